This design comes from an exercise in tuning for small area, a short achievable clock period and few clock cycles per item on the open sky130 flow, not from production work.
RTL that was checked went through simulation tests only; none was proved equivalent to the original.
Order is by start time. A run may have started before the one above it ended, and the first run may already hold edits.
The series may have gaps, and a smaller design here may also do less where the tests do not look.
No functional check of the RTL was part of runs 4 to 6, 8 to 13 and 17 to 19.
Power is estimated from default activity; no workload was simulated.

[flow/constraint.sdc]
create_clock -name core_clock -period 8.0 [get_ports {clk_i}]
set_input_delay 1.6000 -clock core_clock [delete_from_list [all_inputs] [get_ports {clk_i}]]
set_output_delay 1.6000 -clock core_clock [all_outputs]
set_load 0.01 [all_outputs]
[flow/config.mk]
export PLATFORM = sky130hd
export DESIGN_NAME = modrm_address_register_stack_unit
export DESIGN_NICKNAME = modrm_address_register_stack_unit
export VERILOG_FILES = /design/flow/design.v
export SDC_FILE = /design/flow/constraint.sdc
export NUM_CORES = 4
export LEC_CHECK = 0
export CAP_MARGIN = 20
export CORE_MARGIN = 2
export CORE_UTILIZATION = 40
export SLEW_MARGIN = 20
[flow/design.v]
package mars_pkg;
  localparam int StackBytesDef = 256;
  localparam logic [2:0] OP_READ  = 3'd0;
  localparam logic [2:0] OP_WRITE = 3'd1;
  localparam logic [2:0] OP_EA    = 3'd2;
  localparam logic [2:0] OP_PUSH  = 3'd3;
  localparam logic [2:0] OP_POP   = 3'd4;
  localparam logic [2:0] REG_BX = 3'd3;
  localparam logic [2:0] REG_SP = 3'd4;
  localparam logic [2:0] REG_BP = 3'd5;
  localparam logic [2:0] REG_SI = 3'd6;
  localparam logic [2:0] REG_DI = 3'd7;
  localparam logic [1:0] MOD_NODISP = 2'd0;
  localparam logic [1:0] MOD_DISP8  = 2'd1;
  localparam logic [1:0] MOD_DISP16 = 2'd2;
  localparam logic [1:0] MOD_REG    = 2'd3;
  localparam logic [2:0] RM_DIRECT = 3'b110;
  localparam logic [15:0] LOW_BYTE_MASK  = 16'h00FF;
  localparam logic [15:0] HIGH_BYTE_MASK = 16'hFF00;
  typedef struct packed {
    logic [2:0]  operation;
    logic [2:0]  register_index;
    logic        wide;
    logic [15:0] value;
    logic [1:0]  mode;
    logic [2:0]  rm;
    logic [7:0]  disp_low;
    logic [7:0]  disp_high;
  } item_t;
  typedef struct packed {
    logic [15:0] read_data;
    logic [15:0] address;
    logic        is_register;
    logic [1:0]  disp_bytes;
    logic        stack_fault;
  } result_t;
  typedef enum logic [4:0] {
    CMD_IDLE,
    CMD_CLEAR,
    CMD_LOAD,
    CMD_RD_REG,
    CMD_RD_SP,
    CMD_RD_BASE,
    CMD_RD_INDEX,
    CMD_FIN_READ,
    CMD_FIN_WRITE,
    CMD_FIN_EA_FIXED,
    CMD_FIN_EA_SUM,
    CMD_PUSH_LO,
    CMD_PUSH_HI,
    CMD_POP_RD_LO,
    CMD_POP_LO,
    CMD_POP_HI,
    CMD_FIN_SP_WB,
    CMD_FIN_FAULT,
    CMD_FIN_NULL
  } cmd_e;
  typedef struct packed {
    cmd_e cmd;
    logic finish;
  } ctl_t;
  typedef struct packed {
    logic [2:0] op;
    logic       wide;
    logic       ea_fixed;
    logic       push_fault;
    logic       pop_fault;
    logic       clr_last;
  } sts_t;
endpackage
module mars_dp #(
  parameter int STACK_BYTES = mars_pkg::StackBytesDef
) (
  input  logic              clk_i,
  input  logic              rst_ni,
  input  mars_pkg::item_t   item_i,
  input  mars_pkg::ctl_t    ctl_i,
  output mars_pkg::sts_t    sts_o,
  output mars_pkg::result_t result_o
);
  localparam int AW = (STACK_BYTES > 1) ? $clog2(STACK_BYTES) : 1;
  localparam logic [16:0] STACK_TOP = 17'(STACK_BYTES);
  localparam logic [AW-1:0] CLR_LAST = AW'(STACK_BYTES - 1);
  mars_pkg::item_t         req_q;
  logic [15:0]   rf_q [8];
  logic [15:0]   rf_rdata_q;
  logic [15:0]   acc_q;
  logic [7:0]    mem [STACK_BYTES];
  logic [7:0]    mem_rdata_q;
  logic [AW-1:0] ptr_q, ptr_d;
  logic [15:0]   sp_new_q, sp_new_d;
  logic [7:0]    pop_lo_q, pop_hi_q;
  logic [AW-1:0] clr_cnt_q;
  mars_pkg::result_t       res_q, res_d;
  logic [2:0]    reg_sel, base_sel, idx_sel, rf_raddr, rf_waddr;
  logic          rf_re, rf_we;
  logic [15:0]   rf_wdata;
  logic          mem_we, mem_re;
  logic [AW-1:0] mem_waddr, mem_raddr;
  logic [7:0]    mem_wdata;
  logic [15:0]   sp, sp_push, sp_pop, disp, idx_term, ea_sum, merged;
  logic [15:0]   byte_rd;
  logic [16:0]   sp_ext;
  assign reg_sel = req_q.wide ? req_q.register_index : {1'b0, req_q.register_index[1:0]};
  assign idx_sel = req_q.rm[0] ? mars_pkg::REG_DI : mars_pkg::REG_SI;
  always_comb begin
    case (req_q.rm)
      3'd0, 3'd1, 3'd7: base_sel = mars_pkg::REG_BX;
      3'd2, 3'd3, 3'd6: base_sel = mars_pkg::REG_BP;
      3'd4:             base_sel = mars_pkg::REG_SI;
      default:          base_sel = mars_pkg::REG_DI;
    endcase
  end
  assign sp      = rf_rdata_q;
  assign sp_ext  = {1'b0, sp};
  assign sp_push = sp - 16'd1 - {15'd0, req_q.wide};
  assign sp_pop  = sp + 16'd1 + {15'd0, req_q.wide};
  always_comb begin
    case (req_q.mode)
      mars_pkg::MOD_DISP8:  disp = {{8{req_q.disp_low[7]}}, req_q.disp_low};
      mars_pkg::MOD_DISP16: disp = {req_q.disp_high, req_q.disp_low};
      default:    disp = '0;
    endcase
  end
  assign idx_term = req_q.rm[2] ? 16'd0 : rf_rdata_q;
  assign ea_sum   = acc_q + idx_term + disp;
  assign byte_rd = req_q.wide ? rf_rdata_q :
                   req_q.register_index[2] ? {8'd0, rf_rdata_q[15:8]} :
                                             {8'd0, rf_rdata_q[7:0]};
  assign merged  = req_q.wide ? req_q.value :
                   req_q.register_index[2] ?
                     ((rf_rdata_q & mars_pkg::LOW_BYTE_MASK) | {req_q.value[7:0], 8'd0}) :
                     ((rf_rdata_q & mars_pkg::HIGH_BYTE_MASK) | {8'd0, req_q.value[7:0]});
  always_comb begin
    rf_re     = 1'b0;
    rf_raddr  = reg_sel;
    rf_we     = 1'b0;
    rf_waddr  = reg_sel;
    rf_wdata  = merged;
    mem_we    = 1'b0;
    mem_waddr = clr_cnt_q;
    mem_wdata = '0;
    mem_re    = 1'b0;
    mem_raddr = sp[AW-1:0];
    ptr_d     = ptr_q;
    sp_new_d  = sp_new_q;
    case (ctl_i.cmd)
      mars_pkg::CMD_RD_REG: rf_re = 1'b1;
      mars_pkg::CMD_RD_SP: begin
        rf_re    = 1'b1;
        rf_raddr = mars_pkg::REG_SP;
      end
      mars_pkg::CMD_RD_BASE: begin
        rf_re    = 1'b1;
        rf_raddr = base_sel;
      end
      mars_pkg::CMD_RD_INDEX: begin
        rf_re    = 1'b1;
        rf_raddr = idx_sel;
      end
      mars_pkg::CMD_FIN_WRITE: rf_we = 1'b1;
      mars_pkg::CMD_CLEAR: mem_we = 1'b1;
      mars_pkg::CMD_PUSH_LO: begin
        mem_we    = 1'b1;
        mem_waddr = sp_push[AW-1:0];
        mem_wdata = req_q.value[7:0];
        ptr_d     = sp_push[AW-1:0];
        sp_new_d  = sp_push;
      end
      mars_pkg::CMD_PUSH_HI: begin
        mem_we    = 1'b1;
        mem_waddr = ptr_q + AW'(1);
        mem_wdata = req_q.value[15:8];
      end
      mars_pkg::CMD_POP_RD_LO: begin
        mem_re   = 1'b1;
        ptr_d    = sp[AW-1:0];
        sp_new_d = sp_pop;
      end
      mars_pkg::CMD_POP_LO: begin
        mem_re    = req_q.wide;
        mem_raddr = ptr_q + AW'(1);
      end
      mars_pkg::CMD_FIN_SP_WB: begin
        rf_we    = 1'b1;
        rf_waddr = mars_pkg::REG_SP;
        rf_wdata = sp_new_q;
      end
      default: ;
    endcase
  end
  always_comb begin
    res_d = '0;
    case (ctl_i.cmd)
      mars_pkg::CMD_FIN_READ: res_d.read_data = byte_rd;
      mars_pkg::CMD_FIN_EA_FIXED: begin
        if (req_q.mode == mars_pkg::MOD_REG) begin
          res_d.is_register = 1'b1;
        end else begin
          res_d.address    = {req_q.disp_high, req_q.disp_low};
          res_d.disp_bytes = 2'd2;
        end
      end
      mars_pkg::CMD_FIN_EA_SUM: begin
        res_d.address = ea_sum;
        case (req_q.mode)
          mars_pkg::MOD_DISP8:  res_d.disp_bytes = 2'd1;
          mars_pkg::MOD_DISP16: res_d.disp_bytes = 2'd2;
          default:    res_d.disp_bytes = 2'd0;
        endcase
      end
      mars_pkg::CMD_FIN_SP_WB: begin
        if (req_q.operation == mars_pkg::OP_POP) begin
          res_d.read_data = {pop_hi_q, pop_lo_q};
        end
      end
      mars_pkg::CMD_FIN_FAULT: res_d.stack_fault = 1'b1;
      default: ;
    endcase
  end
  always_ff @(posedge clk_i or negedge rst_ni) begin
    if (!rst_ni) begin
      for (int i = 0; i < 8; i++) begin
        rf_q[i] <= (3'(i) == mars_pkg::REG_SP) ? 16'(STACK_BYTES) : 16'd0;
      end
    end else if (rf_we) begin
      rf_q[rf_waddr] <= rf_wdata;
    end
  end
  always_ff @(posedge clk_i) begin
    if (rf_re) begin
      rf_rdata_q <= rf_q[rf_raddr];
    end
  end
  always_ff @(posedge clk_i) begin
    if (mem_we) begin
      mem[mem_waddr] <= mem_wdata;
    end
    if (mem_re) begin
      mem_rdata_q <= mem[mem_raddr];
    end
  end
  always_ff @(posedge clk_i or negedge rst_ni) begin
    if (!rst_ni) begin
      clr_cnt_q <= '0;
    end else if (ctl_i.cmd == mars_pkg::CMD_CLEAR) begin
      clr_cnt_q <= clr_cnt_q + AW'(1);
    end
  end
  always_ff @(posedge clk_i) begin
    if (ctl_i.cmd == mars_pkg::CMD_LOAD) begin
      req_q <= item_i;
    end
    if (ctl_i.cmd == mars_pkg::CMD_RD_INDEX) begin
      acc_q <= rf_rdata_q;
    end
    if (ctl_i.cmd == mars_pkg::CMD_POP_LO) begin
      pop_lo_q <= mem_rdata_q;
      pop_hi_q <= '0;
    end
    if (ctl_i.cmd == mars_pkg::CMD_POP_HI) begin
      pop_hi_q <= mem_rdata_q;
    end
    if (ctl_i.finish) begin
      res_q <= res_d;
    end
    ptr_q    <= ptr_d;
    sp_new_q <= sp_new_d;
  end
  assign sts_o.op         = req_q.operation;
  assign sts_o.wide       = req_q.wide;
  assign sts_o.ea_fixed   = (req_q.mode == mars_pkg::MOD_REG) ||
                            (req_q.mode == mars_pkg::MOD_NODISP && req_q.rm == mars_pkg::RM_DIRECT);
  assign sts_o.push_fault = (sp_ext < 17'd1 + {16'd0, req_q.wide}) || (sp_ext > STACK_TOP);
  assign sts_o.pop_fault  = (sp_ext + {16'd0, req_q.wide}) >= STACK_TOP;
  assign sts_o.clr_last   = (clr_cnt_q == CLR_LAST);
  assign result_o         = res_q;
endmodule
module mars_ctrl (
  input  logic           clk_i,
  input  logic           rst_ni,
  input  logic           start,
  output logic           busy,
  output logic           done_o,
  input  mars_pkg::sts_t sts_i,
  output mars_pkg::ctl_t ctl_o
);
  typedef enum logic [3:0] {
    S_CLEAR,
    S_IDLE,
    S_DECODE,
    S_R_DONE,
    S_W_DONE,
    S_EA_IDX,
    S_EA_SUM,
    S_PUSH_CHK,
    S_PUSH_HI,
    S_POP_CHK,
    S_POP_LO,
    S_POP_HI,
    S_SP_WB
  } state_e;
  state_e state_q, state_d;
  logic   busy_q, done_q;
  mars_pkg::ctl_t   ctl;
  always_comb begin
    state_d    = state_q;
    ctl.cmd    = mars_pkg::CMD_IDLE;
    ctl.finish = 1'b0;
    case (state_q)
      S_CLEAR: begin
        ctl.cmd = mars_pkg::CMD_CLEAR;
        if (sts_i.clr_last) begin
          state_d = S_IDLE;
        end
      end
      S_IDLE: begin
        if (start && !busy_q) begin
          ctl.cmd = mars_pkg::CMD_LOAD;
          state_d = S_DECODE;
        end
      end
      S_DECODE: begin
        case (sts_i.op)
          mars_pkg::OP_READ: begin
            ctl.cmd = mars_pkg::CMD_RD_REG;
            state_d = S_R_DONE;
          end
          mars_pkg::OP_WRITE: begin
            ctl.cmd = mars_pkg::CMD_RD_REG;
            state_d = S_W_DONE;
          end
          mars_pkg::OP_EA: begin
            if (sts_i.ea_fixed) begin
              ctl.cmd    = mars_pkg::CMD_FIN_EA_FIXED;
              ctl.finish = 1'b1;
              state_d    = S_IDLE;
            end else begin
              ctl.cmd = mars_pkg::CMD_RD_BASE;
              state_d = S_EA_IDX;
            end
          end
          mars_pkg::OP_PUSH: begin
            ctl.cmd = mars_pkg::CMD_RD_SP;
            state_d = S_PUSH_CHK;
          end
          mars_pkg::OP_POP: begin
            ctl.cmd = mars_pkg::CMD_RD_SP;
            state_d = S_POP_CHK;
          end
          default: begin
            ctl.cmd    = mars_pkg::CMD_FIN_NULL;
            ctl.finish = 1'b1;
            state_d    = S_IDLE;
          end
        endcase
      end
      S_R_DONE: begin
        ctl.cmd    = mars_pkg::CMD_FIN_READ;
        ctl.finish = 1'b1;
        state_d    = S_IDLE;
      end
      S_W_DONE: begin
        ctl.cmd    = mars_pkg::CMD_FIN_WRITE;
        ctl.finish = 1'b1;
        state_d    = S_IDLE;
      end
      S_EA_IDX: begin
        ctl.cmd = mars_pkg::CMD_RD_INDEX;
        state_d = S_EA_SUM;
      end
      S_EA_SUM: begin
        ctl.cmd    = mars_pkg::CMD_FIN_EA_SUM;
        ctl.finish = 1'b1;
        state_d    = S_IDLE;
      end
      S_PUSH_CHK: begin
        if (sts_i.push_fault) begin
          ctl.cmd    = mars_pkg::CMD_FIN_FAULT;
          ctl.finish = 1'b1;
          state_d    = S_IDLE;
        end else begin
          ctl.cmd = mars_pkg::CMD_PUSH_LO;
          state_d = sts_i.wide ? S_PUSH_HI : S_SP_WB;
        end
      end
      S_PUSH_HI: begin
        ctl.cmd = mars_pkg::CMD_PUSH_HI;
        state_d = S_SP_WB;
      end
      S_POP_CHK: begin
        if (sts_i.pop_fault) begin
          ctl.cmd    = mars_pkg::CMD_FIN_FAULT;
          ctl.finish = 1'b1;
          state_d    = S_IDLE;
        end else begin
          ctl.cmd = mars_pkg::CMD_POP_RD_LO;
          state_d = S_POP_LO;
        end
      end
      S_POP_LO: begin
        ctl.cmd = mars_pkg::CMD_POP_LO;
        state_d = sts_i.wide ? S_POP_HI : S_SP_WB;
      end
      S_POP_HI: begin
        ctl.cmd = mars_pkg::CMD_POP_HI;
        state_d = S_SP_WB;
      end
      S_SP_WB: begin
        ctl.cmd    = mars_pkg::CMD_FIN_SP_WB;
        ctl.finish = 1'b1;
        state_d    = S_IDLE;
      end
      default: state_d = S_IDLE;
    endcase
  end
  always_ff @(posedge clk_i or negedge rst_ni) begin
    if (!rst_ni) begin
      state_q <= S_CLEAR;
      busy_q  <= 1'b1;
      done_q  <= 1'b0;
    end else begin
      state_q <= state_d;
      busy_q  <= (state_d != S_IDLE);
      done_q  <= ctl.finish;
    end
  end
  assign ctl_o  = ctl;
  assign busy   = busy_q;
  assign done_o = done_q;
endmodule
module modrm_address_register_stack_unit (
  input  logic        clk_i,
  input  logic        rst_ni,
  input  logic        start,
  output logic        busy,
  input  logic [2:0]  op_i,
  input  logic [2:0]  reg_i,
  input  logic        wide_i,
  input  logic [15:0] value_i,
  input  logic [1:0]  mode_i,
  input  logic [2:0]  rm_i,
  input  logic [7:0]  disp_lo_i,
  input  logic [7:0]  disp_hi_i,
  output logic        done_o,
  output logic [15:0] read_data_o,
  output logic [15:0] address_o,
  output logic        is_register_o,
  output logic [1:0]  disp_bytes_o,
  output logic        stack_fault_o
);
  mars_pkg::item_t   item;
  mars_pkg::result_t result;
  assign item.operation      = op_i;
  assign item.register_index = reg_i;
  assign item.wide           = wide_i;
  assign item.value          = value_i;
  assign item.mode           = mode_i;
  assign item.rm             = rm_i;
  assign item.disp_low       = disp_lo_i;
  assign item.disp_high      = disp_hi_i;
  assign read_data_o   = result.read_data;
  assign address_o     = result.address;
  assign is_register_o = result.is_register;
  assign disp_bytes_o  = result.disp_bytes;
  assign stack_fault_o = result.stack_fault;
  mars_pkg::ctl_t ctl;
  mars_pkg::sts_t sts;
  mars_ctrl u_ctrl (
    .clk_i  (clk_i),
    .rst_ni (rst_ni),
    .start  (start),
    .busy   (busy),
    .done_o (done_o),
    .sts_i  (sts),
    .ctl_o  (ctl)
  );
  mars_dp #(
    .STACK_BYTES (mars_pkg::StackBytesDef)
  ) u_dp (
    .clk_i    (clk_i),
    .rst_ni   (rst_ni),
    .item_i   (item),
    .ctl_i    (ctl),
    .sts_o    (sts),
    .result_o (result)
  );
endmodule
[flow/run.sh]
#!/bin/bash
# synth_recipe.tcl (not shown) runs the flow's synth.tcl, then flattens the netlist and writes it again
# the make line also repeats each setting of config.mk as NAME=value (left out here)
make -C /OpenROAD-flow-scripts/flow DESIGN_CONFIG=/design/flow/config.mk WORK_HOME=/design/flow/orfs CLKGATE_MAP_FILE= SYNTH_SCRIPT=/design/flow/synth_recipe.tcl finish
==> results.py, run 1 <==
metrics = {
    "status": {
        "outcome": "finished clean",
    },
    "placed_design": {
        "gp_congestion": 0.866,
        "pre_cts_slack_ps": 2070,
        "hpwl_um": 153000,
        "port_buffers": 84,
    },
    "timing": {
        "report.final.setup_viol": 0,
        "finalCriticalPeriod_ps": 6140,
        "fmax_mhz": 163,
        "fin_skew_ps": 62.1,
        "maxSlewViolCount": 0,
        "finalHoldViolCount": 0,
        "timing.final.crit_share_pct": 76.7,
        "max_slew_margin_pct": 19.0,
        "max_slew.worst_pin.slew_ps": 1210,
        "rsz0062_at_grt": "no",
        "final.setup.tns_ps": 0,
        "final.setup.worst_slack_ps": 1860,
    },
    "worst_setup_path": {
        "worst_setup_path_start_kind": "flop",
        "r2r_end": "u_dp.mem[192][5]",
        "arrival_ps": 6650,
        "critPathMaxFanout": 21,
        "cp.required_ps": 8510,
        "r2r-start": "u_dp.req_q[37]",
        "critPathCaptureType": "flop",
        "crit_type": "flop to flop",
        "reg2regPathDepth": 10,
        "r2r_slack_ps": 1860,
    },
    "synth": {
        "synth_fp_nets": 6880,
        "ys_warn_count": 3,
        "yosysTopAreaCellShare_pct": 68.7,
        "synth-edff-count": 2208,
        "synthArstFlopShare_pct": 6.04,
        "synth_top_flop_cell": "edfxtp_1",
        "syn_area_um2": 96600,
        "synth_cell_types": 85,
        "yosysTopAreaCell": "edfxtp_1",
        "synth_seq_cells": 2350,
        "yosysSeqAreaShare_pct": 72.3,
        "ys_top_cells_by_area": "edfxtp_1 (69%), nand2_1 (5.9%), mux4_2 (4.5%)",
        "syn_avg_cell_area_um2": 14.2,
        "syn_inst": 6790,
    },
    "cts": {
        "cts_setup_buffers": 0,
        "cts_root_buf": "clkbuf_16",
        "numCtsBuffers": 225,
        "cts_tree": "built",
        "clk_path_buf_depth": 3,
        "cts_resized": 0,
        "clk_latency_ps": 890,
        "clk_pin_slew_ps": 70,
        "cts_max_level": 4,
        "numClockSinks": 2350,
        "hold_buffers": 0,
    },
    "hold_path": {
        "min-delay-start": "u_dp.rf_q[1][3]",
        "hold-path-cell-count": 2,
        "worstHoldPathType": "flop to flop",
        "holdPathEnd": "u_dp.rf_q[1][3]",
    },
    "global_routing": {
        "grt_start_max_net_pins": 175,
        "grt_first_pass_wirelength_um": 379000,
        "overflow": 0,
        "grt_pass1_vias": 56400,
        "antenna_found_initial": 11,
        "grtUsageTotal_pct": 20.8,
    },
    "route": {
        "wl_um": 260000,
        "route.detailed.drc": 0,
        "drtPass1Iterations": 8,
        "drt_iter0_markers": 6658,
        "avgViaCountPerCell": 5.71,
        "wire_per_inst_um": 25.6,
        "vias": 58100,
        "postRouteAntennaNets": 0,
    },
    "die": {
        "io_pins": 85,
        "die_w_um": 495,
        "coreArea_um2": 240000,
        "rows": 180,
        "start_util_pct": 40.2,
        "die_h_um": 495,
        "die_area_um2": 245000,
    },
    "pwr": {
        "power.density_nw_per_um2": 312,
        "ir_drop_uv": 254,
        "leakage_nw": 35.9,
    },
    "finish": {
        "area_delta_synth_final_pct": 12.6,
        "finalNetCount": 6867,
        "fill_cells": 20900,
        "final_cell_mix": "edfxtp_1 (2208), nand2_1 (1521), nor2_1 (353), a311oi_1 (311), nand3_1 (275)",
        "layout_commonest_cell": "edfxtp_1",
        "drive_gt1_share_pct": 10.8,
    },
    "run": {
        "drv_cap": 0,
    },
}
-- layer usage --
metal | routed length [µm] | vias to the layer above | GRT usage (%) | share of wire, %
li1 | - | 25600 | - | -
met1 | 109000 | 29600 | 29.0 | 42
met2 | 120000 | 2485 | 32.4 | 46
met3 | 22100 | 401 | 4.20 | 8.5
met4 | 8650 | 6 | 7.09 | 3.3
met5 | 77 | - | 0 | 0.030
-- cell usage after synthesis (all sizes together) (98+ instances only) --
master  instances
buf           175
nor2          357
mux2i         146
mux4          192
nand3         283
nand2        1522
dfrtp         140
edfxtp       2208
a211oi         98
a311oi        311
clkbuf        293
o21ai         236
and3          236
-- how the worst max path moves through the flow --
stage,to,cells after the start,startpoint,slack [ps]
2_1_floorplan,u_dp.req_q[0],2,start,1580
3_3_place_gp,u_dp.mem[234][7],11,u_dp.req_q[37],2100
3_5_place_dp,u_dp.mem[196][3],10,u_dp.req_q[37],2070
4_1_cts,u_dp.mem[192][5],10,u_dp.req_q[37],2050
5_1_grt,u_dp.mem[207][2],10,u_dp.req_q[37],1530
6_report,u_dp.mem[192][5],10,u_dp.req_q[37],1860
-- cells by family (layout without fill, tap and decap cells) --
group / count (synthesis) / count (layout) / synth area share [%]
flops: 2350 / 2350 / 72.3
xor+xnor: 56 / 56 / 0.508
buf+inv: 541 / 725 / 2.34
mux: 353 / 353 / 6.17
fa+ha+maj: 43 / 43 / 0.681
compound gates: 857 / 857 / 6.34
simple gates: 2590 / 2590 / 11.6
other cells: 0 / 2 / 0
-- metrics by stage --
| step | area (µm²) | power [mW] | util [%] | hold slack (ps) | std cells |
|---|---|---|---|---|---|
| floorplan | 96600 | 20.0 | - | 417 | 6790 |
| global placement | 101000 | 23.1 | 42.0 | 454 | 9733 |
| detailed placement | 101000 | 23.2 | 42.1 | 462 | 9734 |
| CTS | 109000 | 34.0 | 45.2 | 473 | 10200 |
| global route | 109000 | 35.2 | 45.3 | 500 | 10200 |
| finish | 109000 | 34.0 | 45.3 | 468 | 10200 |
-- area by class of cell --
| cell class | count | area (µm²) | share of cell area (%) |
|---|---|---|---|
| sequential | 2350 | 69900 | 64.2 |
| tap | 3185 | 3990 | 3.66 |
| clock inverter | 152 | 1760 | 1.62 |
| clock buffer | 272 | 5900 | 5.42 |
| inverter | 73 | 274 | 0.252 |
| antenna | 2 | 5.00 | 0.00460 |
| multi-input combinational | 3899 | 24800 | 22.8 |
| timing repair buffer | 228 | 2230 | 2.05 |
-- critical path: stages (launching register included) --
cell      delay [ps]
edfxtp_1         810
inv_1            290
ha_1             280
nor3_1           170
and4_1           340
nor4_2           100
nor2_1           660
a221oi_1         380
nor2_1          1010
nand3_1          820
nor2_1           890
-- where the power goes --
group	total (mW)	internal, mW	switching (mW)
Combinational	8.59	2.67	5.92
Clock	10.9	6.17	4.76
Sequential	14.4	14.1	0.365
Total	34.0	22.9	11.1
-- state kept, by name, indices dropped and copies added, names as in the netlist --
| name | count |
|---|---|
| u_dp.mem | 2048 |
| u_dp.rf_q | 128 |
| u_dp.req_q | 44 |
| u_dp.res_q | 36 |
| u_dp.acc_q | 16 |
| u_dp.rf_rdata_q | 16 |
| u_dp.sp_new_q | 16 |
| u_dp.clr_cnt_q | 8 |
| u_dp.mem_rdata_q | 8 |
| u_dp.pop_hi_q | 8 |
| u_dp.pop_lo_q | 8 |
| u_dp.ptr_q | 8 |
| u_ctrl.state_q | 4 |
| u_ctrl.busy_q | 1 |
| u_ctrl.done_q | 1 |
Testbench counts, summed over its fixed seeds: cycles 123,736, items 32,000.
==> run 2: changes to the inputs <==
==> flow/design.v (replaced) <==
package mars_pkg;
  localparam int StackBytesDef = 256;
  localparam logic [2:0] OP_READ  = 3'd0;
  localparam logic [2:0] OP_WRITE = 3'd1;
  localparam logic [2:0] OP_EA    = 3'd2;
  localparam logic [2:0] OP_PUSH  = 3'd3;
  localparam logic [2:0] OP_POP   = 3'd4;
  localparam logic [2:0] REG_BX = 3'd3;
  localparam logic [2:0] REG_SP = 3'd4;
  localparam logic [2:0] REG_BP = 3'd5;
  localparam logic [2:0] REG_SI = 3'd6;
  localparam logic [2:0] REG_DI = 3'd7;
  localparam logic [1:0] MOD_NODISP = 2'd0;
  localparam logic [1:0] MOD_DISP8  = 2'd1;
  localparam logic [1:0] MOD_DISP16 = 2'd2;
  localparam logic [1:0] MOD_REG    = 2'd3;
  localparam logic [2:0] RM_DIRECT = 3'b110;
endpackage
module mars_dp (
  input  logic        clk_i,
  input  logic        rst_ni,
  input  logic        clr_i,
  input  logic        vb_i,
  input  logic [2:0]  op_i,
  input  logic [2:0]  reg_i,
  input  logic        wide_i,
  input  logic [15:0] value_i,
  input  logic [1:0]  mode_i,
  input  logic [2:0]  rm_i,
  input  logic [7:0]  disp_lo_i,
  input  logic [7:0]  disp_hi_i,
  output logic [15:0] read_data_o,
  output logic [15:0] address_o,
  output logic        is_register_o,
  output logic [1:0]  disp_bytes_o,
  output logic        stack_fault_o
);
  logic [2:0]  op_q, rg_q, rm_q;
  logic        wide_q;
  logic [15:0] value_q;
  logic [1:0]  mode_q;
  logic [7:0]  dlo_q, dhi_q;
  always_ff @(posedge clk_i) begin
    op_q    <= op_i;
    rg_q    <= reg_i;
    wide_q  <= wide_i;
    value_q <= value_i;
    mode_q  <= mode_i;
    rm_q    <= rm_i;
    dlo_q   <= disp_lo_i;
    dhi_q   <= disp_hi_i;
  end
  logic [15:0] rf_q [8];
  logic        is_rd, is_wr, is_ea, is_push, is_pop;
  logic [2:0]  sel, base_sel;
  logic [15:0] rv, base, idx;
  logic [15:0] sp;
  logic        sp_hi_zero, sp_le_top, sp_ge_n, sp_pop_fits;
  logic        push_ok, pop_ok, fault_b;
  logic [7:0]  sp_dn, a8;
  logic [8:0]  sp_up;
  logic        direct;
  assign is_rd   = vb_i & (op_q == mars_pkg::OP_READ);
  assign is_wr   = vb_i & (op_q == mars_pkg::OP_WRITE);
  assign is_ea   = vb_i & (op_q == mars_pkg::OP_EA);
  assign is_push = vb_i & (op_q == mars_pkg::OP_PUSH);
  assign is_pop  = vb_i & (op_q == mars_pkg::OP_POP);
  assign sel = wide_q ? rg_q : {1'b0, rg_q[1:0]};
  assign rv  = rf_q[sel];
  assign sp          = rf_q[mars_pkg::REG_SP];
  assign sp_hi_zero  = (sp[15:9] == 7'd0);
  assign sp_le_top   = sp_hi_zero & (~sp[8] | (sp[7:0] == 8'd0));
  assign sp_ge_n     = (sp[15:1] != 15'd0) | (sp[0] & ~wide_q);
  assign sp_pop_fits = sp_hi_zero & ~sp[8] & ~(wide_q & (sp[7:0] == 8'hFF));
  assign push_ok     = is_push & sp_le_top & sp_ge_n;
  assign pop_ok      = is_pop & sp_pop_fits;
  assign fault_b     = (is_push & ~(sp_le_top & sp_ge_n)) | (is_pop & ~sp_pop_fits);
  assign sp_dn       = sp[7:0] - {6'd0, wide_q, ~wide_q};
  assign sp_up       = {1'b0, sp[7:0]} + {7'd0, wide_q, ~wide_q};
  assign a8          = is_push ? sp_dn : sp[7:0];
  always_ff @(posedge clk_i or negedge rst_ni) begin
    if (!rst_ni) begin
      for (int i = 0; i < 8; i++) begin
        rf_q[i] <= (3'(i) == mars_pkg::REG_SP) ? 16'(mars_pkg::StackBytesDef) : 16'd0;
      end
    end else begin
      for (int i = 0; i < 8; i++) begin
        if (is_wr && sel == 3'(i) && (wide_q || rg_q[2])) begin
          rf_q[i][15:8] <= wide_q ? value_q[15:8] : value_q[7:0];
        end else if (3'(i) == mars_pkg::REG_SP && (push_ok || pop_ok)) begin
          rf_q[i][15:8] <= {7'd0, pop_ok & sp_up[8]};
        end
        if (is_wr && sel == 3'(i) && (wide_q || !rg_q[2])) begin
          rf_q[i][7:0] <= value_q[7:0];
        end else if (3'(i) == mars_pkg::REG_SP && (push_ok || pop_ok)) begin
          rf_q[i][7:0] <= push_ok ? sp_dn : sp_up[7:0];
        end
      end
    end
  end
  always_comb begin
    case (rm_q)
      3'd0, 3'd1, 3'd7: base_sel = mars_pkg::REG_BX;
      3'd2, 3'd3, 3'd6: base_sel = mars_pkg::REG_BP;
      3'd4:             base_sel = mars_pkg::REG_SI;
      default:          base_sel = mars_pkg::REG_DI;
    endcase
  end
  assign base   = rf_q[base_sel];
  assign idx    = rm_q[2] ? 16'd0 : (rm_q[0] ? rf_q[mars_pkg::REG_DI] : rf_q[mars_pkg::REG_SI]);
  assign direct = (mode_q == mars_pkg::MOD_NODISP) && (rm_q == mars_pkg::RM_DIRECT);
  logic [15:0] rd_b, sum_b, disp_b;
  logic [1:0]  db_b;
  logic        isr_b;
  always_comb begin
    rd_b = 16'd0;
    if (is_rd) begin
      rd_b = wide_q ? rv : rg_q[2] ? {8'd0, rv[15:8]} : {8'd0, rv[7:0]};
    end
    sum_b  = 16'd0;
    disp_b = 16'd0;
    db_b   = 2'd0;
    isr_b  = 1'b0;
    if (is_ea) begin
      if (mode_q == mars_pkg::MOD_REG) begin
        isr_b = 1'b1;
      end else if (direct) begin
        disp_b = {dhi_q, dlo_q};
        db_b   = 2'd2;
      end else begin
        sum_b = base + idx;
        case (mode_q)
          mars_pkg::MOD_DISP8: begin
            disp_b = {{8{dlo_q[7]}}, dlo_q};
            db_b   = 2'd1;
          end
          mars_pkg::MOD_DISP16: begin
            disp_b = {dhi_q, dlo_q};
            db_b   = 2'd2;
          end
          default: ;
        endcase
      end
    end
  end
  logic [15:0] rd_c, sum_c, disp_c;
  logic [1:0]  db_c;
  logic        isr_c, flt_c, pop_c, wide_c, a0_c, we_e_c, we_o_c;
  logic [6:0]  ie_c, io_c;
  logic [7:0]  de_c, do_c;
  always_ff @(posedge clk_i) begin
    rd_c   <= rd_b;
    sum_c  <= sum_b;
    disp_c <= disp_b;
    db_c   <= db_b;
    isr_c  <= isr_b;
    flt_c  <= fault_b;
    pop_c  <= pop_ok;
    wide_c <= wide_q;
    a0_c   <= a8[0];
    ie_c   <= 7'((9'(a8) + 9'd1) >> 1);
    io_c   <= a8[7:1];
    de_c   <= a8[0] ? value_q[15:8] : value_q[7:0];
    do_c   <= a8[0] ? value_q[7:0] : value_q[15:8];
    we_e_c <= push_ok & (~a8[0] | wide_q);
    we_o_c <= push_ok & (a8[0] | wide_q);
  end
  logic [1023:0] bank_e, bank_o;
  logic [7:0]    rd_e, rd_o, pop_lo, pop_hi;
  for (genvar i = 0; i < 128; i++) begin : g_stack
    always_ff @(posedge clk_i) begin
      if (clr_i || (we_e_c && ie_c == 7'(i))) begin
        bank_e[8*i +: 8] <= clr_i ? 8'd0 : de_c;
      end
      if (clr_i || (we_o_c && io_c == 7'(i))) begin
        bank_o[8*i +: 8] <= clr_i ? 8'd0 : do_c;
      end
    end
  end
  assign rd_e   = bank_e[8*ie_c +: 8];
  assign rd_o   = bank_o[8*io_c +: 8];
  assign pop_lo = a0_c ? rd_o : rd_e;
  assign pop_hi = wide_c ? (a0_c ? rd_e : rd_o) : 8'd0;
  always_ff @(posedge clk_i) begin
    read_data_o   <= pop_c ? {pop_hi, pop_lo} : rd_c;
    address_o     <= sum_c + disp_c;
    is_register_o <= isr_c;
    disp_bytes_o  <= db_c;
    stack_fault_o <= flt_c;
  end
endmodule
module mars_ctrl (
  input  logic clk_i,
  input  logic rst_ni,
  input  logic start,
  output logic busy,
  output logic clr_o,    
  output logic take_o,   
  output logic vb_o,     
  output logic vc_o,     
  output logic done_o
);
  logic clr_q, vb_q, vc_q, done_q;
  assign take_o = start & ~clr_q;
  always_ff @(posedge clk_i or negedge rst_ni) begin
    if (!rst_ni) begin
      clr_q  <= 1'b1;
      vb_q   <= 1'b0;
      vc_q   <= 1'b0;
      done_q <= 1'b0;
    end else begin
      clr_q  <= 1'b0;
      vb_q   <= take_o;
      vc_q   <= vb_q;
      done_q <= vc_q;
    end
  end
  assign busy   = clr_q;
  assign clr_o  = clr_q;
  assign vb_o   = vb_q;
  assign vc_o   = vc_q;
  assign done_o = done_q;
endmodule
module modrm_address_register_stack_unit (
  input  logic        clk_i,
  input  logic        rst_ni,
  input  logic        start,
  output logic        busy,
  input  logic [2:0]  op_i,
  input  logic [2:0]  reg_i,
  input  logic        wide_i,
  input  logic [15:0] value_i,
  input  logic [1:0]  mode_i,
  input  logic [2:0]  rm_i,
  input  logic [7:0]  disp_lo_i,
  input  logic [7:0]  disp_hi_i,
  output logic        done_o,
  output logic [15:0] read_data_o,
  output logic [15:0] address_o,
  output logic        is_register_o,
  output logic [1:0]  disp_bytes_o,
  output logic        stack_fault_o
);
  logic clr, take, vb, vc;
  mars_ctrl u_ctrl (
    .clk_i  (clk_i),
    .rst_ni (rst_ni),
    .start  (start),
    .busy   (busy),
    .clr_o  (clr),
    .take_o (take),
    .vb_o   (vb),
    .vc_o   (vc),
    .done_o (done_o)
  );
  mars_dp u_dp (
    .clk_i         (clk_i),
    .rst_ni        (rst_ni),
    .clr_i         (clr),
    .vb_i          (vb),
    .op_i          (op_i),
    .reg_i         (reg_i),
    .wide_i        (wide_i),
    .value_i       (value_i),
    .mode_i        (mode_i),
    .rm_i          (rm_i),
    .disp_lo_i     (disp_lo_i),
    .disp_hi_i     (disp_hi_i),
    .read_data_o   (read_data_o),
    .address_o     (address_o),
    .is_register_o (is_register_o),
    .disp_bytes_o  (disp_bytes_o),
    .stack_fault_o (stack_fault_o)
  );
endmodule
==> results.py, run 2 <==
metrics = {
    "status": {
        "outcome": "finished clean",
    },
    "synth": {
        "synth_fa_ha_area_share_pct": 0.633,
        "yosys.area_share.simple_pct": 3.79,
        "netlist_top_cells_count": "edfxtp_1 (2048), mux4_2 (471), nand2_1 (292)",
        "synth_comb_area_leader": "multiplexers",
        "yosysTopAreaCellShare_pct": 65.6,
        "yosysTopAreaCell": "edfxtp_1",
        "syn_area_um2": 93700,
        "yosysSeqAreaShare_pct": 72.7,
        "synth.area.mux_share_pct": 13.8,
        "synthArstFlopShare_pct": 5.62,
        "syn_avg_cell_area_um2": 18.1,
        "synth_top_flop_cell": "edfxtp_1",
        "synth_seq_cells": 2347,
        "synth-edff-count": 2048,
        "synth_fp_nets": 5269,
        "synth_xor_area_share_pct": 0.336,
        "synth_compound_area_share_pct": 6.87,
        "ys_top_cells_by_area": "edfxtp_1 (66%), mux4_2 (11%), dfxtp_1 (3.6%)",
        "synth_most_common_cell": "edfxtp_1",
        "ys_warn_count": 3,
        "synth_cell_types": 77,
        "syn_inst": 5177,
    },
    "route": {
        "avgViaCountPerCell": 5.75,
        "drt_iter0_markers": 5417,
        "postRouteAntennaNets": 0,
        "drtPass1Iterations": 6,
        "route.detailed.drc": 0,
        "wire_per_inst_um": 27.8,
        "vias": 49500,
        "wl_um": 239000,
    },
    "global_routing": {
        "grtUsageTotal_pct": 19.9,
        "grt_first_pass_wirelength_um": 349000,
        "grt_pass1_vias": 49400,
        "antenna_found_initial": 7,
        "overflow": 0,
        "grt_start_max_net_pins": 125,
    },
    "cts": {
        "cts_setup_buffers": 0,
        "cts_resized": 0,
        "cts_tree": "built",
        "numCtsBuffers": 234,
        "clk_latency_ps": 900,
        "clk_path_buf_depth": 3,
        "cts_root_buf": "clkbuf_16",
        "cts_max_level": 4,
        "clk_pin_slew_ps": 60,
        "numClockSinks": 2347,
        "hold_buffers": 0,
    },
    "pwr": {
        "ir_drop_uv": 245,
        "leakage_nw": 36.9,
        "power.density_nw_per_um2": 341,
    },
    "finish": {
        "fill_cells": 19800,
        "largestRegisters": "u_dp.bank_e (1024), u_dp.bank_o (1024), u_dp.rf_q (128)",
        "drive_gt1_share_pct": 19.4,
        "final_cell_mix": "edfxtp_1 (2048), mux4_2 (471), nand2_1 (292), clkbuf_16 (236), nor2_1 (180)",
        "area_delta_synth_final_pct": 12.8,
        "finalNetCount": 5367,
        "fin_cells": 8609,
        "layout_commonest_cell": "edfxtp_1",
    },
    "run": {
        "drv_cap": 0,
    },
    "timing": {
        "maxSlewViolCount": 0,
        "timing.final.crit_share_pct": 55.8,
        "final.setup.worst_slack_ps": 3530,
        "finalHoldViolCount": 0,
        "fmax_mhz": 224,
        "max_slew_margin_pct": 21.0,
        "max_slew.worst_pin.slew_ps": 1180,
        "finalCriticalPeriod_ps": 4470,
        "report.final.setup_viol": 0,
        "final.setup.tns_ps": 0,
        "fin_skew_ps": 81.6,
        "rsz0062_at_grt": "no",
    },
    "die": {
        "io_pins": 85,
        "die_area_um2": 238000,
        "die_w_um": 488,
        "start_util_pct": 40.3,
        "die_h_um": 488,
        "rows": 177,
        "coreArea_um2": 233000,
    },
    "placed_design": {
        "gp_congestion": 0.836,
        "port_buffers": 84,
        "dp_cells": 8166,
        "hpwl_um": 148000,
        "pre_cts_slack_ps": 3570,
    },
    "worst_setup_path": {
        "worstPathCellList": "buf_12, buf_4, mux4_2, a22o_1, o21ai_0, o21ai_0, o311a_1, a22oi_1, o21ai_0",
        "r2r-start": "u_dp.io_c[0]",
        "max_stage_delay_ps": 700,
        "cpMaxStageDelayCell": "dfxtp_4",
        "cp_top_family": "compound AO/OA/AOI/OAI gates",
        "crit_path_frequent_cell": "o21ai_0",
        "critPathCaptureType": "flop",
        "critPathMaxFanout": 99,
        "critPathBufInv": 2,
        "crit_type": "flop to flop",
        "startpoint": "u_dp.io_c[0]",
        "arrival_ps": 5180,
        "cp.required_ps": 8720,
        "worst_setup_path_start_kind": "flop",
    },
    "hold_path": {
        "worstHoldPathType": "flop to flop",
        "min-delay-start": "u_dp.flt_c",
    },
}
==> run 2: cell types whose count changed after synthesis, moves of 156 or more <==
| cell | change |
|---|---|
| dfxtp_1 | +167 |
| a311oi_1 | -305 |
| nand3_1 | -235 |
| mux4_2 | +279 |
| edfxtp_1 | -160 |
| o21bai_1 | +156 |
| nand2_1 | -1230 |
| and3_1 | -226 |
| nor2_1 | -169 |
==> run 2: layer usage <==
layer,track usage (%),up-vias,wire length (µm)
met5,0,-,16
met4,5.55,2,6480
met3,3.30,391,16400
met2,31.4,1893,113000
met1,28.6,26200,103000
li1,-,21100,-
==> run 2: final cells by class <==
class	count	area, µm²	share of cell area [%]
flip-flops and latches	2347	68200	64.5
multi-input cells	2464	24100	22.8
clock buffers	301	6250	5.91
well taps	3132	3920	3.71
repair buffers	182	1740	1.64
clock inverters	136	1370	1.29
inverters	46	173	0.163
diodes	1	2.50	0.00237
==> run 2: final timing paths <==
check                      slack (ps)                    to  cells past startpoint
max in group asynchronous        5860       u_dp.rf_q[1][2]                      2
max                              3530  u_dp.read_data_o[11]                      9
min                               270    u_dp.stack_fault_o                      0
max reg2reg                      3530  u_dp.read_data_o[11]                      9
min reg2reg                       270    u_dp.stack_fault_o                      0
min in group asynchronous         690         u_ctrl.done_q                      1
==> run 2: through the flow <==
stage / total power, mW / hold slack (ps) / area, µm² / util, %
floorplan: 22.3 / 310 / 93700 / -
global placement: 25.3 / 319 / 97900 / 42.1
detailed placement: 25.4 / 321 / 98000 / 42.1
CTS: 36.2 / 263 / 106000 / 45.4
global route: 37.3 / 270 / 106000 / 45.4
finish: 36.0 / 273 / 106000 / 45.4
==> run 2: worst reg2reg max path: stages (launching register included) <==
cell,delay [ps]
dfxtp_4,700
buf_12,640
buf_4,780
mux4_2,610
a22o_1,250
o21ai_0,360
o21ai_0,180
o311a_1,510
a22oi_1,200
o21ai_0,110
==> run 2: logic make-up after synthesis <==
group / count (synthesis)
DFF: 2347
AOI/OAI and AO/OA: 918
and+or+nand+nor: 770
muxes: 694
buffers and inverters: 366
adders and majority gates: 45
xor gates and xnor gates: 36
other: 1
==> run 2: where the power goes <==
group	leakage, nW	switching, mW	internal [mW]	total (mW)
Sequential	24.1	0.680	15.7	16.4
Clock	3.70	4.75	6.11	10.9
Combinational	9.18	5.36	3.42	8.78
Total	36.9	10.8	25.2	36.0
Testbench counts for the RTL of run 2, summed over its fixed seeds: cycles 32,024, items 32,000.
==> run 3: changes to the inputs <==
--- a/flow/config.mk
+++ b/flow/config.mk
@@ -7,5 +7,6 @@
 export LEC_CHECK = 0
 export CAP_MARGIN = 20
 export CORE_MARGIN = 2
-export CORE_UTILIZATION = 40
+export CORE_UTILIZATION = 55
+export SETUP_SLACK_MARGIN = 4.5
 export SLEW_MARGIN = 20
==> results.py, run 3 <==
metrics = {
    "global_routing": {
        "grtUsageTotal_pct": 28.2,
        "grt_pass1_vias": 49300,
        "grt_start_max_net_pins": 109,
        "overflow": 0,
        "antenna_found_initial": 11,
        "grt_first_pass_wirelength_um": 352000,
    },
    "timing": {
        "final.setup.worst_slack_ps": 4450,
        "report.final.setup_viol": 0,
        "rsz0062_at_grt": "yes",
        "maxSlewViolCount": 0,
        "fmax_mhz": 281,
        "timing.final.crit_share_pct": 44.4,
        "max_slew.worst_pin.slew_ps": 1230,
        "fin_skew_ps": 37.4,
        "final.setup.tns_ps": 0,
        "holdWs_ps": 326,
        "finalHoldViolCount": 0,
        "max_slew_margin_pct": 18.0,
        "finalCriticalPeriod_ps": 3550,
    },
    "route": {
        "wl_um": 244000,
        "wire_per_inst_um": 31.5,
        "vias": 50200,
        "avgViaCountPerCell": 6.49,
        "postRouteAntennaNets": 0,
        "route.detailed.drc": 0,
        "drtPass1Iterations": 6,
        "drt_iter0_markers": 6241,
    },
    "worst_setup_path": {
        "crit_path_frequent_cell": "o21ai_0",
        "cp_top_family": "compound AO/OA/AOI/OAI gates",
        "cpMaxStageDelayCell": "o311a_1",
        "crit_type": "flop to flop",
        "critPathBufInv": 3,
        "worstPathCellList": "buf_12, buf_6, buf_8, mux4_2, a22o_1, o21ai_0, o21ai_0, o311a_1, a22oi_1, o21ai_0",
        "cp.required_ps": 8710,
        "arrival_ps": 4260,
        "critPathCaptureType": "flop",
        "critPathMaxFanout": 42,
        "max_stage_delay_ps": 600,
        "worst_setup_path_start_kind": "flop",
    },
    "synth": {
        "yosysTopAreaCell": "edfxtp_1",
        "syn_area_um2": 93700,
        "netlist_top_cells_count": "edfxtp_1 (2048), mux4_2 (471), nand2_1 (292)",
        "synth-edff-count": 2048,
        "syn_avg_cell_area_um2": 18.1,
        "yosysTopAreaCellShare_pct": 65.6,
        "syn_inst": 5177,
        "yosysSeqAreaShare_pct": 72.7,
        "synth_seq_cells": 2347,
        "ys_top_cells_by_area": "edfxtp_1 (66%), mux4_2 (11%), dfxtp_1 (3.6%)",
        "synth_top_flop_cell": "edfxtp_1",
        "ys_warn_count": 3,
        "synth_fp_nets": 5269,
        "synth_cell_types": 77,
        "synth_most_common_cell": "edfxtp_1",
        "synthArstFlopShare_pct": 5.62,
    },
    "status": {
        "outcome": "finished clean",
    },
    "cts": {
        "numClockSinks": 2347,
        "cts_max_level": 4,
        "clk_path_buf_depth": 3,
        "cts_tree": "built",
        "hold_buffers": 0,
        "clk_latency_ps": 860,
        "clk_pin_slew_ps": 60,
        "cts_root_buf": "clkbuf_16",
        "numCtsBuffers": 231,
    },
    "finish": {
        "area_delta_synth_final_pct": 12.7,
        "final_cell_mix": "edfxtp_1 (2048), mux4_2 (471), nand2_1 (291), clkbuf_16 (236), nor2_1 (175)",
        "register_area_um2": 68200,
        "layout_commonest_cell": "edfxtp_1",
        "num_antenna_cells": 0,
        "drive_gt1_share_pct": 21.8,
        "fill_cells": 12100,
        "multi_input_area_um2": 24500,
        "final_core_util_pct": 62.4,
        "finalNetCount": 5416,
        "largestRegisters": "u_dp.bank_e (1024), u_dp.bank_o (1024), u_dp.rf_q (128)",
    },
    "die": {
        "start_util_pct": 55.4,
        "die_w_um": 417,
        "coreArea_um2": 169000,
        "rows": 151,
        "io_pins": 85,
        "die_h_um": 417,
        "die_area_um2": 174000,
    },
    "placed_design": {
        "pre_cts_slack_ps": 3500,
        "gp_congestion": 0.892,
        "port_buffers": 84,
        "hpwl_um": 151000,
    },
    "pwr": {
        "totalPowerFinal_mw": 36.2,
        "power.density_nw_per_um2": 343,
        "ir_drop_uv": 264,
        "leakage_nw": 37.5,
    },
    "run": {
        "drv_cap": 0,
    },
    "hold_path": {
        "worstHoldPathType": "flop to flop",
    },
}
==> run 3: cell counts after synthesis <==
No cell type changed its count.
==> run 3: worst reg2reg max path: stages (launching register included) <==
cell and delay [ps]:
dfxtp_4 380, buf_12 140, buf_6 310, buf_8 390, mux4_2 420, a22o_1 240, o21ai_0 250, o21ai_0 410
o311a_1 600, a22oi_1 180, o21ai_0 100
==> run 3: repair_timing <==
action,CTS,global route
gates cloned,7,1
setup endpoints to repair,852,354
gates resized for setup,118,51
pin swaps,4,7
hold endpoints to repair,0,0
setup buffers,29,5
==> run 3: power breakdown <==
group          switching (mW)  internal [mW]  total [mW]
Combinational            5.63           3.75        9.38
Sequential              0.567           15.7        16.3
Clock                    4.62           5.94        10.6
==> run 3: logic make-up after synthesis <==
logic type / count (synthesis) / synth area share, %
other: 1 / 0.00400
xor gates and xnor gates: 36 / 0.336
muxes: 694 / 13.8
buffers and inverters: 366 / 1.83
AOI/OAI and AO/OA: 918 / 6.87
and+or+nand+nor: 770 / 3.79
DFF: 2347 / 72.7
adders and majority gates: 45 / 0.633
==> run 3: final cells by class <==
class,instances,area share [%]
Clock inverter,135,1.07
Inverter,46,0.172
Clock buffer,301,5.90
Sequential cell,2347,64.6
Timing Repair Buffer,234,2.44
Multi-Input combinational cell,2464,23.2
Tap cell,2218,2.63
==> run 3: path summary, 6_finish.rpt <==
check / from / depth (start not counted) / end / slack (ps)
setup / recovery: u_dp.io_c[1] / 10 / u_dp.read_data_o[3] / 4450
hold / removal: u_dp.flt_c / 0 / u_dp.stack_fault_o / 330
setup reg to reg: u_dp.io_c[1] / 10 / u_dp.read_data_o[3] / 4450
hold reg to reg: u_dp.flt_c / 0 / u_dp.stack_fault_o / 330
max in group asynchronous: rst_ni / 2 / u_dp.rf_q[1][15] / 5960
min in group asynchronous: rst_ni / 1 / u_dp.rf_q[7][2] / 770
==> run 3: metrics by stage <==
stage | cell area [µm²] | instances
floorplan | 93700 | 5177
global placement | 96900 | 7263
detailed placement | 97000 | 7266
CTS | 105000 | 7738
global route | 106000 | 7745
finish | 106000 | 7745
==> run 3: metal layers <==
| metal | track usage (%) | vias up | share of wire (%) |
|---|---|---|---|
| li1 | - | 21200 | - |
| met1 | 43.3 | 26500 | 43 |
| met2 | 41.6 | 2220 | 45 |
| met3 | 6.28 | 328 | 9.4 |
| met4 | 6.38 | 2 | 2.1 |
| met5 | 0 | - | 0.0053 |
==> run 4: changes to the inputs <==
==> flow/design.v (replaced) <==
package mars_pkg;
  localparam int StackBytesDef = 256;
  localparam logic [2:0] OP_READ  = 3'd0;
  localparam logic [2:0] OP_WRITE = 3'd1;
  localparam logic [2:0] OP_EA    = 3'd2;
  localparam logic [2:0] OP_PUSH  = 3'd3;
  localparam logic [2:0] OP_POP   = 3'd4;
  localparam logic [2:0] REG_BX = 3'd3;
  localparam logic [2:0] REG_SP = 3'd4;
  localparam logic [2:0] REG_BP = 3'd5;
  localparam logic [2:0] REG_SI = 3'd6;
  localparam logic [2:0] REG_DI = 3'd7;
  localparam logic [1:0] MOD_NODISP = 2'd0;
  localparam logic [1:0] MOD_DISP8  = 2'd1;
  localparam logic [1:0] MOD_DISP16 = 2'd2;
  localparam logic [1:0] MOD_REG    = 2'd3;
  localparam logic [2:0] RM_DIRECT = 3'b110;
endpackage
module mars_dp (
  input  logic        clk_i,
  input  logic        clr_i,
  input  logic        vb_i,
  input  logic [2:0]  op_i,
  input  logic [2:0]  reg_i,
  input  logic        wide_i,
  input  logic [15:0] value_i,
  input  logic [1:0]  mode_i,
  input  logic [2:0]  rm_i,
  input  logic [7:0]  disp_lo_i,
  input  logic [7:0]  disp_hi_i,
  output logic [15:0] read_data_o,
  output logic [15:0] address_o,
  output logic        is_register_o,
  output logic [1:0]  disp_bytes_o,
  output logic        stack_fault_o
);
  logic        direct_a, eareg_a;
  assign direct_a = (mode_i == mars_pkg::MOD_NODISP) && (rm_i == mars_pkg::RM_DIRECT);
  assign eareg_a  = (mode_i == mars_pkg::MOD_REG);
  logic        rd_q, wr_q, push_q, pop_q;
  logic [2:0]  sel_q, rm_q;
  logic        wide_q, hib_q, we_hi_q, we_lo_q;
  logic [15:0] wdata_q, disp_q;
  logic        add_q, isr_q;
  logic [1:0]  db_q;
  always_ff @(posedge clk_i) begin
    rd_q    <= (op_i == mars_pkg::OP_READ);
    wr_q    <= (op_i == mars_pkg::OP_WRITE);
    push_q  <= (op_i == mars_pkg::OP_PUSH);
    pop_q   <= (op_i == mars_pkg::OP_POP);
    sel_q   <= wide_i ? reg_i : {1'b0, reg_i[1:0]};
    wide_q  <= wide_i;
    hib_q   <= reg_i[2];
    we_hi_q <= wide_i | reg_i[2];
    we_lo_q <= wide_i | ~reg_i[2];
    wdata_q <= wide_i ? value_i : {value_i[7:0], value_i[7:0]};
    rm_q    <= rm_i;
    add_q   <= (op_i == mars_pkg::OP_EA) && !eareg_a && !direct_a;
    isr_q   <= (op_i == mars_pkg::OP_EA) && eareg_a;
    if (op_i != mars_pkg::OP_EA || eareg_a) begin
      disp_q <= 16'd0;
      db_q   <= 2'd0;
    end else if (direct_a || mode_i == mars_pkg::MOD_DISP16) begin
      disp_q <= {disp_hi_i, disp_lo_i};
      db_q   <= 2'd2;
    end else if (mode_i == mars_pkg::MOD_DISP8) begin
      disp_q <= {{8{disp_lo_i[7]}}, disp_lo_i};
      db_q   <= 2'd1;
    end else begin
      disp_q <= 16'd0;
      db_q   <= 2'd0;
    end
  end
  logic [15:0] rf_q [8];
  logic        is_wr, is_push, is_pop;
  logic [2:0]  base_sel;
  logic [15:0] rv, base, idx;
  logic [15:0] sp;
  logic        sp_hi_zero, sp_le_top, sp_ge_n, sp_pop_fits;
  logic        push_ok, pop_ok, fault_b;
  logic [7:0]  sp_dn, a8;
  logic [8:0]  sp_up;
  assign is_wr   = vb_i & wr_q;
  assign is_push = vb_i & push_q;
  assign is_pop  = vb_i & pop_q;
  assign rv = rf_q[sel_q];
  assign sp          = rf_q[mars_pkg::REG_SP];
  assign sp_hi_zero  = (sp[15:9] == 7'd0);
  assign sp_le_top   = sp_hi_zero & (~sp[8] | (sp[7:0] == 8'd0));
  assign sp_ge_n     = (sp[15:1] != 15'd0) | (sp[0] & ~wide_q);
  assign sp_pop_fits = sp_hi_zero & ~sp[8] & ~(wide_q & (sp[7:0] == 8'hFF));
  assign push_ok     = is_push & sp_le_top & sp_ge_n;
  assign pop_ok      = is_pop & sp_pop_fits;
  assign fault_b     = (push_q & ~(sp_le_top & sp_ge_n)) | (pop_q & ~sp_pop_fits);
  assign sp_dn       = sp[7:0] - {6'd0, wide_q, ~wide_q};
  assign sp_up       = {1'b0, sp[7:0]} + {7'd0, wide_q, ~wide_q};
  assign a8          = push_q ? sp_dn : sp[7:0];
  logic [7:0] sp_hi_new, sp_lo_new;
  logic       sp_move;
  assign sp_move   = push_ok | pop_ok;
  assign sp_hi_new = {7'd0, pop_ok & sp_up[8]};
  assign sp_lo_new = push_ok ? sp_dn : sp_up[7:0];
  always_ff @(posedge clk_i) begin
    for (int i = 0; i < 8; i++) begin
      if (3'(i) == mars_pkg::REG_SP) begin
        if (clr_i || (is_wr && sel_q == 3'(i)) || sp_move) begin
          rf_q[i][15:8] <= clr_i ? 8'd1 : (is_wr ? wdata_q[15:8] : sp_hi_new);
          rf_q[i][7:0]  <= clr_i ? 8'd0 : (is_wr ? wdata_q[7:0] : sp_lo_new);
        end
      end else begin
        if (clr_i || (is_wr && sel_q == 3'(i) && we_hi_q)) begin
          rf_q[i][15:8] <= clr_i ? 8'd0 : wdata_q[15:8];
        end
        if (clr_i || (is_wr && sel_q == 3'(i) && we_lo_q)) begin
          rf_q[i][7:0] <= clr_i ? 8'd0 : wdata_q[7:0];
        end
      end
    end
  end
  always_comb begin
    case (rm_q)
      3'd0, 3'd1, 3'd7: base_sel = mars_pkg::REG_BX;
      3'd2, 3'd3, 3'd6: base_sel = mars_pkg::REG_BP;
      3'd4:             base_sel = mars_pkg::REG_SI;
      default:          base_sel = mars_pkg::REG_DI;
    endcase
  end
  assign base = rf_q[base_sel];
  assign idx  = rm_q[2] ? 16'd0 : (rm_q[0] ? rf_q[mars_pkg::REG_DI] : rf_q[mars_pkg::REG_SI]);
  logic [15:0] rd_b, sum_b;
  assign rd_b  = !rd_q ? 16'd0 : wide_q ? rv : hib_q ? {8'd0, rv[15:8]} : {8'd0, rv[7:0]};
  assign sum_b = add_q ? base + idx : 16'd0;
  logic [15:0] rd_c, sum_c, disp_c;
  logic [1:0]  db_c;
  logic        isr_c, flt_c, pop_c, wide_c, a0_c, we_e_c, we_o_c;
  logic [6:0]  ie_c, io_c;
  logic [7:0]  de_c, do_c;
  always_ff @(posedge clk_i) begin
    rd_c   <= rd_b;
    sum_c  <= sum_b;
    disp_c <= disp_q;
    db_c   <= db_q;
    isr_c  <= isr_q;
    flt_c  <= fault_b;
    pop_c  <= pop_ok;
    wide_c <= wide_q;
    a0_c   <= a8[0];
    ie_c   <= 7'((9'(a8) + 9'd1) >> 1);
    io_c   <= a8[7:1];
    de_c   <= a8[0] ? wdata_q[15:8] : wdata_q[7:0];
    do_c   <= a8[0] ? wdata_q[7:0] : wdata_q[15:8];
    we_e_c <= push_ok & (~a8[0] | wide_q);
    we_o_c <= push_ok & (a8[0] | wide_q);
  end
  logic [1023:0] bank_e, bank_o;
  for (genvar i = 0; i < 128; i++) begin : g_stack
    always_ff @(posedge clk_i) begin
      if (clr_i || (we_e_c && ie_c == 7'(i))) begin
        bank_e[8*i +: 8] <= clr_i ? 8'd0 : de_c;
      end
      if (clr_i || (we_o_c && io_c == 7'(i))) begin
        bank_o[8*i +: 8] <= clr_i ? 8'd0 : do_c;
      end
    end
  end
  logic [15:0] rd_d, addr_d;
  logic [1:0]  db_d;
  logic        isr_d, flt_d, pop_d, wide_d, a0_d, ie6_d, io6_d;
  logic [7:0]  e0_d, e1_d, o0_d, o1_d;
  always_ff @(posedge clk_i) begin
    rd_d   <= rd_c;
    addr_d <= sum_c + disp_c;
    db_d   <= db_c;
    isr_d  <= isr_c;
    flt_d  <= flt_c;
    pop_d  <= pop_c;
    wide_d <= wide_c;
    a0_d   <= a0_c;
    ie6_d  <= ie_c[6];
    io6_d  <= io_c[6];
    e0_d   <= bank_e[8*ie_c[5:0] +: 8];
    e1_d   <= bank_e[512 + 8*ie_c[5:0] +: 8];
    o0_d   <= bank_o[8*io_c[5:0] +: 8];
    o1_d   <= bank_o[512 + 8*io_c[5:0] +: 8];
  end
  logic [7:0] rd_e, rd_o, pop_lo, pop_hi;
  assign rd_e   = ie6_d ? e1_d : e0_d;
  assign rd_o   = io6_d ? o1_d : o0_d;
  assign pop_lo = a0_d ? rd_o : rd_e;
  assign pop_hi = wide_d ? (a0_d ? rd_e : rd_o) : 8'd0;
  always_ff @(posedge clk_i) begin
    read_data_o   <= pop_d ? {pop_hi, pop_lo} : rd_d;
    address_o     <= addr_d;
    is_register_o <= isr_d;
    disp_bytes_o  <= db_d;
    stack_fault_o <= flt_d;
  end
endmodule
module mars_ctrl (
  input  logic clk_i,
  input  logic rst_ni,
  input  logic start,
  output logic busy,
  output logic clr_o,    
  output logic vb_o,     
  output logic done_o
);
  logic clr_q, vb_q, vc_q, vd_q, done_q;
  always_ff @(posedge clk_i or negedge rst_ni) begin
    if (!rst_ni) begin
      clr_q  <= 1'b1;
      vb_q   <= 1'b0;
      vc_q   <= 1'b0;
      vd_q   <= 1'b0;
      done_q <= 1'b0;
    end else begin
      clr_q  <= 1'b0;
      vb_q   <= start & ~clr_q;
      vc_q   <= vb_q;
      vd_q   <= vc_q;
      done_q <= vd_q;
    end
  end
  assign busy   = clr_q;
  assign clr_o  = clr_q;
  assign vb_o   = vb_q;
  assign done_o = done_q;
endmodule
module modrm_address_register_stack_unit (
  input  logic        clk_i,
  input  logic        rst_ni,
  input  logic        start,
  output logic        busy,
  input  logic [2:0]  op_i,
  input  logic [2:0]  reg_i,
  input  logic        wide_i,
  input  logic [15:0] value_i,
  input  logic [1:0]  mode_i,
  input  logic [2:0]  rm_i,
  input  logic [7:0]  disp_lo_i,
  input  logic [7:0]  disp_hi_i,
  output logic        done_o,
  output logic [15:0] read_data_o,
  output logic [15:0] address_o,
  output logic        is_register_o,
  output logic [1:0]  disp_bytes_o,
  output logic        stack_fault_o
);
  logic clr, vb;
  mars_ctrl u_ctrl (
    .clk_i  (clk_i),
    .rst_ni (rst_ni),
    .start  (start),
    .busy   (busy),
    .clr_o  (clr),
    .vb_o   (vb),
    .done_o (done_o)
  );
  mars_dp u_dp (
    .clk_i         (clk_i),
    .clr_i         (clr),
    .vb_i          (vb),
    .op_i          (op_i),
    .reg_i         (reg_i),
    .wide_i        (wide_i),
    .value_i       (value_i),
    .mode_i        (mode_i),
    .rm_i          (rm_i),
    .disp_lo_i     (disp_lo_i),
    .disp_hi_i     (disp_hi_i),
    .read_data_o   (read_data_o),
    .address_o     (address_o),
    .is_register_o (is_register_o),
    .disp_bytes_o  (disp_bytes_o),
    .stack_fault_o (stack_fault_o)
  );
endmodule
==> results.py, run 4 <==
metrics = {
    "worst_setup_path": {
        "cp_top_family": "buffers and inverters",
        "max_stage_delay_ps": 570,
        "r2r-start": "u_dp.rm_q[0]",
        "cpMaxStageDelayCell": "clkdlybuf4s50_1",
        "critPathBufInv": 1,
        "worstPathCellList": "clkdlybuf4s50_1",
        "critPathMaxFanout": 1,
        "path_depth": 1,
        "critPathCaptureType": "output pin",
        "r2r_slack_ps": 4730,
        "worst_setup_path_start_kind": "flop",
        "cp.required_ps": 6400,
        "arrival_ps": 1790,
        "reg2regPathDepth": 14,
        "crit_type": "flop to output pin",
        "r2r_end": "u_dp.sum_c[10]",
    },
    "cts": {
        "clk_path_buf_depth": 3,
        "cts_max_level": 4,
        "numCtsBuffers": 238,
        "clk_pin_slew_ps": 60,
        "hold_buffers": 0,
        "clk_latency_ps": 850,
        "cts_root_buf": "clkbuf_16",
        "cts_tree": "built",
        "numClockSinks": 2427,
    },
    "pwr": {
        "leakage_nw": 36.6,
        "power.density_nw_per_um2": 286,
        "ir_drop_uv": 218,
    },
    "placed_design": {
        "pre_cts_slack_ps": 4200,
        "hpwl_um": 133000,
        "gp_congestion": 0.821,
        "port_buffers": 84,
    },
    "finish": {
        "final_cell_mix": "edfxtp_1 (2176), mux4_2 (520), clkbuf_16 (241), dfxtp_1 (238), nand2_1 (177)",
        "drive_gt1_share_pct": 20.7,
        "layout_commonest_cell": "edfxtp_1",
        "area_delta_synth_final_pct": 11.9,
        "largestRegisters": "u_dp.bank_e (1024), u_dp.bank_o (1024), u_dp.rf_q (128)",
        "fill_cells": 11900,
        "finalNetCount": 4968,
    },
    "synth": {
        "ys_warn_count": 3,
        "synth-edff-count": 2176,
        "synth_most_common_cell": "edfxtp_1",
        "ys_top_cells_by_area": "edfxtp_1 (70%), mux4_2 (12%), dfxtp_1 (5.3%)",
        "syn_area_um2": 93800,
        "yosysSeqAreaShare_pct": 75.1,
        "synth_cell_types": 70,
        "yosysTopAreaCellShare_pct": 69.7,
        "synth_fp_nets": 4861,
        "netlist_top_cells_count": "edfxtp_1 (2176), mux4_2 (520), dfxtp_1 (246)",
        "synthArstFlopShare_pct": 0.206,
        "synth_top_flop_cell": "edfxtp_1",
        "yosysTopAreaCell": "edfxtp_1",
        "syn_inst": 4775,
        "synth_seq_cells": 2427,
        "syn_avg_cell_area_um2": 19.6,
    },
    "timing": {
        "final.setup.tns_ps": 0,
        "max_slew_margin_pct": 19.9,
        "final.setup.worst_slack_ps": 4610,
        "timing.final.crit_share_pct": 42.3,
        "fmax_mhz": 295,
        "report.final.setup_viol": 0,
        "rsz0062_at_grt": "yes",
        "max_slew.worst_pin.slew_ps": 1200,
        "maxSlewViolCount": 0,
        "finalCriticalPeriod_ps": 3390,
        "finalHoldViolCount": 0,
        "fin_skew_ps": 35.0,
    },
    "die": {
        "rows": 151,
        "coreArea_um2": 169000,
        "start_util_pct": 55.4,
        "die_area_um2": 174000,
        "io_pins": 85,
        "die_h_um": 417,
        "die_w_um": 417,
    },
    "route": {
        "postRouteAntennaNets": 0,
        "wire_per_inst_um": 30.2,
        "route.detailed.drc": 0,
        "drtPass1Iterations": 8,
        "avgViaCountPerCell": 6.31,
        "wl_um": 220000,
        "vias": 46100,
        "drt_iter0_markers": 4921,
    },
    "run": {
        "drv_cap": 0,
    },
    "hold_path": {
        "hold-path-cell-count": 0,
        "holdPathEnd": "u_dp.wide_d",
        "min-delay-start": "u_dp.wide_c",
        "worstHoldPathType": "flop to flop",
    },
    "global_routing": {
        "antenna_found_initial": 2,
        "grt_pass1_vias": 46400,
        "grtUsageTotal_pct": 25.4,
        "grt_start_max_net_pins": 205,
        "grt_first_pass_wirelength_um": 322000,
        "overflow": 0,
    },
    "status": {
        "outcome": "finished clean",
    },
}
run 4: worst max path at each step:
stage | from | to | slack (ps)
final | u_dp.read_data_o[1] | read_data_o[1] | 4610
after global routing | u_dp.ie_c[0] | u_dp.bank_e[991] | 4490
after detailed placement | u_dp.io_c[0] | u_dp.bank_o[906] | 4200
after CTS | u_ctrl.clr_q | busy | 4320
after global placement | u_dp.rm_q[2] | u_dp.sum_c[10] | 4240
after floorplan | u_ctrl.clr_q | u_dp.bank_e[0] | 3230
run 4: final cells by class:
class                   instances  area, µm²  area share [%]
clock inverters               134       1160            1.11
diodes                          1       2.50         0.00238
inverters                      49        184           0.175
well taps                    2218       2780            2.64
multi-input cells            2007      22300            21.2
repair buffers                159       1640            1.56
flip-flops and latches       2427      70400            67.1
clock buffers                 315       6500            6.19
run 4: timing repair:
item                                    4_1_cts  5_1_grt
setup buffers                                 3        4
pin swaps                                     0        1
endpoints found under the setup margin      206      117
gates resized for setup                      19        7
hold endpoints to repair                      0        0
cloned                                        2        1
run 4: power breakdown:
group,switching (mW),internal (mW)
Clock,4.73,6.21
Sequential,0.383,15.0
Combinational,2.17,1.55
run 4: cells by family after synthesis:
logic type	Yosys count	share of synthesized area, %
DFF	2427	75.1
AOI/OAI and AO/OA	801	6.52
muxes	604	13.4
and+or+nand+nor	522	2.64
buffers and inverters	342	1.41
adders and majority gates	39	0.552
xor gates and xnor gates	39	0.364
other	1	0.00400
run 4: through the flow:
step                      hold WS, ps  cells  instance area (µm²)  util [%]  power, mW
after floorplan                   310   4775                93800         -       18.0
after global placement            311   6848                97000      57.3       19.3
after detailed placement          312   6848                97000      57.3       19.4
after CTS                         321   7302               105000      61.9       30.2
after global routing              320   7310               105000      62.0       31.0
final                             322   7310               105000      62.0       30.0
run 4: layer usage:
layer | vias to the layer above | share of wire [%] | GRT usage, %
li1 | 19900 | - | -
met3 | 310 | 5.7 | 3.65
met5 | - | 0 | 0
met1 | 24400 | 43 | 36.7
met2 | 1501 | 49 | 40.9
met4 | 0 | 2.5 | 7.21
==> run 5: changes to the inputs <==
--- a/flow/design.v
+++ b/flow/design.v
@@ -18,6 +18,7 @@
 endpackage
 module mars_dp (
   input  logic        clk_i,
+  input  logic        rst_ni,
   input  logic        clr_i,
   input  logic        vb_i,
   input  logic [2:0]  op_i,
@@ -34,30 +35,30 @@
   output logic [1:0]  disp_bytes_o,
   output logic        stack_fault_o
 );
-  logic        direct_a, eareg_a;
+  logic        direct_a, eareg_a, ea_a;
+  assign ea_a     = (op_i == mars_pkg::OP_EA);
   assign direct_a = (mode_i == mars_pkg::MOD_NODISP) && (rm_i == mars_pkg::RM_DIRECT);
   assign eareg_a  = (mode_i == mars_pkg::MOD_REG);
-  logic        rd_q, wr_q, push_q, pop_q;
+  logic        rd_q, wr_q, ea_q, push_q, pop_q;
   logic [2:0]  sel_q, rm_q;
-  logic        wide_q, hib_q, we_hi_q, we_lo_q;
+  logic        wide_q, hib_q;
   logic [15:0] wdata_q, disp_q;
   logic        add_q, isr_q;
   logic [1:0]  db_q;
   always_ff @(posedge clk_i) begin
     rd_q    <= (op_i == mars_pkg::OP_READ);
     wr_q    <= (op_i == mars_pkg::OP_WRITE);
+    ea_q    <= ea_a;
     push_q  <= (op_i == mars_pkg::OP_PUSH);
     pop_q   <= (op_i == mars_pkg::OP_POP);
     sel_q   <= wide_i ? reg_i : {1'b0, reg_i[1:0]};
     wide_q  <= wide_i;
     hib_q   <= reg_i[2];
-    we_hi_q <= wide_i | reg_i[2];
-    we_lo_q <= wide_i | ~reg_i[2];
     wdata_q <= wide_i ? value_i : {value_i[7:0], value_i[7:0]};
     rm_q    <= rm_i;
-    add_q   <= (op_i == mars_pkg::OP_EA) && !eareg_a && !direct_a;
-    isr_q   <= (op_i == mars_pkg::OP_EA) && eareg_a;
-    if (op_i != mars_pkg::OP_EA || eareg_a) begin
+    add_q   <= ea_a && !eareg_a && !direct_a;
+    isr_q   <= ea_a && eareg_a;
+    if (!ea_a || eareg_a) begin
       disp_q <= 16'd0;
       db_q   <= 2'd0;
     end else if (direct_a || mode_i == mars_pkg::MOD_DISP16) begin
@@ -108,10 +109,10 @@
           rf_q[i][7:0]  <= clr_i ? 8'd0 : (is_wr ? wdata_q[7:0] : sp_lo_new);
         end
       end else begin
-        if (clr_i || (is_wr && sel_q == 3'(i) && we_hi_q)) begin
+        if (clr_i || (is_wr && sel_q == 3'(i) && (wide_q || hib_q))) begin
           rf_q[i][15:8] <= clr_i ? 8'd0 : wdata_q[15:8];
         end
-        if (clr_i || (is_wr && sel_q == 3'(i) && we_lo_q)) begin
+        if (clr_i || (is_wr && sel_q == 3'(i) && (wide_q || !hib_q))) begin
           rf_q[i][7:0] <= clr_i ? 8'd0 : wdata_q[7:0];
         end
       end
@@ -127,28 +128,41 @@
   end
   assign base = rf_q[base_sel];
   assign idx  = rm_q[2] ? 16'd0 : (rm_q[0] ? rf_q[mars_pkg::REG_DI] : rf_q[mars_pkg::REG_SI]);
-  logic [15:0] rd_b, sum_b;
-  assign rd_b  = !rd_q ? 16'd0 : wide_q ? rv : hib_q ? {8'd0, rv[15:8]} : {8'd0, rv[7:0]};
-  assign sum_b = add_q ? base + idx : 16'd0;
-  logic [15:0] rd_c, sum_c, disp_c;
+  logic [15:0] x_b, ea_b;
+  assign ea_b = (add_q ? base + idx : 16'd0) + disp_q;
+  always_comb begin
+    if (push_q) begin
+      x_b = a8[0] ? {wdata_q[7:0], wdata_q[15:8]} : wdata_q;
+    end else if (ea_q) begin
+      x_b = ea_b;
+    end else if (rd_q) begin
+      x_b = wide_q ? rv : hib_q ? {8'd0, rv[15:8]} : {8'd0, rv[7:0]};
+    end else begin
+      x_b = 16'd0;
+    end
+  end
+  logic [15:0] x_c;
   logic [1:0]  db_c;
-  logic        isr_c, flt_c, pop_c, wide_c, a0_c, we_e_c, we_o_c;
+  logic        isr_c, flt_c, pop_c, wide_c, a0_c, we_e_c, we_o_c, ea_c, rd_c;
   logic [6:0]  ie_c, io_c;
-  logic [7:0]  de_c, do_c;
-  always_ff @(posedge clk_i) begin
-    rd_c   <= rd_b;
-    sum_c  <= sum_b;
-    disp_c <= disp_q;
+  always_ff @(posedge clk_i or negedge rst_ni) begin
+    if (!rst_ni) begin
+      x_c <= 16'd0;
+    end else begin
+      x_c <= x_b;
+    end
+  end
+  always_ff @(posedge clk_i) begin
     db_c   <= db_q;
     isr_c  <= isr_q;
     flt_c  <= fault_b;
     pop_c  <= pop_ok;
     wide_c <= wide_q;
+    ea_c   <= ea_q;
+    rd_c   <= rd_q;
     a0_c   <= a8[0];
     ie_c   <= 7'((9'(a8) + 9'd1) >> 1);
     io_c   <= a8[7:1];
-    de_c   <= a8[0] ? wdata_q[15:8] : wdata_q[7:0];
-    do_c   <= a8[0] ? wdata_q[7:0] : wdata_q[15:8];
     we_e_c <= push_ok & (~a8[0] | wide_q);
     we_o_c <= push_ok & (a8[0] | wide_q);
   end
@@ -156,41 +170,39 @@
   for (genvar i = 0; i < 128; i++) begin : g_stack
     always_ff @(posedge clk_i) begin
       if (clr_i || (we_e_c && ie_c == 7'(i))) begin
-        bank_e[8*i +: 8] <= clr_i ? 8'd0 : de_c;
+        bank_e[8*i +: 8] <= x_c[7:0];
       end
       if (clr_i || (we_o_c && io_c == 7'(i))) begin
-        bank_o[8*i +: 8] <= clr_i ? 8'd0 : do_c;
+        bank_o[8*i +: 8] <= x_c[15:8];
       end
     end
   end
-  logic [15:0] rd_d, addr_d;
-  logic [1:0]  db_d;
-  logic        isr_d, flt_d, pop_d, wide_d, a0_d, ie6_d, io6_d;
-  logic [7:0]  e0_d, e1_d, o0_d, o1_d;
-  always_ff @(posedge clk_i) begin
-    rd_d   <= rd_c;
-    addr_d <= sum_c + disp_c;
+  logic [1:0] db_d;
+  logic       isr_d, flt_d, rsel_d, asel_d, hien_d, a0_d, ie6_d, io6_d;
+  logic [7:0] e0_d, e1_d, o0_d, o1_d;
+  always_ff @(posedge clk_i) begin
     db_d   <= db_c;
     isr_d  <= isr_c;
     flt_d  <= flt_c;
-    pop_d  <= pop_c;
-    wide_d <= wide_c;
-    a0_d   <= a0_c;
-    ie6_d  <= ie_c[6];
-    io6_d  <= io_c[6];
-    e0_d   <= bank_e[8*ie_c[5:0] +: 8];
+    rsel_d <= rd_c | pop_c;
+    asel_d <= ea_c;
+    hien_d <= ~pop_c | wide_c;
+    a0_d   <= pop_c & a0_c;
+    ie6_d  <= pop_c & ie_c[6];
+    io6_d  <= pop_c & io_c[6];
+    e0_d   <= pop_c ? bank_e[8*ie_c[5:0] +: 8] : x_c[7:0];
+    o0_d   <= pop_c ? bank_o[8*io_c[5:0] +: 8] : x_c[15:8];
     e1_d   <= bank_e[512 + 8*ie_c[5:0] +: 8];
-    o0_d   <= bank_o[8*io_c[5:0] +: 8];
     o1_d   <= bank_o[512 + 8*io_c[5:0] +: 8];
   end
-  logic [7:0] rd_e, rd_o, pop_lo, pop_hi;
-  assign rd_e   = ie6_d ? e1_d : e0_d;
-  assign rd_o   = io6_d ? o1_d : o0_d;
-  assign pop_lo = a0_d ? rd_o : rd_e;
-  assign pop_hi = wide_d ? (a0_d ? rd_e : rd_o) : 8'd0;
-  always_ff @(posedge clk_i) begin
-    read_data_o   <= pop_d ? {pop_hi, pop_lo} : rd_d;
-    address_o     <= addr_d;
+  logic [7:0]  rd_e, rd_o;
+  logic [15:0] res_d;
+  assign rd_e  = ie6_d ? e1_d : e0_d;
+  assign rd_o  = io6_d ? o1_d : o0_d;
+  assign res_d = {hien_d ? (a0_d ? rd_e : rd_o) : 8'd0, a0_d ? rd_o : rd_e};
+  always_ff @(posedge clk_i) begin
+    read_data_o   <= rsel_d ? res_d : 16'd0;
+    address_o     <= asel_d ? res_d : 16'd0;
     is_register_o <= isr_d;
     disp_bytes_o  <= db_d;
     stack_fault_o <= flt_d;
@@ -205,24 +217,26 @@
   output logic vb_o,     
   output logic done_o
 );
-  logic clr_q, vb_q, vc_q, vd_q, done_q;
+  logic busy_q, rdy_q, vb_q, vc_q, vd_q, done_q;
   always_ff @(posedge clk_i or negedge rst_ni) begin
     if (!rst_ni) begin
-      clr_q  <= 1'b1;
+      busy_q <= 1'b1;
+      rdy_q  <= 1'b0;
       vb_q   <= 1'b0;
       vc_q   <= 1'b0;
       vd_q   <= 1'b0;
       done_q <= 1'b0;
     end else begin
-      clr_q  <= 1'b0;
-      vb_q   <= start & ~clr_q;
+      busy_q <= 1'b0;
+      rdy_q  <= 1'b1;
+      vb_q   <= start & ~busy_q;
       vc_q   <= vb_q;
       vd_q   <= vc_q;
       done_q <= vd_q;
     end
   end
-  assign busy   = clr_q;
-  assign clr_o  = clr_q;
+  assign busy   = busy_q;
+  assign clr_o  = ~rdy_q;
   assign vb_o   = vb_q;
   assign done_o = done_q;
 endmodule
@@ -258,6 +272,7 @@
   );
   mars_dp u_dp (
     .clk_i         (clk_i),
+    .rst_ni        (rst_ni),
     .clr_i         (clr),
     .vb_i          (vb),
     .op_i          (op_i),
==> flow/flow/run.sh (new file) <==
#!/bin/bash
set -euo pipefail
bash standard.sh \
  MATCH_CELL_FOOTPRINT=0 \
  "BUFFER_PORTS_ARGS=-buffer_cell sky130_fd_sc_hd__buf_4" \
  finish > standard_flow.log 2>&1
==> flow/standard.sh (new file) <==
#!/bin/bash
# synth_recipe.tcl (not shown) runs the flow's synth.tcl, then flattens the netlist and writes it again
# the make line also repeats each setting of config.mk as NAME=value (left out here)
make -C /OpenROAD-flow-scripts/flow DESIGN_CONFIG=/design/flow/config.mk WORK_HOME=/design/flow/orfs CLKGATE_MAP_FILE= SYNTH_SCRIPT=/design/flow/synth_recipe.tcl "${@:-finish}"
--- a/flow/config.mk
+++ b/flow/config.mk
@@ -8,5 +8,7 @@
 export CAP_MARGIN = 20
 export CORE_MARGIN = 2
 export CORE_UTILIZATION = 55
-export SETUP_SLACK_MARGIN = 4.5
+export CTS_CLUSTER_DIAMETER = 80
+export CTS_CLUSTER_SIZE = 25
+export SETUP_SLACK_MARGIN = 5
 export SLEW_MARGIN = 20
removed: flow/run.sh
==> results.py, run 5 <==
metrics = {
    "synth": {
        "syn_inst": 4485,
        "ys_warn_count": 3,
        "synth_most_common_cell": "edfxtp_1",
        "ys_top_cells_by_area": "edfxtp_1 (71%), mux4_2 (16%), dfxtp_1 (3.3%)",
        "yosysTopAreaCell": "edfxtp_1",
        "yosysSeqAreaShare_pct": 74.5,
        "yosysTopAreaCellShare_pct": 70.6,
        "synth_fp_nets": 4571,
        "synthArstFlopShare_pct": 0.936,
        "syn_area_um2": 92600,
        "netlist_top_cells_count": "edfxtp_1 (2176), mux4_2 (658), o21ai_0 (286)",
        "synth_seq_cells": 2350,
        "synth_top_flop_cell": "edfxtp_1",
        "synth_cell_types": 71,
        "synth-edff-count": 2176,
        "syn_avg_cell_area_um2": 20.6,
    },
    "die": {
        "start_util_pct": 55.4,
        "rows": 150,
        "coreArea_um2": 167000,
        "die_area_um2": 172000,
        "io_pins": 85,
        "die_h_um": 414,
        "die_w_um": 414,
    },
    "finish": {
        "drive_gt1_share_pct": 30.5,
        "layout_commonest_cell": "edfxtp_1",
        "final_cell_mix": "edfxtp_1 (2176), mux4_2 (658), buf_4 (419), o21ai_0 (232), dfxtp_1 (138)",
        "fin_cells": 7111,
        "fill_cells": 11800,
        "area_delta_synth_final_pct": 11.2,
        "design_area_um2": 103000,
        "finalNetCount": 4893,
        "largestRegisters": "u_dp.bank_e (1024), u_dp.bank_o (1024), u_dp.rf_q (128)",
    },
    "cts": {
        "hold_buffers": 0,
        "cts_max_level": 3,
        "cts_root_buf": "clkbuf_16",
        "clk_path_buf_depth": 3,
        "clk_latency_ps": 780,
        "numClockSinks": 2350,
        "numCtsBuffers": 117,
        "cts_tree": "built",
        "clk_pin_slew_ps": 90,
    },
    "route": {
        "wl_um": 224000,
        "route.detailed.drc": 0,
        "avgViaCountPerCell": 6.40,
        "drt_iter0_markers": 5185,
        "vias": 45500,
        "drtPass1Iterations": 5,
        "wire_per_inst_um": 31.6,
        "postRouteAntennaNets": 0,
    },
    "placed_design": {
        "gp_congestion": 0.911,
        "placed_area_um2": 97400,
        "hpwl_um": 138000,
        "dp_cells": 6808,
        "port_buffers": 84,
    },
    "pwr": {
        "totalPowerFinal_mw": 25.7,
        "power.density_nw_per_um2": 250,
        "net-switching-power_mw": 6.37,
        "share_comb_of_total_power_pct": 15.0,
        "ir_drop_uv": 224,
        "leakage_nw": 35.2,
        "swShare_pct": 24.8,
        "clkPwrFrac_pct": 27.1,
        "internal_power_mw": 19.3,
        "seq_power_share_pct": 57.9,
    },
    "global_routing": {
        "antenna_found_initial": 3,
        "grt_start_max_net_pins": 117,
        "grt_first_pass_wirelength_um": 323000,
        "overflow": 0,
        "grt_pass1_vias": 44700,
        "grtUsageTotal_pct": 26.0,
    },
    "worst_setup_path": {
        "worstPathCellList": "buf_12, a21boi_4, nor2_4, a221o_1, ha_2, inv_2, fa_2, nor2b_2, o21a_1, o21ai_2, a21o_1, a21boi_2, or3_1, and3_4, ha_4, nand2_1, nor2_1, o2111ai_2, o21ai_2, and4_1, nor3_2, xor2_1, a31o_1",
        "max_stage_delay_ps": 340,
        "critPathCaptureType": "flop",
        "critPathMaxFanout": 9,
        "crit_type": "flop to flop",
        "cp.required_ps": 8670,
        "worst_setup_path_start_kind": "flop",
        "arrival_ps": 5040,
        "crit_path_frequent_cell": "o21ai_2",
        "cpMaxStageDelayCell": "dfxtp_2",
    },
    "timing": {
        "fmax_mhz": 229,
        "report.final.setup_viol": 0,
        "max_slew_margin_pct": 27.8,
        "fin_skew_ps": 33.5,
        "maxSlewViolCount": 0,
        "finalCriticalPeriod_ps": 4370,
        "rsz0062_at_grt": "yes",
        "finalHoldViolCount": 0,
        "final.setup.tns_ps": 0,
        "max_slew.worst_pin.slew_ps": 1080,
        "holdWs_ps": 336,
        "timing.final.crit_share_pct": 54.6,
    },
    "run": {
        "drv_cap": 0,
    },
    "status": {
        "outcome": "finished clean",
    },
    "hold_path": {
        "worstHoldPathType": "flop to flop",
    },
}
[run 5: cell types whose count changed after synthesis, moves of 54 or more]
cell      previous run  this run
a22o_1              67         3
a22oi_1            161         4
clkbuf_1           209       155
mux4_2             520       658
dfxtp_1            246       152
o21bai_1           161         2
a21o_1             125        16
o21ai_0             36       286
nand2_1            177       120
mux2i_1             44        98
a221oi_1            69        12
[run 5: final cells by class]
class,count,area (µm²),share of cell area (%)
Sequential cell,2350,69000,67.1
Multi-Input combinational cell,1818,23000,22.4
Timing Repair Buffer,472,4140,4.02
Clock buffer,159,3230,3.13
Tap cell,2204,2760,2.68
Clock inverter,55,584,0.568
Inverter,48,184,0.179
Antenna cell,5,12.5,0.0122
[run 5: timing repair]
action                                   CTS  global route
gates cloned                              13             1
pin swaps                                 32            19
endpoints found under the setup margin  1352           187
setup buffers                             46            24
gates resized for setup                  151            40
[run 5: power by group through the flow]
| stage | logic, mW | registers [mW] | clock network [mW] |
|---|---|---|---|
| 6_report | 3.85 | 14.9 | 6.97 |
| 5_1_grt | 4.06 | 15.0 | 7.51 |
| 4_1_cts | 3.87 | 14.9 | 7.12 |
| 3_5_place_dp | 3.59 | 15.2 | 0 |
| 3_3_place_gp | 3.58 | 15.2 | 0 |
| 2_1_floorplan | 2.47 | 15.0 | 0 |
[run 5: critical path: cells and delay by family (launching register included)]
kind / cells / cell delay (ps)
adders and majority gates: 3 / 670
AOI/OAI and AO/OA: 9 / 1740
DFF: 1 / 340
buffers and inverters: 2 / 190
and+or+nand+nor: 8 / 1130
xor gates and xnor gates: 1 / 160
[run 5: stage by stage]
step / worst slack [ps] / util (%)
finish: 3630 / 61.6
global route: 3490 / 61.6
CTS: 3690 / 61.3
detailed placement: 2910 / 58.3
global placement: 2890 / 58.3
floorplan: 3770 / -
[run 5: logic make-up after synthesis]
family                     share of synthesized area [%]
DFF                                                 74.5
and+or+nand+nor                                     2.46
muxes                                               17.4
AOI/OAI and AO/OA                                   3.32
adders and majority gates                          0.559
other                                            0.00811
xor gates and xnor gates                           0.359
buffers and inverters                               1.45
[run 5: final timing paths]
| path | startpoint | to | slack, ps | cells past startpoint |
|---|---|---|---|---|
| min in group asynchronous | rst_ni | u_dp.x_c[3] | 710 | 1 |
| max | u_dp.rm_q[0] | u_dp.x_c[15] | 3630 | 23 |
| max in group asynchronous | rst_ni | u_ctrl.busy_q | 6980 | 1 |
| max reg2reg | u_dp.rm_q[0] | u_dp.x_c[15] | 3630 | 23 |
| min reg2reg | u_dp.db_q[1] | u_dp.db_c[1] | 340 | 0 |
| min | u_dp.db_q[1] | u_dp.db_c[1] | 340 | 0 |
[run 5: layer usage]
| layer | wire length (µm) | GRT usage (%) | share of wire [%] | vias to the layer above |
|---|---|---|---|---|
| met3 | 13100 | 3.19 | 5.9 | 231 |
| met5 | 0 | 0 | 0 | - |
| met4 | 5510 | 6.12 | 2.5 | 0 |
| li1 | - | - | - | 19200 |
| met1 | 95800 | 38.6 | 43 | 24600 |
| met2 | 110000 | 42.1 | 49 | 1491 |
==> run 6: changes to the inputs <==
--- a/flow/config.mk
+++ b/flow/config.mk
@@ -5,6 +5,7 @@
 export SDC_FILE = /design/flow/constraint.sdc
 export NUM_CORES = 4
 export LEC_CHECK = 0
+export ABC_AREA = 1
 export CAP_MARGIN = 20
 export CORE_MARGIN = 2
 export CORE_UTILIZATION = 55
==> results.py, run 6 <==
metrics = {
    "pwr": {
        "ir_drop_uv": 241,
        "share_comb_of_total_power_pct": 13.8,
        "clkPwrFrac_pct": 28.1,
        "seq_power_share_pct": 58.1,
        "internal_power_mw": 18.7,
        "swShare_pct": 26.9,
        "net-switching-power_mw": 6.86,
        "totalPowerFinal_mw": 25.5,
        "power.density_nw_per_um2": 254,
        "leakage_nw": 35.5,
    },
    "finish": {
        "fill_cells": 12400,
        "num_antenna_cells": 0,
        "register_area_um2": 69000,
        "largestRegisters": "u_dp.bank_e (1024), u_dp.bank_o (1024), u_dp.rf_q (128)",
        "layout_commonest_cell": "edfxtp_1",
        "fin_cells": 8676,
        "drive_gt1_share_pct": 14.2,
        "design_area_um2": 101000,
        "finalNetCount": 6494,
        "final_cell_mix": "edfxtp_1 (2176), a22oi_1 (1034), nand2_1 (680), a21oi_1 (436), buf_4 (391)",
        "multi_input_area_um2": 20200,
        "final_core_util_pct": 61.7,
        "area_delta_synth_final_pct": 11.4,
    },
    "worst_setup_path": {
        "worst_setup_path_start_kind": "flop",
        "arrival_ps": 4620,
        "r2r_slack_ps": 4070,
        "crit_path_frequent_cell": "nand2_2",
        "r2r_end": "u_dp.x_c[13]",
        "cpMaxStageDelayCell": "dfxtp_4",
        "crit_type": "flop to flop",
        "reg2regPathDepth": 31,
        "cp.required_ps": 8690,
        "r2r-start": "u_dp.rm_q[0]",
        "critPathBufInv": 7,
        "cp_top_family": "compound AO/OA/AOI/OAI gates",
        "critPathCaptureType": "flop",
        "critPathMaxFanout": 6,
        "max_stage_delay_ps": 370,
    },
    "status": {
        "outcome": "finished clean",
    },
    "global_routing": {
        "grt_start_max_net_pins": 176,
        "overflow": 0,
        "grtUsageTotal_pct": 30.0,
        "grt_pass1_vias": 52800,
        "antenna_found_initial": 4,
        "grt_first_pass_wirelength_um": 371000,
    },
    "cts": {
        "cts_tree": "built",
        "clk_path_buf_depth": 3,
        "clk_pin_slew_ps": 90,
        "clk_latency_ps": 780,
        "cts_root_buf": "clkbuf_16",
        "numClockSinks": 2350,
        "numCtsBuffers": 116,
        "cts_max_level": 3,
    },
    "timing": {
        "rsz0062_at_grt": "yes",
        "max_slew_margin_pct": 19.4,
        "report.final.setup_viol": 0,
        "finalCriticalPeriod_ps": 3930,
        "fmax_mhz": 255,
        "timing.final.crit_share_pct": 49.1,
        "finalHoldViolCount": 0,
        "fin_skew_ps": 41.3,
        "final.setup.worst_slack_ps": 4070,
        "final.setup.tns_ps": 0,
        "holdWs_ps": 333,
        "max_slew.worst_pin.slew_ps": 1200,
        "maxSlewViolCount": 0,
    },
    "die": {
        "rows": 148,
        "start_util_pct": 55.4,
        "die_area_um2": 167000,
        "die_w_um": 409,
        "die_h_um": 409,
        "io_pins": 85,
        "coreArea_um2": 163000,
    },
    "placed_design": {
        "port_buffers": 84,
        "pre_cts_slack_ps": 3250,
        "gp_congestion": 0.915,
        "hpwl_um": 153000,
        "dp_cells": 8392,
        "placed_area_um2": 94500,
    },
    "synth": {
        "syn_inst": 6232,
        "yosysSeqAreaShare_pct": 76.4,
        "netlist_top_cells_count": "edfxtp_1 (2176), a22oi_1 (1034), nand2_1 (714)",
        "synth_fp_nets": 6318,
        "synthArstFlopShare_pct": 0.936,
        "yosysTopAreaCellShare_pct": 72.4,
        "synth_most_common_cell": "edfxtp_1",
        "ys_warn_count": 3,
        "synth_top_flop_cell": "edfxtp_1",
        "syn_avg_cell_area_um2": 14.5,
        "synth_seq_cells": 2350,
        "syn_area_um2": 90300,
        "synth-edff-count": 2176,
        "synth_cell_types": 54,
        "yosysTopAreaCell": "edfxtp_1",
        "ys_top_cells_by_area": "edfxtp_1 (72%), a22oi_1 (8.6%), dfxtp_1 (3.4%)",
    },
    "hold_path": {
        "holdPathEnd": "u_dp.is_register_o",
        "hold-path-cell-count": 0,
        "worstHoldPathType": "flop to flop",
        "min-delay-start": "u_dp.isr_d",
    },
    "route": {
        "postRouteAntennaNets": 0,
        "route.detailed.drc": 0,
        "vias": 55800,
        "drt_iter0_markers": 6951,
        "avgViaCountPerCell": 6.44,
        "wl_um": 256000,
        "wire_per_inst_um": 29.5,
        "drtPass1Iterations": 6,
    },
    "run": {
        "drv_cap": 0,
    },
}
## run 6: kinds of logic after synthesis
| logic type | Yosys count | synth area share [%] |
|---|---|---|
| DFF | 2350 | 76.4 |
| adders and majority gates | 39 | 0.574 |
| xor gates and xnor gates | 25 | 0.243 |
| buffers and inverters | 604 | 2.69 |
| and+or+nand+nor | 1203 | 5.57 |
| muxes | 16 | 0.189 |
| AOI/OAI and AO/OA | 1993 | 14.4 |
| other | 2 | 0.00832 |
## run 6: layer usage
| metal | global-route usage (%) | share of wire (%) | vias to the layer above | routed length, µm |
|---|---|---|---|---|
| li1 | - | - | 24400 | - |
| met1 | 45.2 | 43 | 28400 | 109000 |
| met2 | 46.2 | 46 | 2590 | 118000 |
| met3 | 4.31 | 8.2 | 383 | 21100 |
| met4 | 8.27 | 3.0 | 4 | 7760 |
| met5 | 0 | 0.0094 | - | 24 |
## run 6: how the worst max path moves through the flow
stage	start	end	slack, ps	cells past startpoint
after floorplan	u_dp.rm_q[2]	u_dp.x_c[15]	4430	32
after global placement	u_dp.rm_q[2]	u_dp.x_c[15]	3280	29
after detailed placement	u_dp.rm_q[2]	u_dp.x_c[15]	3250	29
after CTS	u_dp.rm_q[0]	u_dp.x_c[15]	4070	31
after global routing	u_dp.rm_q[0]	u_dp.x_c[15]	3800	29
final	u_dp.rm_q[0]	u_dp.x_c[13]	4070	31
## run 6: cell type report
| cell class | count | area share (%) |
|---|---|---|
| inverters | 223 | 0.978 |
| clock inverters | 52 | 0.613 |
| multi-input cells | 3280 | 20.1 |
| well taps | 2175 | 2.71 |
| flip-flops and latches | 2350 | 68.6 |
| clock buffers | 159 | 3.32 |
| repair inverters | 3 | 0.0261 |
| repair buffers | 434 | 3.62 |
## run 6: worst register-to-register path, delay by kind of cell, from the launching register on
| family | cells | cell delay (ps) |
|---|---|---|
| xor+xnor | 1 | 160 |
| fa+ha+maj | 3 | 880 |
| flops | 1 | 370 |
| compound gates | 8 | 980 |
| simple gates | 12 | 900 |
| buf+inv | 7 | 610 |
## run 6: power by group through the flow
stage,registers [mW],logic (mW),clock network (mW)
after floorplan,15.0,1.89,0
after global placement,15.1,3.19,0
after detailed placement,15.1,3.21,0
after CTS,14.8,3.42,7.24
after global routing,14.9,3.75,7.66
final,14.8,3.52,7.18
## run 6: what timing repair did
| item | 4_1_cts | 5_1_grt |
|---|---|---|
| endpoints found under the setup margin | 1536 | 559 |
| hold buffers | 0 | 0 |
| setup buffers | 44 | 18 |
| pin swaps | 53 | 35 |
| resized for setup | 277 | 134 |
| cloned | 10 | 1 |
==> run 7: changes to the inputs <==
--- a/flow/design.v
+++ b/flow/design.v
@@ -79,8 +79,10 @@
   logic [15:0] sp;
   logic        sp_hi_zero, sp_le_top, sp_ge_n, sp_pop_fits;
   logic        push_ok, pop_ok, fault_b;
-  logic [7:0]  sp_dn, a8;
+  logic [7:0]  sp_m1, sp_m2, sp_p1, sp_dn;
   logic [8:0]  sp_up;
+  logic        a0_b;
+  logic [6:0]  ie_b, io_b;
   assign is_wr   = vb_i & wr_q;
   assign is_push = vb_i & push_q;
   assign is_pop  = vb_i & pop_q;
@@ -93,9 +95,26 @@
   assign push_ok     = is_push & sp_le_top & sp_ge_n;
   assign pop_ok      = is_pop & sp_pop_fits;
   assign fault_b     = (push_q & ~(sp_le_top & sp_ge_n)) | (pop_q & ~sp_pop_fits);
-  assign sp_dn       = sp[7:0] - {6'd0, wide_q, ~wide_q};
+  assign sp_m1       = sp[7:0] - 8'd1;
+  assign sp_m2       = sp[7:0] - 8'd2;
+  assign sp_p1       = sp[7:0] + 8'd1;
+  assign sp_dn       = wide_q ? sp_m2 : sp_m1;
   assign sp_up       = {1'b0, sp[7:0]} + {7'd0, wide_q, ~wide_q};
-  assign a8          = push_q ? sp_dn : sp[7:0];
+  always_comb begin
+    if (push_q && wide_q) begin
+      a0_b = sp[0];
+      ie_b = sp_m1[7:1];
+      io_b = sp_m2[7:1];
+    end else if (push_q) begin
+      a0_b = ~sp[0];
+      ie_b = sp[7:1];
+      io_b = sp_m1[7:1];
+    end else begin
+      a0_b = sp[0];
+      ie_b = sp_p1[7:1];
+      io_b = sp[7:1];
+    end
+  end
   logic [7:0] sp_hi_new, sp_lo_new;
   logic       sp_move;
   assign sp_move   = push_ok | pop_ok;
@@ -128,20 +147,24 @@
   end
   assign base = rf_q[base_sel];
   assign idx  = rm_q[2] ? 16'd0 : (rm_q[0] ? rf_q[mars_pkg::REG_DI] : rf_q[mars_pkg::REG_SI]);
-  logic [15:0] x_b, ea_b;
-  assign ea_b = (add_q ? base + idx : 16'd0) + disp_q;
+  logic [15:0] x_b, y_b, base_a, idx_a, ea_s, ea_k;
+  assign base_a = add_q ? base : 16'd0;
+  assign idx_a  = add_q ? idx : 16'd0;
+  assign ea_s   = base_a ^ idx_a ^ disp_q;
+  assign ea_k   = (base_a & idx_a) | (base_a & disp_q) | (idx_a & disp_q);
+  assign y_b    = ea_q ? {ea_k[14:0], 1'b0} : 16'd0;
   always_comb begin
     if (push_q) begin
-      x_b = a8[0] ? {wdata_q[7:0], wdata_q[15:8]} : wdata_q;
+      x_b = a0_b ? {wdata_q[7:0], wdata_q[15:8]} : wdata_q;
     end else if (ea_q) begin
-      x_b = ea_b;
+      x_b = ea_s;
     end else if (rd_q) begin
       x_b = wide_q ? rv : hib_q ? {8'd0, rv[15:8]} : {8'd0, rv[7:0]};
     end else begin
       x_b = 16'd0;
     end
   end
-  logic [15:0] x_c;
+  logic [15:0] x_c, y_c, z_c;
   logic [1:0]  db_c;
   logic        isr_c, flt_c, pop_c, wide_c, a0_c, we_e_c, we_o_c, ea_c, rd_c;
   logic [6:0]  ie_c, io_c;
@@ -153,6 +176,7 @@
     end
   end
   always_ff @(posedge clk_i) begin
+    y_c    <= y_b;
     db_c   <= db_q;
     isr_c  <= isr_q;
     flt_c  <= fault_b;
@@ -160,11 +184,11 @@
     wide_c <= wide_q;
     ea_c   <= ea_q;
     rd_c   <= rd_q;
-    a0_c   <= a8[0];
-    ie_c   <= 7'((9'(a8) + 9'd1) >> 1);
-    io_c   <= a8[7:1];
-    we_e_c <= push_ok & (~a8[0] | wide_q);
-    we_o_c <= push_ok & (a8[0] | wide_q);
+    a0_c   <= a0_b;
+    ie_c   <= ie_b;
+    io_c   <= io_b;
+    we_e_c <= push_ok & (~a0_b | wide_q);
+    we_o_c <= push_ok & (a0_b | wide_q);
   end
   logic [1023:0] bank_e, bank_o;
   for (genvar i = 0; i < 128; i++) begin : g_stack
@@ -177,6 +201,7 @@
       end
     end
   end
+  assign z_c = x_c + y_c;
   logic [1:0] db_d;
   logic       isr_d, flt_d, rsel_d, asel_d, hien_d, a0_d, ie6_d, io6_d;
   logic [7:0] e0_d, e1_d, o0_d, o1_d;
@@ -190,8 +215,8 @@
     a0_d   <= pop_c & a0_c;
     ie6_d  <= pop_c & ie_c[6];
     io6_d  <= pop_c & io_c[6];
-    e0_d   <= pop_c ? bank_e[8*ie_c[5:0] +: 8] : x_c[7:0];
-    o0_d   <= pop_c ? bank_o[8*io_c[5:0] +: 8] : x_c[15:8];
+    e0_d   <= pop_c ? bank_e[8*ie_c[5:0] +: 8] : z_c[7:0];
+    o0_d   <= pop_c ? bank_o[8*io_c[5:0] +: 8] : z_c[15:8];
     e1_d   <= bank_e[512 + 8*ie_c[5:0] +: 8];
     o1_d   <= bank_o[512 + 8*io_c[5:0] +: 8];
   end
--- a/flow/config.mk
+++ b/flow/config.mk
@@ -5,7 +5,6 @@
 export SDC_FILE = /design/flow/constraint.sdc
 export NUM_CORES = 4
 export LEC_CHECK = 0
-export ABC_AREA = 1
 export CAP_MARGIN = 20
 export CORE_MARGIN = 2
 export CORE_UTILIZATION = 55
==> results.py, run 7 <==
metrics = {
    "die": {
        "rows": 150,
        "die_w_um": 415,
        "coreArea_um2": 167000,
        "io_pins": 85,
        "die_area_um2": 172000,
        "start_util_pct": 55.4,
        "die_h_um": 415,
    },
    "route": {
        "wire_per_inst_um": 33.2,
        "drtPass1Iterations": 5,
        "wl_um": 243000,
        "avgViaCountPerCell": 6.56,
        "route.detailed.drc": 0,
        "vias": 48000,
        "postRouteAntennaNets": 0,
        "drt_iter0_markers": 6385,
    },
    "worst_setup_path": {
        "max_stage_delay_ps": 550,
        "cp_top_family": "flip-flops",
        "critPathBufInv": 1,
        "r2r_end": "u_dp.o0_d[5]",
        "cp.required_ps": 6400,
        "worst_setup_path_start_kind": "flop",
        "crit_type": "flop to output pin",
        "cpMaxStageDelayCell": "dfstp_2",
        "critPathCaptureType": "output pin",
        "critPathMaxFanout": 2,
        "worstPathCellList": "buf_6",
        "r2r-start": "u_dp.io_c[0]",
        "arrival_ps": 1450,
        "reg2regPathDepth": 7,
        "path_depth": 1,
        "r2r_slack_ps": 5030,
    },
    "timing": {
        "rsz0062_at_grt": "yes",
        "fmax_mhz": 328,
        "max_slew.worst_pin.slew_ps": 1110,
        "maxSlewViolCount": 0,
        "fin_skew_ps": 21.9,
        "finalHoldViolCount": 0,
        "timing.final.crit_share_pct": 38.1,
        "report.final.setup_viol": 0,
        "finalCriticalPeriod_ps": 3050,
        "max_slew_margin_pct": 25.7,
        "final.setup.tns_ps": 0,
    },
    "hold_path": {
        "min-delay-start": "u_dp.db_d[1]",
        "worstHoldPathType": "flop to flop",
        "hold-path-cell-count": 0,
        "holdPathEnd": "u_dp.disp_bytes_o[1]",
    },
    "synth": {
        "yosysTopAreaCellShare_pct": 70.4,
        "synthArstFlopShare_pct": 0.930,
        "synth_fp_nets": 4890,
        "netlist_top_cells_count": "edfxtp_1 (2176), mux4_2 (523), o21ai_0 (304)",
        "syn_avg_cell_area_um2": 19.3,
        "ys_top_cells_by_area": "edfxtp_1 (70%), mux4_2 (13%), dfxtp_1 (3.6%)",
        "synth_top_flop_cell": "edfxtp_1",
        "yosysSeqAreaShare_pct": 74.6,
        "ys_warn_count": 3,
        "synth_most_common_cell": "edfxtp_1",
        "syn_inst": 4804,
        "syn_area_um2": 92800,
        "yosysTopAreaCell": "edfxtp_1",
        "synth-edff-count": 2176,
        "synth_seq_cells": 2365,
        "synth_cell_types": 75,
    },
    "global_routing": {
        "antenna_found_initial": 3,
        "grt_first_pass_wirelength_um": 344000,
        "grt_start_max_net_pins": 124,
        "grt_pass1_vias": 47000,
        "grtUsageTotal_pct": 28.0,
        "overflow": 0,
    },
    "pwr": {
        "internal_power_mw": 19.6,
        "swShare_pct": 24.8,
        "net-switching-power_mw": 6.46,
        "clkPwrFrac_pct": 29.9,
        "ir_drop_uv": 251,
        "share_comb_of_total_power_pct": 12.8,
        "seq_power_share_pct": 57.3,
        "power.density_nw_per_um2": 254,
        "leakage_nw": 35.5,
    },
    "cts": {
        "numCtsBuffers": 132,
        "numClockSinks": 2365,
        "clk_pin_slew_ps": 90,
        "cts_tree": "built",
        "cts_max_level": 4,
        "hold_buffers": 0,
        "cts_root_buf": "clkbuf_16",
        "clk_path_buf_depth": 3,
        "clk_latency_ps": 810,
    },
    "finish": {
        "finalNetCount": 5090,
        "final_core_util_pct": 61.4,
        "largestRegisters": "u_dp.bank_e (1024), u_dp.bank_o (1024), u_dp.rf_q (128)",
        "final_cell_mix": "edfxtp_1 (2176), mux4_2 (523), buf_4 (308), nand2_1 (204), mux2i_1 (203)",
        "area_delta_synth_final_pct": 10.8,
        "drive_gt1_share_pct": 25.0,
        "layout_commonest_cell": "edfxtp_1",
    },
    "placed_design": {
        "gp_congestion": 0.868,
        "hpwl_um": 146000,
        "port_buffers": 84,
    },
    "run": {
        "drv_cap": 0,
    },
    "status": {
        "outcome": "finished clean",
    },
}
run 7: what timing repair did:
| item | CTS | global route |
|---|---|---|
| setup endpoints to repair | 1324 | 833 |
| gates cloned | 6 | 4 |
| setup buffers | 14 | 9 |
| gates resized for setup | 178 | 36 |
| pin swaps | 0 | 1 |
run 7: metal layers:
layer  vias up  share of wire [%]  track usage, %
li1      20000                  -               -
met1     25500                 42            41.2
met2      2154                 47            43.9
met3       348                8.0            4.72
met4         4                2.9            7.69
met5         -              0.013               0
run 7: how the worst max path moves through the flow:
stage | slack, ps | endpoint | startpoint
floorplan | 5020 | u_dp.bank_e[312] | u_dp.ie_c[1]
global placement | 4020 | u_dp.bank_o[747] | u_dp.io_c[2]
detailed placement | 3890 | u_dp.bank_o[751] | u_dp.io_c[2]
CTS | 4880 | u_dp.e1_d[3] | u_dp.ie_c[0]
global route | 4900 | busy | u_ctrl.busy_q
finish | 4950 | busy | u_ctrl.busy_q
run 7: kinds of logic (layout without fill, tap and decap cells):
kind of cell	count (synthesis)	in the layout	synth area share (%)
AO/OA/AOI/OAI	686	686	4.71
multiplexers	750	750	15.2
adder cells (fa/ha/maj)	39	39	0.663
buffers and inverters	319	621	1.39
flip-flops	2365	2365	74.6
AND/OR/NAND/NOR	611	611	3.14
XOR/XNOR	32	32	0.302
other	2	5	0.00809
run 7: power groups by stage:
stage	Sequential [mW]	Clock [mW]	Combinational, mW
3_5_place_dp	15.3	0	3.14
2_1_floorplan	15.0	0	2.08
3_3_place_gp	15.2	0	3.13
4_1_cts	15.0	7.90	3.29
5_1_grt	15.0	8.31	3.52
6_report	14.9	7.80	3.33
run 7: metrics by stage:
step	cell area, µm²	power (mW)	worst slack, ps	cells	hold slack, ps
after detailed placement	97000	18.4	3890	7041	314
after CTS	102000	26.1	4880	7297	341
after floorplan	92800	17.1	5020	4804	310
after global routing	103000	26.8	4900	7310	347
final	103000	26.1	4950	7313	337
after global placement	96900	18.3	4020	7037	315
run 7: layout make-up:
type                    count  area (µm²)
diodes                      3        7.51
clock buffers             165        3630
clock inverters            71         848
fillers                 11900       64600
inverters                  32         143
multi-input cells        2120       22900
flip-flops and latches   2365       69300
well taps                2204        2760
repair buffers            352        3200
repair inverters            1        5.00
Testbench counts for the RTL of run 7, summed over its fixed seeds: cycles 32,032, items 32,000.
==> run 8: changes to the inputs <==
==> flow/design.v (replaced) <==
package mars_pkg;
  localparam int StackBytesDef = 256;
  localparam logic [2:0] OP_READ  = 3'd0;
  localparam logic [2:0] OP_WRITE = 3'd1;
  localparam logic [2:0] OP_EA    = 3'd2;
  localparam logic [2:0] OP_PUSH  = 3'd3;
  localparam logic [2:0] OP_POP   = 3'd4;
  localparam logic [2:0] REG_BX = 3'd3;
  localparam logic [2:0] REG_SP = 3'd4;
  localparam logic [2:0] REG_BP = 3'd5;
  localparam logic [2:0] REG_SI = 3'd6;
  localparam logic [2:0] REG_DI = 3'd7;
  localparam logic [1:0] MOD_NODISP = 2'd0;
  localparam logic [1:0] MOD_DISP8  = 2'd1;
  localparam logic [1:0] MOD_DISP16 = 2'd2;
  localparam logic [1:0] MOD_REG    = 2'd3;
  localparam logic [2:0] RM_DIRECT = 3'b110;
endpackage
module mars_dp (
  input  logic        clk_i,
  input  logic        rst_ni,
  input  logic        clr_i,
  input  logic        vb_i,
  input  logic [2:0]  op_i,
  input  logic [2:0]  reg_i,
  input  logic        wide_i,
  input  logic [15:0] value_i,
  input  logic [1:0]  mode_i,
  input  logic [2:0]  rm_i,
  input  logic [7:0]  disp_lo_i,
  input  logic [7:0]  disp_hi_i,
  output logic [15:0] read_data_o,
  output logic [15:0] address_o,
  output logic        is_register_o,
  output logic [1:0]  disp_bytes_o,
  output logic        stack_fault_o
);
  logic        direct_a, eareg_a, ea_a;
  assign ea_a     = (op_i == mars_pkg::OP_EA);
  assign direct_a = (mode_i == mars_pkg::MOD_NODISP) && (rm_i == mars_pkg::RM_DIRECT);
  assign eareg_a  = (mode_i == mars_pkg::MOD_REG);
  logic        rd_r, wr_r, ea_r, push_r, pop_r;
  logic [2:0]  sel_r, rm_r;
  logic        wide_r, hib_r;
  logic [15:0] wdata_r, disp_r;
  logic        add_r, isr_r;
  logic [1:0]  db_r;
  always_comb begin
    rd_r    = (op_i == mars_pkg::OP_READ);
    wr_r    = (op_i == mars_pkg::OP_WRITE);
    ea_r    = ea_a;
    push_r  = (op_i == mars_pkg::OP_PUSH);
    pop_r   = (op_i == mars_pkg::OP_POP);
    sel_r   = wide_i ? reg_i : {1'b0, reg_i[1:0]};
    wide_r  = wide_i;
    hib_r   = reg_i[2];
    wdata_r = wide_i ? value_i : {value_i[7:0], value_i[7:0]};
    rm_r    = rm_i;
    add_r   = ea_a && !eareg_a && !direct_a;
    isr_r   = ea_a && eareg_a;
    if (!ea_a || eareg_a) begin
      disp_r = 16'd0;
      db_r   = 2'd0;
    end else if (direct_a || mode_i == mars_pkg::MOD_DISP16) begin
      disp_r = {disp_hi_i, disp_lo_i};
      db_r   = 2'd2;
    end else if (mode_i == mars_pkg::MOD_DISP8) begin
      disp_r = {{8{disp_lo_i[7]}}, disp_lo_i};
      db_r   = 2'd1;
    end else begin
      disp_r = 16'd0;
      db_r   = 2'd0;
    end
  end
  logic [15:0] rf_q [8];
  logic        is_wr, is_push, is_pop;
  logic [2:0]  base_sel;
  logic [15:0] rv, base, idx;
  logic [15:0] sp;
  logic        sp_hi_zero, sp_le_top, sp_ge_n, sp_pop_fits;
  logic        push_ok, pop_ok, fault_b;
  logic [7:0]  sp_m1, sp_m2, sp_p1, sp_dn;
  logic [8:0]  sp_up;
  logic        a0_b;
  logic [6:0]  ie_b, io_b;
  assign is_wr   = vb_i & wr_r;
  assign is_push = vb_i & push_r;
  assign is_pop  = vb_i & pop_r;
  assign rv = rf_q[sel_r];
  assign sp          = rf_q[mars_pkg::REG_SP];
  assign sp_hi_zero  = (sp[15:9] == 7'd0);
  assign sp_le_top   = sp_hi_zero & (~sp[8] | (sp[7:0] == 8'd0));
  assign sp_ge_n     = (sp[15:1] != 15'd0) | (sp[0] & ~wide_r);
  assign sp_pop_fits = sp_hi_zero & ~sp[8] & ~(wide_r & (sp[7:0] == 8'hFF));
  assign push_ok     = is_push & sp_le_top & sp_ge_n;
  assign pop_ok      = is_pop & sp_pop_fits;
  assign fault_b     = (push_r & ~(sp_le_top & sp_ge_n)) | (pop_r & ~sp_pop_fits);
  assign sp_m1       = sp[7:0] - 8'd1;
  assign sp_m2       = sp[7:0] - 8'd2;
  assign sp_p1       = sp[7:0] + 8'd1;
  assign sp_dn       = wide_r ? sp_m2 : sp_m1;
  assign sp_up       = {1'b0, sp[7:0]} + {7'd0, wide_r, ~wide_r};
  always_comb begin
    if (push_r && wide_r) begin
      a0_b = sp[0];
      ie_b = sp_m1[7:1];
      io_b = sp_m2[7:1];
    end else if (push_r) begin
      a0_b = ~sp[0];
      ie_b = sp[7:1];
      io_b = sp_m1[7:1];
    end else begin
      a0_b = sp[0];
      ie_b = sp_p1[7:1];
      io_b = sp[7:1];
    end
  end
  logic [7:0] sp_hi_new, sp_lo_new;
  logic       sp_move;
  assign sp_move   = push_ok | pop_ok;
  assign sp_hi_new = {7'd0, pop_ok & sp_up[8]};
  assign sp_lo_new = push_ok ? sp_dn : sp_up[7:0];
  always_ff @(posedge clk_i) begin
    for (int i = 0; i < 8; i++) begin
      if (3'(i) == mars_pkg::REG_SP) begin
        if (clr_i || (is_wr && sel_r == 3'(i)) || sp_move) begin
          rf_q[i][15:8] <= clr_i ? 8'd1 : (is_wr ? wdata_r[15:8] : sp_hi_new);
          rf_q[i][7:0]  <= clr_i ? 8'd0 : (is_wr ? wdata_r[7:0] : sp_lo_new);
        end
      end else begin
        if (clr_i || (is_wr && sel_r == 3'(i) && (wide_r || hib_r))) begin
          rf_q[i][15:8] <= clr_i ? 8'd0 : wdata_r[15:8];
        end
        if (clr_i || (is_wr && sel_r == 3'(i) && (wide_r || !hib_r))) begin
          rf_q[i][7:0] <= clr_i ? 8'd0 : wdata_r[7:0];
        end
      end
    end
  end
  always_comb begin
    case (rm_r)
      3'd0, 3'd1, 3'd7: base_sel = mars_pkg::REG_BX;
      3'd2, 3'd3, 3'd6: base_sel = mars_pkg::REG_BP;
      3'd4:             base_sel = mars_pkg::REG_SI;
      default:          base_sel = mars_pkg::REG_DI;
    endcase
  end
  assign base = rf_q[base_sel];
  assign idx  = rm_r[2] ? 16'd0 : (rm_r[0] ? rf_q[mars_pkg::REG_DI] : rf_q[mars_pkg::REG_SI]);
  logic [15:0] x_b, y_b, base_a, idx_a, ea_s, ea_k;
  assign base_a = add_r ? base : 16'd0;
  assign idx_a  = add_r ? idx : 16'd0;
  assign ea_s   = base_a ^ idx_a ^ disp_r;
  assign ea_k   = (base_a & idx_a) | (base_a & disp_r) | (idx_a & disp_r);
  assign y_b    = ea_r ? {ea_k[14:0], 1'b0} : 16'd0;
  always_comb begin
    if (push_r) begin
      x_b = a0_b ? {wdata_r[7:0], wdata_r[15:8]} : wdata_r;
    end else if (ea_r) begin
      x_b = ea_s;
    end else if (rd_r) begin
      x_b = wide_r ? rv : hib_r ? {8'd0, rv[15:8]} : {8'd0, rv[7:0]};
    end else begin
      x_b = 16'd0;
    end
  end
  logic [15:0] x_c, y_c, z_c;
  logic [1:0]  db_c;
  logic        isr_c, flt_c, pop_c, wide_c, a0_c, we_e_c, we_o_c, ea_c, rd_c;
  logic [15:0] ieh_c, ioh_c;
  logic [7:0]  iel_c, iol_c;
  always_ff @(posedge clk_i or negedge rst_ni) begin
    if (!rst_ni) begin
      x_c <= 16'd0;
    end else begin
      x_c <= x_b;
    end
  end
  always_ff @(posedge clk_i) begin
    y_c    <= y_b;
    db_c   <= db_r;
    isr_c  <= isr_r;
    flt_c  <= fault_b;
    pop_c  <= pop_ok;
    wide_c <= wide_r;
    ea_c   <= ea_r;
    rd_c   <= rd_r;
    a0_c   <= a0_b;
    ieh_c  <= 16'(1) << ie_b[6:3];
    iel_c  <= 8'(1) << ie_b[2:0];
    ioh_c  <= 16'(1) << io_b[6:3];
    iol_c  <= 8'(1) << io_b[2:0];
    we_e_c <= push_ok & (~a0_b | wide_r);
    we_o_c <= push_ok & (a0_b | wide_r);
  end
  logic [1023:0] bank_e, bank_o;
  logic [127:0]  row_e, row_o;
  for (genvar i = 0; i < 128; i++) begin : g_stack
    assign row_e[i] = ieh_c[i / 8] & iel_c[i % 8];
    assign row_o[i] = ioh_c[i / 8] & iol_c[i % 8];
    always_ff @(posedge clk_i) begin
      if (clr_i || (we_e_c && row_e[i])) begin
        bank_e[8*i +: 8] <= x_c[7:0];
      end
      if (clr_i || (we_o_c && row_o[i])) begin
        bank_o[8*i +: 8] <= x_c[15:8];
      end
    end
  end
  assign z_c = x_c + y_c;
  logic [7:0] e_c, o_c;
  always_comb begin
    e_c = 8'd0;
    o_c = 8'd0;
    for (int r = 0; r < 128; r++) begin
      e_c = e_c | (bank_e[8*r +: 8] & {8{row_e[r]}});
      o_c = o_c | (bank_o[8*r +: 8] & {8{row_o[r]}});
    end
  end
  logic [1:0] db_d;
  logic       isr_d, flt_d, rsel_d, asel_d, hien_d, a0_d;
  logic [7:0] e_d, o_d;
  always_ff @(posedge clk_i) begin
    db_d   <= db_c;
    isr_d  <= isr_c;
    flt_d  <= flt_c;
    rsel_d <= rd_c | pop_c;
    asel_d <= ea_c;
    hien_d <= ~pop_c | wide_c;
    a0_d   <= pop_c & a0_c;
    e_d    <= pop_c ? e_c : z_c[7:0];
    o_d    <= pop_c ? o_c : z_c[15:8];
  end
  logic [15:0] res_d;
  assign res_d = {hien_d ? (a0_d ? e_d : o_d) : 8'd0, a0_d ? o_d : e_d};
  always_ff @(posedge clk_i) begin
    read_data_o   <= rsel_d ? res_d : 16'd0;
    address_o     <= asel_d ? res_d : 16'd0;
    is_register_o <= isr_d;
    disp_bytes_o  <= db_d;
    stack_fault_o <= flt_d;
  end
endmodule
module mars_ctrl (
  input  logic clk_i,
  input  logic rst_ni,
  input  logic start,
  output logic busy,
  output logic clr_o,    
  output logic vb_o,     
  output logic done_o
);
  logic busy_q, rdy_q, vc_q, vd_q, done_q;
  always_ff @(posedge clk_i or negedge rst_ni) begin
    if (!rst_ni) begin
      busy_q <= 1'b1;
      rdy_q  <= 1'b0;
      vc_q   <= 1'b0;
      vd_q   <= 1'b0;
      done_q <= 1'b0;
    end else begin
      busy_q <= 1'b0;
      rdy_q  <= 1'b1;
      vc_q   <= start & ~busy_q;
      vd_q   <= vc_q;
      done_q <= vd_q;
    end
  end
  assign busy   = busy_q;
  assign clr_o  = ~rdy_q;
  assign vb_o   = start & ~busy_q;
  assign done_o = done_q;
endmodule
module modrm_address_register_stack_unit (
  input  logic        clk_i,
  input  logic        rst_ni,
  input  logic        start,
  output logic        busy,
  input  logic [2:0]  op_i,
  input  logic [2:0]  reg_i,
  input  logic        wide_i,
  input  logic [15:0] value_i,
  input  logic [1:0]  mode_i,
  input  logic [2:0]  rm_i,
  input  logic [7:0]  disp_lo_i,
  input  logic [7:0]  disp_hi_i,
  output logic        done_o,
  output logic [15:0] read_data_o,
  output logic [15:0] address_o,
  output logic        is_register_o,
  output logic [1:0]  disp_bytes_o,
  output logic        stack_fault_o
);
  logic clr, vb;
  mars_ctrl u_ctrl (
    .clk_i  (clk_i),
    .rst_ni (rst_ni),
    .start  (start),
    .busy   (busy),
    .clr_o  (clr),
    .vb_o   (vb),
    .done_o (done_o)
  );
  mars_dp u_dp (
    .clk_i         (clk_i),
    .rst_ni        (rst_ni),
    .clr_i         (clr),
    .vb_i          (vb),
    .op_i          (op_i),
    .reg_i         (reg_i),
    .wide_i        (wide_i),
    .value_i       (value_i),
    .mode_i        (mode_i),
    .rm_i          (rm_i),
    .disp_lo_i     (disp_lo_i),
    .disp_hi_i     (disp_hi_i),
    .read_data_o   (read_data_o),
    .address_o     (address_o),
    .is_register_o (is_register_o),
    .disp_bytes_o  (disp_bytes_o),
    .stack_fault_o (stack_fault_o)
  );
endmodule
==> results.py, run 8 <==
metrics = {
    "timing": {
        "fin_skew_ps": 58.7,
        "max_slew.worst_pin.slew_ps": 1290,
        "finalCriticalPeriod_ps": 3250,
        "final.setup.worst_slack_ps": 4750,
        "finalHoldViolCount": 0,
        "maxSlewViolCount": 0,
        "final.setup.tns_ps": 0,
        "timing.final.crit_share_pct": 40.7,
        "holdWs_ps": 331,
        "fmax_mhz": 308,
        "max_slew_margin_pct": 13.7,
        "rsz0062_at_grt": "yes",
        "report.final.setup_viol": 0,
    },
    "finish": {
        "drive_gt1_share_pct": 12.7,
        "fill_cells": 12600,
        "register_area_um2": 68700,
        "multi_input_area_um2": 21100,
        "area_delta_synth_final_pct": 10.2,
        "largestRegisters": "u_dp.bank_e (1024), u_dp.bank_o (1024), u_dp.rf_q (128)",
        "finalNetCount": 6137,
        "layout_commonest_cell": "edfxtp_1",
        "final_cell_mix": "edfxtp_1 (2176), nand2_1 (667), nand3_1 (537), a22oi_1 (474), buf_4 (211)",
    },
    "synth": {
        "yosysTopAreaCellShare_pct": 72.0,
        "yosysSeqAreaShare_pct": 75.6,
        "ys_top_cells_by_area": "edfxtp_1 (72%), a22oi_1 (4.0%), nand3_1 (3.0%)",
        "synth-edff-count": 2176,
        "synth_cell_types": 92,
        "synthArstFlopShare_pct": 0.901,
        "synth_seq_cells": 2331,
        "synth_fp_nets": 6191,
        "synth_most_common_cell": "edfxtp_1",
        "netlist_top_cells_count": "edfxtp_1 (2176), nand2_1 (703), nand3_1 (539)",
        "syn_inst": 6105,
        "synth_top_flop_cell": "edfxtp_1",
        "yosysTopAreaCell": "edfxtp_1",
        "syn_avg_cell_area_um2": 14.9,
        "syn_area_um2": 90700,
        "ys_warn_count": 3,
    },
    "pwr": {
        "ir_drop_uv": 245,
        "internal_power_mw": 18.1,
        "seq_power_share_pct": 60.6,
        "share_comb_of_total_power_pct": 9.2,
        "net-switching-power_mw": 6.38,
        "totalPowerFinal_mw": 24.5,
        "leakage_nw": 33.4,
        "swShare_pct": 26.1,
        "power.density_nw_per_um2": 245,
        "clkPwrFrac_pct": 30.2,
    },
    "cts": {
        "clk_latency_ps": 810,
        "clk_pin_slew_ps": 100,
        "numCtsBuffers": 119,
        "clk_path_buf_depth": 3,
        "cts_root_buf": "clkbuf_16",
        "hold_buffers": 0,
        "numClockSinks": 2331,
        "cts_tree": "built",
        "cts_max_level": 3,
    },
    "global_routing": {
        "grtUsageTotal_pct": 43.2,
        "grt_pass1_vias": 55700,
        "overflow": 0,
        "grt_start_max_net_pins": 151,
        "antenna_found_initial": 21,
        "grt_first_pass_wirelength_um": 492000,
    },
    "route": {
        "postRouteAntennaNets": 0,
        "wire_per_inst_um": 44.7,
        "drt_iter0_markers": 12400,
        "avgViaCountPerCell": 7.42,
        "vias": 62000,
        "drtPass1Iterations": 9,
        "route.detailed.drc": 0,
        "wl_um": 373000,
    },
    "hold_path": {
        "worstHoldPathType": "flop to flop",
    },
    "worst_setup_path": {
        "critPathBufInv": 2,
        "crit_type": "flop to flop",
        "max_stage_delay_ps": 740,
        "arrival_ps": 3910,
        "cpMaxStageDelayCell": "a221oi_1",
        "critPathCaptureType": "flop",
        "cp_top_family": "compound AO/OA/AOI/OAI gates",
        "cp.required_ps": 8660,
        "critPathMaxFanout": 39,
        "worstPathCellList": "buf_4, buf_6, a22o_1, a221oi_1, nand4_1, a2111oi_2, a32oi_1",
        "worst_setup_path_start_kind": "flop",
    },
    "die": {
        "die_area_um2": 168000,
        "die_w_um": 410,
        "coreArea_um2": 164000,
        "die_h_um": 410,
        "io_pins": 85,
        "start_util_pct": 55.2,
        "rows": 149,
    },
    "run": {
        "drv_cap": 0,
    },
    "placed_design": {
        "gp_congestion": 1.01,
        "hpwl_um": 234000,
        "pre_cts_slack_ps": 3670,
        "port_buffers": 84,
    },
    "status": {
        "outcome": "finished clean",
    },
}
run 8: worst reg2reg max path: stages (launching register included):
cell and delay (ps):
dfxtp_2 320, buf_4 270, buf_6 350, a22o_1 310
a221oi_1 740, nand4_1 410, a2111oi_2 530, a32oi_1 200
run 8: routing by layer:
metal / part of all wire [%] / GRT usage (%) / wire (µm) / vias up
met4: 8.5 / 28.7 / 31800 / 16
met2: 44 / 63.6 / 162000 / 5706
met1: 34 / 57.5 / 129000 / 31200
li1: - / - / - / 24000
met5: 0.041 / 0.287 / 154 / -
met3: 13 / 10.4 / 50200 / 1114
run 8: logic make-up (layout without fill, tap and decap cells):
family / count (synthesis) / count (layout) / synth area share, %
other: 2 / 19 / 0.00828
buffers and inverters: 531 / 574 / 2.34
DFF: 2331 / 2331 / 75.6
adders and majority gates: 39 / 39 / 0.679
muxes: 73 / 73 / 0.935
and+or+nand+nor: 1795 / 1795 / 9.38
AOI/OAI and AO/OA: 1294 / 1294 / 10.7
xor gates and xnor gates: 40 / 40 / 0.386
run 8: power by group through the flow:
| stage | Clock, mW | Sequential [mW] | Combinational, mW |
|---|---|---|---|
| 2_1_floorplan | 0 | 14.9 | 0.936 |
| 3_3_place_gp | 0 | 15.1 | 1.97 |
| 3_5_place_dp | 0 | 15.1 | 1.98 |
| 4_1_cts | 7.36 | 14.8 | 2.05 |
| 5_1_grt | 7.75 | 14.9 | 2.24 |
| 6_report | 7.41 | 14.8 | 2.26 |
run 8: area by class of cell:
cell class,instances,area share [%]
Antenna cell,17,0.0426
Clock buffer,156,3.35
Clock inverter,62,0.700
Inverter,55,0.237
Multi-Input combinational cell,3243,21.1
Sequential cell,2331,68.7
Tap cell,2189,2.74
Timing Repair Buffer,301,3.10
run 8: repair_timing:
item	4_1_cts	5_1_grt
pin swaps	22	41
cloned	1	3
setup buffers	27	49
gates resized for setup	175	96
endpoints found under the setup margin	366	460
run 8: per-stage QoR:
| stage | instances | util, % | cell area (µm²) |
|---|---|---|---|
| finish | 8354 | 60.8 | 100000 |
| global route | 8340 | 60.8 | 99900 |
| CTS | 8284 | 60.1 | 98900 |
| detailed placement | 8038 | 57.1 | 93800 |
| global placement | 8038 | 57.0 | 93800 |
| floorplan | 6105 | - | 91100 |
run 8: worst paths after layout:
check / to / cells past startpoint / slack, ps / start
setup / recovery: u_dp.e_d[7] / 7 / 4750 / u_dp.iel_c[1]
hold reg to reg: u_dp.stack_fault_o / 0 / 330 / u_dp.flt_d
setup reg to reg: u_dp.e_d[7] / 7 / 4750 / u_dp.iel_c[1]
hold / removal: u_dp.stack_fault_o / 0 / 330 / u_dp.flt_d
max in group asynchronous: u_dp.x_c[5] / 1 / 6940 / rst_ni
min in group asynchronous: u_dp.x_c[7] / 1 / 740 / rst_ni
==> run 9: changes to the inputs <==
--- a/flow/design.v
+++ b/flow/design.v
@@ -167,8 +167,7 @@
   logic [15:0] x_c, y_c, z_c;
   logic [1:0]  db_c;
   logic        isr_c, flt_c, pop_c, wide_c, a0_c, we_e_c, we_o_c, ea_c, rd_c;
-  logic [15:0] ieh_c, ioh_c;
-  logic [7:0]  iel_c, iol_c;
+  logic [6:0]  ie_c, io_c;
   always_ff @(posedge clk_i or negedge rst_ni) begin
     if (!rst_ni) begin
       x_c <= 16'd0;
@@ -186,40 +185,26 @@
     ea_c   <= ea_r;
     rd_c   <= rd_r;
     a0_c   <= a0_b;
-    ieh_c  <= 16'(1) << ie_b[6:3];
-    iel_c  <= 8'(1) << ie_b[2:0];
-    ioh_c  <= 16'(1) << io_b[6:3];
-    iol_c  <= 8'(1) << io_b[2:0];
+    ie_c   <= ie_b;
+    io_c   <= io_b;
     we_e_c <= push_ok & (~a0_b | wide_r);
     we_o_c <= push_ok & (a0_b | wide_r);
   end
   logic [1023:0] bank_e, bank_o;
-  logic [127:0]  row_e, row_o;
   for (genvar i = 0; i < 128; i++) begin : g_stack
-    assign row_e[i] = ieh_c[i / 8] & iel_c[i % 8];
-    assign row_o[i] = ioh_c[i / 8] & iol_c[i % 8];
     always_ff @(posedge clk_i) begin
-      if (clr_i || (we_e_c && row_e[i])) begin
+      if (clr_i || (we_e_c && ie_c == 7'(i))) begin
         bank_e[8*i +: 8] <= x_c[7:0];
       end
-      if (clr_i || (we_o_c && row_o[i])) begin
+      if (clr_i || (we_o_c && io_c == 7'(i))) begin
         bank_o[8*i +: 8] <= x_c[15:8];
       end
     end
   end
   assign z_c = x_c + y_c;
-  logic [7:0] e_c, o_c;
-  always_comb begin
-    e_c = 8'd0;
-    o_c = 8'd0;
-    for (int r = 0; r < 128; r++) begin
-      e_c = e_c | (bank_e[8*r +: 8] & {8{row_e[r]}});
-      o_c = o_c | (bank_o[8*r +: 8] & {8{row_o[r]}});
-    end
-  end
   logic [1:0] db_d;
-  logic       isr_d, flt_d, rsel_d, asel_d, hien_d, a0_d;
-  logic [7:0] e_d, o_d;
+  logic       isr_d, flt_d, rsel_d, asel_d, hien_d, a0_d, ie6_d, io6_d;
+  logic [7:0] e0_d, e1_d, o0_d, o1_d;
   always_ff @(posedge clk_i) begin
     db_d   <= db_c;
     isr_d  <= isr_c;
@@ -228,11 +213,18 @@
     asel_d <= ea_c;
     hien_d <= ~pop_c | wide_c;
     a0_d   <= pop_c & a0_c;
-    e_d    <= pop_c ? e_c : z_c[7:0];
-    o_d    <= pop_c ? o_c : z_c[15:8];
+    ie6_d  <= pop_c & ie_c[6];
+    io6_d  <= pop_c & io_c[6];
+    e0_d   <= pop_c ? bank_e[8*ie_c[5:0] +: 8] : z_c[7:0];
+    o0_d   <= pop_c ? bank_o[8*io_c[5:0] +: 8] : z_c[15:8];
+    e1_d   <= bank_e[512 + 8*ie_c[5:0] +: 8];
+    o1_d   <= bank_o[512 + 8*io_c[5:0] +: 8];
   end
+  logic [7:0]  rd_e, rd_o;
   logic [15:0] res_d;
-  assign res_d = {hien_d ? (a0_d ? e_d : o_d) : 8'd0, a0_d ? o_d : e_d};
+  assign rd_e  = ie6_d ? e1_d : e0_d;
+  assign rd_o  = io6_d ? o1_d : o0_d;
+  assign res_d = {hien_d ? (a0_d ? rd_e : rd_o) : 8'd0, a0_d ? rd_o : rd_e};
   always_ff @(posedge clk_i) begin
     read_data_o   <= rsel_d ? res_d : 16'd0;
     address_o     <= asel_d ? res_d : 16'd0;
@@ -250,25 +242,25 @@
   output logic vb_o,     
   output logic done_o
 );
-  logic busy_q, rdy_q, vc_q, vd_q, done_q;
+  logic clr_q, rdy_q, vc_q, vd_q, done_q;
   always_ff @(posedge clk_i or negedge rst_ni) begin
     if (!rst_ni) begin
-      busy_q <= 1'b1;
+      clr_q  <= 1'b1;
       rdy_q  <= 1'b0;
       vc_q   <= 1'b0;
       vd_q   <= 1'b0;
       done_q <= 1'b0;
     end else begin
-      busy_q <= 1'b0;
+      clr_q  <= 1'b0;
       rdy_q  <= 1'b1;
-      vc_q   <= start & ~busy_q;
+      vc_q   <= start & ~clr_q;
       vd_q   <= vc_q;
       done_q <= vd_q;
     end
   end
-  assign busy   = busy_q;
-  assign clr_o  = ~rdy_q;
-  assign vb_o   = start & ~busy_q;
+  assign busy   = ~rdy_q;
+  assign clr_o  = clr_q;
+  assign vb_o   = start & ~clr_q;
   assign done_o = done_q;
 endmodule
 module modrm_address_register_stack_unit (
==> results.py, run 9 <==
metrics = {
    "status": {
        "outcome": "finished clean",
    },
    "timing": {
        "fin_skew_ps": 41.7,
        "finalCriticalPeriod_ps": 3120,
        "rsz0062_at_grt": "yes",
        "fmax_mhz": 321,
        "report.final.setup_viol": 0,
        "holdWs_ps": 334,
        "max_slew.worst_pin.slew_ps": 1080,
        "maxSlewViolCount": 0,
        "timing.final.crit_share_pct": 39.0,
        "finalHoldViolCount": 0,
        "final.setup.tns_ps": 0,
        "max_slew_margin_pct": 27.7,
    },
    "global_routing": {
        "grtUsageTotal_pct": 27.1,
        "antenna_found_initial": 4,
        "grt_first_pass_wirelength_um": 332000,
        "grt_start_max_net_pins": 114,
        "overflow": 0,
        "grt_pass1_vias": 45800,
    },
    "synth": {
        "syn_avg_cell_area_um2": 19.4,
        "syn_area_um2": 92400,
        "synthArstFlopShare_pct": 0.907,
        "synth-edff-count": 2176,
        "yosysTopAreaCellShare_pct": 70.7,
        "synth_most_common_cell": "edfxtp_1",
        "synth_top_flop_cell": "edfxtp_1",
        "ys_warn_count": 3,
        "synth_fp_nets": 4855,
        "netlist_top_cells_count": "edfxtp_1 (2176), mux4_2 (523), nand2_1 (211)",
        "synth_cell_types": 80,
        "synth_seq_cells": 2315,
        "ys_top_cells_by_area": "edfxtp_1 (71%), mux4_2 (13%), dfxtp_1 (2.6%)",
        "yosysSeqAreaShare_pct": 73.9,
        "syn_inst": 4769,
        "yosysTopAreaCell": "edfxtp_1",
    },
    "hold_path": {
        "worstHoldPathType": "flop to flop",
    },
    "cts": {
        "clk_path_buf_depth": 3,
        "numCtsBuffers": 118,
        "cts_tree": "built",
        "cts_root_buf": "clkbuf_16",
        "numClockSinks": 2315,
        "clk_latency_ps": 790,
        "cts_max_level": 3,
        "clk_pin_slew_ps": 90,
    },
    "route": {
        "wl_um": 233000,
        "avgViaCountPerCell": 6.50,
        "vias": 46500,
        "drtPass1Iterations": 7,
        "route.detailed.drc": 0,
        "wire_per_inst_um": 32.5,
        "postRouteAntennaNets": 0,
        "drt_iter0_markers": 5325,
    },
    "placed_design": {
        "dp_cells": 6854,
        "gp_congestion": 0.928,
        "hpwl_um": 143000,
        "port_buffers": 84,
    },
    "finish": {
        "layout_commonest_cell": "edfxtp_1",
        "multi_input_area_um2": 24300,
        "largestRegisters": "u_dp.bank_e (1024), u_dp.bank_o (1024), u_dp.rf_q (128)",
        "register_area_um2": 68300,
        "num_antenna_cells": 0,
        "final_core_util_pct": 61.2,
        "fill_cells": 11900,
        "area_delta_synth_final_pct": 10.6,
        "final_cell_mix": "edfxtp_1 (2176), mux4_2 (523), buf_4 (191), mux2i_1 (183), nand2_1 (173)",
        "drive_gt1_share_pct": 26.9,
        "finalNetCount": 4947,
        "fin_cells": 7156,
    },
    "die": {
        "io_pins": 85,
        "rows": 150,
        "die_area_um2": 171000,
        "start_util_pct": 55.3,
        "die_h_um": 414,
        "coreArea_um2": 167000,
        "die_w_um": 414,
    },
    "pwr": {
        "power.density_nw_per_um2": 245,
        "ir_drop_uv": 227,
        "leakage_nw": 35.3,
    },
    "worst_setup_path": {
        "worst_setup_path_start_kind": "primary input",
        "arrival_ps": 3770,
        "cp_top_family": "simple AND/OR/NAND/NOR gates",
        "worstPathCellList": "buf_8, inv_6, or3_4, buf_12, clkinv_8, nand2_8, nor2_4, buf_6, clkbuf_16, nand2_4, fa_2, o22ai_2, a211o_1",
        "critPathBufInv": 6,
        "max_stage_delay_ps": 530,
        "cpMaxStageDelayCell": "fa_2",
        "r2r_slack_ps": 4950,
        "critPathMaxFanout": 6,
        "crit_type": "primary input to flop",
        "critPathCaptureType": "flop",
        "cp.required_ps": 8650,
    },
    "run": {
        "drv_cap": 0,
    },
}
## run 9: cells by family (layout without fill, tap and decap cells)
logic type / count (synthesis) / after routing / share of synthesized area, %
buffers and inverters: 324 / 505 / 1.44
adder cells (fa/ha/maj): 39 / 39 / 0.666
XOR/XNOR: 36 / 36 / 0.341
other: 2 / 2 / 0.00813
flip-flops: 2315 / 2315 / 73.9
AO/OA/AOI/OAI: 699 / 700 / 5.46
multiplexers: 739 / 739 / 15.1
AND/OR/NAND/NOR: 615 / 616 / 3.10
## run 9: through the flow
step / total power [mW] / worst slack, ps / cell area, µm²
2_1_floorplan: 16.8 / 4470 / 92700
3_3_place_gp: 18.0 / 3770 / 95600
3_5_place_dp: 18.0 / 3770 / 95600
4_1_cts: 25.1 / 4720 / 101000
5_1_grt: 25.8 / 4810 / 102000
6_report: 25.1 / 4880 / 102000
## run 9: routing by layer
| metal | vias to the layer above | track usage (%) | part of all wire, % | wire (µm) |
|---|---|---|---|---|
| met5 | - | 0 | 0 | 0 |
| met4 | 0 | 6.52 | 2.7 | 6180 |
| met3 | 283 | 4.27 | 6.8 | 15800 |
| met2 | 1734 | 42.5 | 48 | 111000 |
| met1 | 24900 | 40.3 | 43 | 99500 |
| li1 | 19600 | - | - | - |
## run 9: where the power goes
group / switching (mW) / internal, mW / total (mW)
registers: 0.389 / 14.2 / 14.6
logic: 1.91 / 1.43 / 3.34
clock network: 3.95 / 3.17 / 7.12
total: 6.25 / 18.8 / 25.1
## run 9: final timing paths
kind / startpoint / to / cells after the start
max: op_i[1] / u_dp.x_c[1] / 13
min: u_dp.isr_d / u_dp.is_register_o / 0
max reg2reg: u_dp.ie_c[0] / u_dp.e0_d[6] / 6
min reg2reg: u_dp.isr_d / u_dp.is_register_o / 0
max in group asynchronous: rst_ni / u_ctrl.clr_q / 1
min in group asynchronous: rst_ni / u_dp.x_c[7] / 1
## run 9: repair_timing
item,4_1_cts,5_1_grt
cloned,7,1
hold buffers,0,0
setup buffers,46,36
pin swaps,19,27
endpoints found under the setup margin,1715,934
resized for setup,249,128
## run 9: worst register-to-register path, cell delays in order, from the launching register on
cell and delay, ps:
dfxtp_4 560, buf_16 360, mux4_2 620, a22o_1 250, a221oi_1 400, a31oi_1 330, o32a_1 430
## run 9: layout make-up
type | count | share of cell area, %
Clock buffer | 146 | 3.07
Tap cell | 2204 | 2.70
Clock inverter | 65 | 0.805
Inverter | 31 | 0.142
Multi-Input combinational cell | 2132 | 23.8
Sequential cell | 2315 | 66.9
Timing Repair Buffer | 263 | 2.61
==> run 10: changes to the inputs <==
--- a/flow/config.mk
+++ b/flow/config.mk
@@ -7,7 +7,7 @@
 export LEC_CHECK = 0
 export CAP_MARGIN = 20
 export CORE_MARGIN = 2
-export CORE_UTILIZATION = 55
+export CORE_UTILIZATION = 65
 export CTS_CLUSTER_DIAMETER = 80
 export CTS_CLUSTER_SIZE = 25
 export SETUP_SLACK_MARGIN = 5
==> results.py, run 10 <==
metrics = {
    "hold_path": {
        "worstHoldPathType": "flop to flop",
        "min-delay-start": "u_dp.db_c[1]",
    },
    "finish": {
        "fill_cells": 8649,
        "drive_gt1_share_pct": 25.8,
        "fin_cells": 6840,
        "final_cell_mix": "edfxtp_1 (2176), mux4_2 (523), buf_4 (198), mux2i_1 (184), nand2_1 (174)",
        "design_area_um2": 101000,
        "layout_commonest_cell": "edfxtp_1",
        "largestRegisters": "u_dp.bank_e (1024), u_dp.bank_o (1024), u_dp.rf_q (128)",
        "final_core_util_pct": 71.8,
        "area_delta_synth_final_pct": 9.74,
        "finalNetCount": 4941,
    },
    "worst_setup_path": {
        "r2r_slack_ps": 4960,
        "worst_setup_path_start_kind": "primary input",
        "startpoint": "op_i[0]",
        "critPathCaptureType": "flop",
        "crit_type": "primary input to flop",
        "arrival_ps": 3770,
        "critPathMaxFanout": 7,
        "cp.required_ps": 8650,
        "r2r-start": "u_dp.ie_c[3]",
    },
    "synth": {
        "syn_inst": 4769,
        "syn_avg_cell_area_um2": 19.4,
        "synth-edff-count": 2176,
        "synth_cell_types": 80,
        "ys_warn_count": 3,
        "yosysSeqAreaShare_pct": 73.9,
        "yosysTopAreaCell": "edfxtp_1",
        "syn_area_um2": 92400,
        "netlist_top_cells_count": "edfxtp_1 (2176), mux4_2 (523), nand2_1 (211)",
        "synth_seq_cells": 2315,
        "synthArstFlopShare_pct": 0.907,
        "yosysTopAreaCellShare_pct": 70.7,
        "ys_top_cells_by_area": "edfxtp_1 (71%), mux4_2 (13%), dfxtp_1 (2.6%)",
        "synth_top_flop_cell": "edfxtp_1",
        "synth_fp_nets": 4855,
        "synth_most_common_cell": "edfxtp_1",
    },
    "cts": {
        "clk_pin_slew_ps": 100,
        "numClockSinks": 2315,
        "clk_latency_ps": 760,
        "cts_tree": "built",
        "cts_root_buf": "clkbuf_16",
        "clk_path_buf_depth": 3,
        "numCtsBuffers": 107,
        "cts_max_level": 3,
    },
    "route": {
        "wl_um": 229000,
        "wire_per_inst_um": 33.5,
        "drt_iter0_markers": 6384,
        "route.detailed.drc": 0,
        "avgViaCountPerCell": 6.91,
        "drtPass1Iterations": 6,
        "vias": 47300,
        "postRouteAntennaNets": 0,
    },
    "global_routing": {
        "overflow": 0,
        "grt_pass1_vias": 45900,
        "grt-busiest-layer": "met1",
        "grtUsageTotal_pct": 31.6,
        "grt_first_pass_wirelength_um": 329000,
        "met3_usage_pct": 5.78,
        "grt_start_max_net_pins": 107,
        "grt.met1_usage_pct": 48.7,
        "antenna_found_initial": 6,
        "use_met2_pct": 47.7,
    },
    "status": {
        "outcome": "finished clean",
    },
    "die": {
        "die_w_um": 381,
        "io_pins": 85,
        "rows": 138,
        "coreArea_um2": 141000,
        "start_util_pct": 65.4,
        "die_h_um": 381,
        "die_area_um2": 145000,
    },
    "timing": {
        "report.final.setup_viol": 0,
        "fmax_mhz": 320,
        "maxSlewViolCount": 0,
        "rsz0062_at_grt": "yes",
        "final.setup.tns_ps": 0,
        "finalCriticalPeriod_ps": 3120,
        "holdWs_ps": 335,
        "fin_skew_ps": 38.3,
        "max_slew_margin_pct": 25.0,
        "max_slew.worst_pin.slew_ps": 1120,
        "timing.final.crit_share_pct": 39.0,
        "finalHoldViolCount": 0,
    },
    "run": {
        "drv_cap": 0,
    },
    "placed_design": {
        "port_buffers": 84,
        "placed_area_um2": 95100,
        "hpwl_um": 141000,
        "dp_cells": 6531,
        "gp_congestion": 0.890,
    },
    "pwr": {
        "ir_drop_uv": 256,
        "power.density_nw_per_um2": 241,
        "leakage_nw": 35.1,
    },
}
[run 10: cell types whose count changed in the layout (fill, tap and decap cells not counted), moves of 8 or more]
cell,change
buf_6,-12
buf_12,+15
o21bai_4,+11
o21bai_2,-11
clkbuf_1,+46
clkinv_4,-8
inv_8,-10
[run 10: final timing paths]
kind	end	cells past startpoint
max in group asynchronous	u_ctrl.clr_q	1
worst max register to register	u_dp.e0_d[7]	8
worst max-delay path	u_dp.x_c[13]	12
min in group asynchronous	u_dp.x_c[7]	1
worst min-delay path	u_dp.db_d[1]	0
worst min register to register	u_dp.db_d[1]	0
[run 10: report_power, final]
group / leakage [nW] / internal [mW] / total [mW] / switching [mW]
registers: 23.6 / 14.2 / 14.6 / 0.378
logic: 9.89 / 1.45 / 3.40 / 1.95
clock network: 1.61 / 2.81 / 6.48 / 3.67
total: 35.1 / 18.5 / 24.5 / 5.99
[run 10: final cells by class]
type	count	area (µm²)	share of cell area (%)
clock inverter	19	273	0.269
antenna	3	7.51	0.00740
clock buffer	182	3080	3.04
inverter	31	140	0.138
multi-input combinational	2130	24300	24.0
timing repair buffer	270	2860	2.82
tap	1890	2360	2.33
sequential	2315	68300	67.4
[run 10: cells by family (layout without fill, tap and decap cells)]
logic type / count (synthesis) / count (layout) / share of synthesized area, %
AO/OA/AOI/OAI: 699 / 699 / 5.46
XOR/XNOR: 36 / 36 / 0.341
adder cells (fa/ha/maj): 39 / 39 / 0.666
buffers and inverters: 324 / 502 / 1.44
flip-flops: 2315 / 2315 / 73.9
multiplexers: 739 / 739 / 15.1
other: 2 / 5 / 0.00813
AND/OR/NAND/NOR: 615 / 615 / 3.10
[run 10: per-layer routing]
metal,routed length (µm),up-vias
met5,27,-
met4,6650,4
met3,21200,348
met2,107000,2490
met1,94400,24800
li1,-,19600
[run 10: critical path: stages]
cell and delay, ps:
buf_8 100, or3_4 400, buf_12 150, clkinv_8 50, nand2_8 70, nor2_4 160
buf_12 130, clkbuf_16 160, nand2_4 50, fa_2 460, o221a_4 280, a31oi_4 150
[run 10: repair_timing]
item,CTS,global route
hold buffers,0,0
pin swaps,17,39
resized for setup,239,117
gates cloned,7,0
setup buffers,48,49
endpoints found under the setup margin,1594,961
[run 10: stage by stage]
step                      power [mW]  setup WS (ps)
after floorplan                 16.8           4470
after global placement          17.9           3670
after detailed placement        18.0           3710
after CTS                       24.5           4780
after global routing            25.2           4860
final                           24.5           4880
==> run 11: changes to the inputs <==
--- a/flow/design.v
+++ b/flow/design.v
@@ -39,37 +39,37 @@
   assign ea_a     = (op_i == mars_pkg::OP_EA);
   assign direct_a = (mode_i == mars_pkg::MOD_NODISP) && (rm_i == mars_pkg::RM_DIRECT);
   assign eareg_a  = (mode_i == mars_pkg::MOD_REG);
-  logic        rd_r, wr_r, ea_r, push_r, pop_r;
-  logic [2:0]  sel_r, rm_r;
-  logic        wide_r, hib_r;
-  logic [15:0] wdata_r, disp_r;
-  logic        add_r, isr_r;
-  logic [1:0]  db_r;
-  always_comb begin
-    rd_r    = (op_i == mars_pkg::OP_READ);
-    wr_r    = (op_i == mars_pkg::OP_WRITE);
-    ea_r    = ea_a;
-    push_r  = (op_i == mars_pkg::OP_PUSH);
-    pop_r   = (op_i == mars_pkg::OP_POP);
-    sel_r   = wide_i ? reg_i : {1'b0, reg_i[1:0]};
-    wide_r  = wide_i;
-    hib_r   = reg_i[2];
-    wdata_r = wide_i ? value_i : {value_i[7:0], value_i[7:0]};
-    rm_r    = rm_i;
-    add_r   = ea_a && !eareg_a && !direct_a;
-    isr_r   = ea_a && eareg_a;
+  logic        rd_q, wr_q, ea_q, push_q, pop_q;
+  logic [2:0]  sel_q, rm_q;
+  logic        wide_q, hib_q;
+  logic [15:0] wdata_q, disp_q;
+  logic        add_q, isr_q;
+  logic [1:0]  db_q;
+  always_ff @(posedge clk_i) begin
+    rd_q    <= (op_i == mars_pkg::OP_READ);
+    wr_q    <= (op_i == mars_pkg::OP_WRITE);
+    ea_q    <= ea_a;
+    push_q  <= (op_i == mars_pkg::OP_PUSH);
+    pop_q   <= (op_i == mars_pkg::OP_POP);
+    sel_q   <= wide_i ? reg_i : {1'b0, reg_i[1:0]};
+    wide_q  <= wide_i;
+    hib_q   <= reg_i[2];
+    wdata_q <= wide_i ? value_i : {value_i[7:0], value_i[7:0]};
+    rm_q    <= rm_i;
+    add_q   <= ea_a && !eareg_a && !direct_a;
+    isr_q   <= ea_a && eareg_a;
     if (!ea_a || eareg_a) begin
-      disp_r = 16'd0;
-      db_r   = 2'd0;
+      disp_q <= 16'd0;
+      db_q   <= 2'd0;
     end else if (direct_a || mode_i == mars_pkg::MOD_DISP16) begin
-      disp_r = {disp_hi_i, disp_lo_i};
-      db_r   = 2'd2;
+      disp_q <= {disp_hi_i, disp_lo_i};
+      db_q   <= 2'd2;
     end else if (mode_i == mars_pkg::MOD_DISP8) begin
-      disp_r = {{8{disp_lo_i[7]}}, disp_lo_i};
-      db_r   = 2'd1;
+      disp_q <= {{8{disp_lo_i[7]}}, disp_lo_i};
+      db_q   <= 2'd1;
     end else begin
-      disp_r = 16'd0;
-      db_r   = 2'd0;
+      disp_q <= 16'd0;
+      db_q   <= 2'd0;
     end
   end
   logic [15:0] rf_q [8];
@@ -83,29 +83,29 @@
   logic [8:0]  sp_up;
   logic        a0_b;
   logic [6:0]  ie_b, io_b;
-  assign is_wr   = vb_i & wr_r;
-  assign is_push = vb_i & push_r;
-  assign is_pop  = vb_i & pop_r;
-  assign rv = rf_q[sel_r];
+  assign is_wr   = vb_i & wr_q;
+  assign is_push = vb_i & push_q;
+  assign is_pop  = vb_i & pop_q;
+  assign rv = rf_q[sel_q];
   assign sp          = rf_q[mars_pkg::REG_SP];
   assign sp_hi_zero  = (sp[15:9] == 7'd0);
   assign sp_le_top   = sp_hi_zero & (~sp[8] | (sp[7:0] == 8'd0));
-  assign sp_ge_n     = (sp[15:1] != 15'd0) | (sp[0] & ~wide_r);
-  assign sp_pop_fits = sp_hi_zero & ~sp[8] & ~(wide_r & (sp[7:0] == 8'hFF));
+  assign sp_ge_n     = (sp[15:1] != 15'd0) | (sp[0] & ~wide_q);
+  assign sp_pop_fits = sp_hi_zero & ~sp[8] & ~(wide_q & (sp[7:0] == 8'hFF));
   assign push_ok     = is_push & sp_le_top & sp_ge_n;
   assign pop_ok      = is_pop & sp_pop_fits;
-  assign fault_b     = (push_r & ~(sp_le_top & sp_ge_n)) | (pop_r & ~sp_pop_fits);
+  assign fault_b     = (push_q & ~(sp_le_top & sp_ge_n)) | (pop_q & ~sp_pop_fits);
   assign sp_m1       = sp[7:0] - 8'd1;
   assign sp_m2       = sp[7:0] - 8'd2;
   assign sp_p1       = sp[7:0] + 8'd1;
-  assign sp_dn       = wide_r ? sp_m2 : sp_m1;
-  assign sp_up       = {1'b0, sp[7:0]} + {7'd0, wide_r, ~wide_r};
+  assign sp_dn       = wide_q ? sp_m2 : sp_m1;
+  assign sp_up       = {1'b0, sp[7:0]} + {7'd0, wide_q, ~wide_q};
   always_comb begin
-    if (push_r && wide_r) begin
+    if (push_q && wide_q) begin
       a0_b = sp[0];
       ie_b = sp_m1[7:1];
       io_b = sp_m2[7:1];
-    end else if (push_r) begin
+    end else if (push_q) begin
       a0_b = ~sp[0];
       ie_b = sp[7:1];
       io_b = sp_m1[7:1];
@@ -123,22 +123,22 @@
   always_ff @(posedge clk_i) begin
     for (int i = 0; i < 8; i++) begin
       if (3'(i) == mars_pkg::REG_SP) begin
-        if (clr_i || (is_wr && sel_r == 3'(i)) || sp_move) begin
-          rf_q[i][15:8] <= clr_i ? 8'd1 : (is_wr ? wdata_r[15:8] : sp_hi_new);
-          rf_q[i][7:0]  <= clr_i ? 8'd0 : (is_wr ? wdata_r[7:0] : sp_lo_new);
+        if (clr_i || (is_wr && sel_q == 3'(i)) || sp_move) begin
+          rf_q[i][15:8] <= clr_i ? 8'd1 : (is_wr ? wdata_q[15:8] : sp_hi_new);
+          rf_q[i][7:0]  <= clr_i ? 8'd0 : (is_wr ? wdata_q[7:0] : sp_lo_new);
         end
       end else begin
-        if (clr_i || (is_wr && sel_r == 3'(i) && (wide_r || hib_r))) begin
-          rf_q[i][15:8] <= clr_i ? 8'd0 : wdata_r[15:8];
+        if (clr_i || (is_wr && sel_q == 3'(i) && (wide_q || hib_q))) begin
+          rf_q[i][15:8] <= clr_i ? 8'd0 : wdata_q[15:8];
         end
-        if (clr_i || (is_wr && sel_r == 3'(i) && (wide_r || !hib_r))) begin
-          rf_q[i][7:0] <= clr_i ? 8'd0 : wdata_r[7:0];
+        if (clr_i || (is_wr && sel_q == 3'(i) && (wide_q || !hib_q))) begin
+          rf_q[i][7:0] <= clr_i ? 8'd0 : wdata_q[7:0];
         end
       end
     end
   end
   always_comb begin
-    case (rm_r)
+    case (rm_q)
       3'd0, 3'd1, 3'd7: base_sel = mars_pkg::REG_BX;
       3'd2, 3'd3, 3'd6: base_sel = mars_pkg::REG_BP;
       3'd4:             base_sel = mars_pkg::REG_SI;
@@ -146,20 +146,20 @@
     endcase
   end
   assign base = rf_q[base_sel];
-  assign idx  = rm_r[2] ? 16'd0 : (rm_r[0] ? rf_q[mars_pkg::REG_DI] : rf_q[mars_pkg::REG_SI]);
+  assign idx  = rm_q[2] ? 16'd0 : (rm_q[0] ? rf_q[mars_pkg::REG_DI] : rf_q[mars_pkg::REG_SI]);
   logic [15:0] x_b, y_b, base_a, idx_a, ea_s, ea_k;
-  assign base_a = add_r ? base : 16'd0;
-  assign idx_a  = add_r ? idx : 16'd0;
-  assign ea_s   = base_a ^ idx_a ^ disp_r;
-  assign ea_k   = (base_a & idx_a) | (base_a & disp_r) | (idx_a & disp_r);
-  assign y_b    = ea_r ? {ea_k[14:0], 1'b0} : 16'd0;
+  assign base_a = add_q ? base : 16'd0;
+  assign idx_a  = add_q ? idx : 16'd0;
+  assign ea_s   = base_a ^ idx_a ^ disp_q;
+  assign ea_k   = (base_a & idx_a) | (base_a & disp_q) | (idx_a & disp_q);
+  assign y_b    = ea_q ? {ea_k[14:0], 1'b0} : 16'd0;
   always_comb begin
-    if (push_r) begin
-      x_b = a0_b ? {wdata_r[7:0], wdata_r[15:8]} : wdata_r;
-    end else if (ea_r) begin
+    if (push_q) begin
+      x_b = a0_b ? {wdata_q[7:0], wdata_q[15:8]} : wdata_q;
+    end else if (ea_q) begin
       x_b = ea_s;
-    end else if (rd_r) begin
-      x_b = wide_r ? rv : hib_r ? {8'd0, rv[15:8]} : {8'd0, rv[7:0]};
+    end else if (rd_q) begin
+      x_b = wide_q ? rv : hib_q ? {8'd0, rv[15:8]} : {8'd0, rv[7:0]};
     end else begin
       x_b = 16'd0;
     end
@@ -177,18 +177,18 @@
   end
   always_ff @(posedge clk_i) begin
     y_c    <= y_b;
-    db_c   <= db_r;
-    isr_c  <= isr_r;
+    db_c   <= db_q;
+    isr_c  <= isr_q;
     flt_c  <= fault_b;
     pop_c  <= pop_ok;
-    wide_c <= wide_r;
-    ea_c   <= ea_r;
-    rd_c   <= rd_r;
+    wide_c <= wide_q;
+    ea_c   <= ea_q;
+    rd_c   <= rd_q;
     a0_c   <= a0_b;
     ie_c   <= ie_b;
     io_c   <= io_b;
-    we_e_c <= push_ok & (~a0_b | wide_r);
-    we_o_c <= push_ok & (a0_b | wide_r);
+    we_e_c <= push_ok & (~a0_b | wide_q);
+    we_o_c <= push_ok & (a0_b | wide_q);
   end
   logic [1023:0] bank_e, bank_o;
   for (genvar i = 0; i < 128; i++) begin : g_stack
@@ -242,25 +242,27 @@
   output logic vb_o,     
   output logic done_o
 );
-  logic clr_q, rdy_q, vc_q, vd_q, done_q;
+  logic rdy_q, rdy2_q, vb_q, vc_q, vd_q, done_q;
   always_ff @(posedge clk_i or negedge rst_ni) begin
     if (!rst_ni) begin
-      clr_q  <= 1'b1;
       rdy_q  <= 1'b0;
+      rdy2_q <= 1'b0;
+      vb_q   <= 1'b0;
       vc_q   <= 1'b0;
       vd_q   <= 1'b0;
       done_q <= 1'b0;
     end else begin
-      clr_q  <= 1'b0;
       rdy_q  <= 1'b1;
-      vc_q   <= start & ~clr_q;
+      rdy2_q <= rdy_q;
+      vb_q   <= start & rdy2_q;
+      vc_q   <= vb_q;
       vd_q   <= vc_q;
       done_q <= vd_q;
     end
   end
-  assign busy   = ~rdy_q;
-  assign clr_o  = clr_q;
-  assign vb_o   = start & ~clr_q;
+  assign busy   = ~rdy2_q;
+  assign clr_o  = ~rdy_q;
+  assign vb_o   = vb_q;
   assign done_o = done_q;
 endmodule
 module modrm_address_register_stack_unit (
--- a/flow/config.mk
+++ b/flow/config.mk
@@ -7,7 +7,7 @@
 export LEC_CHECK = 0
 export CAP_MARGIN = 20
 export CORE_MARGIN = 2
-export CORE_UTILIZATION = 65
+export CORE_UTILIZATION = 55
 export CTS_CLUSTER_DIAMETER = 80
 export CTS_CLUSTER_SIZE = 25
 export SETUP_SLACK_MARGIN = 5
==> results.py, run 11 <==
metrics = {
    "cts": {
        "clk_pin_slew_ps": 90,
        "cts_tree": "built",
        "cts_root_buf": "clkbuf_16",
        "clk_latency_ps": 780,
        "cts_max_level": 3,
        "numClockSinks": 2365,
        "clk_path_buf_depth": 3,
        "numCtsBuffers": 121,
        "hold_buffers": 0,
    },
    "route": {
        "wl_um": 238000,
        "avgViaCountPerCell": 6.50,
        "wire_per_inst_um": 32.6,
        "vias": 47500,
        "route.detailed.drc": 0,
        "postRouteAntennaNets": 0,
        "drt_iter0_markers": 5931,
        "drtPass1Iterations": 6,
    },
    "finish": {
        "largestRegisters": "u_dp.bank_e (1024), u_dp.bank_o (1024), u_dp.rf_q (128)",
        "layout_commonest_cell": "edfxtp_1",
        "final_cell_mix": "edfxtp_1 (2176), mux4_2 (528), buf_4 (315), o21ai_0 (200), mux2i_1 (181)",
        "finalNetCount": 5079,
        "drive_gt1_share_pct": 25.8,
        "area_delta_synth_final_pct": 10.4,
        "fill_cells": 11900,
    },
    "synth": {
        "yosysSeqAreaShare_pct": 74.4,
        "synth_xor_area_share_pct": 0.262,
        "synth.area.mux_share_pct": 15.2,
        "yosys.area_share.simple_pct": 3.23,
        "synth-edff-count": 2176,
        "synth_compound_area_share_pct": 4.70,
        "yosysTopAreaCellShare_pct": 70.2,
        "synth_fp_nets": 4876,
        "syn_avg_cell_area_um2": 19.4,
        "synthArstFlopShare_pct": 0.930,
        "syn_inst": 4790,
        "synth_cell_types": 76,
        "syn_area_um2": 93100,
        "synth_seq_cells": 2365,
        "synth_most_common_cell": "edfxtp_1",
        "netlist_top_cells_count": "edfxtp_1 (2176), mux4_2 (528), o21ai_0 (317)",
        "ys_top_cells_by_area": "edfxtp_1 (70%), mux4_2 (13%), dfxtp_1 (3.6%)",
        "synth_top_flop_cell": "edfxtp_1",
        "ys_warn_count": 3,
        "yosysTopAreaCell": "edfxtp_1",
        "synth_fa_ha_area_share_pct": 0.661,
        "synth_comb_area_leader": "multiplexers",
    },
    "worst_setup_path": {
        "cp.required_ps": 8460,
        "critPathBufInv": 2,
        "critPathCaptureType": "flop",
        "cpMaxStageDelayCell": "o21ai_0",
        "crit_type": "flop to flop",
        "arrival_ps": 3550,
        "max_stage_delay_ps": 620,
        "worst_setup_path_start_kind": "flop",
        "crit_path_frequent_cell": "buf_4",
        "cp_top_family": "simple AND/OR/NAND/NOR gates",
        "critPathMaxFanout": 16,
        "worstPathCellList": "nor2_1, buf_4, nand2_1, o21ai_0, buf_4",
    },
    "placed_design": {
        "hpwl_um": 146000,
        "gp_congestion": 0.893,
        "pre_cts_slack_ps": 3670,
        "port_buffers": 84,
    },
    "global_routing": {
        "grt_first_pass_wirelength_um": 340000,
        "grt_start_max_net_pins": 203,
        "grt_pass1_vias": 46500,
        "overflow": 0,
        "antenna_found_initial": 6,
        "grtUsageTotal_pct": 27.3,
    },
    "timing": {
        "rsz0062_at_grt": "yes",
        "max_slew_margin_pct": 24.5,
        "final.setup.worst_slack_ps": 4910,
        "fin_skew_ps": 33.9,
        "maxSlewViolCount": 0,
        "max_slew.worst_pin.slew_ps": 1130,
        "report.final.setup_viol": 0,
        "fmax_mhz": 323,
        "finalCriticalPeriod_ps": 3090,
        "finalHoldViolCount": 0,
        "final.setup.tns_ps": 0,
        "holdWs_ps": 332,
        "timing.final.crit_share_pct": 38.6,
    },
    "die": {
        "die_w_um": 415,
        "die_h_um": 415,
        "start_util_pct": 55.6,
        "coreArea_um2": 168000,
        "rows": 150,
        "io_pins": 85,
        "die_area_um2": 173000,
    },
    "status": {
        "outcome": "finished clean",
    },
    "hold_path": {
        "worstHoldPathType": "flop to flop",
    },
    "pwr": {
        "power.density_nw_per_um2": 249,
        "seq_power_share_pct": 58.4,
        "ir_drop_uv": 194,
        "net-switching-power_mw": 6.33,
        "clkPwrFrac_pct": 28.7,
        "swShare_pct": 24.8,
        "internal_power_mw": 19.2,
        "share_comb_of_total_power_pct": 13.0,
        "leakage_nw": 35.3,
    },
    "run": {
        "drv_cap": 0,
    },
}
[run 11: cell count changes after synthesis, sizes merged, moves of 19 or more]
cell / delta
dfxtp: +49
nand2: -34
clkbuf: -38
a21oi: -19
buf: +35
a221oi: +19
a21o: -82
o21bai: -164
nor2: -39
o21ai: +260
and2: +40
[run 11: per-stage QoR]
| step | utilization [%] | power (mW) | instances | area, µm² |
|---|---|---|---|---|
| floorplan | - | 17.1 | 4790 | 93100 |
| global placement | 57.9 | 18.3 | 7022 | 97000 |
| detailed placement | 57.9 | 18.3 | 7035 | 97100 |
| CTS | 61.0 | 25.6 | 7280 | 102000 |
| global route | 61.3 | 26.3 | 7304 | 103000 |
| finish | 61.3 | 25.5 | 7306 | 103000 |
[run 11: cell type report]
class	instances	area [µm²]	share of cell area, %
clock inverters	65	666	0.648
well taps	2204	2760	2.68
diodes	5	12.5	0.0122
inverters	28	116	0.113
flip-flops and latches	2365	69300	67.5
multi-input cells	2107	23000	22.4
repair buffers	370	3410	3.32
clock buffers	162	3450	3.35
[run 11: metal layers]
| layer | track usage [%] | vias up | wire length, µm |
|---|---|---|---|
| met3 | 3.14 | 294 | 16400 |
| met5 | 0 | - | 0 |
| met1 | 42.0 | 25300 | 103000 |
| met2 | 41.8 | 1868 | 111000 |
| met4 | 7.78 | 0 | 6870 |
| li1 | - | 20000 | - |
[run 11: power groups by stage]
stage / clock network, mW / registers, mW / logic, mW
2_1_floorplan: 0 / 15.0 / 2.10
3_3_place_gp: 0 / 15.2 / 3.04
3_5_place_dp: 0 / 15.3 / 3.06
4_1_cts: 7.45 / 14.9 / 3.24
5_1_grt: 7.86 / 15.0 / 3.49
6_report: 7.32 / 14.9 / 3.31
[run 11: final timing paths]
check / startpoint / end / slack [ps] / cells after the start
max: u_dp.ie_c[4] / u_dp.bank_e[589] / 4910 / 5
min: u_dp.db_c[0] / u_dp.db_d[0] / 330 / 0
max reg2reg: u_dp.ie_c[4] / u_dp.bank_e[589] / 4910 / 5
min reg2reg: u_dp.db_c[0] / u_dp.db_d[0] / 330 / 0
max in group asynchronous: rst_ni / u_dp.x_c[11] / 6970 / 1
min in group asynchronous: rst_ni / u_ctrl.rdy2_q / 710 / 1
[run 11: kinds of logic after synthesis]
group,count (synthesis)
other,1
AO/OA/AOI/OAI,687
adder cells (fa/ha/maj),39
AND/OR/NAND/NOR,606
XOR/XNOR,27
flip-flops,2365
buffers and inverters,318
multiplexers,747
[run 11: timing repair]
item | in CTS | in global routing
gates resized for setup | 215 | 53
gates cloned | 1 | 3
setup buffers | 17 | 17
pin swaps | 0 | 1
setup endpoints to repair | 1853 | 328
[run 11: worst register-to-register path: stages (launching register included)]
cell,delay (ps)
dfxtp_1,530
nor2_1,580
buf_4,340
nand2_1,350
o21ai_0,620
buf_4,360
==> run 12: changes to the inputs <==
--- a/flow/design.v
+++ b/flow/design.v
@@ -40,9 +40,9 @@
   assign direct_a = (mode_i == mars_pkg::MOD_NODISP) && (rm_i == mars_pkg::RM_DIRECT);
   assign eareg_a  = (mode_i == mars_pkg::MOD_REG);
   logic        rd_q, wr_q, ea_q, push_q, pop_q;
-  logic [2:0]  sel_q, rm_q;
+  logic [2:0]  sel_q;
   logic        wide_q, hib_q;
-  logic [15:0] wdata_q, disp_q;
+  logic [15:0] dat_q;
   logic        add_q, isr_q;
   logic [1:0]  db_q;
   always_ff @(posedge clk_i) begin
@@ -51,24 +51,25 @@
     ea_q    <= ea_a;
     push_q  <= (op_i == mars_pkg::OP_PUSH);
     pop_q   <= (op_i == mars_pkg::OP_POP);
-    sel_q   <= wide_i ? reg_i : {1'b0, reg_i[1:0]};
+    sel_q   <= ea_a ? rm_i : wide_i ? reg_i : {1'b0, reg_i[1:0]};
     wide_q  <= wide_i;
     hib_q   <= reg_i[2];
-    wdata_q <= wide_i ? value_i : {value_i[7:0], value_i[7:0]};
-    rm_q    <= rm_i;
     add_q   <= ea_a && !eareg_a && !direct_a;
     isr_q   <= ea_a && eareg_a;
-    if (!ea_a || eareg_a) begin
-      disp_q <= 16'd0;
+    if (!ea_a) begin
+      dat_q  <= wide_i ? value_i : {value_i[7:0], value_i[7:0]};
+      db_q   <= 2'd0;
+    end else if (eareg_a) begin
+      dat_q  <= 16'd0;
       db_q   <= 2'd0;
     end else if (direct_a || mode_i == mars_pkg::MOD_DISP16) begin
-      disp_q <= {disp_hi_i, disp_lo_i};
+      dat_q  <= {disp_hi_i, disp_lo_i};
       db_q   <= 2'd2;
     end else if (mode_i == mars_pkg::MOD_DISP8) begin
-      disp_q <= {{8{disp_lo_i[7]}}, disp_lo_i};
+      dat_q  <= {{8{disp_lo_i[7]}}, disp_lo_i};
       db_q   <= 2'd1;
     end else begin
-      disp_q <= 16'd0;
+      dat_q  <= 16'd0;
       db_q   <= 2'd0;
     end
   end
@@ -124,21 +125,21 @@
     for (int i = 0; i < 8; i++) begin
       if (3'(i) == mars_pkg::REG_SP) begin
         if (clr_i || (is_wr && sel_q == 3'(i)) || sp_move) begin
-          rf_q[i][15:8] <= clr_i ? 8'd1 : (is_wr ? wdata_q[15:8] : sp_hi_new);
-          rf_q[i][7:0]  <= clr_i ? 8'd0 : (is_wr ? wdata_q[7:0] : sp_lo_new);
+          rf_q[i][15:8] <= clr_i ? 8'd1 : (is_wr ? dat_q[15:8] : sp_hi_new);
+          rf_q[i][7:0]  <= clr_i ? 8'd0 : (is_wr ? dat_q[7:0] : sp_lo_new);
         end
       end else begin
         if (clr_i || (is_wr && sel_q == 3'(i) && (wide_q || hib_q))) begin
-          rf_q[i][15:8] <= clr_i ? 8'd0 : wdata_q[15:8];
+          rf_q[i][15:8] <= clr_i ? 8'd0 : dat_q[15:8];
         end
         if (clr_i || (is_wr && sel_q == 3'(i) && (wide_q || !hib_q))) begin
-          rf_q[i][7:0] <= clr_i ? 8'd0 : wdata_q[7:0];
+          rf_q[i][7:0] <= clr_i ? 8'd0 : dat_q[7:0];
         end
       end
     end
   end
   always_comb begin
-    case (rm_q)
+    case (sel_q)
       3'd0, 3'd1, 3'd7: base_sel = mars_pkg::REG_BX;
       3'd2, 3'd3, 3'd6: base_sel = mars_pkg::REG_BP;
       3'd4:             base_sel = mars_pkg::REG_SI;
@@ -146,16 +147,16 @@
     endcase
   end
   assign base = rf_q[base_sel];
-  assign idx  = rm_q[2] ? 16'd0 : (rm_q[0] ? rf_q[mars_pkg::REG_DI] : rf_q[mars_pkg::REG_SI]);
+  assign idx  = sel_q[2] ? 16'd0 : (sel_q[0] ? rf_q[mars_pkg::REG_DI] : rf_q[mars_pkg::REG_SI]);
   logic [15:0] x_b, y_b, base_a, idx_a, ea_s, ea_k;
   assign base_a = add_q ? base : 16'd0;
   assign idx_a  = add_q ? idx : 16'd0;
-  assign ea_s   = base_a ^ idx_a ^ disp_q;
-  assign ea_k   = (base_a & idx_a) | (base_a & disp_q) | (idx_a & disp_q);
+  assign ea_s   = base_a ^ idx_a ^ dat_q;
+  assign ea_k   = (base_a & idx_a) | (base_a & dat_q) | (idx_a & dat_q);
   assign y_b    = ea_q ? {ea_k[14:0], 1'b0} : 16'd0;
   always_comb begin
     if (push_q) begin
-      x_b = a0_b ? {wdata_q[7:0], wdata_q[15:8]} : wdata_q;
+      x_b = a0_b ? {dat_q[7:0], dat_q[15:8]} : dat_q;
     end else if (ea_q) begin
       x_b = ea_s;
     end else if (rd_q) begin
==> results.py, run 12 <==
metrics = {
    "status": {
        "outcome": "finished clean",
    },
    "worst_setup_path": {
        "critPathMaxFanout": 16,
        "worst_setup_path_start_kind": "flop",
        "max_stage_delay_ps": 990,
        "critPathCaptureType": "flop",
        "worstPathCellList": "and2_1, o21ai_0, o21ai_1",
        "arrival_ps": 3530,
        "crit_type": "flop to flop",
        "cpMaxStageDelayCell": "o21ai_1",
        "cp.required_ps": 8400,
    },
    "route": {
        "drt_iter0_markers": 6592,
        "route.detailed.drc": 0,
        "wire_per_inst_um": 33.2,
        "avgViaCountPerCell": 6.56,
        "vias": 47300,
        "wl_um": 239000,
        "postRouteAntennaNets": 0,
        "drtPass1Iterations": 9,
    },
    "finish": {
        "design_area_um2": 102000,
        "fin_cells": 7202,
        "finalNetCount": 4981,
        "layout_commonest_cell": "edfxtp_1",
        "num_antenna_cells": 0,
        "area_delta_synth_final_pct": 10.5,
        "final_cell_mix": "edfxtp_1 (2176), mux4_2 (588), buf_4 (360), o21ai_0 (217), nand2_1 (162)",
        "drive_gt1_share_pct": 27.0,
        "largestRegisters": "u_dp.bank_e (1024), u_dp.bank_o (1024), u_dp.rf_q (128)",
        "final_core_util_pct": 61.1,
    },
    "synth": {
        "yosysSeqAreaShare_pct": 74.5,
        "synth-edff-count": 2176,
        "synth_cell_types": 70,
        "synth_top_flop_cell": "edfxtp_1",
        "yosysTopAreaCellShare_pct": 70.7,
        "synth_seq_cells": 2346,
        "ys_warn_count": 3,
        "syn_avg_cell_area_um2": 19.9,
        "netlist_top_cells_count": "edfxtp_1 (2176), mux4_2 (588), o21ai_0 (310)",
        "synth_fp_nets": 4740,
        "synthArstFlopShare_pct": 0.938,
        "yosysTopAreaCell": "edfxtp_1",
        "ys_top_cells_by_area": "edfxtp_1 (71%), mux4_2 (14%), dfxtp_1 (3.2%)",
        "synth_most_common_cell": "edfxtp_1",
        "syn_area_um2": 92400,
        "syn_inst": 4654,
    },
    "die": {
        "start_util_pct": 55.3,
        "die_area_um2": 171000,
        "die_h_um": 414,
        "io_pins": 85,
        "rows": 150,
        "coreArea_um2": 167000,
        "die_w_um": 414,
    },
    "run": {
        "drv_cap": 0,
    },
    "cts": {
        "clk_path_buf_depth": 3,
        "clk_latency_ps": 790,
        "cts_max_level": 3,
        "hold_buffers": 0,
        "cts_root_buf": "clkbuf_16",
        "numClockSinks": 2346,
        "clk_pin_slew_ps": 100,
        "numCtsBuffers": 119,
        "cts_tree": "built",
    },
    "pwr": {
        "power.density_nw_per_um2": 253,
        "ir_drop_uv": 223,
        "leakage_nw": 34.9,
        "totalPowerFinal_mw": 25.9,
    },
    "timing": {
        "finalCriticalPeriod_ps": 3130,
        "fin_skew_ps": 47.1,
        "max_slew.worst_pin.slew_ps": 1110,
        "max_slew_margin_pct": 25.8,
        "finalHoldViolCount": 0,
        "rsz0062_at_grt": "yes",
        "timing.final.crit_share_pct": 39.1,
        "holdWs_ps": 329,
        "report.final.setup_viol": 0,
        "maxSlewViolCount": 0,
        "final.setup.worst_slack_ps": 4870,
        "fmax_mhz": 320,
        "final.setup.tns_ps": 0,
    },
    "global_routing": {
        "grt_start_max_net_pins": 178,
        "overflow": 0,
        "grt_pass1_vias": 46100,
        "antenna_found_initial": 5,
        "grtUsageTotal_pct": 27.9,
        "grt_first_pass_wirelength_um": 339000,
    },
    "placed_design": {
        "port_buffers": 84,
        "gp_congestion": 0.881,
        "placed_area_um2": 96700,
        "hpwl_um": 145000,
        "pre_cts_slack_ps": 3970,
        "dp_cells": 6921,
    },
    "hold_path": {
        "worstHoldPathType": "flop to flop",
    },
}
[run 12: cell count changes in the layout (fill, tap and decap cells not counted), moves of 11 or more]
cell | before | now
o21ai_2 | 72 | 57
and2_1 | 70 | 58
o21ai_0 | 200 | 217
mux2i_1 | 181 | 106
a22oi_1 | 98 | 66
dfxtp_1 | 154 | 137
a211oi_1 | 19 | 7
a21oi_1 | 58 | 69
nand3_1 | 57 | 46
buf_4 | 315 | 360
o22ai_1 | 3 | 22
mux4_2 | 528 | 588
mux2_2 | 38 | 20
buf_12 | 23 | 11
[run 12: worst paths after layout]
| kind | start | to | slack, ps | depth (start not counted) |
|---|---|---|---|---|
| worst max-delay path | u_ctrl.vb_q | u_dp.rf_q[7][15] | 4870 | 3 |
| worst min-delay path | u_dp.isr_d | u_dp.is_register_o | 330 | 0 |
| worst max register to register | u_ctrl.vb_q | u_dp.rf_q[7][15] | 4870 | 3 |
| worst min register to register | u_dp.isr_d | u_dp.is_register_o | 330 | 0 |
| max in group asynchronous | rst_ni | u_dp.x_c[10] | 6980 | 1 |
| min in group asynchronous | rst_ni | u_ctrl.rdy2_q | 720 | 1 |
[run 12: worst max-delay path, delay by kind of cell, from the launching register on]
| kind | cells | cell delay (ps) |
|---|---|---|
| AND/OR/NAND/NOR | 1 | 640 |
| AO/OA/AOI/OAI | 2 | 1550 |
| flip-flops | 1 | 550 |
[run 12: kinds of logic after synthesis]
kind of cell	Yosys count	share of synthesized area (%)
compound gates	638	4.23
xor+xnor	27	0.264
fa+ha+maj	39	0.666
buf+inv	314	1.53
flops	2346	74.5
mux	714	15.7
other cells	1	0.00406
simple gates	575	3.05
[run 12: report_power, final]
| part | internal [mW] | switching [mW] |
|---|---|---|
| registers | 14.6 | 0.462 |
| clock network | 3.25 | 3.97 |
| logic | 1.57 | 2.05 |
| total | 19.4 | 6.49 |
[run 12: layer usage]
metal / GRT usage (%) / wire length, µm / vias up
met1: 43.5 / 104000 / 25200
met2: 41.1 / 108000 / 2188
met5: 0 / 10 / -
met3: 5.48 / 21700 / 271
met4: 6.63 / 5530 / 2
li1: - / - / 19600
[run 12: area by class of cell]
class	count	area [µm²]
flip-flops and latches	2346	69000
fillers	11900	65000
multi-input cells	1994	22600
repair buffers	404	3660
clock buffers	160	3300
well taps	2204	2760
clock inverters	64	717
inverters	30	113
[run 12: timing repair]
action	CTS	global route
setup buffers	29	17
gates cloned	9	2
gates resized for setup	136	47
pin swaps	1	1
hold endpoints to repair	0	0
endpoints found under the setup margin	1540	568
==> run 13: changes to the inputs <==
--- a/flow/config.mk
+++ b/flow/config.mk
@@ -12,3 +12,4 @@
 export CTS_CLUSTER_SIZE = 25
 export SETUP_SLACK_MARGIN = 5
 export SLEW_MARGIN = 20
+export TNS_END_PERCENT = 5
==> results.py, run 13 <==
metrics = {
    "synth": {
        "synth_top_flop_cell": "edfxtp_1",
        "ys_top_cells_by_area": "edfxtp_1 (71%), mux4_2 (14%), dfxtp_1 (3.2%)",
        "syn_inst": 4654,
        "netlist_top_cells_count": "edfxtp_1 (2176), mux4_2 (588), o21ai_0 (310)",
        "yosys.area_share.simple_pct": 3.05,
        "synth_most_common_cell": "edfxtp_1",
        "synth.area.mux_share_pct": 15.7,
        "synth_cell_types": 70,
        "synthArstFlopShare_pct": 0.938,
        "synth_seq_cells": 2346,
        "synth_xor_area_share_pct": 0.264,
        "syn_area_um2": 92400,
        "ys_warn_count": 3,
        "synth_comb_area_leader": "multiplexers",
        "yosysTopAreaCellShare_pct": 70.7,
        "synth_fa_ha_area_share_pct": 0.666,
        "synth_fp_nets": 4740,
        "synth-edff-count": 2176,
        "synth_compound_area_share_pct": 4.23,
        "yosysTopAreaCell": "edfxtp_1",
        "syn_avg_cell_area_um2": 19.9,
        "yosysSeqAreaShare_pct": 74.5,
    },
    "global_routing": {
        "grt-busiest-layer": "met1",
        "grtUsageTotal_pct": 27.0,
        "overflow": 0,
        "grt_pass1_vias": 45300,
        "antenna_found_initial": 12,
        "met3_usage_pct": 3.89,
        "grt_start_max_net_pins": 121,
        "use_met2_pct": 40.7,
        "grt_first_pass_wirelength_um": 329000,
        "grt.met1_usage_pct": 42.0,
    },
    "pwr": {
        "totalPowerFinal_mw": 25.6,
        "ir_drop_uv": 229,
        "power.density_nw_per_um2": 253,
        "leakage_nw": 34.5,
    },
    "timing": {
        "report.final.setup_viol": 0,
        "timing.final.crit_share_pct": 40.7,
        "finalCriticalPeriod_ps": 3260,
        "maxSlewViolCount": 0,
        "fin_skew_ps": 31.9,
        "max_slew.worst_pin.slew_ps": 1230,
        "max_slew_margin_pct": 17.9,
        "final.setup.tns_ps": 0,
        "fmax_mhz": 307,
        "rsz0062_at_grt": "yes",
        "finalHoldViolCount": 0,
    },
    "route": {
        "wire_per_inst_um": 32.1,
        "drtPass1Iterations": 6,
        "drt_iter0_markers": 6066,
        "postRouteAntennaNets": 0,
        "route.detailed.drc": 0,
        "avgViaCountPerCell": 6.51,
        "wl_um": 229000,
        "vias": 46600,
    },
    "finish": {
        "finalNetCount": 4938,
        "drive_gt1_share_pct": 26.0,
        "area_delta_synth_final_pct": 9.57,
        "final_cell_mix": "edfxtp_1 (2176), mux4_2 (588), buf_4 (334), o21ai_0 (214), nand2_1 (170)",
        "layout_commonest_cell": "edfxtp_1",
        "largestRegisters": "u_dp.bank_e (1024), u_dp.bank_o (1024), u_dp.rf_q (128)",
    },
    "hold_path": {
        "worstHoldPathType": "flop to flop",
        "hold-path-cell-count": 0,
        "holdPathEnd": "u_dp.db_d[1]",
        "min-delay-start": "u_dp.db_c[1]",
    },
    "placed_design": {
        "port_buffers": 84,
        "gp_congestion": 0.867,
        "hpwl_um": 144000,
    },
    "worst_setup_path": {
        "critPathCaptureType": "flop",
        "arrival_ps": 3870,
        "worst_setup_path_start_kind": "flop",
        "r2r_slack_ps": 4740,
        "r2r_end": "u_dp.e1_d[0]",
        "cp.required_ps": 8610,
        "critPathMaxFanout": 117,
        "r2r-start": "u_dp.ie_c[1]",
        "reg2regPathDepth": 5,
        "crit_type": "flop to flop",
    },
    "die": {
        "rows": 150,
        "io_pins": 85,
        "die_h_um": 414,
        "die_w_um": 414,
        "die_area_um2": 171000,
        "start_util_pct": 55.3,
        "coreArea_um2": 167000,
    },
    "cts": {
        "clk_latency_ps": 800,
        "hold_buffers": 0,
        "numClockSinks": 2346,
        "numCtsBuffers": 120,
        "cts_max_level": 3,
        "clk_pin_slew_ps": 90,
        "cts_tree": "built",
        "clk_path_buf_depth": 3,
        "cts_root_buf": "clkbuf_16",
    },
    "status": {
        "outcome": "finished clean",
    },
    "run": {
        "drv_cap": 0,
    },
}
-- run 13: what timing repair did --
action	in CTS	in global routing
hold endpoints to repair	0	0
gates cloned	1	0
pin swaps	3	0
setup buffers	13	15
gates resized for setup	71	70
setup endpoints to repair	1927	1693
-- run 13: through the flow --
stage	instance area (µm²)	hold slack, ps	util, %	setup slack [ps]	std cells
4_1_cts	101000	335	60.4	4540	7136
6_report	101000	335	60.6	4740	7152
5_1_grt	101000	336	60.6	4720	7151
3_5_place_dp	96500	312	57.8	3240	6905
3_3_place_gp	96500	311	57.8	3450	6904
2_1_floorplan	92400	310	-	4880	4654
-- run 13: logic make-up (layout without fill, tap and decap cells) --
family / Yosys count / in the layout
buffers and inverters: 314 / 607
other: 1 / 2
AO/OA/AOI/OAI: 638 / 638
adder cells (fa/ha/maj): 39 / 39
AND/OR/NAND/NOR: 575 / 575
flip-flops: 2346 / 2346
multiplexers: 714 / 714
XOR/XNOR: 27 / 27
-- run 13: layout make-up --
cell class	count	area, µm²
antenna	1	2.50
fill	12000	65800
sequential	2346	69000
tap	2204	2760
clock inverter	71	762
timing repair buffer	360	2930
clock buffer	146	3170
multi-input combinational	1994	22500
inverter	30	113
-- run 13: layer usage --
layer	wire length (µm)	share of wire, %	vias up
li1	-	-	19500
met1	100000	44	24800
met2	106000	46	1975
met3	17400	7.6	291
met4	5590	2.4	0
met5	0	0	-
-- run 13: power breakdown --
group / switching [mW] / total [mW] / leakage [nW] / internal [mW]
clock: 3.99 / 7.10 / 1.90 / 3.11
sequential: 0.515 / 15.1 / 23.7 / 14.6
combinational: 1.91 / 3.42 / 8.93 / 1.51
total: 6.42 / 25.6 / 34.5 / 19.2
-- run 13: how the worst max path moves through the flow --
stage | startpoint | to | depth (start not counted)
final | u_dp.ie_c[1] | u_dp.e1_d[0] | 5
after global routing | u_ctrl.rdy_q | u_dp.bank_o[61] | 3
after CTS | u_dp.ie_c[5] | u_dp.bank_e[263] | 5
after detailed placement | u_dp.io_c[2] | u_dp.bank_o[568] | 4
after global placement | u_dp.io_c[2] | u_dp.bank_o[568] | 4
after floorplan | u_dp.x_c[12] | u_dp.o0_d[7] | 6
-- run 13: worst max-delay path: stages, from the launching register on --
cell     delay (ps)
dfxtp_4         670
buf_12          420
mux4_2          440
mux4_2          550
a22oi_1         410
nand2_1         220
==> run 14: changes to the inputs <==
--- a/flow/design.v
+++ b/flow/design.v
@@ -21,6 +21,7 @@
   input  logic        rst_ni,
   input  logic        clr_i,
   input  logic        vb_i,
+  input  logic        take_i,
   input  logic [2:0]  op_i,
   input  logic [2:0]  reg_i,
   input  logic        wide_i,
@@ -39,7 +40,8 @@
   assign ea_a     = (op_i == mars_pkg::OP_EA);
   assign direct_a = (mode_i == mars_pkg::MOD_NODISP) && (rm_i == mars_pkg::RM_DIRECT);
   assign eareg_a  = (mode_i == mars_pkg::MOD_REG);
-  logic        rd_q, wr_q, ea_q, push_q, pop_q;
+  logic        rd_q, ea_q, push_q, pop_q;
+  logic [7:0]  wrh_q, wrl_q;
   logic [2:0]  sel_q;
   logic        wide_q, hib_q;
   logic [15:0] dat_q;
@@ -47,7 +49,12 @@
   logic [1:0]  db_q;
   always_ff @(posedge clk_i) begin
     rd_q    <= (op_i == mars_pkg::OP_READ);
-    wr_q    <= (op_i == mars_pkg::OP_WRITE);
+    for (int i = 0; i < 8; i++) begin
+      wrh_q[i] <= take_i && op_i == mars_pkg::OP_WRITE &&
+                  (wide_i ? reg_i : {1'b0, reg_i[1:0]}) == 3'(i) && (wide_i || reg_i[2]);
+      wrl_q[i] <= take_i && op_i == mars_pkg::OP_WRITE &&
+                  (wide_i ? reg_i : {1'b0, reg_i[1:0]}) == 3'(i) && (wide_i || !reg_i[2]);
+    end
     ea_q    <= ea_a;
     push_q  <= (op_i == mars_pkg::OP_PUSH);
     pop_q   <= (op_i == mars_pkg::OP_POP);
@@ -74,7 +81,7 @@
     end
   end
   logic [15:0] rf_q [8];
-  logic        is_wr, is_push, is_pop;
+  logic        is_push, is_pop;
   logic [2:0]  base_sel;
   logic [15:0] rv, base, idx;
   logic [15:0] sp;
@@ -84,7 +91,6 @@
   logic [8:0]  sp_up;
   logic        a0_b;
   logic [6:0]  ie_b, io_b;
-  assign is_wr   = vb_i & wr_q;
   assign is_push = vb_i & push_q;
   assign is_pop  = vb_i & pop_q;
   assign rv = rf_q[sel_q];
@@ -124,15 +130,15 @@
   always_ff @(posedge clk_i) begin
     for (int i = 0; i < 8; i++) begin
       if (3'(i) == mars_pkg::REG_SP) begin
-        if (clr_i || (is_wr && sel_q == 3'(i)) || sp_move) begin
-          rf_q[i][15:8] <= clr_i ? 8'd1 : (is_wr ? dat_q[15:8] : sp_hi_new);
-          rf_q[i][7:0]  <= clr_i ? 8'd0 : (is_wr ? dat_q[7:0] : sp_lo_new);
+        if (clr_i || wrl_q[i] || sp_move) begin
+          rf_q[i][15:8] <= clr_i ? 8'd1 : (wrl_q[i] ? dat_q[15:8] : sp_hi_new);
+          rf_q[i][7:0]  <= clr_i ? 8'd0 : (wrl_q[i] ? dat_q[7:0] : sp_lo_new);
         end
       end else begin
-        if (clr_i || (is_wr && sel_q == 3'(i) && (wide_q || hib_q))) begin
+        if (clr_i || wrh_q[i]) begin
           rf_q[i][15:8] <= clr_i ? 8'd0 : dat_q[15:8];
         end
-        if (clr_i || (is_wr && sel_q == 3'(i) && (wide_q || !hib_q))) begin
+        if (clr_i || wrl_q[i]) begin
           rf_q[i][7:0] <= clr_i ? 8'd0 : dat_q[7:0];
         end
       end
@@ -167,7 +173,8 @@
   end
   logic [15:0] x_c, y_c, z_c;
   logic [1:0]  db_c;
-  logic        isr_c, flt_c, pop_c, wide_c, a0_c, we_e_c, we_o_c, ea_c, rd_c;
+  logic        isr_c, flt_c, pop_c, wide_c, a0_c, ea_c, rd_c;
+  logic [7:0]  weh_e_c, weh_o_c;
   logic [6:0]  ie_c, io_c;
   always_ff @(posedge clk_i or negedge rst_ni) begin
     if (!rst_ni) begin
@@ -188,16 +195,16 @@
     a0_c   <= a0_b;
     ie_c   <= ie_b;
     io_c   <= io_b;
-    we_e_c <= push_ok & (~a0_b | wide_q);
-    we_o_c <= push_ok & (a0_b | wide_q);
+    weh_e_c <= (push_ok & (~a0_b | wide_q)) ? 8'(1) << ie_b[6:4] : 8'd0;
+    weh_o_c <= (push_ok & (a0_b | wide_q)) ? 8'(1) << io_b[6:4] : 8'd0;
   end
   logic [1023:0] bank_e, bank_o;
   for (genvar i = 0; i < 128; i++) begin : g_stack
     always_ff @(posedge clk_i) begin
-      if (clr_i || (we_e_c && ie_c == 7'(i))) begin
+      if (clr_i || (weh_e_c[i / 16] && ie_c[3:0] == 4'(i % 16))) begin
         bank_e[8*i +: 8] <= x_c[7:0];
       end
-      if (clr_i || (we_o_c && io_c == 7'(i))) begin
+      if (clr_i || (weh_o_c[i / 16] && io_c[3:0] == 4'(i % 16))) begin
         bank_o[8*i +: 8] <= x_c[15:8];
       end
     end
@@ -241,6 +248,7 @@
   output logic busy,
   output logic clr_o,    
   output logic vb_o,     
+  output logic take_o,   
   output logic done_o
 );
   logic rdy_q, rdy2_q, vb_q, vc_q, vd_q, done_q;
@@ -255,7 +263,7 @@
     end else begin
       rdy_q  <= 1'b1;
       rdy2_q <= rdy_q;
-      vb_q   <= start & rdy2_q;
+      vb_q   <= take_o;
       vc_q   <= vb_q;
       vd_q   <= vc_q;
       done_q <= vd_q;
@@ -263,6 +271,7 @@
   end
   assign busy   = ~rdy2_q;
   assign clr_o  = ~rdy_q;
+  assign take_o = start & rdy2_q;
   assign vb_o   = vb_q;
   assign done_o = done_q;
 endmodule
@@ -286,7 +295,7 @@
   output logic [1:0]  disp_bytes_o,
   output logic        stack_fault_o
 );
-  logic clr, vb;
+  logic clr, vb, take;
   mars_ctrl u_ctrl (
     .clk_i  (clk_i),
     .rst_ni (rst_ni),
@@ -294,6 +303,7 @@
     .busy   (busy),
     .clr_o  (clr),
     .vb_o   (vb),
+    .take_o (take),
     .done_o (done_o)
   );
   mars_dp u_dp (
@@ -301,6 +311,7 @@
     .rst_ni        (rst_ni),
     .clr_i         (clr),
     .vb_i          (vb),
+    .take_i        (take),
     .op_i          (op_i),
     .reg_i         (reg_i),
     .wide_i        (wide_i),
--- a/flow/config.mk
+++ b/flow/config.mk
@@ -7,9 +7,8 @@
 export LEC_CHECK = 0
 export CAP_MARGIN = 20
 export CORE_MARGIN = 2
-export CORE_UTILIZATION = 55
+export CORE_UTILIZATION = 65
 export CTS_CLUSTER_DIAMETER = 80
 export CTS_CLUSTER_SIZE = 25
 export SETUP_SLACK_MARGIN = 5
 export SLEW_MARGIN = 20
-export TNS_END_PERCENT = 5
==> results.py, run 14 <==
metrics = {
    "status": {
        "outcome": "finished clean",
    },
    "synth": {
        "synth_xor_area_share_pct": 0.253,
        "yosysTopAreaCellShare_pct": 69.8,
        "synth_fp_nets": 5143,
        "synthArstFlopShare_pct": 0.927,
        "ys_top_cells_by_area": "edfxtp_1 (70%), mux4_2 (12%), dfxtp_1 (3.8%)",
        "synth_fa_ha_area_share_pct": 0.658,
        "synth_top_flop_cell": "edfxtp_1",
        "syn_area_um2": 93600,
        "syn_inst": 5057,
        "syn_avg_cell_area_um2": 18.5,
        "synth_most_common_cell": "edfxtp_1",
        "yosysTopAreaCell": "edfxtp_1",
        "synth-edff-count": 2176,
        "synth_comb_area_leader": "multiplexers",
        "synth.area.mux_share_pct": 14.7,
        "synth_cell_types": 77,
        "yosys.area_share.simple_pct": 4.95,
        "synth_compound_area_share_pct": 3.64,
        "synth_seq_cells": 2374,
        "ys_warn_count": 3,
        "netlist_top_cells_count": "edfxtp_1 (2176), nand2_1 (655), mux4_2 (519)",
        "yosysSeqAreaShare_pct": 74.1,
    },
    "cts": {
        "clk_latency_ps": 770,
        "numClockSinks": 2374,
        "cts_tree": "built",
        "cts_root_buf": "clkbuf_16",
        "hold_buffers": 0,
        "clk_pin_slew_ps": 100,
        "cts_max_level": 3,
        "numCtsBuffers": 115,
        "clk_path_buf_depth": 3,
    },
    "timing": {
        "maxSlewViolCount": 0,
        "report.final.setup_viol": 0,
        "final.setup.tns_ps": 0,
        "timing.final.crit_share_pct": 38.0,
        "max_slew_margin_pct": 27.3,
        "fmax_mhz": 329,
        "finalCriticalPeriod_ps": 3040,
        "finalHoldViolCount": 0,
        "rsz0062_at_grt": "yes",
        "max_slew.worst_pin.slew_ps": 1090,
        "fin_skew_ps": 22.7,
        "final.setup.worst_slack_ps": 4960,
    },
    "global_routing": {
        "grt_pass1_vias": 47200,
        "grt_first_pass_wirelength_um": 333000,
        "overflow": 0,
        "grt_start_max_net_pins": 169,
        "antenna_found_initial": 4,
        "grtUsageTotal_pct": 31.6,
    },
    "finish": {
        "largestRegisters": "u_dp.bank_e (1024), u_dp.bank_o (1024), u_dp.rf_q (128)",
        "final_core_util_pct": 70.5,
        "register_area_um2": 69500,
        "finalNetCount": 5173,
        "drive_gt1_share_pct": 19.4,
        "area_delta_synth_final_pct": 7.91,
        "fill_cells": 9018,
        "multi_input_area_um2": 23000,
        "final_cell_mix": "edfxtp_1 (2176), nand2_1 (655), mux4_2 (519), mux2i_1 (183), dfxtp_1 (165)",
        "layout_commonest_cell": "edfxtp_1",
        "design_area_um2": 101000,
        "num_antenna_cells": 0,
    },
    "worst_setup_path": {
        "critPathMaxFanout": 16,
        "cp.required_ps": 8620,
        "r2r_slack_ps": 4960,
        "worst_setup_path_start_kind": "flop",
        "r2r_end": "u_dp.o0_d[5]",
        "reg2regPathDepth": 9,
        "cpMaxStageDelayCell": "dfrtp_4",
        "max_stage_delay_ps": 680,
        "arrival_ps": 3660,
        "r2r-start": "u_dp.x_c[1]",
        "crit_type": "flop to flop",
        "worstPathCellList": "ha_1, inv_1, fa_1, nor2b_1, o31a_1, o21ai_0, o311ai_0, xnor2_1, o221ai_1",
        "critPathBufInv": 1,
        "critPathCaptureType": "flop",
        "cp_top_family": "compound AO/OA/AOI/OAI gates",
    },
    "pwr": {
        "power.density_nw_per_um2": 252,
        "leakage_nw": 35.0,
        "ir_drop_uv": 246,
    },
    "run": {
        "drv_cap": 0,
    },
    "placed_design": {
        "pre_cts_slack_ps": 4180,
        "hpwl_um": 138000,
        "gp_congestion": 0.907,
        "port_buffers": 84,
        "placed_area_um2": 96200,
    },
    "die": {
        "die_area_um2": 147000,
        "coreArea_um2": 143000,
        "die_h_um": 384,
        "rows": 139,
        "die_w_um": 384,
        "io_pins": 85,
        "start_util_pct": 65.3,
    },
    "route": {
        "route.detailed.drc": 0,
        "drtPass1Iterations": 8,
        "vias": 48100,
        "wl_um": 230000,
        "avgViaCountPerCell": 6.78,
        "postRouteAntennaNets": 0,
        "wire_per_inst_um": 32.5,
        "drt_iter0_markers": 6263,
    },
    "hold_path": {
        "holdPathEnd": "u_dp.flt_d",
        "min-delay-start": "u_dp.flt_c",
        "worstHoldPathType": "flop to flop",
        "hold-path-cell-count": 0,
    },
}
## run 14: metrics by stage
stage / cells / hold WS, ps / power (mW)
after floorplan: 5057 / 310 / 17.4
after global placement: 6811 / 310 / 18.6
after detailed placement: 6812 / 314 / 18.7
after CTS: 7066 / 335 / 25.5
after global routing: 7083 / 342 / 26.1
final: 7083 / 333 / 25.5
## run 14: what timing repair did
action | 4_1_cts | 5_1_grt
cloned | 8 | 0
pin swaps | 9 | 0
setup buffers | 36 | 16
gates resized for setup | 55 | 17
setup endpoints to repair | 1721 | 367
## run 14: worst max path at each step
stage / startpoint / depth (start not counted) / to / slack, ps
floorplan: u_dp.x_c[2] / 8 / u_dp.o0_d[5] / 5030
global placement: u_dp.sel_q[1] / 9 / u_dp.x_c[11] / 4210
detailed placement: u_dp.x_c[2] / 9 / u_dp.o0_d[5] / 4180
CTS: u_dp.ie_c[3] / 6 / u_dp.bank_e[704] / 4910
global route: u_dp.x_c[1] / 9 / u_dp.o0_d[5] / 4820
finish: u_dp.x_c[1] / 9 / u_dp.o0_d[5] / 4960
## run 14: where the power goes
part	internal, mW	switching, mW	leakage [nW]
combinational	1.43	2.00	9.35
clock	3.01	3.86	1.79
sequential	14.7	0.442	23.9
## run 14: cells by family (layout without fill, tap and decap cells)
kind of cell    after synthesis  in the layout
compound gates              478            478
xor+xnor                     27             27
fa+ha+maj                    39             39
buf+inv                     340            463
flops                      2374           2374
mux                         726            726
other cells                   1              1
simple gates               1072           1072
## run 14: cell type report
type                       count  area share (%)
multi-input combinational   2343            22.7
inverter                      38           0.145
clock buffer                 172            3.24
clock inverter                38           0.421
sequential                  2374            68.8
tap                         1903            2.36
timing repair buffer         215            2.30
## run 14: per-layer routing
| metal | up-vias | global-route usage, % | share of wire [%] |
|---|---|---|---|
| li1 | 20100 | - | - |
| met3 | 408 | 5.63 | 8.9 |
| met2 | 2431 | 50.7 | 49 |
| met4 | 4 | 10.9 | 4.1 |
| met5 | - | 0 | 0.010 |
| met1 | 25100 | 44.8 | 38 |
Testbench counts for the RTL of run 14, summed over its fixed seeds: cycles 32,040, items 32,000.
==> run 15: changes to the inputs <==
--- a/flow/config.mk
+++ b/flow/config.mk
@@ -7,7 +7,7 @@
 export LEC_CHECK = 0
 export CAP_MARGIN = 20
 export CORE_MARGIN = 2
-export CORE_UTILIZATION = 65
+export CORE_UTILIZATION = 55
 export CTS_CLUSTER_DIAMETER = 80
 export CTS_CLUSTER_SIZE = 25
 export SETUP_SLACK_MARGIN = 5
==> results.py, run 15 <==
metrics = {
    "cts": {
        "clk_latency_ps": 790,
        "cts_max_level": 3,
        "numClockSinks": 2374,
        "cts_tree": "built",
        "clk_path_buf_depth": 3,
        "numCtsBuffers": 121,
        "cts_root_buf": "clkbuf_16",
        "clk_pin_slew_ps": 100,
        "hold_buffers": 0,
    },
    "synth": {
        "synth_most_common_cell": "edfxtp_1",
        "syn_area_um2": 93600,
        "syn_avg_cell_area_um2": 18.5,
        "ys_top_cells_by_area": "edfxtp_1 (70%), mux4_2 (12%), dfxtp_1 (3.8%)",
        "synth_cell_types": 77,
        "yosysSeqAreaShare_pct": 74.1,
        "synth_top_flop_cell": "edfxtp_1",
        "synth_fp_nets": 5143,
        "syn_inst": 5057,
        "yosysTopAreaCell": "edfxtp_1",
        "ys_warn_count": 3,
        "synth-edff-count": 2176,
        "yosysTopAreaCellShare_pct": 69.8,
        "synthArstFlopShare_pct": 0.927,
        "netlist_top_cells_count": "edfxtp_1 (2176), nand2_1 (655), mux4_2 (519)",
        "synth_seq_cells": 2374,
    },
    "die": {
        "die_w_um": 417,
        "io_pins": 85,
        "die_h_um": 417,
        "die_area_um2": 174000,
        "rows": 151,
        "coreArea_um2": 169000,
        "start_util_pct": 55.3,
    },
    "route": {
        "vias": 47400,
        "route.detailed.drc": 0,
        "avgViaCountPerCell": 6.38,
        "postRouteAntennaNets": 0,
        "wl_um": 239000,
        "wire_per_inst_um": 32.2,
        "drt_iter0_markers": 5344,
        "drtPass1Iterations": 6,
    },
    "hold_path": {
        "min-delay-start": "u_dp.isr_d",
        "hold-path-cell-count": 0,
        "worstHoldPathType": "flop to flop",
        "holdPathEnd": "u_dp.is_register_o",
    },
    "worst_setup_path": {
        "critPathMaxFanout": 2,
        "arrival_ps": 1330,
        "reg2regPathDepth": 2,
        "r2r_slack_ps": 5090,
        "crit_type": "flop to output pin",
        "cp.required_ps": 6400,
        "worst_setup_path_start_kind": "flop",
        "r2r-start": "u_ctrl.rdy_q",
        "r2r_end": "u_dp.bank_e[1016]",
        "critPathCaptureType": "output pin",
    },
    "timing": {
        "rsz0062_at_grt": "no",
        "timing.final.crit_share_pct": 36.7,
        "max_slew.worst_pin.slew_ps": 1200,
        "finalHoldViolCount": 0,
        "report.final.setup_viol": 0,
        "fin_skew_ps": 24.2,
        "max_slew_margin_pct": 20.2,
        "final.setup.tns_ps": 0,
        "holdWs_ps": 320,
        "fmax_mhz": 341,
        "maxSlewViolCount": 0,
        "finalCriticalPeriod_ps": 2930,
    },
    "status": {
        "outcome": "finished clean",
    },
    "placed_design": {
        "gp_congestion": 0.877,
        "port_buffers": 84,
        "placed_area_um2": 96600,
        "hpwl_um": 142000,
    },
    "finish": {
        "drive_gt1_share_pct": 20.5,
        "area_delta_synth_final_pct": 9.20,
        "final_cell_mix": "edfxtp_1 (2176), nand2_1 (654), mux4_2 (519), mux2i_1 (183), buf_4 (180)",
        "final_core_util_pct": 60.4,
        "layout_commonest_cell": "edfxtp_1",
        "largestRegisters": "u_dp.bank_e (1024), u_dp.bank_o (1024), u_dp.rf_q (128)",
        "finalNetCount": 5203,
        "design_area_um2": 102000,
        "fill_cells": 12200,
    },
    "global_routing": {
        "grtUsageTotal_pct": 27.5,
        "antenna_found_initial": 0,
        "overflow": 0,
        "grt_first_pass_wirelength_um": 342000,
        "grt_start_max_net_pins": 161,
        "grt_pass1_vias": 46800,
    },
    "pwr": {
        "power.density_nw_per_um2": 255,
        "leakage_nw": 35.4,
        "ir_drop_uv": 241,
        "totalPowerFinal_mw": 26.0,
    },
    "run": {
        "drv_cap": 0,
    },
}
run 15: cell types whose count changed in the layout (fill, tap and decap cells not counted), sizes merged:
| cell | delta |
|---|---|
| buf | +19 |
| bufinv | +7 |
| clkbuf | -18 |
| clkinv | +11 |
| clkinvlp | +3 |
| diode | +1 |
| inv | +6 |
run 15: cell type report:
type / instances / area (µm²) / area share (%)
Antenna cell: 1 / 2.50 / 0.00245
Sequential cell: 2374 / 69500 / 68.0
Timing Repair Buffer: 239 / 2580 / 2.52
Clock inverter: 65 / 835 / 0.816
Clock buffer: 149 / 3320 / 3.25
Tap cell: 2218 / 2780 / 2.71
Inverter: 38 / 146 / 0.143
Multi-Input combinational cell: 2343 / 23100 / 22.6
run 15: metal layers:
layer / vias to the layer above / global-route usage (%) / routed length (µm)
li1: 20200 / - / -
met1: 25200 / 38.8 / 97300
met2: 1645 / 45.9 / 121000
met3: 318 / 2.70 / 12600
met4: 0 / 8.81 / 8800
met5: - / 0 / 0
run 15: worst max-delay path by stage:
stage / startpoint / slack, ps / cells after the start / to
finish: u_ctrl.rdy2_q / 5070 / 2 / busy
global route: u_dp.ie_c[0] / 5000 / 6 / u_dp.e0_d[6]
CTS: u_dp.ie_c[1] / 4970 / 6 / u_dp.bank_e[286]
detailed placement: u_dp.io_c[1] / 4070 / 6 / u_dp.o1_d[6]
global placement: u_dp.io_c[1] / 4100 / 6 / u_dp.o1_d[6]
floorplan: u_dp.x_c[2] / 5030 / 8 / u_dp.o0_d[5]
run 15: stage by stage:
step / cells / worst slack (ps)
after floorplan: 5057 / 5030
after global placement: 7131 / 4100
after detailed placement: 7133 / 4070
after CTS: 7403 / 4970
after global routing: 7426 / 5000
final: 7427 / 5070
run 15: what timing repair did:
action / 4_1_cts / 5_1_grt
endpoints found under the setup margin: 2032 / 240
gates resized for setup: 89 / 17
pin swaps: 8 / 2
gates cloned: 9 / 0
setup buffers: 47 / 23
run 15: cells by family (layout without fill, tap and decap cells):
kind of cell,Yosys count,count (layout),synth area share (%)
flops,2374,2374,74.1
simple gates,1072,1072,4.95
mux,726,726,14.7
compound gates,478,478,3.64
buf+inv,340,491,1.61
fa+ha+maj,39,39,0.658
xor+xnor,27,27,0.253
other cells,1,2,0.00401
run 15: power breakdown:
part           total (mW)  internal (mW)  leakage [nW]  switching, mW
Combinational        3.47           1.46          9.50           2.01
Sequential           15.1           14.7          23.9          0.425
Clock                7.45           3.41          2.01           4.04
Total                26.0           19.6          35.4           6.48
run 15: critical path, stage by stage, from the launching register on:
cell	delay (ps)
dfrtp_1	390
inv_1	60
buf_4	110
==> run 16: changes to the inputs <==
--- a/flow/config.mk
+++ b/flow/config.mk
@@ -9,6 +9,6 @@
 export CORE_MARGIN = 2
 export CORE_UTILIZATION = 55
 export CTS_CLUSTER_DIAMETER = 80
-export CTS_CLUSTER_SIZE = 25
+export CTS_CLUSTER_SIZE = 30
 export SETUP_SLACK_MARGIN = 5
 export SLEW_MARGIN = 20
==> results.py, run 16 <==
metrics = {
    "status": {
        "outcome": "finished clean",
    },
    "die": {
        "die_area_um2": 174000,
        "start_util_pct": 55.3,
        "coreArea_um2": 169000,
        "io_pins": 85,
        "die_w_um": 417,
        "rows": 151,
        "die_h_um": 417,
    },
    "global_routing": {
        "grtUsageTotal_pct": 27.4,
        "grt_pass1_vias": 46900,
        "overflow": 0,
        "grt_start_max_net_pins": 161,
        "grt_first_pass_wirelength_um": 342000,
        "antenna_found_initial": 1,
    },
    "hold_path": {
        "worstHoldPathType": "flop to flop",
        "hold-path-cell-count": 0,
        "min-delay-start": "u_dp.isr_d",
        "holdPathEnd": "u_dp.is_register_o",
    },
    "timing": {
        "report.final.setup_viol": 0,
        "max_slew_margin_pct": 21.2,
        "finalCriticalPeriod_ps": 2960,
        "rsz0062_at_grt": "yes",
        "maxSlewViolCount": 0,
        "fmax_mhz": 337,
        "final.setup.tns_ps": 0,
        "max_slew.worst_pin.slew_ps": 1180,
        "fin_skew_ps": 50.8,
        "finalHoldViolCount": 0,
        "timing.final.crit_share_pct": 37.1,
    },
    "synth": {
        "synth_seq_cells": 2374,
        "ys_top_cells_by_area": "edfxtp_1 (70%), mux4_2 (12%), dfxtp_1 (3.8%)",
        "syn_inst": 5057,
        "yosysSeqAreaShare_pct": 74.1,
        "syn_area_um2": 93600,
        "synth_fp_nets": 5143,
        "synth_most_common_cell": "edfxtp_1",
        "yosysTopAreaCell": "edfxtp_1",
        "yosysTopAreaCellShare_pct": 69.8,
        "syn_avg_cell_area_um2": 18.5,
        "netlist_top_cells_count": "edfxtp_1 (2176), nand2_1 (655), mux4_2 (519)",
        "synth-edff-count": 2176,
        "synthArstFlopShare_pct": 0.927,
        "ys_warn_count": 3,
        "synth_cell_types": 77,
        "synth_top_flop_cell": "edfxtp_1",
    },
    "worst_setup_path": {
        "critPathCaptureType": "flop",
        "reg2regPathDepth": 8,
        "critPathMaxFanout": 36,
        "r2r-start": "u_dp.ie_c[3]",
        "crit_type": "flop to flop",
        "r2r_slack_ps": 5040,
        "r2r_end": "u_dp.e0_d[2]",
        "worst_setup_path_start_kind": "flop",
        "arrival_ps": 3700,
        "cp.required_ps": 8730,
    },
    "route": {
        "vias": 47300,
        "postRouteAntennaNets": 0,
        "drt_iter0_markers": 5512,
        "wl_um": 238000,
        "drtPass1Iterations": 5,
        "wire_per_inst_um": 32.0,
        "avgViaCountPerCell": 6.36,
        "route.detailed.drc": 0,
    },
    "finish": {
        "area_delta_synth_final_pct": 9.35,
        "num_antenna_cells": 0,
        "layout_commonest_cell": "edfxtp_1",
        "multi_input_area_um2": 23100,
        "final_cell_mix": "edfxtp_1 (2176), nand2_1 (650), mux4_2 (519), buf_4 (190), mux2i_1 (183)",
        "register_area_um2": 69500,
        "finalNetCount": 5208,
        "largestRegisters": "u_dp.bank_e (1024), u_dp.bank_o (1024), u_dp.rf_q (128)",
        "fill_cells": 12200,
        "drive_gt1_share_pct": 21.0,
    },
    "cts": {
        "cts_max_level": 3,
        "cts_root_buf": "clkbuf_16",
        "cts_tree": "built",
        "numClockSinks": 2374,
        "clk_path_buf_depth": 3,
        "clk_pin_slew_ps": 100,
        "clk_latency_ps": 810,
        "numCtsBuffers": 116,
    },
    "pwr": {
        "totalPowerFinal_mw": 26.1,
        "leakage_nw": 35.5,
        "ir_drop_uv": 257,
        "power.density_nw_per_um2": 255,
    },
    "placed_design": {
        "hpwl_um": 142000,
        "gp_congestion": 0.877,
        "port_buffers": 84,
    },
    "run": {
        "drv_cap": 0,
    },
}
==> run 16: critical path, stage by stage, from the launching register on <==
cell and delay [ps]:
dfxtp_4 600, buf_6 400, nor2b_2 660, buf_4 300, a22o_1 190, a211oi_1 90
a21oi_1 290, a21oi_1 180, o21ai_0 100
==> run 16: layout make-up <==
type / instances / area share [%]
Sequential cell: 2374 / 67.9
Multi-Input combinational cell: 2343 / 22.5
Clock buffer: 132 / 2.97
Tap cell: 2218 / 2.71
Timing Repair Buffer: 249 / 2.58
Clock inverter: 90 / 1.16
Inverter: 38 / 0.143
==> run 16: what timing repair did <==
action,in CTS,in global routing
setup buffers,58,22
resized for setup,94,14
hold endpoints to repair,0,0
gates cloned,8,0
hold buffers,0,0
setup endpoints to repair,2041,302
pin swaps,12,1
==> run 16: cell families (layout without fill, tap and decap cells) <==
kind of cell	count (synthesis)	in the layout	synth area share, %
multiplexers	726	726	14.7
other	1	1	0.00401
XOR/XNOR	27	27	0.253
buffers and inverters	340	509	1.61
adder cells (fa/ha/maj)	39	39	0.658
AND/OR/NAND/NOR	1072	1072	4.95
flip-flops	2374	2374	74.1
AO/OA/AOI/OAI	478	478	3.64
==> run 16: power breakdown <==
part	internal, mW	switching (mW)
combinational	1.46	2.00
clock	3.22	4.28
sequential	14.7	0.426
==> run 16: stage by stage <==
| stage | util [%] | instance area, µm² | cells | hold slack [ps] | worst slack (ps) |
|---|---|---|---|---|---|
| 2_1_floorplan | - | 93600 | 5057 | 310 | 5030 |
| 3_3_place_gp | 57.0 | 96500 | 7131 | 311 | 4100 |
| 3_5_place_dp | 57.0 | 96600 | 7133 | 312 | 4070 |
| 4_1_cts | 60.3 | 102000 | 7421 | 330 | 4930 |
| 5_1_grt | 60.5 | 102000 | 7444 | 344 | 4970 |
| 6_report | 60.5 | 102000 | 7444 | 333 | 5040 |
==> run 16: worst max-delay path by stage <==
stage | start | depth (start not counted) | end | slack [ps]
final | u_dp.ie_c[3] | 8 | u_dp.e0_d[2] | 5040
after floorplan | u_dp.x_c[2] | 8 | u_dp.o0_d[5] | 5030
after global placement | u_dp.io_c[1] | 6 | u_dp.o1_d[6] | 4100
after CTS | u_dp.io_c[1] | 6 | u_dp.o1_d[0] | 4930
after detailed placement | u_dp.io_c[1] | 6 | u_dp.o1_d[6] | 4070
after global routing | u_dp.ie_c[2] | 6 | u_dp.bank_e[992] | 4970
==> run 16: metal layers <==
layer / vias up / global-route usage, % / wire [µm]
met5: - / 0 / 0
li1: 20200 / - / -
met1: 25200 / 38.6 / 97200
met3: 293 / 2.76 / 13000
met4: 0 / 8.15 / 7420
met2: 1620 / 46.1 / 120000
==> run 17: changes to the inputs <==
--- a/flow/design.v
+++ b/flow/design.v
@@ -199,12 +199,18 @@
     weh_o_c <= (push_ok & (a0_b | wide_q)) ? 8'(1) << io_b[6:4] : 8'd0;
   end
   logic [1023:0] bank_e, bank_o;
+  logic [7:0]  grp_e, grp_o;
+  logic [15:0] row_e, row_o;
+  assign grp_e = weh_e_c | {8{clr_i}};
+  assign grp_o = weh_o_c | {8{clr_i}};
+  assign row_e = (16'(1) << ie_c[3:0]) | {16{clr_i}};
+  assign row_o = (16'(1) << io_c[3:0]) | {16{clr_i}};
   for (genvar i = 0; i < 128; i++) begin : g_stack
     always_ff @(posedge clk_i) begin
-      if (clr_i || (weh_e_c[i / 16] && ie_c[3:0] == 4'(i % 16))) begin
+      if (grp_e[i / 16] && row_e[i % 16]) begin
         bank_e[8*i +: 8] <= x_c[7:0];
       end
-      if (clr_i || (weh_o_c[i / 16] && io_c[3:0] == 4'(i % 16))) begin
+      if (grp_o[i / 16] && row_o[i % 16]) begin
         bank_o[8*i +: 8] <= x_c[15:8];
       end
     end
--- a/flow/config.mk
+++ b/flow/config.mk
@@ -9,6 +9,6 @@
 export CORE_MARGIN = 2
 export CORE_UTILIZATION = 55
 export CTS_CLUSTER_DIAMETER = 80
-export CTS_CLUSTER_SIZE = 30
+export CTS_CLUSTER_SIZE = 25
 export SETUP_SLACK_MARGIN = 5
 export SLEW_MARGIN = 20
==> results.py, run 17 <==
metrics = {
    "global_routing": {
        "grt_first_pass_wirelength_um": 338000,
        "grtUsageTotal_pct": 27.4,
        "grt_pass1_vias": 45800,
        "grt_start_max_net_pins": 102,
        "antenna_found_initial": 6,
        "overflow": 0,
    },
    "route": {
        "postRouteAntennaNets": 0,
        "wire_per_inst_um": 33.2,
        "avgViaCountPerCell": 6.53,
        "wl_um": 236000,
        "drt_iter0_markers": 5986,
        "route.detailed.drc": 0,
        "vias": 46500,
        "drtPass1Iterations": 6,
    },
    "synth": {
        "syn_area_um2": 93000,
        "synth_seq_cells": 2374,
        "yosysSeqAreaShare_pct": 74.6,
        "synthArstFlopShare_pct": 0.927,
        "netlist_top_cells_count": "edfxtp_1 (2176), mux4_2 (585), nor2_1 (431)",
        "synth_most_common_cell": "edfxtp_1",
        "ys_warn_count": 3,
        "yosysTopAreaCellShare_pct": 70.2,
        "syn_avg_cell_area_um2": 19.6,
        "ys_top_cells_by_area": "edfxtp_1 (70%), mux4_2 (14%), dfxtp_1 (3.8%)",
        "syn_inst": 4744,
        "synth_fp_nets": 4830,
        "synth-edff-count": 2176,
        "synth_top_flop_cell": "edfxtp_1",
        "yosysTopAreaCell": "edfxtp_1",
        "synth_cell_types": 77,
    },
    "cts": {
        "numCtsBuffers": 119,
        "hold_buffers": 0,
        "numClockSinks": 2374,
        "clk_pin_slew_ps": 90,
        "cts_root_buf": "clkbuf_16",
        "clk_path_buf_depth": 3,
        "cts_tree": "built",
        "clk_latency_ps": 790,
        "cts_max_level": 3,
    },
    "finish": {
        "fill_cells": 12000,
        "num_antenna_cells": 0,
        "register_area_um2": 69500,
        "layout_commonest_cell": "edfxtp_1",
        "finalNetCount": 4909,
        "area_delta_synth_final_pct": 8.96,
        "drive_gt1_share_pct": 24.7,
        "final_core_util_pct": 60.5,
        "largestRegisters": "u_dp.bank_e (1024), u_dp.bank_o (1024), u_dp.rf_q (128)",
        "final_cell_mix": "edfxtp_1 (2176), mux4_2 (585), nor2_1 (302), nand2_1 (173), buf_4 (170)",
        "multi_input_area_um2": 22800,
    },
    "worst_setup_path": {
        "critPathBufInv": 1,
        "max_stage_delay_ps": 1050,
        "cp_top_family": "compound AO/OA/AOI/OAI gates",
        "cpMaxStageDelayCell": "a21oi_2",
        "worst_setup_path_start_kind": "flop",
        "reg2regPathDepth": 4,
        "arrival_ps": 3520,
        "crit_type": "flop to flop",
        "critPathCaptureType": "flop",
        "worstPathCellList": "buf_8, nor2b_1, a21oi_2, nor2_2",
        "path_depth": 4,
        "critPathMaxFanout": 48,
        "cp.required_ps": 8440,
    },
    "die": {
        "io_pins": 85,
        "coreArea_um2": 168000,
        "die_area_um2": 172000,
        "rows": 150,
        "die_w_um": 415,
        "die_h_um": 415,
        "start_util_pct": 55.5,
    },
    "timing": {
        "finalCriticalPeriod_ps": 3070,
        "timing.final.crit_share_pct": 38.4,
        "max_slew.worst_pin.slew_ps": 1360,
        "final.setup.tns_ps": 0,
        "maxSlewViolCount": 0,
        "finalHoldViolCount": 0,
        "report.final.setup_viol": 0,
        "rsz0062_at_grt": "yes",
        "holdWs_ps": 332,
        "fin_skew_ps": 29.1,
        "fmax_mhz": 326,
        "max_slew_margin_pct": 9.02,
    },
    "pwr": {
        "internal_power_mw": 19.2,
        "leakage_nw": 33.5,
        "net-switching-power_mw": 6.56,
        "seq_power_share_pct": 58.1,
        "swShare_pct": 25.4,
        "power.density_nw_per_um2": 254,
        "share_comb_of_total_power_pct": 13.9,
        "clkPwrFrac_pct": 28.0,
        "totalPowerFinal_mw": 25.8,
        "ir_drop_uv": 218,
    },
    "hold_path": {
        "hold-path-cell-count": 0,
        "worstHoldPathType": "flop to flop",
    },
    "placed_design": {
        "gp_congestion": 0.913,
        "hpwl_um": 145000,
        "port_buffers": 84,
    },
    "run": {
        "drv_cap": 0,
    },
    "status": {
        "outcome": "finished clean",
    },
}
## run 17: cell types whose count changed after synthesis, moves of 20 or more
| cell | change |
|---|---|
| nand2_1 | -482 |
| nor2_1 | +253 |
| mux2i_1 | -77 |
| mux4_2 | +66 |
| clkbuf_1 | -42 |
| o221ai_1 | -38 |
| a31oi_1 | +25 |
| buf_4 | +24 |
| buf_1 | -20 |
## run 17: area by class of cell
class                           instances  share of cell area (%)
Tap cell                             2204                    2.72
Inverter                               33                   0.128
Timing Repair Buffer                  219                    2.18
Sequential cell                      2374                    68.6
Multi-Input combinational cell       2075                    22.5
Clock inverter                         58                   0.718
Clock buffer                          164                    3.21
Timing Repair inverter                  1                 0.00494
## run 17: metrics by stage
step | cell area, µm² | worst slack (ps) | instances
final | 101000 | 4930 | 7128
after global routing | 101000 | 4900 | 7128
after CTS | 101000 | 4920 | 7105
after detailed placement | 96100 | 4220 | 6859
after global placement | 96000 | 4140 | 6856
after floorplan | 93100 | 5030 | 4744
## run 17: timing repair
| item | CTS | global route |
|---|---|---|
| gates resized for setup | 125 | 65 |
| setup buffers | 18 | 22 |
| pin swaps | 0 | 2 |
| gates cloned | 6 | 0 |
| endpoints found under the setup margin | 2044 | 787 |
## run 17: final timing paths
check | from | end | slack [ps]
min in group asynchronous | rst_ni | u_dp.x_c[0] | 720
worst min-delay path | u_dp.db_q[0] | u_dp.db_c[0] | 330
worst min register to register | u_dp.db_q[0] | u_dp.db_c[0] | 330
max in group asynchronous | rst_ni | u_dp.x_c[15] | 6950
worst max register to register | u_dp.ie_c[1] | u_dp.bank_e[104] | 4930
worst max-delay path | u_dp.ie_c[1] | u_dp.bank_e[104] | 4930
## run 17: metal layers
metal / track usage [%] / routed length [µm] / vias up
met5: 0 / 12 / -
met4: 7.78 / 7480 / 2
met3: 3.56 / 16500 / 328
met2: 43.3 / 114000 / 2034
met1: 40.6 / 98300 / 24800
li1: - / - / 19300
## run 17: cell families after synthesis
group,Yosys count,share of synthesized area (%)
adders and majority gates,39,0.662
and+or+nand+nor,875,4.24
AOI/OAI and AO/OA,411,3.02
DFF,2374,74.6
buffers and inverters,295,1.54
xor gates and xnor gates,27,0.262
other,1,0.00403
muxes,722,15.7
## run 17: power groups by stage
stage / sequential, mW / clock, mW / combinational (mW)
2_1_floorplan: 15.1 / 0 / 2.23
3_3_place_gp: 15.3 / 0 / 3.35
3_5_place_dp: 15.3 / 0 / 3.37
4_1_cts: 15.0 / 7.33 / 3.55
5_1_grt: 15.1 / 7.72 / 3.79
6_report: 15.0 / 7.22 / 3.60
==> run 18: changes to the inputs <==
--- a/flow/design.v
+++ b/flow/design.v
@@ -175,6 +175,7 @@
   logic [1:0]  db_c;
   logic        isr_c, flt_c, pop_c, wide_c, a0_c, ea_c, rd_c;
   logic [7:0]  weh_e_c, weh_o_c;
+  logic [15:0] wel_e_c, wel_o_c;
   logic [6:0]  ie_c, io_c;
   always_ff @(posedge clk_i or negedge rst_ni) begin
     if (!rst_ni) begin
@@ -197,14 +198,16 @@
     io_c   <= io_b;
     weh_e_c <= (push_ok & (~a0_b | wide_q)) ? 8'(1) << ie_b[6:4] : 8'd0;
     weh_o_c <= (push_ok & (a0_b | wide_q)) ? 8'(1) << io_b[6:4] : 8'd0;
+    wel_e_c <= 16'(1) << ie_b[3:0];
+    wel_o_c <= 16'(1) << io_b[3:0];
   end
   logic [1023:0] bank_e, bank_o;
   logic [7:0]  grp_e, grp_o;
   logic [15:0] row_e, row_o;
   assign grp_e = weh_e_c | {8{clr_i}};
   assign grp_o = weh_o_c | {8{clr_i}};
-  assign row_e = (16'(1) << ie_c[3:0]) | {16{clr_i}};
-  assign row_o = (16'(1) << io_c[3:0]) | {16{clr_i}};
+  assign row_e = wel_e_c | {16{clr_i}};
+  assign row_o = wel_o_c | {16{clr_i}};
   for (genvar i = 0; i < 128; i++) begin : g_stack
     always_ff @(posedge clk_i) begin
       if (grp_e[i / 16] && row_e[i % 16]) begin
==> results.py, run 18 <==
metrics = {
    "synth": {
        "synthArstFlopShare_pct": 0.914,
        "syn_avg_cell_area_um2": 18.5,
        "ys_top_cells_by_area": "edfxtp_1 (69%), mux4_2 (14%), dfxtp_1 (4.4%)",
        "yosysSeqAreaShare_pct": 74.0,
        "synth_top_flop_cell": "edfxtp_1",
        "synth_most_common_cell": "edfxtp_1",
        "synth_cell_types": 78,
        "netlist_top_cells_count": "edfxtp_1 (2176), nand2_1 (642), mux4_2 (569)",
        "yosysTopAreaCell": "edfxtp_1",
        "synth-edff-count": 2176,
        "syn_inst": 5103,
        "ys_warn_count": 3,
        "yosysTopAreaCellShare_pct": 69.1,
        "syn_area_um2": 94600,
        "synth_fp_nets": 5189,
        "synth_seq_cells": 2406,
    },
    "finish": {
        "layout_commonest_cell": "edfxtp_1",
        "largestRegisters": "u_dp.bank_e (1024), u_dp.bank_o (1024), u_dp.rf_q (128)",
        "fill_cells": 12500,
        "drive_gt1_share_pct": 19.9,
        "final_cell_mix": "edfxtp_1 (2176), nand2_1 (642), mux4_2 (569), nor2_1 (209), dfxtp_1 (197)",
        "area_delta_synth_final_pct": 8.20,
        "finalNetCount": 5159,
        "design_area_um2": 102000,
    },
    "die": {
        "rows": 152,
        "die_h_um": 419,
        "die_area_um2": 175000,
        "start_util_pct": 55.2,
        "die_w_um": 419,
        "io_pins": 85,
        "coreArea_um2": 171000,
    },
    "cts": {
        "clk_latency_ps": 820,
        "hold_buffers": 0,
        "numClockSinks": 2406,
        "cts_root_buf": "clkbuf_16",
        "numCtsBuffers": 132,
        "cts_tree": "built",
        "clk_pin_slew_ps": 100,
        "cts_max_level": 4,
        "clk_path_buf_depth": 3,
    },
    "timing": {
        "finalCriticalPeriod_ps": 3030,
        "fin_skew_ps": 31.4,
        "final.setup.worst_slack_ps": 4970,
        "maxSlewViolCount": 0,
        "fmax_mhz": 331,
        "report.final.setup_viol": 0,
        "final.setup.tns_ps": 0,
        "max_slew.worst_pin.slew_ps": 1080,
        "rsz0062_at_grt": "yes",
        "max_slew_margin_pct": 27.7,
        "finalHoldViolCount": 0,
        "timing.final.crit_share_pct": 37.8,
    },
    "worst_setup_path": {
        "critPathMaxFanout": 6,
        "r2r_slack_ps": 4970,
        "arrival_ps": 3720,
        "cp.required_ps": 8700,
        "worst_setup_path_start_kind": "flop",
        "critPathCaptureType": "flop",
        "crit_type": "flop to flop",
    },
    "route": {
        "wl_met1_um": 97200,
        "top_layer_used": "met5",
        "wl_um": 237000,
        "met3_length_um": 14200,
        "drt_iter0_markers": 5019,
        "dr_wl_met2_um": 118000,
        "route.detailed.drc": 0,
        "vias": 47200,
        "drtPass1Iterations": 6,
        "avgViaCountPerCell": 6.32,
        "postRouteAntennaNets": 0,
        "wire_per_inst_um": 31.7,
    },
    "run": {
        "drv_cap": 0,
    },
    "placed_design": {
        "port_buffers": 84,
        "gp_congestion": 0.858,
        "placed_area_um2": 97300,
        "pre_cts_slack_ps": 4170,
        "hpwl_um": 143000,
    },
    "global_routing": {
        "overflow": 0,
        "grt_start_max_net_pins": 156,
        "grt_pass1_vias": 46600,
        "antenna_found_initial": 3,
        "grt_first_pass_wirelength_um": 340000,
        "grtUsageTotal_pct": 27.2,
    },
    "hold_path": {
        "worstHoldPathType": "flop to flop",
    },
    "status": {
        "outcome": "finished clean",
    },
    "pwr": {
        "ir_drop_uv": 254,
        "leakage_nw": 35.3,
        "totalPowerFinal_mw": 26.3,
        "power.density_nw_per_um2": 257,
    },
}
==> run 18: per-stage QoR <==
| stage | instances | utilization (%) | hold slack, ps |
|---|---|---|---|
| floorplan | 5103 | - | 310 |
| global placement | 7218 | 56.8 | 312 |
| detailed placement | 7218 | 56.8 | 312 |
| CTS | 7473 | 59.6 | 333 |
| global route | 7481 | 59.7 | 336 |
| finish | 7482 | 59.7 | 329 |
==> run 18: critical path, stage by stage (launching register included) <==
cell	delay, ps
edfxtp_1	430
or4_4	570
nor4_2	520
o21ai_1	370
nor2_1	500
nand2_1	210
nor2_1	300
==> run 18: path summary, 6_finish.rpt <==
kind,start,end,depth (start not counted)
max,u_dp.rf_q[4][11],u_dp.weh_e_c[7],6
min,u_dp.db_d[0],u_dp.disp_bytes_o[0],0
max reg2reg,u_dp.rf_q[4][11],u_dp.weh_e_c[7],6
min reg2reg,u_dp.db_d[0],u_dp.disp_bytes_o[0],0
max in group asynchronous,rst_ni,u_dp.x_c[0],1
min in group asynchronous,rst_ni,u_ctrl.vc_q,1
==> run 18: power breakdown <==
group | internal (mW) | switching (mW) | total (mW)
Sequential | 14.9 | 0.504 | 15.4
Clock | 3.47 | 4.18 | 7.65
Combinational | 1.41 | 1.85 | 3.26
==> run 18: cells by family after synthesis <==
family | after synthesis | synth area share [%]
simple gates | 1149 | 5.36
other cells | 1 | 0.00396
buf+inv | 370 | 1.61
flops | 2406 | 74.0
compound gates | 375 | 2.75
mux | 735 | 15.3
xor+xnor | 28 | 0.259
fa+ha+maj | 39 | 0.651
==> run 18: metal layers <==
metal,up-vias,track usage [%]
li1,20100,-
met1,25200,38.6
met2,1712,44.8
met3,321,3.31
met4,2,8.25
met5,-,0
==> run 18: area by class of cell <==
cell class	instances	area (µm²)	area share [%]
sequential	2406	70200	68.5
multi-input combinational	2327	23100	22.6
clock buffer	165	3610	3.52
tap	2310	2890	2.82
timing repair buffer	166	1770	1.73
clock inverter	67	698	0.682
inverter	40	154	0.150
antenna	1	2.50	0.00244
==> run 18: what timing repair did <==
item                       4_1_cts  5_1_grt
setup buffers                   19        6
gates resized for setup         36       14
cloned                           4        1
setup endpoints to repair       79       37
pin swaps                        1        0
==> run 19: changes to the inputs <==
--- a/flow/design.v
+++ b/flow/design.v
@@ -174,6 +174,7 @@
   logic [15:0] x_c, y_c, z_c;
   logic [1:0]  db_c;
   logic        isr_c, flt_c, pop_c, wide_c, a0_c, ea_c, rd_c;
+  logic        we_e_c, we_o_c;
   logic [7:0]  weh_e_c, weh_o_c;
   logic [15:0] wel_e_c, wel_o_c;
   logic [6:0]  ie_c, io_c;
@@ -196,16 +197,18 @@
     a0_c   <= a0_b;
     ie_c   <= ie_b;
     io_c   <= io_b;
-    weh_e_c <= (push_ok & (~a0_b | wide_q)) ? 8'(1) << ie_b[6:4] : 8'd0;
-    weh_o_c <= (push_ok & (a0_b | wide_q)) ? 8'(1) << io_b[6:4] : 8'd0;
+    we_e_c  <= push_ok & (~a0_b | wide_q);
+    we_o_c  <= push_ok & (a0_b | wide_q);
+    weh_e_c <= 8'(1) << ie_b[6:4];
+    weh_o_c <= 8'(1) << io_b[6:4];
     wel_e_c <= 16'(1) << ie_b[3:0];
     wel_o_c <= 16'(1) << io_b[3:0];
   end
   logic [1023:0] bank_e, bank_o;
   logic [7:0]  grp_e, grp_o;
   logic [15:0] row_e, row_o;
-  assign grp_e = weh_e_c | {8{clr_i}};
-  assign grp_o = weh_o_c | {8{clr_i}};
+  assign grp_e = (weh_e_c & {8{we_e_c}}) | {8{clr_i}};
+  assign grp_o = (weh_o_c & {8{we_o_c}}) | {8{clr_i}};
   assign row_e = wel_e_c | {16{clr_i}};
   assign row_o = wel_o_c | {16{clr_i}};
   for (genvar i = 0; i < 128; i++) begin : g_stack
==> results.py, run 19 <==
metrics = {
    "synth": {
        "synth.area.mux_share_pct": 15.6,
        "synth_fa_ha_area_share_pct": 0.658,
        "yosysSeqAreaShare_pct": 74.9,
        "ys_top_cells_by_area": "edfxtp_1 (70%), mux4_2 (14%), dfxtp_1 (4.5%)",
        "synth_most_common_cell": "edfxtp_1",
        "synthArstFlopShare_pct": 0.914,
        "synth_comb_area_leader": "multiplexers",
        "ys_warn_count": 3,
        "synth_seq_cells": 2408,
        "synth_fp_nets": 4838,
        "yosysTopAreaCell": "edfxtp_1",
        "syn_inst": 4752,
        "synth_xor_area_share_pct": 0.300,
        "syn_avg_cell_area_um2": 19.7,
        "synth_top_flop_cell": "edfxtp_1",
        "yosysTopAreaCellShare_pct": 69.8,
        "syn_area_um2": 93600,
        "synth_compound_area_share_pct": 2.90,
        "synth-edff-count": 2176,
        "netlist_top_cells_count": "edfxtp_1 (2176), mux4_2 (585), nor2_1 (423)",
        "yosys.area_share.simple_pct": 4.13,
        "synth_cell_types": 67,
    },
    "pwr": {
        "ir_drop_uv": 241,
        "leakage_nw": 34.0,
        "power.density_nw_per_um2": 260,
    },
    "finish": {
        "design_area_um2": 102000,
        "fin_cells": 7133,
        "final_cell_mix": "edfxtp_1 (2176), mux4_2 (585), nor2_1 (422), dfxtp_1 (197), buf_4 (166)",
        "final_core_util_pct": 60.4,
        "drive_gt1_share_pct": 22.6,
        "finalNetCount": 4899,
        "layout_commonest_cell": "edfxtp_1",
        "area_delta_synth_final_pct": 9.13,
        "largestRegisters": "u_dp.bank_e (1024), u_dp.bank_o (1024), u_dp.rf_q (128)",
    },
    "hold_path": {
        "worstHoldPathType": "flop to flop",
        "min-delay-start": "u_dp.ea_c",
    },
    "cts": {
        "numCtsBuffers": 133,
        "clk_path_buf_depth": 3,
        "cts_tree": "built",
        "cts_max_level": 4,
        "clk_pin_slew_ps": 90,
        "cts_root_buf": "clkbuf_16",
        "numClockSinks": 2408,
        "clk_latency_ps": 790,
    },
    "die": {
        "io_pins": 85,
        "rows": 151,
        "die_area_um2": 173000,
        "die_h_um": 416,
        "coreArea_um2": 169000,
        "start_util_pct": 55.3,
        "die_w_um": 416,
    },
    "worst_setup_path": {
        "crit_type": "flop to flop",
        "critPathMaxFanout": 68,
        "r2r-start": "u_ctrl.rdy_q",
        "arrival_ps": 3430,
        "startpoint": "u_ctrl.rdy_q",
        "cp.required_ps": 8430,
        "critPathCaptureType": "flop",
        "worst_setup_path_start_kind": "flop",
    },
    "global_routing": {
        "overflow": 0,
        "grt_first_pass_wirelength_um": 333000,
        "antenna_found_initial": 6,
        "grt_pass1_vias": 45800,
        "grt_start_max_net_pins": 107,
        "grtUsageTotal_pct": 26.9,
    },
    "route": {
        "drtPass1Iterations": 6,
        "drt_iter0_markers": 5326,
        "postRouteAntennaNets": 0,
        "wl_um": 233000,
        "vias": 45700,
        "avgViaCountPerCell": 6.41,
        "wire_per_inst_um": 32.6,
        "route.detailed.drc": 0,
    },
    "timing": {
        "holdWs_ps": 318,
        "final.setup.tns_ps": 0,
        "max_slew_margin_pct": 22.8,
        "rsz0062_at_grt": "yes",
        "maxSlewViolCount": 0,
        "fmax_mhz": 333,
        "finalCriticalPeriod_ps": 3000,
        "timing.final.crit_share_pct": 37.5,
        "report.final.setup_viol": 0,
        "finalHoldViolCount": 0,
        "max_slew.worst_pin.slew_ps": 1150,
        "fin_skew_ps": 29.3,
    },
    "placed_design": {
        "gp_congestion": 0.862,
        "dp_cells": 6855,
        "placed_area_um2": 96600,
        "hpwl_um": 140000,
        "port_buffers": 84,
    },
    "status": {
        "outcome": "finished clean",
    },
    "run": {
        "drv_cap": 0,
    },
}
-- run 19: cell types whose count changed in the layout (fill, tap and decap cells not counted), moves of 15 or more --
cell and delta:
mux4_2 +16, buf_4 +44, mux2i_1 -37, a211oi_1 -15, nor2_1 +213, nand2_1 -520
nand3_1 -16
-- run 19: logic make-up after synthesis --
kind of cell	after synthesis
muxes	721
buffers and inverters	319
AOI/OAI and AO/OA	393
DFF	2408
and+or+nand+nor	839
adders and majority gates	39
xor gates and xnor gates	32
other	1
-- run 19: per-layer routing --
layer	vias up	share of wire (%)	GRT usage, %
met5	-	0.0060	0
met3	300	6.0	3.47
met2	1659	49	44.2
met1	24600	41	38.0
li1	19200	-	-
met4	2	3.6	8.31
-- run 19: final cells by class --
class	count	area, µm²
Multi-Input combinational cell	2025	22200
Clock inverter	66	842
Fill cell	12000	67000
Timing Repair Buffer	210	2190
Sequential cell	2408	70200
Tap cell	2218	2780
Clock buffer	168	3720
Antenna cell	3	7.51
Inverter	35	131
-- run 19: final timing paths --
path	cells past startpoint	slack [ps]	to
max	3	5000	u_dp.bank_o[490]
min	0	320	u_dp.asel_d
max reg2reg	3	5000	u_dp.bank_o[490]
min reg2reg	0	320	u_dp.asel_d
max in group asynchronous	1	6930	u_dp.x_c[6]
min in group asynchronous	1	740	u_ctrl.vd_q
-- run 19: worst max-delay path, cell delays in order, from the launching register on --
cell and delay [ps]:
dfrtp_2 650, buf_4 650, nor2b_2 880, nor2_1 470
-- run 19: per-stage QoR --
| step | power, mW | worst slack (ps) |
|---|---|---|
| global placement | 18.7 | 4130 |
| detailed placement | 18.8 | 4140 |
| CTS | 26.7 | 4920 |
| finish | 26.6 | 5000 |
| global route | 27.4 | 4920 |
| floorplan | 17.5 | 4940 |
-- run 19: what timing repair did --
action                     CTS  global route
setup endpoints to repair  382           128
gates resized for setup     37            11
hold buffers                 0             0
pin swaps                    1             1
setup buffers               21            14
cloned                       5             0
-- run 19: power by group --
part           total, mW  leakage (nW)  switching, mW  internal [mW]
combinational       3.46          8.76           2.01           1.44
sequential          15.2          23.0          0.396           14.8
clock               7.96          2.21           4.13           3.83
total               26.6          34.0           6.54           20.0

[port drivers added, routing unchanged]
The flow's constraints put no driver on any port. The routed layouts listed below were extracted and timed again, unchanged, in two steps.
Step 1: set_driving_cell puts a clkbuf_16 on clk_i and a buf_2 on each other input, an assumption about the parent block.
Step 2 also shifts input and output timing later by t, the mid clock arrival at the registers, as if the neighbouring blocks saw the same clock.
Three values: ideal, step 1, step 2; two values: the first two.
run	shift t [ns]	setup slack, ns	hold WS [ns]	worst setup path after step 2	worst slew at a driven data input, ns
run 1	0.958	1.864 / 1.864 / 1.864	0.468 / 0.468 / 0.468	register to register	0.05
run 2	0.936	3.535 / 3.535 / 3.535	0.273 / 0.273 / 0.273	register to register	0.11
run 3	0.927	4.448 / 4.448 / 4.448	0.326 / 0.326 / 0.326	register to register	0.05
run 4	0.923	4.613 / 4.532 / 4.245	0.322 / 0.322 / 0.322	input to register	0.09
run 5	0.849	3.634 / 3.634 / 3.634	0.336 / 0.336 / 0.336	register to register	0.04
run 6	0.847	4.074 / 4.074 / 4.074	0.333 / 0.333 / 0.333	register to register	0.04
run 7	0.885	4.952 / 4.862 / 4.677	0.337 / 0.337 / 0.337	input to register	0.05
run 8	0.882	4.748 / 4.748 / 4.096	0.331 / 0.331 / 0.331	input to register	0.08
run 9	0.847	4.882 / 4.909 / 4.062	0.334 / 0.334 / 0.334	input to register	0.06
run 10	0.833	4.877 / 4.915 / 4.082	0.335 / 0.335 / 0.335	input to register	0.06
run 11	0.841	4.909 / 4.909 / 4.719	0.332 / 0.332 / 0.332	input to register	0.04
run 12	0.841	4.873 / 4.873 / 4.491	0.329 / 0.329 / 0.329	input to register	0.05
run 13	0.861	4.742 / 4.742 / 4.432	0.335 / 0.335 / 0.335	input to register	0.06
run 14	0.843	4.962 / 4.894 / 4.456	0.333 / 0.333 / 0.333	input to register	0.05
run 15	0.868	5.067 / 4.981 / 4.370	0.320 / 0.320 / 0.320	input to register	0.05
run 16	0.875	5.036 / 4.970 / 4.381	0.333 / 0.333 / 0.333	input to register	0.05
run 17	0.869	4.929 / 4.929 / 4.322	0.332 / 0.332 / 0.332	input to register	0.07
run 18	0.884	4.975 / 4.975 / 4.578	0.329 / 0.329 / 0.329	input to register	0.05
run 19	0.863	4.997 / 4.985 / 4.458	0.318 / 0.318 / 0.318	input to register	0.05
After both steps setup and hold are still met in every run listed. The setup slack of run 9, which loses most, moves by +0.027 ns with the drivers and by -0.820 ns with both steps.
